This design comes from an exercise in tuning for small area and few clock cycles on the open sky130 flow, not from production work.
At most, simulation tests tie the RTL to the original design; equivalence was not proved.
Order is by start time. A run may have started before the one above it ended, and the first run may already hold edits.
The series may have gaps, and a smaller design here may also do less where the tests do not look.
Only the layout flow was run in runs 13 and 14; the RTL was not checked for function there.
In runs 12 to 20 the design's own scripts or RTL, not TritonCTS, make the clock network.
The flow treats the clock pin as an ideal source. Dropping or thinning the clock tree relies on that and would not hold on a real chip.
Power is estimated from default activity; no workload was simulated.

==> flow/design.v <==
`default_nettype none
package bmpd_pkg;
    localparam int MAX_DIM   = 2048;
    localparam int BYTE_W    = 8;
    localparam int ORIGIN_W  = 11;
    localparam int COORD_W   = 12;
    localparam int CNT_W     = 12;
    localparam int CMP_W     = CNT_W + 1;
    localparam int COLOR_W   = 16;
    localparam int KIND_W    = 2;
    localparam int CFG_IDX_W = 2;
    localparam int CFG_DAT_W = ORIGIN_W;
    localparam logic [COLOR_W-1:0] KEY_COLOR = 16'hF81F;
    localparam logic [BYTE_W-1:0]  SIG_B     = 8'h42;
    localparam logic [BYTE_W-1:0]  SIG_M     = 8'h4D;
    localparam logic [31:0]        MIN_OFFSET = 32'd30;
    localparam logic [31:0]        MAX_OFFSET = 32'd65535;
    localparam logic [4:0] POS_SIG0     = 5'd0;
    localparam logic [4:0] POS_SIG1     = 5'd1;
    localparam logic [4:0] POS_OFFSET   = 5'd10;
    localparam logic [4:0] POS_OFFSET_E = 5'd13;
    localparam logic [4:0] POS_WIDTH    = 5'd18;
    localparam logic [4:0] POS_WIDTH_E  = 5'd21;
    localparam logic [4:0] POS_HEIGHT   = 5'd22;
    localparam logic [4:0] POS_HEIGHT_E = 5'd25;
    localparam logic [4:0] POS_BPP      = 5'd28;
    localparam logic [4:0] POS_BPP_E    = 5'd29;
    localparam logic [KIND_W-1:0] KIND_PIXEL    = 2'd0;
    localparam logic [KIND_W-1:0] KIND_BAD_SIG  = 2'd1;
    localparam logic [KIND_W-1:0] KIND_BAD_FMT  = 2'd2;
    localparam logic [KIND_W-1:0] KIND_BAD_SIZE = 2'd3;
    localparam logic [CFG_IDX_W-1:0] REG_ORIGIN_X   = 2'd0;
    localparam logic [CFG_IDX_W-1:0] REG_ORIGIN_Y   = 2'd1;
    localparam logic [CFG_IDX_W-1:0] REG_KEYED_MODE = 2'd2;
    typedef enum logic [4:0] {
        PH_HEADER = 5'b00001,
        PH_SKIP   = 5'b00010,
        PH_PIXELS = 5'b00100,
        PH_PAD    = 5'b01000,
        PH_IDLE   = 5'b10000
    } phase_t;
    typedef struct packed {
        logic [ORIGIN_W-1:0] origin_x;
        logic [ORIGIN_W-1:0] origin_y;
        logic                keyed_mode;
    } cfg_t;
    typedef struct packed {
        logic [KIND_W-1:0]  result_kind;
        logic [COLOR_W-1:0] pixel_color;
        logic [COORD_W-1:0] pixel_x;
        logic [COORD_W-1:0] pixel_y;
        logic               visible;
        logic               row_end;
        logic               image_done;
    } res_t;
    function automatic logic size_bad(input logic [31:0] v);
        size_bad = (v == 32'd0) || v[31] || (v > 32'(MAX_DIM));
    endfunction
    function automatic logic [31:0] lane_or32(input logic [31:0] word,
                                              input logic [7:0]  b,
                                              input logic [1:0]  lane);
        lane_or32 = word | (32'(b) << {lane, 3'b000});
    endfunction
    function automatic logic [COLOR_W-1:0] pack565(input logic [23:0] bgr);
        pack565 = {bgr[23:19], bgr[15:10], bgr[7:3]};
    endfunction
    function automatic logic [COLOR_W-1:0] swap16(input logic [COLOR_W-1:0] c);
        swap16 = {c[7:0], c[15:8]};
    endfunction
endpackage
`default_nettype wire
`default_nettype none
module bmpd_cfg_regs
(
    input  wire logic                              clk,
    input  wire logic                              rst_n,
    input  wire logic                              cfg_valid,
    output logic                                   cfg_ready,
    input  wire logic [bmpd_pkg::CFG_IDX_W-1:0]    cfg_index,
    input  wire logic [bmpd_pkg::CFG_DAT_W-1:0]    cfg_data,
    output bmpd_pkg::cfg_t                         cfg_out
);
    bmpd_pkg::cfg_t cfg_reg;
    bmpd_pkg::cfg_t cfg_next;
    assign cfg_ready = 1'b1;
    assign cfg_out   = cfg_reg;
    always_comb
    begin
        cfg_next = cfg_reg;
        if (cfg_valid)
        begin
            case (cfg_index)
                bmpd_pkg::REG_ORIGIN_X:   cfg_next.origin_x   = cfg_data;
                bmpd_pkg::REG_ORIGIN_Y:   cfg_next.origin_y   = cfg_data;
                bmpd_pkg::REG_KEYED_MODE: cfg_next.keyed_mode = cfg_data[0];
                default:                  cfg_next = cfg_reg;
            endcase
        end
    end
    always_ff @(posedge clk or negedge rst_n)
    begin
        if (!rst_n)
        begin
            cfg_reg <= '0;
        end
        else
        begin
            cfg_reg <= cfg_next;
        end
    end
endmodule
`default_nettype wire
`default_nettype none
module bmpd_out_reg
(
    input  wire logic                              clk,
    input  wire logic                              rst_n,
    input  wire logic                              res_valid,
    input  wire bmpd_pkg::res_t                    res,
    output logic                                   take,
    output logic                                   out_valid,
    input  wire logic                              out_ready,
    output logic [bmpd_pkg::KIND_W-1:0]            out_kind,
    output logic [bmpd_pkg::COLOR_W-1:0]           out_color,
    output logic [bmpd_pkg::COORD_W-1:0]           out_x,
    output logic [bmpd_pkg::COORD_W-1:0]           out_y,
    output logic                                   out_visible,
    output logic                                   out_row_end,
    output logic                                   out_image_done
);
    logic           valid_reg;
    logic           valid_next;
    bmpd_pkg::res_t res_reg;
    assign take       = !valid_reg || out_ready;
    assign valid_next = take ? res_valid : valid_reg;
    always_ff @(posedge clk or negedge rst_n)
    begin
        if (!rst_n)
        begin
            valid_reg <= 1'b0;
        end
        else
        begin
            valid_reg <= valid_next;
        end
    end
    always_ff @(posedge clk)
    begin
        if (take && res_valid)
        begin
            res_reg <= res;
        end
    end
    assign out_valid      = valid_reg;
    assign out_kind       = res_reg.result_kind;
    assign out_color      = res_reg.pixel_color;
    assign out_x          = res_reg.pixel_x;
    assign out_y          = res_reg.pixel_y;
    assign out_visible    = res_reg.visible;
    assign out_row_end    = res_reg.row_end;
    assign out_image_done = res_reg.image_done;
endmodule
`default_nettype wire
`default_nettype none
module bmpd_parser
(
    input  wire logic                        clk,
    input  wire logic                        rst_n,
    input  wire logic                        accept,
    input  wire logic [bmpd_pkg::BYTE_W-1:0] data_byte,
    input  wire logic                        file_start,
    input  wire bmpd_pkg::cfg_t              cfg,
    output logic                             res_valid,
    output bmpd_pkg::res_t                   res
);
    bmpd_pkg::phase_t                phase_reg, phase_next, cur_phase;
    logic [31:0]                     pos_reg, pos_next, cur_pos;
    logic [31:0]                     offset_reg, offset_next, cur_offset;
    logic [31:0]                     width_reg, width_next, cur_width;
    logic [31:0]                     height_reg, height_next, cur_height;
    logic [15:0]                     bpp_reg, bpp_next, cur_bpp;
    logic [1:0]                      pbi_reg, pbi_next, cur_pbi;
    logic [23:0]                     partial_reg, partial_next, cur_partial;
    logic [bmpd_pkg::CNT_W-1:0]      col_reg, col_next, cur_col;
    logic [bmpd_pkg::CNT_W-1:0]      row_reg, row_next, cur_row;
    logic [1:0]                      pad_reg, pad_next, cur_pad;
    logic [4:0]                      p5;
    logic                            hdr_low;
    logic [1:0]                      lane;
    logic                            do_pix;
    logic [2:0]                      bpb;
    logic [1:0]                      last_idx;
    logic [23:0]                     acc;
    logic [bmpd_pkg::COLOR_W-1:0]    color;
    logic [bmpd_pkg::COORD_W-1:0]    y_off;
    logic [1:0]                      row_low;
    always_comb
    begin
        cur_phase   = file_start ? bmpd_pkg::PH_HEADER : phase_reg;
        cur_pos     = file_start ? '0 : pos_reg;
        cur_offset  = file_start ? '0 : offset_reg;
        cur_width   = file_start ? '0 : width_reg;
        cur_height  = file_start ? '0 : height_reg;
        cur_bpp     = file_start ? '0 : bpp_reg;
        cur_pbi     = file_start ? '0 : pbi_reg;
        cur_partial = file_start ? '0 : partial_reg;
        cur_col     = file_start ? '0 : col_reg;
        cur_row     = file_start ? '0 : row_reg;
        cur_pad     = file_start ? '0 : pad_reg;
        phase_next   = cur_phase;
        offset_next  = cur_offset;
        width_next   = cur_width;
        height_next  = cur_height;
        bpp_next     = cur_bpp;
        pbi_next     = cur_pbi;
        partial_next = cur_partial;
        col_next     = cur_col;
        row_next     = cur_row;
        pad_next     = cur_pad;
        pos_next     = (cur_pos != '1) ? cur_pos + 32'd1 : cur_pos;
        res_valid = 1'b0;
        res       = '0;
        p5      = cur_pos[4:0];
        hdr_low = (cur_pos[31:5] == '0);
        lane    = 2'(p5[1:0] - 2'd2);
        bpb      = bpp_reg[5:3];
        last_idx = 2'(bpb - 3'd1);
        acc      = (cur_pbi != 2'd3)
                   ? (cur_partial | (24'(data_byte) << {cur_pbi, 3'b000}))
                   : cur_partial;
        color    = (bpp_reg == 16'd16) ? acc[15:0] : bmpd_pkg::pack565(acc);
        y_off    = 12'(height_reg[bmpd_pkg::COORD_W-1:0] - 12'd1 - cur_row);
        row_low  = 2'(width_reg[1:0] * bpb[1:0]);
        do_pix = 1'b0;
        case (cur_phase)
            bmpd_pkg::PH_HEADER:
            begin
                if (hdr_low)
                begin
                    if (p5 == bmpd_pkg::POS_SIG0)
                    begin
                        partial_next = 24'(data_byte);
                    end
                    else if (p5 == bmpd_pkg::POS_SIG1)
                    begin
                        if ((cur_partial != 24'(bmpd_pkg::SIG_B)) ||
                            (data_byte != bmpd_pkg::SIG_M))
                        begin
                            res_valid       = 1'b1;
                            res.result_kind = bmpd_pkg::KIND_BAD_SIG;
                            phase_next      = bmpd_pkg::PH_IDLE;
                        end
                        else
                        begin
                            partial_next = '0;
                        end
                    end
                    else if ((p5 >= bmpd_pkg::POS_OFFSET) && (p5 <= bmpd_pkg::POS_OFFSET_E))
                    begin
                        offset_next = bmpd_pkg::lane_or32(cur_offset, data_byte, lane);
                    end
                    else if ((p5 >= bmpd_pkg::POS_WIDTH) && (p5 <= bmpd_pkg::POS_WIDTH_E))
                    begin
                        width_next = bmpd_pkg::lane_or32(cur_width, data_byte, lane);
                    end
                    else if ((p5 >= bmpd_pkg::POS_HEIGHT) && (p5 <= bmpd_pkg::POS_HEIGHT_E))
                    begin
                        height_next = bmpd_pkg::lane_or32(cur_height, data_byte, lane);
                    end
                    else if ((p5 == bmpd_pkg::POS_BPP) || (p5 == bmpd_pkg::POS_BPP_E))
                    begin
                        bpp_next = cur_bpp | (p5[0] ? {data_byte, 8'h00}
                                                    : {8'h00, data_byte});
                        if (p5 == bmpd_pkg::POS_BPP_E)
                        begin
                            if (!((bpp_next == 16'd16) || (bpp_next == 16'd24) || (bpp_next == 16'd32)) ||
                                (cur_offset < bmpd_pkg::MIN_OFFSET) ||
                                (cur_offset > bmpd_pkg::MAX_OFFSET))
                            begin
                                res_valid       = 1'b1;
                                res.result_kind = bmpd_pkg::KIND_BAD_FMT;
                                phase_next      = bmpd_pkg::PH_IDLE;
                            end
                            else if (bmpd_pkg::size_bad(cur_width) ||
                                     bmpd_pkg::size_bad(cur_height))
                            begin
                                res_valid       = 1'b1;
                                res.result_kind = bmpd_pkg::KIND_BAD_SIZE;
                                phase_next      = bmpd_pkg::PH_IDLE;
                            end
                            else
                            begin
                                phase_next = bmpd_pkg::PH_SKIP;
                            end
                        end
                    end
                end
            end
            bmpd_pkg::PH_SKIP:
            begin
                if (cur_pos == cur_offset)
                begin
                    phase_next = bmpd_pkg::PH_PIXELS;
                    do_pix     = 1'b1;
                end
            end
            bmpd_pkg::PH_PIXELS:
            begin
                do_pix = 1'b1;
            end
            bmpd_pkg::PH_PAD:
            begin
                pad_next = 2'(cur_pad - 2'd1);
                if (pad_next == 2'd0)
                begin
                    phase_next = bmpd_pkg::PH_PIXELS;
                end
            end
            default:
            begin
                phase_next = cur_phase;
            end
        endcase
        if (do_pix)
        begin
            if (cur_pbi != last_idx)
            begin
                partial_next = acc;
                pbi_next     = 2'(cur_pbi + 2'd1);
            end
            else
            begin
                partial_next      = '0;
                pbi_next          = '0;
                res_valid         = 1'b1;
                res.result_kind   = bmpd_pkg::KIND_PIXEL;
                res.pixel_color   = cfg.keyed_mode ? color : bmpd_pkg::swap16(color);
                res.visible       = !(cfg.keyed_mode && (color == bmpd_pkg::KEY_COLOR));
                res.pixel_x       = 12'({1'b0, cfg.origin_x} + cur_col);
                res.pixel_y       = 12'({1'b0, cfg.origin_y} + y_off);
                if (({1'b0, cur_col} + 13'd1) >= width_reg[bmpd_pkg::CMP_W-1:0])
                begin
                    res.row_end = 1'b1;
                    col_next    = '0;
                    if (({1'b0, cur_row} + 13'd1) >= height_reg[bmpd_pkg::CMP_W-1:0])
                    begin
                        res.image_done = 1'b1;
                        phase_next     = bmpd_pkg::PH_IDLE;
                    end
                    else
                    begin
                        row_next   = 12'(cur_row + 12'd1);
                        pad_next   = 2'(2'd0 - row_low);
                        phase_next = (pad_next != 2'd0) ? bmpd_pkg::PH_PAD
                                                        : bmpd_pkg::PH_PIXELS;
                    end
                end
                else
                begin
                    col_next = 12'(cur_col + 12'd1);
                end
            end
        end
        res_valid = res_valid && accept;
    end
    always_ff @(posedge clk or negedge rst_n)
    begin
        if (!rst_n)
        begin
            phase_reg   <= bmpd_pkg::PH_HEADER;
            pos_reg     <= '0;
            offset_reg  <= '0;
            width_reg   <= '0;
            height_reg  <= '0;
            bpp_reg     <= '0;
            pbi_reg     <= '0;
            partial_reg <= '0;
            col_reg     <= '0;
            row_reg     <= '0;
            pad_reg     <= '0;
        end
        else if (accept)
        begin
            phase_reg   <= phase_next;
            pos_reg     <= pos_next;
            offset_reg  <= offset_next;
            width_reg   <= width_next;
            height_reg  <= height_next;
            bpp_reg     <= bpp_next;
            pbi_reg     <= pbi_next;
            partial_reg <= partial_next;
            col_reg     <= col_next;
            row_reg     <= row_next;
            pad_reg     <= pad_next;
        end
    end
endmodule
`default_nettype wire
`default_nettype none
module bmp_stream_to_rgb565_pixels
(
    input  wire logic         clk,
    input  wire logic         rst_n,
    input  wire logic         in_valid,
    output logic              in_ready,
    input  wire logic [7:0]   in_data,
    input  wire logic         in_file_start,
    output logic              out_valid,
    input  wire logic         out_ready,
    output logic [1:0]        out_kind,
    output logic [15:0]       out_color,
    output logic [11:0]       out_x,
    output logic [11:0]       out_y,
    output logic              out_visible,
    output logic              out_row_end,
    output logic              out_image_done,
    input  wire logic         cfg_valid,
    output logic              cfg_ready,
    input  wire logic [1:0]   cfg_index,
    input  wire logic [10:0]  cfg_data
);
    bmpd_pkg::cfg_t cfg_val;
    logic           take;
    logic           accept;
    logic           res_valid;
    bmpd_pkg::res_t res;
    assign in_ready = take;
    assign accept   = in_valid && take;
    bmpd_cfg_regs u_cfg
    (
        .clk       (clk),
        .rst_n     (rst_n),
        .cfg_valid (cfg_valid),
        .cfg_ready (cfg_ready),
        .cfg_index (cfg_index),
        .cfg_data  (cfg_data),
        .cfg_out   (cfg_val)
    );
    bmpd_parser u_parser
    (
        .clk        (clk),
        .rst_n      (rst_n),
        .accept     (accept),
        .data_byte  (in_data),
        .file_start (in_file_start),
        .cfg        (cfg_val),
        .res_valid  (res_valid),
        .res        (res)
    );
    bmpd_out_reg u_out
    (
        .clk            (clk),
        .rst_n          (rst_n),
        .res_valid      (res_valid),
        .res            (res),
        .take           (take),
        .out_valid      (out_valid),
        .out_ready      (out_ready),
        .out_kind       (out_kind),
        .out_color      (out_color),
        .out_x          (out_x),
        .out_y          (out_y),
        .out_visible    (out_visible),
        .out_row_end    (out_row_end),
        .out_image_done (out_image_done)
    );
endmodule
`default_nettype wire
==> flow/run.sh <==
#!/bin/bash
# synth_recipe.tcl (not shown) runs the flow's synth.tcl, then flattens the netlist and writes it again
# the make line also repeats each setting of config.mk as NAME=value (left out here)
make -C /OpenROAD-flow-scripts/flow DESIGN_CONFIG=/design/flow/config.mk WORK_HOME=/design/flow/orfs CLKGATE_MAP_FILE= SYNTH_SCRIPT=/design/flow/synth_recipe.tcl finish
==> flow/config.mk <==
export PLATFORM = sky130hd
export DESIGN_NAME = bmp_stream_to_rgb565_pixels
export DESIGN_NICKNAME = bmp_stream_to_rgb565_pixels
export VERILOG_FILES = /design/flow/design.v
export SDC_FILE = /design/flow/constraint.sdc
export NUM_CORES = 4
export LEC_CHECK = 0
export CAP_MARGIN = 20
export CORE_MARGIN = 2
export CORE_UTILIZATION = 40
export SLEW_MARGIN = 20
==> flow/constraint.sdc <==
create_clock -name core_clock -period 5.0 [get_ports {clk}]
set_input_delay 1.0000 -clock core_clock [delete_from_list [all_inputs] [get_ports {clk}]]
set_output_delay 1.0000 -clock core_clock [all_outputs]
set_load 0.01 [all_outputs]
==> impl_results.md, run 1 <==
- Leak: 0.00760 uW
- Share of post-route cells with drive strength above 1: 8.75%
- Layout Nets: 1739
- Avg WL per Cell: 19.4 microns
- DRC: 0
- Final setup vio count: 0
- Clock Latency Late Sink: 0.59 ns
- Final Hold Viols: 0
- Worst VDD drop: 264 uV
- Top FF cell, synth: dfrtp_1
- Yosys warns: 3
- Post-Syn Area: 0.0150 sq mm
- Fillers: 3525
- Asr flop ratio synth: 83.3%
- Num rows: 71
- Vias: 12200
- Clock skew: 0.0341 ns
- IO Count: 75
- Worst EP required: 5.51 ns
- Mapped Cells: 1578
- Diodes inserted: 0
- IO Port Bufs: 73
- Die Span X: 198 microns
- First-pass GRT wire length: 66400 microns
- DPL Wire Length: 29300 microns
- CTS tree: done
- Number of flip-flops in the largest register: 45
- Post-CTS setup buffers: 0
- Sum Neg Setup Slack: 0 ns
- Clock tree sinks: 270
- Hold Buf Count CTS: 0
- Vias in the first global route: 11700
- Num CTS Buffers: 31
- CTS H-tree depth: 1
- Library cells used by synthesis: 80
- Unrepaired setup endpoints after global routing: false
- Mux contribution to synthesized area: 3.62%
- DR vias/cell: 5.69
- Clock-pin transition on the worst setup and hold timing paths: 0.06 ns
- Area delta synth->final: 15.5%
- Initial core utilization: 40.3%
- Antenna violations before repair: 0
- Deepest clock path buffer count: 3
- Max-cap viol count: 0
- 1st-pass router iterations: 5
- CP Data Arrival Time: 4.79 ns
- Clock root cell: clkbuf_16
- Die Span Y: 198 microns
- Min-delay worst type: input pin to asynchronous set/reset pin
- WS Path Type: input pin to flop
- Setup crit end kind: flop
- Largest net degree at the start of global routing: 107
- DRT Wirelength: 41500 microns
- Gr usage total: 21.4%
- Placed Area: 0.0164 sq mm
- Slew margin rel.: 32.9%
- Crit path from: in_file_start
- Slew of the pin with the lowest slew margin: 1.00 ns
- Worst-path maximum fanout: 4
- Gates resized, CTS repair: 0
- Die ar.: 0.0392 sq mm
- PwrDens: 312 mW/mm^2
- Crit path launch type: input pin
- Post-DRT Antenna Nets: 0
- Number of enable flip-flop cells after synthesis: 45
- Adder-cell area share of the yosys netlist: 6.31%
- FF-to-FF Start: u_parser.col_reg[0]
- Sequential area share after synthesis: 46.4%
- Max-slew violations: 0
- Final RePlAce weighted congestion: 0.904
- Outcome: timing/DRC/antenna clean
- Post-layout instance area: 0.0174 sq mm
- Post-synthesis simple-gate area fraction: 19.7%
- Avg Cell Area, Syn: 9.53 sq um
- Core area: 0.0373 sq mm
- Largest family of logic cells by synthesized area: simple AND/OR/NAND/NOR gates
- Fmax: 233 MHz
- Xor/xnor cell area share of the yosys netlist: 5.53%
- Total Power: 5410 uW
- Post-synthesis compound-gate area fraction: 14.0%
- Yosys reg bits: 270
- Post-Syn Nets: 1673
- Grt total ovfl: 0
- Iter 0 DRT Violations: 954
- Post-route minimum period: 4.29 ns
- Post-layout util: 46.6%
- Final Cycle Share: 85.7%
synthesized netlist by cell type, types with 45 or more instances:
| master | count | area [sq um] |
|---|---|---|
| edfxtp_1 | 45 | 1350 |
| nor2_1 | 108 | 405 |
| a21oi_1 | 54 | 270 |
| nor4_1 | 46 | 288 |
| dfrtp_1 | 224 | 5610 |
| ha_1 | 55 | 688 |
| nor3_1 | 46 | 230 |
| nand2_1 | 199 | 747 |
| inv_1 | 93 | 349 |
| xor2_1 | 71 | 622 |
| o21ai_0 | 120 | 601 |
| clkbuf_1 | 45 | 169 |
final timing paths:
kind	slack [ns]	end	depth (start not counted)
min reg2reg	0.48	u_parser.height_reg[24]	2
max reg2reg	1.09	u_parser.pad_reg[0]	15
max in group asynchronous	3.42	u_parser.width_reg[29]	2
min	0.40	u_parser.partial_reg[14]	1
max	0.71	u_parser.pad_reg[0]	18
min in group core_clock	0.48	u_parser.height_reg[24]	2
metal layers:
| metal | up-vias | wire, microns | track usage [%] |
|---|---|---|---|
| met5 | - | 0 | 0 |
| met4 | 0 | 886 | 5.65 |
| met3 | 58 | 2620 | 2.86 |
| met2 | 391 | 19600 | 35.2 |
| met1 | 5998 | 18400 | 29.8 |
| li1 | 5733 | - | - |
final cells by class:
class / instances / area (sq um) / share of cell area (%)
multi-input combinational: 1140 / 7440 / 42.8
sequential: 270 / 6980 / 40.2
timing repair buffer: 106 / 1010 / 5.80
clock buffer: 44 / 886 / 5.10
tap: 474 / 593 / 3.41
inverter: 95 / 357 / 2.05
clock inverter: 13 / 104 / 0.598
cells in the final DEF, fill, tap and decap left out, drive strengths merged, types with 28 or more instances in the layout:
cell,instances
dfrtp,224
inv,96
xor2,71
o22ai,28
a21oi,54
nand2,199
nor2b,41
nor2,108
o21ai,130
clkdlybuf4s50,71
nand3,41
buf,35
nor4,50
edfxtp,45
ha,55
nor3,50
clkbuf,44
stage by stage:
stage	hold WS, ns	setup slack [ns]	cells
2_1_floorplan	0.444	0.00170	1578
3_3_place_gp	0.462	0.290	2085
3_5_place_dp	0.471	0.171	2085
4_1_cts	0.463	0.782	2142
5_1_grt	0.472	0.463	2142
6_report	0.402	0.715	2142
logic make-up after synthesis:
logic type | count (synthesis)
flops | 270
mux | 51
buf+inv | 168
other cells | 1
fa+ha+maj | 68
simple gates | 591
compound gates | 334
xor+xnor | 95
critical path, stage by stage:
cell and delay [ns]:
buf_2 0.19, clkinv_1 0.23, nand2_1 0.18, inv_1 0.09, ha_2 0.21, and3_1 0.19
and3_1 0.22, and3_1 0.23, and3_1 0.23, xor2_1 0.16, ha_1 0.34, and3_1 0.19
a41o_1 0.22, a21oi_1 0.22, o31a_1 0.29, nor3_1 0.12, a221oi_1 0.31, o22a_1 0.16
where the power goes:
group          switching, uW  internal (uW)  total [uW]
Combinational            503            295         799
Clock                    936           1280        2220
Sequential              87.4           2310        2400
Total                   1530           3890        5410
Testbench counts, summed over its fixed seeds: cycles 73,616.
==> inputs of run 2 (changes only) <==
==> flow/design.v (replaced) <==
package bmpd_pkg;
    localparam logic [15:0] KEY_COLOR = 16'hF81F;
    localparam logic [7:0]  SIG_B     = 8'h42;
    localparam logic [7:0]  SIG_M     = 8'h4D;
endpackage
`default_nettype none
module bmpd_cfg_regs
(
    input  wire logic        clk,
    input  wire logic        rst_n,
    input  wire logic        cfg_valid,
    input  wire logic [1:0]  cfg_index,
    input  wire logic [10:0] cfg_data,
    output logic      [10:0] origin_x,
    output logic      [10:0] origin_y,
    output logic             keyed_mode
);
    always_ff @(posedge clk or negedge rst_n)
    begin
        if (!rst_n)
        begin
            origin_x   <= '0;
            origin_y   <= '0;
            keyed_mode <= 1'b0;
        end
        else if (cfg_valid)
        begin
            if (cfg_index == 2'd0) origin_x   <= cfg_data;
            if (cfg_index == 2'd1) origin_y   <= cfg_data;
            if (cfg_index == 2'd2) keyed_mode <= cfg_data[0];
        end
    end
endmodule
`default_nettype wire
`default_nettype none
module bmp_stream_to_rgb565_pixels
(
    input  wire logic         clk,
    input  wire logic         rst_n,
    input  wire logic         in_valid,
    output logic              in_ready,
    input  wire logic [7:0]   in_data,
    input  wire logic         in_file_start,
    output logic              out_valid,
    input  wire logic         out_ready,
    output logic [1:0]        out_kind,
    output logic [15:0]       out_color,
    output logic [11:0]       out_x,
    output logic [11:0]       out_y,
    output logic              out_visible,
    output logic              out_row_end,
    output logic              out_image_done,
    input  wire logic         cfg_valid,
    output logic              cfg_ready,
    input  wire logic [1:0]   cfg_index,
    input  wire logic [10:0]  cfg_data
);
    logic [10:0] origin_x;
    logic [10:0] origin_y;
    logic        keyed;
    assign cfg_ready = 1'b1;
    bmpd_cfg_regs u_cfg
    (
        .clk        (clk),
        .rst_n      (rst_n),
        .cfg_valid  (cfg_valid),
        .cfg_index  (cfg_index),
        .cfg_data   (cfg_data),
        .origin_x   (origin_x),
        .origin_y   (origin_y),
        .keyed_mode (keyed)
    );
    logic        valid;
    logic [11:0] col,  col_n;
    logic [11:0] rows, rows_n;
    logic [11:0] wid,  wid_n;
    logic [15:0] cnt,  cnt_n;
    logic [15:0] clr,  clr_n;
    logic        fa,   fa_n;
    logic        fb,   fb_n;
    logic        b16,  b16_n;
    logic        b32,  b32_n;
    logic        accept;
    logic        res;
    logic        hdr;
    logic [4:0]  hp;
    logic [11:0] col_inc;
    logic [11:0] rows_dec;
    logic [15:0] cnt_dec;
    logic        row_end;
    logic        last_row;
    logic        done;
    logic        dead;
    logic        last_lane;
    logic [1:0]  pad;
    logic        fmt_bad;
    logic        size_bad;
    assign in_ready = !valid || out_ready;
    assign accept   = in_valid && in_ready;
    assign col_inc  = col + 12'd1;
    assign rows_dec = rows - 12'd1;
    assign cnt_dec  = cnt - 16'd1;
    assign hp  = in_file_start ? 5'd1 : col[4:0];
    assign hdr = in_file_start || (col[11] && (col[4:0] != 5'h1F));
    assign row_end   = (col_inc == wid);
    assign last_row  = (rows == 12'd0);
    assign done      = row_end && last_row && (cnt == 16'd15);
    assign dead      = fa || fb || done;
    assign last_lane = b16 ? (cnt[1:0] == 2'd2) :
                       b32 ? (cnt[1:0] == 2'd0) :
                             (cnt[1:0] == 2'd1);
    assign pad       = b16 ? {wid[0], 1'b0} :
                       b32 ? 2'd0 :
                             wid[1:0];
    assign fmt_bad  = fa || (in_data != 8'h00);
    assign size_bad = fb || rows[11] || (wid == 12'd0) || (wid[11] && (wid[10:0] != 11'd0));
    always_comb
    begin
        col_n  = col;
        rows_n = rows;
        wid_n  = wid;
        cnt_n  = cnt;
        clr_n  = clr;
        fa_n   = fa;
        fb_n   = fb;
        b16_n  = b16;
        b32_n  = b32;
        res    = 1'b0;
        if (hdr)
        begin
            col_n = in_file_start ? 12'hFE2 : col_inc;
            if (hp[4])
            begin
                cnt_n = cnt_dec;
            end
            case (hp)
                5'd1:        
                begin
                    fa_n = (in_data != bmpd_pkg::SIG_B);
                    fb_n = 1'b0;
                end
                5'd2:        
                begin
                    fa_n = 1'b0;
                    if (fa || (in_data != bmpd_pkg::SIG_M))
                    begin
                        fb_n  = 1'b1;
                        col_n = 12'hFFF;
                        res   = 1'b1;
                    end
                end
                5'd11:       
                begin
                    cnt_n[7:0] = in_data;
                end
                5'd12:       
                begin
                    cnt_n[15:8] = in_data;
                    if ((in_data == 8'h00) && (cnt[7:0] < 8'd30))
                    begin
                        fa_n = 1'b1;
                    end
                end
                5'd13, 5'd14:    
                begin
                    if (in_data != 8'h00)
                    begin
                        fa_n = 1'b1;
                    end
                end
                5'd19:       
                begin
                    wid_n[7:0] = in_data;
                end
                5'd20:       
                begin
                    wid_n[11:8] = in_data[3:0];
                    if (in_data[7:4] != 4'h0)
                    begin
                        fb_n = 1'b1;
                    end
                end
                5'd23:       
                begin
                    rows_n[7:0] = in_data;
                end
                5'd24:       
                begin
                    rows_n[11:8] = in_data[3:0];
                    if (in_data[7:4] != 4'h0)
                    begin
                        fb_n = 1'b1;
                    end
                end
                5'd21, 5'd22, 5'd25, 5'd26:   
                begin
                    if (in_data != 8'h00)
                    begin
                        fb_n = 1'b1;
                    end
                end
                5'd27:       
                begin
                    rows_n = rows_dec;
                end
                5'd29:       
                begin
                    b16_n = (in_data == 8'h10);
                    b32_n = (in_data == 8'h20);
                    if (!((in_data == 8'h10) || (in_data == 8'h18) || (in_data == 8'h20)))
                    begin
                        fa_n = 1'b1;
                    end
                end
                5'd30:       
                begin
                    fa_n = fmt_bad || size_bad;
                    fb_n = !fmt_bad && size_bad;
                    res  = fmt_bad || size_bad;
                end
                default:
                begin
                end
            endcase
        end
        else if (!dead)
        begin
            if (cnt[15:4] != 12'd0)
            begin
                cnt_n = cnt_dec;
            end
            else
            begin
                if (cnt[1:0] == 2'd3)
                begin
                    col_n  = row_end ? 12'd0 : col_inc;
                    rows_n = row_end ? rows_dec : rows;
                end
                if (b16)
                begin
                    if (cnt[1:0] == 2'd3) clr_n[7:0]  = in_data;
                    if (cnt[1:0] == 2'd2) clr_n[15:8] = in_data;
                end
                else
                begin
                    if (cnt[1:0] == 2'd3) clr_n[4:0]   = in_data[7:3];
                    if (cnt[1:0] == 2'd2) clr_n[10:5]  = in_data[7:2];
                    if (cnt[1:0] == 2'd1) clr_n[15:11] = in_data[7:3];
                end
                if (last_lane)
                begin
                    res   = 1'b1;
                    cnt_n = (row_end && !last_row) ? (16'd15 + 16'(pad)) : 16'd15;
                end
                else
                begin
                    cnt_n = cnt_dec;
                end
            end
        end
    end
    always_ff @(posedge clk or negedge rst_n)
    begin
        if (!rst_n)
        begin
            valid <= 1'b0;
            col   <= 12'hFE1;
        end
        else
        begin
            valid <= (accept && res) || (valid && !out_ready);
            if (accept)
            begin
                col <= col_n;
            end
        end
    end
    always_ff @(posedge clk)
    begin
        if (accept)
        begin
            rows <= rows_n;
            wid  <= wid_n;
            cnt  <= cnt_n;
            clr  <= clr_n;
            fa   <= fa_n;
            fb   <= fb_n;
            b16  <= b16_n;
            b32  <= b32_n;
        end
    end
    logic pix;
    assign pix            = !(fa || fb);
    assign out_valid      = valid;
    assign out_kind       = {fa, fb};
    assign out_color      = !pix   ? 16'h0000 :
                            keyed  ? clr : {clr[7:0], clr[15:8]};
    assign out_x          = pix ? ({1'b0, origin_x} + {1'b0, col[10:0]})  : 12'h000;
    assign out_y          = pix ? ({1'b0, origin_y} + {1'b0, rows[10:0]}) : 12'h000;
    assign out_visible    = pix && !(keyed && (clr == bmpd_pkg::KEY_COLOR));
    assign out_row_end    = pix && row_end;
    assign out_image_done = pix && row_end && last_row;
endmodule
`default_nettype wire
--- a/flow/config.mk
+++ b/flow/config.mk
@@ -7,2 +7,3 @@
 export LEC_CHECK = 0
+export ABC_AREA = 1
 export CAP_MARGIN = 20
==> run 2 against run 1 <==
Compared with the run above:
- non-clock buffer count fell by 22
- die area fell by 52%
- cell count fell by 40%
- largest power group is now combinational logic
- global-route usage rose by 0.97 points
- design area fell by 52%
- fmax fell by 4.2%
- largest cell class unchanged
- core utilization rose by 1.7 points
- critical path depth fell by 4
- first-iteration DRC count fell by 29%
- via count fell by 45%
- setup slack got worse by 0.19 ns
==> impl_results.md, run 2 <==
- Post-Syn Area: 0.00707 sq mm
- PwrDens: 384 mW/mm^2
- CTS tree: done
- DRT Wirelength: 20200 microns
- Yosys warns: 2
- Vias in the first global route: 6130
- Fin cells: 1279
- DR vias/cell: 5.25
- Library cells used by synthesis: 51
- Vias: 6716
- Setup crit end kind: output port
- IO Count: 75
- Gr usage total: 22.4%
- Asr flop ratio synth: 37.5%
- Die Span X: 137 microns
- Num CTS Buffers: 9
- Most Crowded Layer GR: met2
- Post-Syn Nets: 1038
- Grt total ovfl: 0
- Buf+Inv Stages, Crit Path: 1
- Crit path launch type: flop
- CTS H-tree depth: 3
- Hold Crit Endpoint: u_cfg.origin_x[10]
- Hold_ws: 0.504 ns
- Reg area: 0.00271 sq mm
- Fmax: 224 MHz
- M2 GR Usage: 35.0%
- Critical path's most frequent cell: nor2_1
- Hold Buf Count CTS: 0
- Worst-path maximum fanout: 8
- Max-slew violations: 0
- Largest stage delay, worst path: 0.61 ns
- Critical path's top delay family: simple AND/OR/NAND/NOR gates
- Inst Count DP: 1263
- Multi-input gate area: 0.00367 sq mm
- Die Span Y: 137 microns
- Outcome: timing/DRC/antenna clean
- Diodes inserted: 0
- Met1 Use GR: 32.0%
- Initial core utilization: 40.8%
- First-pass GRT wire length: 32200 microns
- Num rows: 48
- Leak: 0.00373 uW
- Largest net degree at the start of global routing: 37
- Clock Latency Late Sink: 0.36 ns
- Area delta synth->final: 18.2%
- Deepest clock path buffer count: 2
- Worst EP required: 4.00 ns
- Number of enable flip-flop cells after synthesis: 60
- Area contributors post-synth: edfxtp_1 (26%), nand2_1 (11%), dfrtp_1 (9.9%), inv_1 (7.7%), o21ai_0 (7.7%)
- Total Power: 3210 uW
- Clock tree sinks: 96
- Biggest regs: clr x16, cnt x16
- Layout Nets: 1108
- Reg2Reg Setup Slack: 1.61 ns
- WS Path Type: flop to output port
- Critical-path cell list: ha_1 > nand2_2 > nor2_1 > ha_1 > xnor2_1 > nand2_1 > nor2_1 > nand2_1 > nor2_1 > nand3_1 > nor2_1 > nand3_1 > nor3_1 > clkdlybuf4s50_1
- Top cell type's share of synthesized area: 25.5%
- DPL Wire Length: 15800 microns
- Sum Neg Setup Slack: 0 ns
- Antenna violations before repair: 0
- Crit. path cell count: 14
- Post-DRT Antenna Nets: 0
- Most frequent cells in the layout: nand2_1 (212), inv_1 (145), o21ai_0 (106)
- Cell with the most instances after synthesis: nand2_1
- Avg Cell Area, Syn: 7.22 sq um
- Post-route minimum period: 4.47 ns
- Clock root cell: clkbuf_16
- Die ar.: 0.0187 sq mm
- Final Cycle Share: 89.4%
- Share of post-route cells with drive strength above 1: 5.60%
- Max-cap viol count: 0
- Yosys reg bits: 96
- Clock-pin transition on the worst setup and hold timing paths: 0.07 ns
- Worst R2R End: rows[8]
- 1st-pass router iterations: 7
- Final setup vio count: 0
- CP Data Arrival Time: 3.47 ns
- IO Port Bufs: 73
- Min-delay worst type: flop to flop
- Core area: 0.0173 sq mm
- Gates resized, CTS repair: 0
- Sequential area share after synthesis: 38.4%
- Reg2Reg Depth: 15
- Slew of the pin with the lowest slew margin: 0.950 ns
- Final Hold Viols: 0
- Unrepaired setup endpoints after global routing: false
- Post-layout instance area: 0.00835 sq mm
- Clock skew: 0.00621 ns
- DRC: 0
- Hold_sp: u_cfg.origin_x[10]
- Mapped Cells: 979
- Post-CTS setup buffers: 0
- FF-to-FF Start: col[0]
- Cell taking the most area after synthesis: edfxtp_1
- Placed Area: 0.00804 sq mm
- Final RePlAce weighted congestion: 0.942
- CP max stage cell: dfstp_2
- Crit path from: col[0]
- Slew margin rel.: 36.2%
- Top FF cell, synth: edfxtp_1
- Post-synth top cells: nand2_1 (212), inv_1 (145), o21ai_0 (108)
- Iter 0 DRT Violations: 679
- Met3 Resource Use GR: 3.85%
- Commonest non-fill, non-tap cell in the layout: nand2_1
- Fillers: 1760
- Worst VDD drop: 208 uV
- Hold Path Stages: 2
- Avg WL per Cell: 15.8 microns
run 2: cell count changes after synthesis, sizes merged, moves of 41 or more:
| cell | delta |
|---|---|
| dfrtp | -196 |
| inv | +55 |
| nand3 | +41 |
| nor2b | -41 |
| nor4 | -41 |
| xor2 | -63 |
run 2: kinds of logic (layout without fill, tap and decap cells):
family	after synthesis	in the layout	share of synthesized area (%)
AO/OA/AOI/OAI	219	219	16.8
XOR/XNOR	15	15	2.07
adder cells (fa/ha/maj)	32	32	5.88
buffers and inverters	175	250	9.70
flip-flops	96	96	38.4
other	1	1	0.0531
AND/OR/NAND/NOR	441	441	27.1
run 2: layout make-up:
class	count	share of cell area (%)
clock buffer	11	3.30
clock inverter	5	0.494
inverter	150	6.74
multi-input combinational	708	43.9
sequential	96	32.5
tap	225	3.37
timing repair buffer	84	9.68
run 2: how the worst max path moves through the flow:
stage	end
2_1_floorplan	out_image_done
3_3_place_gp	out_image_done
3_5_place_dp	out_image_done
4_1_cts	out_image_done
5_1_grt	out_image_done
6_report	out_image_done
run 2: worst min-delay path, stage by stage, from the launching register on:
cell	delay, ns
dfrtp_1	0.35
nand2_1	0.05
o21ai_0	0.06
run 2: routing by layer:
metal  share of wire, %  up-vias
met5                  0        -
met4                1.9        0
met3                4.9       25
met1                 48     3077
met2                 45      189
li1                   -     3425
run 2: per-stage QoR:
stage	utilization, %	worst slack (ns)
after CTS	48.3	0.508
after floorplan	-	1.67
final	48.3	0.528
after global placement	46.5	0.955
after detailed placement	46.5	0.900
after global routing	48.3	0.316
run 2: where the power goes:
group	switching (uW)	internal, uW	leakage, uW	total, uW
clock network	326	405	0.000156	731
registers	162	1010	0.000985	1180
logic	802	500	0.00259	1300
Testbench counts for the RTL of run 2, summed over its fixed seeds: cycles 73,616.
==> inputs of run 3 (changes only) <==
--- a/flow/config.mk
+++ b/flow/config.mk
@@ -7,3 +7,2 @@
 export LEC_CHECK = 0
-export ABC_AREA = 1
 export CAP_MARGIN = 20
==> run 3 against run 2 <==
Compared with the run above:
- cell count down 21%
- via count down 15%
- design area down 2.7%
- clock-buffer cell count up 1
- highest routed layer unchanged
- register-to-register slack worse by 0.45 ns
- largest cell class unchanged
- fmax down 3.3%
==> impl_results.md, run 3 <==
- DR vias/cell: 5.63
- Worst EP required: 4.00 ns
- Logic pwr share: 34.5%
- Core area: 0.0166 sq mm
- Clock tree sinks: 96
- Post-route minimum period: 4.62 ns
- Unrepaired setup endpoints after global routing: false
- Max-slew violations: 0
- DRC: 0
- Area contributors post-synth: edfxtp_1 (26%), dfrtp_1 (10%), ha_1 (5.5%), nor2_1 (4.9%), xnor2_1 (4.2%)
- Worst R2R End: cnt[3]
- Post-DRT Antenna Nets: 0
- Worst VDD drop: 195 uV
- Number of enable flip-flop cells after synthesis: 60
- CP Data Arrival Time: 3.62 ns
- Yosys warns: 2
- Crit path launch type: flop
- Seq pwr share: 38.1%
- Leak: 0.00297 uW
- Crit path from: col[0]
- Setup crit end kind: output port
- Hold Crit Endpoint: col[11]
- Final RePlAce weighted congestion: 0.916
- FF-to-FF Start: col[4]
- Buf+Inv Stages, Crit Path: 2
- Reg2Reg Depth: 7
- Sum Neg Setup Slack: 0 ns
- Clock power share: 27.3%
- Post-Syn Area: 0.00682 sq mm
- Clock Latency Late Sink: 0.35 ns
- Crit. path cell count: 12
- Post-layout instance area: 0.00812 sq mm
- First-pass GRT wire length: 29200 microns
- Outcome: timing/DRC/antenna clean
- CTS H-tree depth: 3
- DPL Wire Length: 13400 microns
- Area delta synth->final: 19.2%
- Commonest non-fill, non-tap cell in the layout: nor2_1
- Hold Buf Count CTS: 0
- Layout Nets: 847
- Worst-path maximum fanout: 12
- Cell taking the most area after synthesis: edfxtp_1
- Num rows: 47
- Slew margin rel.: 35.3%
- CTS tree: done
- 1st-pass router iterations: 5
- Sw Pwr: 888 uW
- Die Span Y: 135 microns
- Cell with the most instances after synthesis: nor2_1
- Critical path's top delay family: compound AO/OA/AOI/OAI gates
- Final setup vio count: 0
- Share of post-route cells with drive strength above 1: 11.0%
- Most frequent cells in the layout: nor2_1 (89), nand2_1 (73), clkdlybuf4s50_1 (72)
- P_int: 1790 uW
- Asr flop ratio synth: 37.5%
- Largest net degree at the start of global routing: 38
- Largest stage delay, worst path: 0.51 ns
- Hold Path Stages: 2
- Inst Count DP: 996
- Deepest clock path buffer count: 2
- Top FF cell, synth: edfxtp_1
- Slew of the pin with the lowest slew margin: 0.970 ns
- CP max stage cell: clkdlybuf4s50_1
- Total Power: 2680 uW
- WS Path Type: flop to output port
- Clock skew: 0.00860 ns
- Top cell type's share of synthesized area: 26.4%
- Max-cap viol count: 0
- Hold_sp: col[11]
- Avg WL per Cell: 18.0 microns
- Iter 0 DRT Violations: 382
- Final WS setup: 0.375 ns
- Fin cells: 1013
- Sequential area share after synthesis: 39.8%
- Die Span X: 135 microns
- Clock-pin transition on the worst setup and hold timing paths: 0.07 ns
- Reg2Reg Setup Slack: 1.16 ns
- Antenna violations before repair: 0
- Clock root cell: clkbuf_16
- Avg Cell Area, Syn: 9.40 sq um
- Gr usage total: 20.6%
- Pre-CTS setup slack: 0.111 ns
- Grt total ovfl: 0
- Initial core utilization: 41.0%
- Num CTS Buffers: 9
- Final Cycle Share: 92.5%
- IO Port Bufs: 73
- Vias: 5708
- Library cells used by synthesis: 71
- Post-Syn Nets: 784
- Final Hold Viols: 0
- Post-synth top cells: nor2_1 (89), nand2_1 (73), edfxtp_1 (60)
- Diodes inserted: 0
- DRT Wirelength: 18300 microns
- Min-delay worst type: flop to flop
- Biggest regs: clr x16, cnt x16
- IO Count: 75
- Yosys reg bits: 96
- Vias in the first global route: 5439
- PwrDens: 330 mW/mm^2
- Mapped Cells: 725
- Switch share: 33.2%
- Die ar.: 0.0181 sq mm
- Critical-path cell list: buf_4 > ha_1 > fa_1 > a21o_1 > a21oi_1 > o21bai_1 > a2111oi_0 > nor3_1 > a31oi_1 > xor2_1 > nor2_1 > clkdlybuf4s50_1
- Fmax: 216 MHz
- Placed Area: 0.00778 sq mm
[run 3: per-layer routing]
metal | track usage [%] | up-vias | part of all wire, %
met5 | 0 | - | 0
met4 | 5.44 | 0 | 0.93
met3 | 3.60 | 15 | 5.2
met2 | 33.8 | 178 | 48
met1 | 28.2 | 2750 | 46
li1 | - | 2765 | -
[run 3: final cells by class]
| type | instances | area (sq um) |
|---|---|---|
| repair buffers | 91 | 861 |
| multi-input cells | 572 | 3890 |
| inverters | 18 | 67.6 |
| fillers | 1534 | 8520 |
| clock inverters | 4 | 50.0 |
| flip-flops and latches | 96 | 2710 |
| well taps | 220 | 275 |
| clock buffers | 12 | 268 |
[run 3: timing repair]
action	CTS	global route
endpoints found under the setup margin	2	2
gates resized for setup	2	2
setup buffers	0	1
[run 3: worst max-delay path by stage]
stage                     end  slack (ns)
2_1_floorplan  out_image_done        1.04
3_3_place_gp   out_image_done        0.12
3_5_place_dp   out_image_done        0.11
4_1_cts        out_image_done        0.11
5_1_grt             out_x[10]        0.13
6_report            out_x[10]        0.38
[run 3: metrics by stage]
stage	util (%)	hold WS [ns]
2_1_floorplan	-	0.469
3_3_place_gp	46.7	0.491
3_5_place_dp	46.7	0.506
4_1_cts	48.7	0.512
5_1_grt	48.8	0.536
6_report	48.8	0.513
[run 3: power by group through the flow]
stage,Combinational [uW],Sequential [uW],Clock [uW]
after floorplan,654,998,0
after global placement,891,1040,0
after detailed placement,904,1040,0
after CTS,914,1030,746
after global routing,1020,1030,780
final,925,1020,732
[run 3: logic make-up after synthesis]
kind of cell / count (synthesis) / synth area share (%)
DFF: 96 / 39.8
buffers and inverters: 57 / 3.54
muxes: 47 / 7.36
xor gates and xnor gates: 56 / 7.42
other: 1 / 0.0550
AOI/OAI and AO/OA: 146 / 14.3
and+or+nand+nor: 290 / 21.5
adders and majority gates: 32 / 6.09
[run 3: tightest hold or removal path: cells and delay by family, from the launching register on]
family | cells | cell delay, ns
buffers and inverters | 1 | 0.05
AO/OA/AOI/OAI | 1 | 0.06
flip-flops | 1 | 0.40
==> inputs of run 4 (changes only) <==
--- a/flow/design.v
+++ b/flow/design.v
@@ -4,2 +4,48 @@
     localparam logic [7:0]  SIG_M     = 8'h4D;
+    function automatic logic [11:0] inc12(input logic [11:0] a);
+        logic c;
+        c = 1'b1;
+        for (int i = 0; i < 12; i++)
+        begin
+            inc12[i] = a[i] ^ c;
+            c        = c & a[i];
+        end
+    endfunction
+    function automatic logic [11:0] dec12(input logic [11:0] a);
+        logic b;
+        b = 1'b1;
+        for (int i = 0; i < 12; i++)
+        begin
+            dec12[i] = a[i] ^ b;
+            b        = b & ~a[i];
+        end
+    endfunction
+    function automatic logic [15:0] dec16(input logic [15:0] a);
+        logic b;
+        b = 1'b1;
+        for (int i = 0; i < 16; i++)
+        begin
+            dec16[i] = a[i] ^ b;
+            b        = b & ~a[i];
+        end
+    endfunction
+    function automatic logic [3:0] dec4(input logic [3:0] a);
+        logic b;
+        b = 1'b1;
+        for (int i = 0; i < 4; i++)
+        begin
+            dec4[i] = a[i] ^ b;
+            b       = b & ~a[i];
+        end
+    endfunction
+    function automatic logic [11:0] add11(input logic [10:0] a, input logic [10:0] b);
+        logic c;
+        c = 1'b0;
+        for (int i = 0; i < 11; i++)
+        begin
+            add11[i] = a[i] ^ b[i] ^ c;
+            c        = (a[i] & b[i]) | (c & (a[i] ^ b[i]));
+        end
+        add11[11] = c;
+    endfunction
 endpackage
@@ -77,3 +123,4 @@
     logic [15:0] cnt,  cnt_n;
-    logic [15:0] clr,  clr_n;
+    logic [3:0]  clr;
+    logic [15:0] color, color_n;
     logic        fa,   fa_n;
@@ -94,2 +141,5 @@
     logic        last_lane;
+    logic        started;
+    logic        pix_byte;
+    logic [3:0]  lane_dec;
     logic [1:0]  pad;
@@ -99,5 +149,5 @@
     assign accept   = in_valid && in_ready;
-    assign col_inc  = col + 12'd1;
-    assign rows_dec = rows - 12'd1;
-    assign cnt_dec  = cnt - 16'd1;
+    assign col_inc  = bmpd_pkg::inc12(col);
+    assign rows_dec = bmpd_pkg::dec12(rows);
+    assign cnt_dec  = bmpd_pkg::dec16(cnt);
     assign hp  = in_file_start ? 5'd1 : col[4:0];
@@ -106,3 +156,7 @@
     assign last_row  = (rows == 12'd0);
-    assign done      = row_end && last_row && (cnt == 16'd15);
+    assign started   = !col[11];
+    assign color     = {cnt[15:4], clr};
+    assign pix_byte  = started ? (cnt[3:2] == 2'b11) : (cnt == 16'd15);
+    assign lane_dec  = bmpd_pkg::dec4(cnt[3:0]);
+    assign done      = row_end && last_row && (cnt[3:0] == 4'hF);
     assign dead      = fa || fb || done;
@@ -122,3 +176,3 @@
         cnt_n  = cnt;
-        clr_n  = clr;
+        color_n = color;
         fa_n   = fa;
@@ -158,3 +212,3 @@
                     cnt_n[15:8] = in_data;
-                    if ((in_data == 8'h00) && (cnt[7:0] < 8'd30))
+                    if ((in_data == 8'h00) && (cnt[7:5] == 3'd0) && (cnt[4:1] != 4'hF))
                     begin
@@ -227,5 +281,5 @@
         begin
-            if (cnt[15:4] != 12'd0)
+            if (!pix_byte)
             begin
-                cnt_n = cnt_dec;
+                cnt_n = started ? {cnt[15:4], lane_dec} : cnt_dec;
             end
@@ -240,4 +294,4 @@
                 begin
-                    if (cnt[1:0] == 2'd3) clr_n[7:0]  = in_data;
-                    if (cnt[1:0] == 2'd2) clr_n[15:8] = in_data;
+                    if (cnt[1:0] == 2'd3) color_n[7:0]  = in_data;
+                    if (cnt[1:0] == 2'd2) color_n[15:8] = in_data;
                 end
@@ -245,10 +299,11 @@
                 begin
-                    if (cnt[1:0] == 2'd3) clr_n[4:0]   = in_data[7:3];
-                    if (cnt[1:0] == 2'd2) clr_n[10:5]  = in_data[7:2];
-                    if (cnt[1:0] == 2'd1) clr_n[15:11] = in_data[7:3];
+                    if (cnt[1:0] == 2'd3) color_n[4:0]   = in_data[7:3];
+                    if (cnt[1:0] == 2'd2) color_n[10:5]  = in_data[7:2];
+                    if (cnt[1:0] == 2'd1) color_n[15:11] = in_data[7:3];
                 end
+                cnt_n[15:4] = color_n[15:4];
                 if (last_lane)
                 begin
-                    res   = 1'b1;
-                    cnt_n = (row_end && !last_row) ? (16'd15 + 16'(pad)) : 16'd15;
+                    res        = 1'b1;
+                    cnt_n[3:0] = (row_end && !last_row) ? bmpd_pkg::dec4({2'b00, pad}) : 4'hF;
                 end
@@ -256,3 +311,3 @@
                 begin
-                    cnt_n = cnt_dec;
+                    cnt_n[3:0] = lane_dec;
                 end
@@ -284,3 +339,3 @@
             cnt  <= cnt_n;
-            clr  <= clr_n;
+            clr  <= color_n[3:0];
             fa   <= fa_n;
@@ -296,6 +351,6 @@
     assign out_color      = !pix   ? 16'h0000 :
-                            keyed  ? clr : {clr[7:0], clr[15:8]};
-    assign out_x          = pix ? ({1'b0, origin_x} + {1'b0, col[10:0]})  : 12'h000;
-    assign out_y          = pix ? ({1'b0, origin_y} + {1'b0, rows[10:0]}) : 12'h000;
-    assign out_visible    = pix && !(keyed && (clr == bmpd_pkg::KEY_COLOR));
+                            keyed  ? color : {color[7:0], color[15:8]};
+    assign out_x          = pix ? bmpd_pkg::add11(origin_x, col[10:0])  : 12'h000;
+    assign out_y          = pix ? bmpd_pkg::add11(origin_y, rows[10:0]) : 12'h000;
+    assign out_visible    = pix && !(keyed && (color == bmpd_pkg::KEY_COLOR));
     assign out_row_end    = pix && row_end;
==> run 4 against run 3 <==
Compared with the run above:
- the layout now fails its checks (negative setup slack)
- non-clock buffer count up 4
- register-to-register slack worse by 0.73 ns
- cell count down 13%
- first-iteration DRC count down 14%
- die area down 12%
- design area down 10%
- worst hold slack worse by 0.027 ns
- clock power down 7.1%
- critical endpoint unchanged
==> impl_results.md, run 4 <==
- WS Path Type: flop to output port
- Clock Latency Late Sink: 0.35 ns
- Gr usage total: 20.8%
- Max-slew violations: 0
- Diodes inserted: 0
- Outcome: failed layout checks
- Yosys warns: 2
- Number of flip-flops in the largest register: 16
- Crit path launch type: flop
- DRC: 0
- Post-layout util: 50.1%
- Iter 0 DRT Violations: 330
- Critical-path cell list: ha_4 > inv_2 > fa_2 > fa_2 > fa_2 > fa_2 > fa_2 > fa_2 > fa_2 > fa_2 > inv_2 > fa_1 > inv_1 > fa_2 > nor2_2 > buf_2
- Final WS setup: -0.757 ns
- First-pass GRT wire length: 25800 microns
- Slew margin rel.: 35.6%
- 1st-pass router iterations: 5
- Avg WL per Cell: 18.3 microns
- Cell with the most instances after synthesis: nor2_1
- Die ar.: 0.0159 sq mm
- Yosys reg bits: 84
- Vias: 4821
- Final Cycle Share: 115%
- CP Data Arrival Time: 4.76 ns
- Num rows: 44
- Slew of the pin with the lowest slew margin: 0.966 ns
- Sum Neg Setup Slack: -3.98 ns
- Die Span Y: 126 microns
- Buf+Inv Stages, Crit Path: 4
- Deepest clock path buffer count: 2
- Largest stage delay, worst path: 0.55 ns
- Worst-path maximum fanout: 2
- Asr flop ratio synth: 42.9%
- IO Port Bufs: 73
- Share of post-route cells with drive strength above 1: 16.9%
- Vias in the first global route: 4824
- Most frequent cells in the layout: nor2_1 (70), inv_1 (68), clkdlybuf4s50_1 (61)
- IO Count: 75
- Number of enable flip-flop cells after synthesis: 48
- Reg2Reg Setup Slack: 0.43 ns
- Fmax: 174 MHz
- Cell taking the most area after synthesis: edfxtp_1
- Layout Check Fails: negative setup slack
- DPL Wire Length: 12400 microns
- Critical path's top delay family: adder cells
- Top cell type's share of synthesized area: 24.2%
- Commonest non-fill, non-tap cell in the layout: nor2_1
- Critical path's most frequent cell: fa_2
- CTS tree: done
- DRT Wirelength: 16100 microns
- Library cells used by synthesis: 69
- Hold Buf Count CTS: 0
- Clock-pin transition on the worst setup and hold timing paths: 0.06 ns
- Final RePlAce weighted congestion: 0.907
- Grt total ovfl: 0
- Clock tree sinks: 84
- Setup crit end kind: output port
- Post-Syn Nets: 701
- Layout Nets: 776
- Die Span X: 126 microns
- Final setup vio count: 9
- Avg Cell Area, Syn: 9.69 sq um
- Worst EP required: 4.00 ns
- PwrDens: 310 mW/mm^2
- Area contributors post-synth: edfxtp_1 (24%), dfrtp_1 (12%), ha_1 (8.4%), fa_1 (6.7%), nor2_1 (4.7%)
- Antenna violations before repair: 0
- Core area: 0.0145 sq mm
- Min-delay worst type: flop to flop
- Top FF cell, synth: edfxtp_1
- Area delta synth->final: 22.4%
- Worst VDD drop: 134 uV
- Sequential area share after synthesis: 39.6%
- Leak: 0.00305 uW
- Post-synth top cells: nor2_1 (74), inv_1 (72), edfxtp_1 (48)
- Final Hold Viols: 0
- Post-route minimum period: 5.76 ns
- Max-cap viol count: 0
- Unrepaired setup endpoints after global routing: true
- CP max stage cell: dfstp_2
- Clock skew: 0.00539 ns
- Largest net degree at the start of global routing: 43
- Mapped Cells: 614
- Initial core utilization: 40.9%
- Clock root cell: clkbuf_16
- Post-Syn Area: 0.00595 sq mm
- CTS H-tree depth: 3
- Num CTS Buffers: 9
- DR vias/cell: 5.49
- Post-DRT Antenna Nets: 0
-- run 4: worst paths after layout --
path | startpoint | to | depth (start not counted)
max | col[0] | out_x[10] | 16
max in group asynchronous | rst_n | u_cfg.origin_x[6] | 1
min in group asynchronous | rst_n | u_cfg.origin_x[9] | 1
min reg2reg | col[5] | col[5] | 2
max reg2reg | col[0] | cnt[9] | 18
min | col[5] | col[5] | 2
-- run 4: where the power goes --
part | internal (uW) | switching (uW) | total (uW)
Combinational | 313 | 387 | 700
Clock | 400 | 279 | 680
Sequential | 824 | 51.1 | 875
-- run 4: stage by stage --
step                      cells  hold WS, ns  instance area [sq um]  total power, uW  worst slack, ns
after global placement      859        0.474                   6970             1570           -0.720
after floorplan             614        0.460                   6020             1350           -0.202
after detailed placement    859        0.476                   6970             1590           -0.762
after global routing        878        0.504                   7280             2390           -0.880
after CTS                   877        0.485                   7280             2270           -0.785
final                       878        0.485                   7280             2250           -0.757
-- run 4: cell type report --
class                           instances  area, sq um
Fill cell                            1362         7250
Multi-Input combinational cell        427         3280
Sequential cell                        84         2350
Timing Repair Buffer                   95          852
Inverter                               72          270
Clock buffer                           12          246
Tap cell                              184          230
Clock inverter                          4         48.8
-- run 4: logic make-up after synthesis --
logic type | after synthesis | share of synthesized area (%)
AND/OR/NAND/NOR | 205 | 16.7
AO/OA/AOI/OAI | 112 | 12.9
buffers and inverters | 103 | 7.09
flip-flops | 84 | 39.6
adder cells (fa/ha/maj) | 60 | 15.1
multiplexers | 34 | 6.04
XOR/XNOR | 15 | 2.57
other | 1 | 0.0631
-- run 4: repair_timing --
action / in CTS / in global routing
gates resized for setup: 48 / 3
setup buffers: 2 / 1
setup endpoints to repair: 12 / 11
pin swaps: 2 / 0
-- run 4: worst min-delay path, cell delays in order (launching register included) --
cell     delay, ns
dfstp_2       0.38
nand2_1       0.05
o31ai_1       0.06
-- run 4: per-layer routing --
metal | vias up | GRT usage, % | wire length (microns)
li1 | 2307 | - | -
met2 | 144 | 33.7 | 7650
met1 | 2349 | 29.1 | 7350
met3 | 21 | 2.72 | 789
met5 | - | 0 | 0
met4 | 0 | 6.79 | 275
Testbench counts for the RTL of run 4, summed over its fixed seeds: cycles 73,616.
==> inputs of run 5 (changes only) <==
--- a/flow/design.v
+++ b/flow/design.v
@@ -42,4 +42,8 @@
         logic c;
+        logic c6;
+        logic cg;
+        logic pp;
+        logic p;
         c = 1'b0;
-        for (int i = 0; i < 11; i++)
+        for (int i = 0; i < 6; i++)
         begin
@@ -48,3 +52,13 @@
         end
-        add11[11] = c;
+        c6 = c;
+        cg = 1'b0;
+        pp = 1'b1;
+        for (int i = 6; i < 11; i++)
+        begin
+            p        = a[i] ^ b[i];
+            add11[i] = p ^ (cg | (c6 & pp));
+            cg       = (a[i] & b[i]) | (cg & p);
+            pp       = pp & p;
+        end
+        add11[11] = cg | (c6 & pp);
     endfunction
==> run 5 against run 4 <==
Compared with the run above:
- sequential cell count unchanged
- critical path type unchanged
- power is 10% higher
- register-to-register slack better by 0.04 ns
- fmax rose by 19%
- largest cell class unchanged
- combinational power increased by about 30%
- global-route usage about the same
- now clean on timing, DRC and antenna
- area after synthesis is 0.93% higher
- sequential power grew 4.9%
==> impl_results.md, run 5 <==
- Outcome: timing/DRC/antenna clean
- Clock skew: 0.00767 ns
- First-pass GRT wire length: 26000 microns
- Vias in the first global route: 4841
- WS Path Type: flop to output port
- Most Crowded Layer GR: met2
- Leak: 0.00305 uW
- Setup crit end kind: output port
- Yosys warns: 2
- Met1 Use GR: 29.5%
- Critical path's most frequent cell: fa_2
- Gr usage total: 20.8%
- Asr flop ratio synth: 42.9%
- DPL Wire Length: 12400 microns
- Cell with the most instances after synthesis: nor2_1
- Final setup vio count: 0
- Iter 0 DRT Violations: 511
- Mux contribution to synthesized area: 9.30%
- CP max stage cell: dfstp_2
- Sum Neg Setup Slack: 0 ns
- Min-delay worst type: flop to flop
- Area delta synth->final: 22.4%
- Worst-path maximum fanout: 2
- Die Span Y: 126 microns
- CTS tree: done
- Diodes inserted: 0
- Adder-cell area share of the yosys netlist: 14.4%
- Post-Syn Area: 0.00600 sq mm
- CTS H-tree depth: 3
- Clock-pin transition on the worst setup and hold timing paths: 0.07 ns
- Layout Nets: 786
- Post-synthesis simple-gate area fraction: 17.7%
- Grt total ovfl: 0
- Mapped Cells: 619
- Library cells used by synthesis: 64
- DRT Wirelength: 16400 microns
- Top FF cell, synth: edfxtp_1
- Largest net degree at the start of global routing: 41
- Clock root cell: clkbuf_16
- Critical-path cell list: ha_1 > inv_1 > fa_2 > fa_2 > fa_2 > fa_2 > fa_2 > nor2b_1 > o21ai_1 > a21boi_1 > o21a_1 > o21a_1 > o21a_1 > clkdlybuf4s15_2
- Post-DRT Antenna Nets: 0
- Crit path launch type: flop
- Number of enable flip-flop cells after synthesis: 48
- Unrepaired setup endpoints after global routing: false
- Area contributors post-synth: edfxtp_1 (24%), dfrtp_1 (12%), ha_1 (10%), nor2_1 (4.6%), mux2i_1 (4.2%)
- Antenna violations before repair: 0
- Vias: 4897
- Xor/xnor cell area share of the yosys netlist: 2.56%
- Post-synthesis compound-gate area fraction: 11.2%
- IO Port Bufs: 73
- Worst EP required: 4.00 ns
- Clock tree sinks: 84
- Top cell type's share of synthesized area: 24.0%
- Cell taking the most area after synthesis: edfxtp_1
- Yosys reg bits: 84
- Critical path's top delay family: adder cells
- Met3 Resource Use GR: 2.74%
- Num rows: 44
- Avg Cell Area, Syn: 9.70 sq um
- Final Cycle Share: 96.9%
- Hold Buf Count CTS: 0
- Clock Latency Late Sink: 0.35 ns
- Avg WL per Cell: 18.6 microns
- Post-layout util: 50.4%
- Die ar.: 0.0160 sq mm
- Largest stage delay, worst path: 0.54 ns
- Initial core utilization: 41.1%
- Sequential area share after synthesis: 39.2%
- Final Hold Viols: 0
- M2 GR Usage: 33.6%
- DRC: 0
- Fmax: 206 MHz
- Number of flip-flops in the largest register: 16
- Num CTS Buffers: 9
- Post-Syn Nets: 708
- DR vias/cell: 5.53
- Post-synth top cells: nor2_1 (74), inv_1 (54), nand2_1 (52)
- Post-route minimum period: 4.85 ns
- Max-cap viol count: 0
- Largest family of logic cells by synthesized area: simple AND/OR/NAND/NOR gates
- Commonest non-fill, non-tap cell in the layout: nor2_1
- Final RePlAce weighted congestion: 0.924
- Max-slew violations: 0
- Hold_ws: 0.510 ns
- Worst VDD drop: 161 uV
- Share of post-route cells with drive strength above 1: 14.5%
- 1st-pass router iterations: 6
- Slew margin rel.: 27.4%
- Buf+Inv Stages, Crit Path: 2
- Most frequent cells in the layout: nor2_1 (74), clkdlybuf4s50_1 (58), inv_1 (54)
- Deepest clock path buffer count: 2
- CP Data Arrival Time: 3.85 ns
- Die Span X: 126 microns
- Core area: 0.0146 sq mm
- Slew of the pin with the lowest slew margin: 1.08 ns
- PwrDens: 339 mW/mm^2
- IO Count: 75
[run 5: logic make-up (layout without fill, tap and decap cells)]
group	Yosys count	after routing
AOI/OAI and AO/OA	101	101
xor gates and xnor gates	16	16
adders and majority gates	62	62
buffers and inverters	83	166
DFF	84	84
muxes	52	52
other	1	1
and+or+nand+nor	220	220
[run 5: cell type report]
| cell class | count | area, sq um |
|---|---|---|
| timing repair buffer | 96 | 881 |
| inverter | 54 | 203 |
| fill | 1342 | 7240 |
| tap | 184 | 230 |
| multi-input combinational | 452 | 3380 |
| clock buffer | 10 | 250 |
| clock inverter | 6 | 46.3 |
| sequential | 84 | 2350 |
[run 5: metal layers]
layer | routed length, microns | up-vias | share of wire [%]
met5 | 0 | - | 0
met4 | 193 | 0 | 1.2
met3 | 844 | 15 | 5.1
met2 | 7620 | 152 | 46
met1 | 7790 | 2369 | 47
li1 | - | 2361 | -
[run 5: per-stage QoR]
step	power [uW]	worst slack, ns	cells	area [sq um]
after detailed placement	1810	-0.103	863	6950
after floorplan	1480	0.367	619	6000
after CTS	2490	0.0121	883	7290
after global placement	1800	-0.00488	863	6950
final	2490	0.155	886	7350
after global routing	2630	0.00624	886	7350
[run 5: what timing repair did]
item / CTS / global route
gates resized for setup: 26 / 18
endpoints found under the setup margin: 14 / 12
endpoints found under the hold margin: 0 / 0
pin swaps: 6 / 7
gates cloned: 0 / 0
setup buffers: 4 / 3
[run 5: final timing paths]
kind	start	endpoint	slack, ns	cells past startpoint
setup / recovery	col[0]	out_x[11]	0.15	14
hold reg to reg	u_cfg.origin_y[5]	u_cfg.origin_y[5]	0.51	1
hold / removal	u_cfg.origin_y[5]	u_cfg.origin_y[5]	0.51	1
max in group asynchronous	rst_n	u_cfg.origin_y[0]	3.69	1
min in group asynchronous	rst_n	col[4]	0.76	1
setup reg to reg	col[0]	rows[3]	0.47	19
[run 5: worst register-to-register path: stages (launching register included)]
cell     delay [ns]
dfstp_2        0.37
buf_6          0.14
ha_1           0.22
ha_1           0.18
ha_1           0.18
ha_1           0.18
ha_1           0.18
ha_1           0.19
ha_1           0.19
ha_1           0.18
ha_1           0.20
ha_4           0.22
xnor2_1        0.12
nand4_1        0.15
buf_4          0.14
buf_4          0.12
nor3_4         0.05
a21oi_2        0.37
a41o_4         0.43
o221a_2        0.38
[run 5: power by group]
part           switching (uW)  internal (uW)
Combinational             493            417
Clock                     290            370
Sequential               91.7            827
Testbench counts for the RTL of run 5, summed over its fixed seeds: cycles 73,616.
==> inputs of run 6 (changes only) <==
==> flow/flow/run.sh (new file) <==
#!/bin/bash
# Own layout flow: the standard flow (standard synthesis unchanged), with
#  - the port buffers made as sky130_fd_sc_hd__buf_1 instead of the default pick,
#  - CTS on small clock buffers, in small sink clusters, without dummy loads.
# The full output of the run goes to standard.log in this folder; ORFS keeps
# each step's own log under orfs/logs/.
set -euo pipefail
bash standard.sh \
  "BUFFER_PORTS_ARGS=-buffer_cell sky130_fd_sc_hd__buf_1" \
  "CTS_ARGS=-sink_clustering_enable -repair_clock_nets -dont_use_dummy_load -sink_clustering_size 6 -sink_clustering_max_diameter 40 -buf_list sky130_fd_sc_hd__clkbuf_4 -root_buf sky130_fd_sc_hd__clkbuf_8" \
  finish > standard.log 2>&1
==> flow/standard.sh (new file) <==
#!/bin/bash
# synth_recipe.tcl (not shown) runs the flow's synth.tcl, then flattens the netlist and writes it again
# the make line also repeats each setting of config.mk as NAME=value (left out here)
make -C /OpenROAD-flow-scripts/flow DESIGN_CONFIG=/design/flow/config.mk WORK_HOME=/design/flow/orfs CLKGATE_MAP_FILE= SYNTH_SCRIPT=/design/flow/synth_recipe.tcl "${@:-finish}"
removed: flow/run.sh
==> run 6 against run 5 <==
Compared with the run above:
- die area unchanged
- fmax up 0.47%
- setup slack better by 0.023 ns
- power down 15%
- cell count down 2.0%
- core utilization down 4.7 points
- non-clock buffer count down 11
- critical endpoint is now out_image_done
- largest power group unchanged
- highest routed layer unchanged
==> impl_results.md, run 6 <==
- Outcome: timing/DRC/antenna clean
- Post-DRT Antenna Nets: 0
- Leak: 0.00269 uW
- Worst R2R End: rows[0]
- DRT Wirelength: 16300 microns
- Asr flop ratio synth: 42.9%
- Worst-path maximum fanout: 13
- Share of post-route cells with drive strength above 1: 12.4%
- Number of enable flip-flop cells after synthesis: 48
- Yosys reg bits: 84
- CP max stage cell: dfstp_2
- PwrDens: 319 mW/mm^2
- DRC: 0
- Post-layout util: 45.7%
- Clock-pin transition on the worst setup and hold timing paths: 0.07 ns
- Num rows: 44
- Setup crit end kind: output port
- Met1 Wirelength: 7420 microns
- Slew margin rel.: 30.4%
- Avg WL per Cell: 18.8 microns
- Metal2 WL: 7470 microns
- Yosys warns: 2
- IO Port Bufs: 73
- Reg area: 0.00235 sq mm
- IO Count: 75
- Antenna violations before repair: 0
- Final WS setup: 0.177 ns
- Post-route minimum period: 4.82 ns
- Cell with the most instances after synthesis: nor2_1
- Top Layer Used: met4
- Slew of the pin with the lowest slew margin: 1.03 ns
- Pre-CTS setup slack: 0.179 ns
- Final setup vio count: 0
- Area delta synth->final: 11.0%
- 1st-pass router iterations: 5
- Number of flip-flops in the largest register: 16
- Hold_sp: u_cfg.origin_x[0]
- First-pass GRT wire length: 26200 microns
- Initial core utilization: 41.1%
- Deepest clock path buffer count: 2
- DR vias/cell: 5.63
- Layout Nets: 775
- CTS H-tree depth: 3
- Clock tree sinks: 84
- Area contributors post-synth: edfxtp_1 (24%), dfrtp_1 (12%), ha_1 (10%), nor2_1 (4.6%), mux2i_1 (4.2%)
- FF-to-FF Start: col[0]
- Vias in the first global route: 4874
- Most frequent cells in the layout: nor2_1 (74), buf_1 (67), inv_1 (54)
- Die Span X: 126 microns
- Post-synth top cells: nor2_1 (74), inv_1 (54), nand2_1 (52)
- Fillers: 1385
- CP Data Arrival Time: 3.82 ns
- Largest net degree at the start of global routing: 41
- Post-layout instance area: 0.00666 sq mm
- Top FF cell, synth: edfxtp_1
- Fmax: 207 MHz
- Num CTS Buffers: 9
- Reg2Reg Depth: 18
- Final Cycle Share: 96.5%
- Critical-path cell list: buf_4 > ha_1 > ha_1 > ha_1 > ha_1 > ha_1 > ha_1 > ha_1 > ha_1 > ha_1 > ha_4 > xnor2_1 > nand4_1 > nor4_4 > nor2b_2 > buf_2
- Commonest non-fill, non-tap cell in the layout: nor2_1
- Largest stage delay, worst path: 0.37 ns
- Gr usage total: 20.9%
- Crit path launch type: flop
- Placed Area: 0.00644 sq mm
- Post-Syn Area: 0.00600 sq mm
- Top cell type's share of synthesized area: 24.0%
- Worst VDD drop: 110 uV
- Die ar.: 0.0160 sq mm
- Mapped Cells: 619
- Library cells used by synthesis: 64
- DPL Wire Length: 12400 microns
- Max-slew violations: 0
- Avg Cell Area, Syn: 9.70 sq um
- Clock root cell: clkbuf_8
- CTS tree: done
- Post-Syn Nets: 708
- Min-delay worst type: flop to flop
- Hold_ws: 0.521 ns
- Worst EP required: 4.00 ns
- Final Hold Viols: 0
- Routed wl met3: 1000 microns
- Vias: 4885
- Hold Path Stages: 1
- Critical path's most frequent cell: ha_1
- Grt total ovfl: 0
- Die Span Y: 126 microns
- Max-cap viol count: 0
- Sequential area share after synthesis: 39.2%
- Clock Latency Late Sink: 0.37 ns
- WS Path Type: flop to output port
- Reg2Reg Setup Slack: 0.54 ns
- Final RePlAce weighted congestion: 0.932
- Multi-input gate area: 0.00338 sq mm
- Iter 0 DRT Violations: 427
- Cell taking the most area after synthesis: edfxtp_1
- Diodes inserted: 0
- Core area: 0.0146 sq mm
- Hold Crit Endpoint: u_cfg.origin_x[0]
- Clock skew: 0.0133 ns
- Hold Buf Count CTS: 0
run 6: cell counts after synthesis:
No cell type changed its count.
run 6: kinds of logic after synthesis:
kind of cell / after synthesis / synth area share (%)
AOI/OAI and AO/OA: 101 / 11.2
xor gates and xnor gates: 16 / 2.56
adders and majority gates: 62 / 14.4
buffers and inverters: 83 / 5.61
DFF: 84 / 39.2
muxes: 52 / 9.30
other: 1 / 0.0625
and+or+nand+nor: 220 / 17.7
run 6: per-stage QoR:
| stage | TNS, ns | total power, uW | cells |
|---|---|---|---|
| final | 0 | 2120 | 868 |
| after detailed placement | 0 | 1710 | 855 |
| after global routing | -0.0167 | 2270 | 868 |
| after CTS | 0 | 2110 | 865 |
| after floorplan | 0 | 1480 | 619 |
| after global placement | 0 | 1700 | 855 |
run 6: repair_timing:
action,4_1_cts,5_1_grt
pin swaps,5,9
setup endpoints to repair,6,7
resized for setup,6,16
setup buffers,1,3
run 6: critical path, delay by kind of cell, from the launching register on:
kind | cells | cell delay, ns
xor+xnor | 1 | 0.11
simple gates | 3 | 0.67
buf+inv | 2 | 0.32
fa+ha+maj | 10 | 2.00
flops | 1 | 0.37
run 6: worst max-delay path by stage:
stage	startpoint	to	cells past startpoint
6_report	col[0]	out_image_done	16
4_1_cts	col[0]	out_x[10]	14
5_1_grt	col[0]	out_image_done	16
3_3_place_gp	col[0]	out_x[10]	14
3_5_place_dp	col[0]	out_x[10]	14
2_1_floorplan	col[1]	out_x[10]	13
run 6: layout make-up:
| type | instances | share of cell area, % |
|---|---|---|
| clock buffers | 9 | 1.86 |
| inverters | 54 | 3.04 |
| multi-input cells | 452 | 50.8 |
| flip-flops and latches | 84 | 35.3 |
| well taps | 184 | 3.46 |
| repair buffers | 85 | 5.58 |
run 6: routing by layer:
| metal | vias to the layer above | global-route usage [%] |
|---|---|---|
| li1 | 2316 | - |
| met1 | 2364 | 28.8 |
| met2 | 173 | 33.2 |
| met3 | 32 | 3.12 |
| met4 | 0 | 8.21 |
| met5 | - | 0 |
run 6: report_power, final:
| part | switching (uW) | internal (uW) |
|---|---|---|
| clock | 234 | 161 |
| combinational | 483 | 321 |
| sequential | 100 | 826 |
==> inputs of run 7 (changes only) <==
==> flow/flow/run.sh (replaced) <==
#!/bin/bash
# Own layout flow: the standard flow (standard synthesis unchanged), with
#  - the port buffers made as sky130_fd_sc_hd__buf_1 instead of the default pick,
#  - CTS on small clock buffers, without dummy loads.
# The full output of the run goes to standard.log in this folder; ORFS keeps
# each step's own log under orfs/logs/.
set -euo pipefail
bash standard.sh \
  "BUFFER_PORTS_ARGS=-buffer_cell sky130_fd_sc_hd__buf_1" \
  "CTS_ARGS=-sink_clustering_enable -repair_clock_nets -dont_use_dummy_load -buf_list sky130_fd_sc_hd__clkbuf_8 -root_buf sky130_fd_sc_hd__clkbuf_8" \
  finish > standard.log 2>&1
==> run 7 against run 6 <==
Compared with the run above:
- die area did not move
- via count is the same
- setup slack unchanged
- critical path depth stayed put
- design area stayed put
- cell count unchanged
- first-iteration DRC count stayed put
- combinational power is essentially flat
- clock-buffer cell count unchanged
- synthesized cell count unchanged
- highest routed layer unchanged
==> impl_results.md, run 7 <==
- Post-layout instance area: 0.00666 sq mm
- Hold Crit Endpoint: u_cfg.origin_x[0]
- Cell with the most instances after synthesis: nor2_1
- Critical-path cell list: buf_4 > ha_1 > ha_1 > ha_1 > ha_1 > ha_1 > ha_1 > ha_1 > ha_1 > ha_1 > ha_4 > xnor2_1 > nand4_1 > nor4_4 > nor2b_2 > buf_2
- Sequential area share after synthesis: 39.2%
- Inst Count DP: 855
- CTS tree: done
- Outcome: timing/DRC/antenna clean
- Area delta synth->final: 11.0%
- DR vias/cell: 5.63
- Final Cycle Share: 96.5%
- Clock Latency Late Sink: 0.37 ns
- Grt total ovfl: 0
- Hold_sp: u_cfg.origin_x[0]
- 1st-pass router iterations: 5
- CP Data Arrival Time: 3.82 ns
- Yosys reg bits: 84
- Setup crit end kind: output port
- Critical path's top delay family: adder cells
- Placed Area: 0.00644 sq mm
- Vias: 4885
- Iter 0 DRT Violations: 427
- Diodes inserted: 0
- Clock root cell: clkbuf_8
- Asr flop ratio synth: 42.9%
- Post-Syn Nets: 708
- WS Path Type: flop to output port
- Antenna violations before repair: 0
- Crit path launch type: flop
- Max-cap viol count: 0
- Post-DRT Antenna Nets: 0
- Die Span Y: 126 microns
- Post-Syn Area: 0.00600 sq mm
- Leak: 0.00269 uW
- Clock-pin transition on the worst setup and hold timing paths: 0.07 ns
- Share of post-route cells with drive strength above 1: 12.4%
- Die ar.: 0.0160 sq mm
- Post-synth top cells: nor2_1 (74), inv_1 (54), nand2_1 (52)
- Cell taking the most area after synthesis: edfxtp_1
- Worst R2R End: rows[0]
- Final RePlAce weighted congestion: 0.932
- Core area: 0.0146 sq mm
- Vias in the first global route: 4874
- Die Span X: 126 microns
- Gr usage total: 20.9%
- Largest stage delay, worst path: 0.37 ns
- Library cells used by synthesis: 64
- Most frequent cells in the layout: nor2_1 (74), buf_1 (67), inv_1 (54)
- IO Port Bufs: 73
- Area contributors post-synth: edfxtp_1 (24%), dfrtp_1 (12%), ha_1 (10%), nor2_1 (4.6%), mux2i_1 (4.2%)
- Final Hold Viols: 0
- Clock skew: 0.0133 ns
- IO Count: 75
- Avg WL per Cell: 18.8 microns
- Number of enable flip-flop cells after synthesis: 48
- Fmax: 207 MHz
- Mapped Cells: 619
- Hold Path Stages: 1
- Num CTS Buffers: 9
- Total Power: 2120 uW
- Top cell type's share of synthesized area: 24.0%
- DRC: 0
- Worst EP required: 4.00 ns
- Slew margin rel.: 30.4%
- Largest net degree at the start of global routing: 41
- Buf+Inv Stages, Crit Path: 2
- Worst-path maximum fanout: 13
- Commonest non-fill, non-tap cell in the layout: nor2_1
- Yosys warns: 2
- DPL Wire Length: 12400 microns
- Min-delay worst type: flop to flop
- Fin cells: 868
- Top FF cell, synth: edfxtp_1
- Final setup vio count: 0
- CTS H-tree depth: 3
- PwrDens: 319 mW/mm^2
- Post-route minimum period: 4.82 ns
- Number of flip-flops in the largest register: 16
- Hold Buf Count CTS: 0
- Initial core utilization: 41.1%
- Critical path's most frequent cell: ha_1
- Reg2Reg Setup Slack: 0.54 ns
- Num rows: 44
- Max-slew violations: 0
- CP max stage cell: dfstp_2
- Avg Cell Area, Syn: 9.70 sq um
- Post-layout util: 45.7%
- DRT Wirelength: 16300 microns
- Deepest clock path buffer count: 2
- First-pass GRT wire length: 26200 microns
- Reg2Reg Depth: 18
- Crit. path cell count: 16
- FF-to-FF Start: col[0]
- Worst VDD drop: 110 uV
- Clock tree sinks: 84
- Layout Nets: 775
- Slew of the pin with the lowest slew margin: 1.03 ns
==> run 7: cell counts in the layout (fill, tap and decap cells not counted) <==
Identical to the previous run, type by type.
==> run 7: how the worst max path moves through the flow <==
| stage | start | to | slack [ns] |
|---|---|---|---|
| after floorplan | col[1] | out_x[10] | 0.37 |
| after global placement | col[0] | out_x[10] | 0.30 |
| after detailed placement | col[0] | out_x[10] | 0.18 |
| after CTS | col[0] | out_x[10] | 0.01 |
| after global routing | col[0] | out_image_done | -0.02 |
| final | col[0] | out_image_done | 0.18 |
==> run 7: where the power goes <==
group / total [uW] / internal [uW] / switching [uW] / leakage [uW]
registers: 926 / 826 / 100 / 0.000857
logic: 804 / 321 / 483 / 0.00177
clock network: 395 / 161 / 234 / 0.0000647
==> run 7: stage by stage <==
| stage | setup slack (ns) | setup TNS [ns] | hold WS (ns) |
|---|---|---|---|
| 2_1_floorplan | 0.367 | 0 | 0.479 |
| 3_5_place_dp | 0.179 | 0 | 0.510 |
| 5_1_grt | -0.0167 | -0.0167 | 0.541 |
| 4_1_cts | 0.0120 | 0 | 0.527 |
| 3_3_place_gp | 0.305 | 0 | 0.494 |
| 6_report | 0.177 | 0 | 0.521 |
==> run 7: logic make-up after synthesis <==
family                     share of synthesized area, %
buffers and inverters                              5.61
other                                            0.0625
muxes                                              9.30
adders and majority gates                          14.4
DFF                                                39.2
and+or+nand+nor                                    17.7
xor gates and xnor gates                           2.56
AOI/OAI and AO/OA                                  11.2
==> run 7: timing repair <==
action | CTS | global route
setup buffers | 1 | 3
gates cloned | 0 | 0
gates resized for setup | 6 | 16
setup endpoints to repair | 6 | 7
pin swaps | 5 | 9
==> run 7: per-layer routing <==
layer	GRT usage [%]	share of wire, %
met1	28.8	45
met2	33.2	46
met4	8.21	2.6
met3	3.12	6.1
met5	0	0
==> run 7: worst register-to-register path, stage by stage (launching register included) <==
cell and delay (ns):
dfstp_2 0.37, buf_4 0.18, ha_1 0.22, ha_1 0.18
ha_1 0.18, ha_1 0.18, ha_1 0.18, ha_1 0.19
ha_1 0.19, ha_1 0.19, ha_1 0.21, ha_4 0.22
xnor2_1 0.12, nand4_1 0.14, buf_4 0.16, nor3_4 0.05
a21oi_2 0.38, a41o_4 0.44, o221a_2 0.38
==> run 7: area by class of cell <==
| type | count | area [sq um] |
|---|---|---|
| clock buffers | 9 | 124 |
| fillers | 1385 | 7930 |
| inverters | 54 | 203 |
| multi-input cells | 452 | 3380 |
| flip-flops and latches | 84 | 2350 |
| well taps | 184 | 230 |
| repair buffers | 85 | 372 |
==> inputs of run 8 (changes only) <==
--- a/flow/config.mk
+++ b/flow/config.mk
@@ -9,3 +9,4 @@
 export CORE_MARGIN = 2
-export CORE_UTILIZATION = 40
+export CORE_UTILIZATION = 65
+export PLACE_DENSITY = 0.75
 export SLEW_MARGIN = 20
==> run 8 against run 7 <==
Compared with the run above:
- still clean
- sequential power is essentially flat
- clock skew up 0.013 ns
- design area down 1.4%
- first-iteration DRC count down 1.2%
- global-route usage is 11 points higher
- cell count fell by 8.4%
- setup slack lost 0.047 ns
- fmax shrank 0.97%
- via count up 1.4%
- critical endpoint is now out_x[11]
==> impl_results.md, run 8 <==
- Outcome: timing/DRC/antenna clean
- Hold Buf Count CTS: 0
- Antenna violations before repair: 0
- DPL Wire Length: 11700 microns
- Crit path launch type: flop
- Inst Count DP: 780
- Critical path's top delay family: adder cells
- Final Cycle Share: 97.4%
- Critical path's most frequent cell: fa_2
- Diodes inserted: 0
- DRC: 0
- CTS H-tree depth: 3
- Avg Cell Area, Syn: 9.70 sq um
- Share of post-route cells with drive strength above 1: 12.3%
- Layout Nets: 775
- Leak: 0.00268 uW
- Vias in the first global route: 4682
- Yosys warns: 2
- Final Hold Viols: 0
- Cell with the most instances after synthesis: nor2_1
- Fillers: 743
- Die Span X: 100 microns
- Post-Syn Nets: 708
- Clock skew: 0.0264 ns
- Critical-path cell list: ha_1 > inv_1 > fa_1 > fa_2 > fa_2 > fa_2 > fa_2 > nor2b_1 > o21ai_1 > a21boi_1 > o21a_1 > o21a_1 > o21a_1 > buf_2
- Initial core utilization: 65.9%
- Reg2Reg Depth: 17
- DRT Wirelength: 15700 microns
- CTS tree: done
- Final RePlAce weighted congestion: 0.962
- Reg2Reg Setup Slack: 0.63 ns
- FF-to-FF Start: col[0]
- 1st-pass router iterations: 5
- Area delta synth->final: 9.46%
- Number of enable flip-flop cells after synthesis: 48
- Crit. path cell count: 14
- Iter 0 DRT Violations: 422
- Worst-path maximum fanout: 3
- Slew margin rel.: 28.8%
- Worst EP required: 4.00 ns
- DR vias/cell: 6.23
- Post-synth top cells: nor2_1 (74), inv_1 (54), nand2_1 (52)
- Worst R2R End: rows[7]
- CP Data Arrival Time: 3.87 ns
- Final setup vio count: 0
- Worst VDD drop: 151 uV
- Deepest clock path buffer count: 2
- Avg WL per Cell: 19.8 microns
- Core area: 0.00911 sq mm
- Post-layout instance area: 0.00657 sq mm
- Most frequent cells in the layout: nor2_1 (74), buf_1 (68), inv_1 (54)
- Number of flip-flops in the largest register: 16
- Die ar.: 0.0100 sq mm
- Top FF cell, synth: edfxtp_1
- Placed Area: 0.00633 sq mm
- First-pass GRT wire length: 24400 microns
- Post-route minimum period: 4.87 ns
- WS Path Type: flop to output port
- Fin cells: 795
- Mapped Cells: 619
- Final WS setup: 0.130 ns
- Pre-CTS setup slack: 0.170 ns
- Max-slew violations: 0
- Sum Neg Setup Slack: 0 ns
- Grt total ovfl: 0
- Worst setup path end: out_x[11]
- Yosys reg bits: 84
- Clock-pin transition on the worst setup and hold timing paths: 0.07 ns
- Die Span Y: 100 microns
- Fmax: 205 MHz
- Total Power: 2130 uW
- Top cell type's share of synthesized area: 24.0%
- Min-delay worst type: flop to flop
- Post-DRT Antenna Nets: 0
- Hold_sp: u_cfg.origin_y[1]
- IO Port Bufs: 73
- Sequential area share after synthesis: 39.2%
- Post-Syn Area: 0.00600 sq mm
- Setup crit end kind: output port
- CP max stage cell: dfstp_2
- Clock tree sinks: 84
- Num CTS Buffers: 9
- Num rows: 35
- Vias: 4955
- PwrDens: 324 mW/mm^2
- Slew of the pin with the lowest slew margin: 1.06 ns
- Library cells used by synthesis: 64
- Clock Latency Late Sink: 0.36 ns
- Max-cap viol count: 0
- Area contributors post-synth: edfxtp_1 (24%), dfrtp_1 (12%), ha_1 (10%), nor2_1 (4.6%), mux2i_1 (4.2%)
- Gr usage total: 32.0%
- Cell taking the most area after synthesis: edfxtp_1
- Asr flop ratio synth: 42.9%
- Largest net degree at the start of global routing: 41
- Crit path from: col[0]
- Commonest non-fill, non-tap cell in the layout: nor2_1
- Buf+Inv Stages, Crit Path: 2
- Clock root cell: clkbuf_8
- IO Count: 75
- Largest stage delay, worst path: 0.53 ns
[run 8: cell counts after synthesis]
No cell type changed its count.
[run 8: timing repair]
item,in CTS,in global routing
setup buffers,2,4
pin swaps,3,8
gates resized for setup,5,19
setup endpoints to repair,6,8
[run 8: worst min path at each step]
stage	end	cells after the start	slack, ns
after floorplan	u_cfg.origin_y[1]	1	0.48
after global placement	u_cfg.origin_y[1]	1	0.49
final	u_cfg.origin_y[1]	1	0.52
after detailed placement	u_cfg.origin_y[1]	1	0.50
after global routing	u_cfg.origin_y[1]	1	0.53
after CTS	u_cfg.origin_y[1]	1	0.51
[run 8: area by class of cell]
cell class,instances,area [sq um],area share (%)
Multi-Input combinational cell,452,3380,51.5
Sequential cell,84,2350,35.8
Timing Repair Buffer,85,370,5.64
Inverter,54,203,3.09
Tap cell,111,139,2.11
Clock buffer,9,124,1.89
[run 8: metrics by stage]
stage	hold WS, ns	utilization [%]
4_1_cts	0.515	71.2
5_1_grt	0.531	72.1
2_1_floorplan	0.479	-
3_3_place_gp	0.490	69.5
6_report	0.517	72.1
3_5_place_dp	0.499	69.5
[run 8: per-layer routing]
metal,routed length (microns),vias to the layer above,global-route usage [%]
li1,-,2319,-
met1,6700,2394,45.6
met2,7580,215,51.5
met3,1120,27,4.81
met4,326,0,9.17
met5,0,-,0
[run 8: cells by family after synthesis]
group,after synthesis,synth area share [%]
XOR/XNOR,16,2.56
buffers and inverters,83,5.61
AND/OR/NAND/NOR,220,17.7
adder cells (fa/ha/maj),62,14.4
multiplexers,52,9.30
flip-flops,84,39.2
other,1,0.0625
AO/OA/AOI/OAI,101,11.2
[run 8: where the power goes]
group / internal [uW] / switching [uW]
sequential: 826 / 97.6
combinational: 331 / 489
clock: 162 / 223
total: 1320 / 810
==> inputs of run 9 (changes only) <==
==> flow/flow/run.sh (replaced) <==
#!/bin/bash
# Own layout flow: the standard flow, with
#  - synthesis: the standard flow's synthesis script and ORFS's synth.tcl as they are, except that the one
#    ABC technology-mapping call uses flow/abc_area.script (area-recovering mapping) instead of
#    ORFS's speed script; registers are mapped before ABC and are untouched by it,
#  - the port buffers made as sky130_fd_sc_hd__buf_1 instead of the default pick,
#  - CTS on clkbuf_8 buffers, without dummy loads.
# The full output of the run goes to standard.log in this folder; ORFS keeps each step's own
# log under orfs/logs/.
set -euo pipefail
W=$(pwd)
line='  log_cmd abc {*}$abc_args'
[[ $(grep -cxF "$line" "$FLOW_HOME/scripts/synth.tcl") == 1 ]]
awk -v s="$W/flow/abc_area.script" -v l="$line" \
  '$0 == l { print "  set abc_args [lreplace $abc_args 1 1 " s "]" } { print }' \
  "$FLOW_HOME/scripts/synth.tcl" > "$W/synth_area.tcl"
src='source $::env(SCRIPTS_DIR)/synth.tcl'
[[ $(grep -cxF "$src" synth_recipe.tcl) == 1 ]]
awk -v s="source $W/synth_area.tcl" -v l="$src" '{ print ($0 == l ? s : $0) }' \
  synth_recipe.tcl > "$W/synth_recipe_area.tcl"
bash standard.sh \
  "SYNTH_SCRIPT=$W/synth_recipe_area.tcl" \
  "BUFFER_PORTS_ARGS=-buffer_cell sky130_fd_sc_hd__buf_1" \
  "CTS_ARGS=-sink_clustering_enable -repair_clock_nets -dont_use_dummy_load -buf_list sky130_fd_sc_hd__clkbuf_8 -root_buf sky130_fd_sc_hd__clkbuf_8" \
  finish > standard.log 2>&1
==> flow/flow/abc_area.script (new file) <==
&get -n
&st
&dch
&nf -R 1000
&st
&syn2
&if -g -K 6
&synch2
&nf -R 1000
&st
&syn2
&if -g -K 6
&synch2
&nf -R 1000
&st
&dch -f
&nf -R 1000 -p
&put
topo
--- a/flow/config.mk
+++ b/flow/config.mk
@@ -9,4 +9,3 @@
 export CORE_MARGIN = 2
-export CORE_UTILIZATION = 65
-export PLACE_DENSITY = 0.75
+export CORE_UTILIZATION = 40
 export SLEW_MARGIN = 20
==> run 9 against run 8 <==
Compared with the run above:
- area after synthesis fell by 5.5%
- non-clock buffer count rose by 11
- clock skew fell by 0.011 ns
- largest cell class unchanged
- cell count rose by 11%
==> impl_results.md, run 9 <==
- Critical-path cell list: ha_1 > clkinv_1 > fa_2 > fa_2 > fa_2 > fa_2 > fa_2 > nor2b_1 > o21ai_0 > nand2b_1 > a21o_1 > and2_4 > o21ai_0 > a21oi_1 > buf_2
- DRT Wirelength: 15800 microns
- Leak: 0.00245 uW
- Final setup vio count: 0
- Diodes inserted: 0
- Largest net degree at the start of global routing: 37
- Fmax: 208 MHz
- Clock root cell: clkbuf_8
- Layout Nets: 795
- Commonest non-fill, non-tap cell in the layout: nor2_1
- Unrepaired setup endpoints after global routing: true
- Final Cycle Share: 96.3%
- Library cells used by synthesis: 48
- CTS tree: done
- Mapped Cells: 602
- Sum Neg Setup Slack: 0 ns
- Fin cells: 884
- Critical path's top delay family: adder cells
- M2 GR Usage: 35.8%
- Number of flip-flops in the largest register: 16
- DRC: 0
- Asr flop ratio synth: 42.9%
- Cell with the most instances after synthesis: nor2_1
- Gr usage total: 22.1%
- Max-slew violations: 0
- Worst EP required: 4.00 ns
- DPL Wire Length: 12100 microns
- DR vias/cell: 5.48
- Slew of the pin with the lowest slew margin: 1.02 ns
- Die Span Y: 123 microns
- Setup crit end kind: output port
- Initial core utilization: 40.9%
- Min-delay worst type: flop to flop
- Vias: 4843
- Deepest clock path buffer count: 2
- First-pass GRT wire length: 25200 microns
- Avg WL per Cell: 17.8 microns
- Iter 0 DRT Violations: 387
- Clock Latency Late Sink: 0.38 ns
- Number of enable flip-flop cells after synthesis: 48
- Final WS setup: 0.184 ns
- Num rows: 43
- Worst-path maximum fanout: 3
- Hold Buf Count CTS: 0
- Area delta synth->final: 14.9%
- Post-DRT Antenna Nets: 0
- Clock-pin transition on the worst setup and hold timing paths: 0.07 ns
- Max-cap viol count: 0
- Top cell type's share of synthesized area: 25.4%
- Post-Syn Area: 0.00567 sq mm
- Clock skew: 0.0153 ns
- Total Power: 2370 uW
- Largest stage delay, worst path: 0.54 ns
- CP max stage cell: dfstp_2
- Final Hold Viols: 0
- Inst Count DP: 869
- Area contributors post-synth: edfxtp_1 (25%), dfrtp_1 (12%), ha_1 (11%), nor2_1 (6.0%), a21oi_1 (5.0%)
- Sequential area share after synthesis: 41.5%
- Yosys reg bits: 84
- Post-Syn Nets: 691
- Final RePlAce weighted congestion: 0.923
- Clock tree sinks: 84
- Cell taking the most area after synthesis: edfxtp_1
- Slew margin rel.: 31.2%
- Buf+Inv Stages, Crit Path: 2
- Most frequent cells in the layout: nor2_1 (90), buf_1 (67), a21oi_1 (57)
- IO Port Bufs: 73
- Most Crowded Layer GR: met2
- Post-synth top cells: nor2_1 (90), a21oi_1 (57), clkinv_1 (56)
- WS Path Type: flop to output port
- Met3 Resource Use GR: 3.18%
- Critical path's most frequent cell: fa_2
- 1st-pass router iterations: 5
- Vias in the first global route: 4745
- Die Span X: 123 microns
- Grt total ovfl: 0
- Outcome: timing/DRC/antenna clean
- IO Count: 75
- Antenna violations before repair: 0
- Share of post-route cells with drive strength above 1: 8.81%
- Worst VDD drop: 123 uV
- Num CTS Buffers: 9
- Post-route minimum period: 4.82 ns
- Die ar.: 0.0152 sq mm
- Hold_ws: 0.498 ns
- Core area: 0.0139 sq mm
- PwrDens: 364 mW/mm^2
- Top FF cell, synth: edfxtp_1
- Met1 Use GR: 30.4%
- CP Data Arrival Time: 3.82 ns
- Pre-CTS setup slack: 0.283 ns
- Yosys warns: 2
- Avg Cell Area, Syn: 9.43 sq um
- CTS H-tree depth: 3
- Crit path launch type: flop
[run 9: cell types whose count changed in the layout (fill, tap and decap cells not counted), moves of 14 or more]
cell	change
clkinv_1	+56
inv_1	-54
a21oi_1	+31
o21ai_0	+24
mux2_2	-22
mux2i_1	-19
nor2_1	+16
nor3_1	-14
[run 9: kinds of logic (layout without fill, tap and decap cells)]
kind of cell / count (synthesis) / in the layout / share of synthesized area (%)
other: 1 / 1 / 0.0661
adders and majority gates: 62 / 62 / 15.3
AOI/OAI and AO/OA: 141 / 141 / 14.6
muxes: 21 / 21 / 4.04
buffers and inverters: 59 / 161 / 4.10
xor gates and xnor gates: 21 / 21 / 3.24
DFF: 84 / 84 / 41.5
and+or+nand+nor: 213 / 213 / 17.3
[run 9: final timing paths]
path	startpoint	cells past startpoint	slack, ns	end
max reg2reg	col[0]	21	0.43	rows[9]
max in group asynchronous	rst_n	1	3.67	valid
min in group asynchronous	rst_n	1	0.75	u_cfg.origin_x[7]
min reg2reg	u_cfg.origin_x[9]	1	0.50	u_cfg.origin_x[9]
max	col[0]	15	0.18	out_x[11]
min	u_cfg.origin_x[9]	1	0.50	u_cfg.origin_x[9]
[run 9: report_power, final]
group	switching, uW	internal, uW	total (uW)	leakage [uW]
registers	123	875	998	0.000852
clock network	233	161	395	0.0000647
logic	578	400	978	0.00153
[run 9: metrics by stage]
step	utilization (%)	instance area, sq um
after floorplan	-	5690
after global placement	45.4	6300
after detailed placement	45.4	6300
after CTS	46.4	6440
after global routing	47.0	6520
final	47.0	6520
[run 9: layer usage]
metal	wire, microns	part of all wire (%)	vias up
li1	-	-	2380
met2	7480	47	116
met4	271	1.7	0
met1	7320	46	2326
met3	711	4.5	21
met5	0	0	-
[run 9: final cells by class]
type	instances	area, sq um
sequential	84	2350
multi-input combinational	459	3160
inverter	56	210
timing repair buffer	96	454
tap	180	225
clock buffer	9	124
fill	1388	7360
[run 9: what timing repair did]
action | CTS | global route
gates resized for setup | 9 | 13
cloned | 0 | 0
setup buffers | 1 | 5
pin swaps | 1 | 7
endpoints found under the setup margin | 4 | 6
==> inputs of run 10 (changes only) <==
--- a/flow/config.mk
+++ b/flow/config.mk
@@ -7,5 +7,5 @@
 export LEC_CHECK = 0
-export CAP_MARGIN = 20
+export CAP_MARGIN = 5
 export CORE_MARGIN = 2
 export CORE_UTILIZATION = 40
-export SLEW_MARGIN = 20
+export SLEW_MARGIN = 5
==> run 10 against run 9 <==
Compared with the run above:
- via count is the same
- largest power group unchanged
- global-route usage is the same
- critical endpoint unchanged
- critical path type unchanged
- clock power is essentially flat
- largest cell class unchanged
- fmax is the same
- sequential power is essentially flat
==> impl_results.md, run 10 <==
- Outcome: timing/DRC/antenna clean
- Worst-path maximum fanout: 3
- Die ar.: 0.0152 sq mm
- Library cells used by synthesis: 48
- Area delta synth->final: 14.9%
- Grt total ovfl: 0
- CTS tree: done
- Fin cells: 884
- Die Span Y: 123 microns
- Max-slew violations: 0
- Total Power: 2370 uW
- PwrDens: 364 mW/mm^2
- Vias in the first global route: 4745
- Leak: 0.00245 uW
- Clock-pin transition on the worst setup and hold timing paths: 0.07 ns
- Initial core utilization: 40.9%
- Hold Buf Count CTS: 0
- Post-Syn Nets: 691
- Clock root cell: clkbuf_8
- Placed Area: 0.00630 sq mm
- Reg2Reg Depth: 21
- Inst Count DP: 869
- Number of flip-flops in the largest register: 16
- Reg area: 0.00235 sq mm
- Hold_sp: u_cfg.origin_x[9]
- Slew of the pin with the lowest slew margin: 1.02 ns
- CP Data Arrival Time: 3.82 ns
- Area contributors post-synth: edfxtp_1 (25%), dfrtp_1 (12%), ha_1 (11%), nor2_1 (6.0%), a21oi_1 (5.0%)
- Die Span X: 123 microns
- WS Path Type: flop to output port
- Asr flop ratio synth: 42.9%
- Crit path launch type: flop
- Setup crit end kind: output port
- DRT Wirelength: 15800 microns
- Top cell type's share of synthesized area: 25.4%
- Avg Cell Area, Syn: 9.43 sq um
- Critical-path cell list: ha_1 > clkinv_1 > fa_2 > fa_2 > fa_2 > fa_2 > fa_2 > nor2b_1 > o21ai_0 > nand2b_1 > a21o_1 > and2_4 > o21ai_0 > a21oi_1 > buf_2
- Post-DRT Antenna Nets: 0
- First-pass GRT wire length: 25200 microns
- Clock skew: 0.0153 ns
- Final Cycle Share: 96.3%
- Commonest non-fill, non-tap cell in the layout: nor2_1
- IO Port Bufs: 73
- Post-synth top cells: nor2_1 (90), a21oi_1 (57), clkinv_1 (56)
- Number of enable flip-flop cells after synthesis: 48
- Buf+Inv Stages, Crit Path: 2
- Min-delay worst type: flop to flop
- Cell with the most instances after synthesis: nor2_1
- Fmax: 208 MHz
- Clock Latency Late Sink: 0.38 ns
- Gr usage total: 22.1%
- IO Count: 75
- Top FF cell, synth: edfxtp_1
- Final setup vio count: 0
- Deepest clock path buffer count: 2
- DRC: 0
- Clock tree sinks: 84
- Post-Syn Area: 0.00567 sq mm
- CTS H-tree depth: 3
- Diodes inserted: 0
- Fillers: 1388
- Slew margin rel.: 31.2%
- Antenna violations before repair: 0
- Num rows: 43
- Cell taking the most area after synthesis: edfxtp_1
- Reg2Reg Setup Slack: 0.43 ns
- Sequential area share after synthesis: 41.5%
- Multi-input gate area: 0.00316 sq mm
- Yosys reg bits: 84
- 1st-pass router iterations: 5
- Core area: 0.0139 sq mm
- Largest net degree at the start of global routing: 37
- Num CTS Buffers: 9
- Yosys warns: 2
- Worst EP required: 4.00 ns
- Worst R2R End: rows[9]
- Hold Crit Endpoint: u_cfg.origin_x[9]
- Post-layout instance area: 0.00652 sq mm
- FF-to-FF Start: col[0]
- Unrepaired setup endpoints after global routing: true
- Critical path's most frequent cell: fa_2
- Worst VDD drop: 123 uV
- Mapped Cells: 602
- Avg WL per Cell: 17.8 microns
- Largest stage delay, worst path: 0.54 ns
- DR vias/cell: 5.48
- Layout Nets: 795
- Most frequent cells in the layout: nor2_1 (90), buf_1 (67), a21oi_1 (57)
- Vias: 4843
- Iter 0 DRT Violations: 387
- DPL Wire Length: 12100 microns
- Max-cap viol count: 0
- Post-route minimum period: 4.82 ns
- Critical path's top delay family: adder cells
- Hold Path Stages: 1
- Share of post-route cells with drive strength above 1: 8.81%
- CP max stage cell: dfstp_2
- Final Hold Viols: 0
- Post-layout util: 47.0%
- Final RePlAce weighted congestion: 0.923
-- run 10: cell counts in the layout (fill, tap and decap cells not counted) --
No cell type changed its count.
-- run 10: cell families (layout without fill, tap and decap cells) --
logic type               Yosys count  count (layout)  synth area share, %
AND/OR/NAND/NOR                  213             213                 17.3
AO/OA/AOI/OAI                    141             141                 14.6
adder cells (fa/ha/maj)           62              62                 15.3
buffers and inverters             59             161                 4.10
flip-flops                        84              84                 41.5
multiplexers                      21              21                 4.04
XOR/XNOR                          21              21                 3.24
other                              1               1               0.0661
-- run 10: report_power, final --
group	leakage [uW]	total, uW	internal, uW	switching [uW]
Sequential	0.000852	998	875	123
Combinational	0.00153	978	400	578
Clock	0.0000647	395	161	233
-- run 10: worst reg2reg max path, stage by stage (launching register included) --
cell     delay [ns]
dfstp_2        0.37
buf_4          0.17
ha_2           0.20
ha_1           0.18
ha_1           0.18
ha_1           0.18
ha_1           0.19
ha_1           0.18
ha_1           0.19
ha_1           0.18
ha_1           0.21
ha_4           0.28
xor2_1         0.14
nor2_1         0.08
buf_4          0.13
nand4_1        0.08
nor2_1         0.09
a31oi_1        0.23
nand2_1        0.16
o31ai_4        0.23
o21ai_0        0.18
a21oi_1        0.41
-- run 10: stage by stage --
step	setup TNS [ns]	worst slack, ns	hold WS, ns
after floorplan	0	0.183	0.465
after global placement	0	0.356	0.476
after detailed placement	0	0.283	0.487
after CTS	0	0.00845	0.506
after global routing	-0.0649	-0.0471	0.526
final	0	0.184	0.498
-- run 10: layout make-up --
cell class | instances | share of cell area [%]
Clock buffer | 9 | 1.90
Inverter | 56 | 3.22
Multi-Input combinational cell | 459 | 48.4
Sequential cell | 84 | 36.1
Timing Repair Buffer | 96 | 6.96
Tap cell | 180 | 3.45
-- run 10: metal layers --
metal	vias to the layer above	track usage (%)	share of wire (%)
met5	-	0	0
met3	21	3.18	4.5
met4	0	7.24	1.7
li1	2380	-	-
met2	116	35.8	47
met1	2326	30.4	46
-- run 10: what timing repair did --
item | in CTS | in global routing
pin swaps | 1 | 7
resized for setup | 9 | 13
endpoints found under the setup margin | 4 | 6
hold endpoints to repair | 0 | 0
setup buffers | 1 | 5
-- run 10: worst max-delay path by stage --
stage	startpoint	to	cells after the start
finish	col[0]	out_x[11]	15
global route	col[0]	out_x[10]	15
CTS	col[0]	out_image_done	17
detailed placement	col[0]	out_x[11]	15
global placement	col[0]	out_x[11]	15
floorplan	col[1]	rows[0]	19
==> inputs of run 11 (changes only) <==
==> flow/flow/abc_area.script (replaced) <==
strash
dc2
dch -f
amap
strash
dc2
dch -f
amap
strash
dch -f
amap
topo
--- a/flow/config.mk
+++ b/flow/config.mk
@@ -7,5 +7,5 @@
 export LEC_CHECK = 0
-export CAP_MARGIN = 5
+export CAP_MARGIN = 20
 export CORE_MARGIN = 2
 export CORE_UTILIZATION = 40
-export SLEW_MARGIN = 5
+export SLEW_MARGIN = 20
==> run 11 against run 10 <==
Compared with the run above:
- still clean on timing, DRC and antenna
- register-to-register slack worse by 0.13 ns
- worst hold slack better by 0.0063 ns
- area after synthesis decreased by 1.8%
- synthesized cell count is 0.33% higher
- sequential power decreased by 4.0%
- sequential share of layout area grew 0.70 points
- core utilization shrank 0.35 points
- clock-buffer cell count stayed put
- setup slack got worse by 0.022 ns
- routed wire length down 1.7%
==> impl_results.md, run 11 <==
- Layout Nets: 793
- Area contributors post-synth: edfxtp_1 (26%), dfrtp_1 (13%), ha_1 (11%), clkinv_1 (7.1%), nor2_1 (6.7%)
- Buf+Inv Stages, Crit Path: 3
- Yosys reg bits: 84
- 1st-pass router iterations: 5
- Reg2Reg Depth: 22
- Clock Latency Late Sink: 0.38 ns
- Iter 0 DRT Violations: 431
- Share of post-route cells with drive strength above 1: 9.12%
- IO Port Bufs: 73
- Post-DRT Antenna Nets: 0
- Fmax: 207 MHz
- Setup crit end kind: output port
- Top FF cell, synth: edfxtp_1
- PwrDens: 364 mW/mm^2
- DRT Wirelength: 15500 microns
- Post-route minimum period: 4.84 ns
- Reg2Reg Setup Slack: 0.30 ns
- Hold Buf Count CTS: 0
- Num CTS Buffers: 9
- Hold_sp: col[6]
- Leak: 0.00229 uW
- Gr usage total: 21.7%
- Cell with the most instances after synthesis: clkinv_1
- Final Cycle Share: 96.8%
- Slew margin rel.: 38.5%
- Area delta synth->final: 14.8%
- Avg WL per Cell: 17.6 microns
- Max-cap viol count: 0
- Largest stage delay, worst path: 0.56 ns
- Yosys warns: 2
- Die ar.: 0.0149 sq mm
- First-pass GRT wire length: 24600 microns
- Crit. path cell count: 16
- Clock root cell: clkbuf_8
- Asr flop ratio synth: 42.9%
- Deepest clock path buffer count: 2
- Cell taking the most area after synthesis: edfxtp_1
- Hold Path Stages: 2
- Unrepaired setup endpoints after global routing: true
- Final Hold Viols: 0
- Die Span Y: 122 microns
- Number of flip-flops in the largest register: 16
- Initial core utilization: 40.6%
- IO Count: 75
- Total Power: 2330 uW
- Sequential area share after synthesis: 42.2%
- Mapped Cells: 604
- Outcome: timing/DRC/antenna clean
- Sum Neg Setup Slack: 0 ns
- Critical-path cell list: ha_1 > clkinv_1 > fa_2 > fa_2 > fa_2 > fa_2 > fa_2 > clkinv_1 > a21oi_1 > nor2_1 > o21a_1 > o21a_1 > o21a_1 > nor2_1 > nor2_1 > buf_2
- Worst EP required: 4.00 ns
- Worst VDD drop: 155 uV
- Fillers: 1317
- Post-layout util: 46.6%
- CTS H-tree depth: 3
- CP max stage cell: dfstp_2
- Worst-path maximum fanout: 3
- CP Data Arrival Time: 3.84 ns
- Avg Cell Area, Syn: 9.23 sq um
- Post-synth top cells: clkinv_1 (105), nor2_1 (100), ha_1 (50)
- Commonest non-fill, non-tap cell in the layout: clkinv_1
- Grt total ovfl: 0
- Max-slew violations: 0
- Placed Area: 0.00611 sq mm
- Final RePlAce weighted congestion: 0.966
- Critical path's most frequent cell: fa_2
- Clock tree sinks: 84
- Num rows: 43
- WS Path Type: flop to output port
- Slew of the pin with the lowest slew margin: 0.922 ns
- Clock skew: 0.0233 ns
- Diodes inserted: 0
- Largest net degree at the start of global routing: 44
- DPL Wire Length: 12100 microns
- Library cells used by synthesis: 41
- Most frequent cells in the layout: clkinv_1 (104), nor2_1 (99), buf_1 (66)
- DR vias/cell: 5.68
- Die Span X: 122 microns
- Post-Syn Area: 0.00557 sq mm
- Number of enable flip-flop cells after synthesis: 48
- Min-delay worst type: flop to flop
- Crit path launch type: flop
- Antenna violations before repair: 0
- Post-layout instance area: 0.00640 sq mm
- Vias in the first global route: 4765
- Clock-pin transition on the worst setup and hold timing paths: 0.07 ns
- Final setup vio count: 0
- FF-to-FF Start: col[0]
- Top cell type's share of synthesized area: 25.9%
- DRC: 0
- Core area: 0.0137 sq mm
- Vias: 5011
- CTS tree: done
- Crit path from: col[0]
- Critical path's top delay family: adder cells
- Post-Syn Nets: 693
- Hold_ws: 0.505 ns
run 11: where the power goes:
| part | switching [uW] | total, uW | internal (uW) |
|---|---|---|---|
| logic | 595 | 979 | 384 |
| clock network | 227 | 388 | 161 |
| registers | 89.7 | 958 | 869 |
| total | 912 | 2330 | 1410 |
run 11: final timing paths:
path	to
worst max register to register	cnt[6]
max in group asynchronous	col[2]
min in group asynchronous	u_cfg.origin_x[10]
worst min-delay path	col[6]
worst max-delay path	out_x[11]
worst min register to register	col[6]
run 11: cell type report:
type	instances	area [sq um]	share of cell area, %
inverters	105	395	6.18
multi-input cells	412	2880	44.9
repair buffers	92	425	6.65
flip-flops and latches	84	2350	36.8
well taps	180	225	3.52
clock buffers	9	124	1.94
run 11: kinds of logic (layout without fill, tap and decap cells):
family,Yosys count,after routing,synth area share [%]
AND/OR/NAND/NOR,186,186,14.9
AO/OA/AOI/OAI,162,162,19.7
buffers and inverters,108,206,7.48
flip-flops,84,84,42.2
adder cells (fa/ha/maj),62,62,15.5
other,1,1,0.0673
XOR/XNOR,1,1,0.157
run 11: timing repair:
action | 4_1_cts | 5_1_grt
pin swaps | 5 | 11
gates resized for setup | 13 | 19
cloned | 0 | 0
endpoints found under the setup margin | 8 | 22
setup buffers | 7 | 4
run 11: routing by layer:
metal | wire [microns] | global-route usage [%] | vias up
met3 | 1250 | 5.38 | 27
met2 | 6970 | 32.9 | 216
met1 | 6930 | 30.2 | 2377
li1 | - | - | 2391
met5 | 0 | 0 | -
met4 | 355 | 7.83 | 0
run 11: tightest hold or removal path: stages, from the launching register on:
cell      delay (ns)
dfstp_2         0.38
clkinv_1        0.06
a21oi_1         0.06
run 11: through the flow:
| step | setup slack [ns] | cells |
|---|---|---|
| 3_5_place_dp | 0.0940 | 862 |
| 2_1_floorplan | 0.474 | 604 |
| 5_1_grt | -0.0624 | 882 |
| 4_1_cts | 0.00121 | 878 |
| 6_report | 0.162 | 882 |
| 3_3_place_gp | 0.223 | 862 |
==> inputs of run 12 (changes only) <==
--- a/flow/flow/run.sh
+++ b/flow/flow/run.sh
@@ -6,3 +6,4 @@
 #  - the port buffers made as sky130_fd_sc_hd__buf_1 instead of the default pick,
-#  - CTS on clkbuf_8 buffers, without dummy loads.
+#  - the clock tree built by flow/clock_tree.tcl (one level of four clkbuf_16 buffers) in place
+#    of clock_tree_synthesis's H-tree.
 # The full output of the run goes to standard.log in this folder; ORFS keeps each step's own
@@ -23,3 +24,3 @@
   "BUFFER_PORTS_ARGS=-buffer_cell sky130_fd_sc_hd__buf_1" \
-  "CTS_ARGS=-sink_clustering_enable -repair_clock_nets -dont_use_dummy_load -buf_list sky130_fd_sc_hd__clkbuf_8 -root_buf sky130_fd_sc_hd__clkbuf_8" \
+  "PRE_CTS_TCL=$W/flow/clock_tree.tcl" \
   finish > standard.log 2>&1
==> flow/flow/clock_tree.tcl (new file) <==
# Clock distribution, run as ORFS's PRE_CTS_TCL hook. The clock port drives four
# sky130_fd_sc_hd__clkbuf_16 buffers, one per quarter of the registers (split at the median x,
# then each half at its median y), each placed at its quarter's centre and driving that
# quarter's clock pins: one buffer level for every register, so all clock paths match in
# structure. It takes the place of clock_tree_synthesis's H-tree (a root and eight leaf
# buffers for this design's ~84 registers); the rest of ORFS's CTS step (legalisation,
# timing repair) runs as usual.
set block [ord::get_db_block]
set clk [$block findNet clk]
set sinks {}
foreach it [$clk getITerms] {
  set box [[$it getInst] getBBox]
  lappend sinks [list $it [expr {([$box xMin] + [$box xMax]) / 2}] \
                          [expr {([$box yMin] + [$box yMax]) / 2}]]
}
proc my_split_half {lst idx} {
  set s [lsort -integer -index $idx $lst]
  set h [expr {[llength $s] / 2}]
  return [list [lrange $s 0 [expr {$h - 1}]] [lrange $s $h end]]
}
set groups {}
foreach half [my_split_half $sinks 1] {
  foreach quarter [my_split_half $half 2] {
    lappend groups $quarter
  }
}
set master [[ord::get_db] findMaster sky130_fd_sc_hd__clkbuf_16]
set k 0
foreach g $groups {
  set n [llength $g]
  if {$n == 0} { continue }
  set sx 0
  set sy 0
  foreach s $g {
    incr sx [lindex $s 1]
    incr sy [lindex $s 2]
  }
  set buf [odb::dbInst_create $block $master "clkbuf_q$k"]
  set net [odb::dbNet_create $block "clknet_q$k"]
  $net setSigType CLOCK
  [$buf findITerm A] connect $clk
  [$buf findITerm X] connect $net
  foreach s $g {
    set it [lindex $s 0]
    $it disconnect
    $it connect $net
  }
  $buf setLocation [expr {$sx / $n}] [expr {$sy / $n}]
  $buf setPlacementStatus PLACED
  puts "clock buffer clkbuf_q$k drives $n clock pins"
  incr k
}
# The tree is built: CTS proper only has to switch timing to propagated clocks.
proc clock_tree_synthesis {args} {
  set_propagated_clock [all_clocks]
}
==> run 12 against run 11 <==
Compared with the run above:
- cell count decreased by 1.5%
- first-iteration DRC count increased by 3.7%
- largest power group is now registers
- clock power decreased by 16%
- highest routed layer unchanged
- still clean on timing, DRC and antenna
- sequential share of layout area increased by 0.67 points
- via count decreased by 1.7%
- area after synthesis unchanged
- fmax increased by 0.35%
- critical endpoint is now out_row_end
==> impl_results.md, run 12 <==
- Outcome: timing/DRC/antenna clean
- Yosys warns: 2
- Clock-pin transition on the worst setup and hold timing paths: 0.08 ns
- Iter 0 DRT Violations: 447
- Initial core utilization: 40.6%
- Grt total ovfl: 0
- DPL Wire Length: 12100 microns
- Min-delay worst type: flop to flop
- Worst-path maximum fanout: 7
- Diodes inserted: 0
- Sw Pwr: 857 uW
- IO Port Bufs: 73
- Antenna violations before repair: 0
- Avg Cell Area, Syn: 9.23 sq um
- Hold Path Stages: 2
- Number of flip-flops in the largest register: 16
- Area delta synth->final: 12.7%
- Top cell type's share of synthesized area: 25.9%
- Leak: 0.00223 uW
- Final setup vio count: 0
- Post-Syn Area: 0.00557 sq mm
- Cell with the most instances after synthesis: clkinv_1
- Post-DRT Antenna Nets: 0
- Adder-cell area share of the yosys netlist: 15.5%
- Number of enable flip-flop cells after synthesis: 48
- Unrepaired setup endpoints after global routing: true
- Sequential area share after synthesis: 42.2%
- Top FF cell, synth: edfxtp_1
- Mux contribution to synthesized area: 0%
- Share of post-route cells with drive strength above 1: 5.66%
- Mapped Cells: 604
- Logic pwr share: 42.0%
- IO Count: 75
- Hold_sp: col[5]
- Vias in the first global route: 4680
- Max-slew violations: 0
- Slew of the pin with the lowest slew margin: 0.962 ns
- Crit path launch type: flop
- Worst EP required: 4.00 ns
- Placed Area: 0.00611 sq mm
- Xor/xnor cell area share of the yosys netlist: 0.157%
- Fmax: 207 MHz
- Asr flop ratio synth: 42.9%
- Multi-input gate area: 0.00285 sq mm
- Die ar.: 0.0149 sq mm
- Gr usage total: 20.4%
- Die Span X: 122 microns
- Post-synth top cells: clkinv_1 (105), nor2_1 (100), ha_1 (50)
- DRC: 0
- Most frequent cells in the layout: clkinv_1 (104), nor2_1 (99), buf_1 (69)
- P_int: 1370 uW
- Switch share: 38.5%
- Max-cap viol count: 0
- Commonest non-fill, non-tap cell in the layout: clkinv_1
- Die Span Y: 122 microns
- Avg WL per Cell: 17.6 microns
- Vias: 4927
- Final Cycle Share: 96.4%
- Post-layout instance area: 0.00628 sq mm
- Yosys reg bits: 84
- DR vias/cell: 5.67
- Final RePlAce weighted congestion: 0.966
- Clock skew: 0.0128 ns
- Cell taking the most area after synthesis: edfxtp_1
- Post-synthesis simple-gate area fraction: 14.9%
- Final Hold Viols: 0
- Largest family of logic cells by synthesized area: compound AO/OA/AOI/OAI gates
- PwrDens: 354 mW/mm^2
- WS Path Type: flop to output port
- Post-Syn Nets: 693
- Post-route minimum period: 4.82 ns
- Reg2Reg Depth: 21
- Reg2Reg Setup Slack: 0.24 ns
- Layout Nets: 780
- 1st-pass router iterations: 5
- FF-to-FF Start: col[0]
- Area contributors post-synth: edfxtp_1 (26%), dfrtp_1 (13%), ha_1 (11%), clkinv_1 (7.1%), nor2_1 (6.7%)
- Clock Latency Late Sink: 0.16 ns
- DRT Wirelength: 15300 microns
- Clock power share: 14.7%
- Library cells used by synthesis: 41
- Slew margin rel.: 35.9%
- Setup crit end kind: output port
- Hold Crit Endpoint: col[5]
- Reg area: 0.00235 sq mm
- CP Data Arrival Time: 3.82 ns
- Sum Neg Setup Slack: 0 ns
- Largest net degree at the start of global routing: 44
- Post-synthesis compound-gate area fraction: 19.7%
- Core area: 0.0137 sq mm
- Worst R2R End: cnt[7]
- Fillers: 1327
- Num rows: 43
- First-pass GRT wire length: 24300 microns
- Worst VDD drop: 181 uV
- Seq pwr share: 43.3%
run 12: cell counts after synthesis:
No cell type changed its count.
run 12: worst max path at each step:
stage | from | end | depth (start not counted)
6_report | col[0] | out_row_end | 18
5_1_grt | col[0] | out_image_done | 18
4_1_cts | col[0] | out_x[11] | 16
3_5_place_dp | col[0] | out_image_done | 17
3_3_place_gp | col[0] | out_image_done | 17
2_1_floorplan | col[0] | out_image_done | 16
run 12: cell type report:
cell class / instances / area share (%)
Tap cell: 180 / 3.58
Buffer: 4 / 1.59
Sequential cell: 84 / 37.4
Multi-Input combinational cell: 412 / 45.3
Timing Repair Buffer: 84 / 5.76
Inverter: 105 / 6.29
run 12: cell families after synthesis:
group                      after synthesis
other                                    1
xor gates and xnor gates                 1
adders and majority gates               62
AOI/OAI and AO/OA                      162
buffers and inverters                  108
and+or+nand+nor                        186
DFF                                     84
run 12: metal layers:
layer  vias up  GRT usage (%)  share of wire [%]
li1       2373              -                  -
met4         0           4.81                2.3
met2       175           32.3                 45
met5         -              0                  0
met1      2356           30.2                 46
met3        23           1.83                6.9
run 12: through the flow:
stage	power, uW	hold slack [ns]	utilization, %	setup WS (ns)	instances
floorplan	1590	0.470	-	0.474	604
global placement	1860	0.488	44.5	0.223	862
detailed placement	1880	0.500	44.5	0.0940	862
CTS	2210	0.512	45.3	0.0406	866
global route	2400	0.538	45.8	-0.0277	869
finish	2220	0.502	45.8	0.179	869
run 12: power groups by stage:
stage          Clock, uW  Sequential, uW  Combinational (uW)
2_1_floorplan          0             944                 642
3_3_place_gp           0             971                 890
3_5_place_dp           0             973                 906
4_1_cts              335             959                 912
5_1_grt              359             973                1070
6_report             326             962                 935
run 12: what timing repair did:
action,in CTS,in global routing
setup buffers,0,3
resized for setup,2,15
pin swaps,0,8
hold buffers,0,0
cloned,0,0
endpoints found under the setup margin,1,14
run 12: worst max-delay path, cell delays in order (launching register included):
cell and delay (ns):
dfstp_2 0.43, ha_2 0.21, ha_1 0.19, ha_1 0.18
ha_1 0.18, ha_1 0.18, ha_1 0.18, ha_1 0.19
ha_1 0.19, ha_1 0.18, ha_2 0.19, nor2_2 0.11
a21oi_2 0.06, xnor2_1 0.12, or4_1 0.41, nor3_2 0.26
clkinv_2 0.15, nor2_1 0.11, buf_1 0.15
==> inputs of run 13 (changes only) <==
--- a/flow/design.v
+++ b/flow/design.v
@@ -174,3 +174,3 @@
     assign lane_dec  = bmpd_pkg::dec4(cnt[3:0]);
-    assign done      = row_end && last_row && (cnt[3:0] == 4'hF);
+    assign done      = row_end && last_row && !((cnt[3:2] == 2'b11) && (cnt[1:0] != 2'b11));
     assign dead      = fa || fb || done;
@@ -321,3 +321,3 @@
                     res        = 1'b1;
-                    cnt_n[3:0] = (row_end && !last_row) ? bmpd_pkg::dec4({2'b00, pad}) : 4'hF;
+                    cnt_n[3:0] = row_end ? bmpd_pkg::dec4({2'b00, pad}) : 4'hF;
                 end
==> run 13 against run 12 <==
Compared with the run above:
- critical path type unchanged
- design area increased by 2.9%
- sequential cell count unchanged
- synthesized cell count decreased by 1.5%
- core utilization increased by 2.6 points
- area after synthesis decreased by 1.0%
- critical path depth increased by 2
- clock power about the same
- critical endpoint unchanged
- combinational power increased by 29%
- global-route usage increased by 0.31 points
==> impl_results.md, run 13 <==
- Outcome: timing/DRC/antenna clean
- Unrepaired setup endpoints after global routing: true
- Post-layout util: 48.4%
- Final RePlAce weighted congestion: 0.939
- Clock skew: 0.0101 ns
- Number of enable flip-flop cells after synthesis: 48
- Hold Buf Count CTS: 0
- Max-cap viol count: 0
- Post-route minimum period: 4.92 ns
- Leak: 0.00233 uW
- Num rows: 42
- DPL Wire Length: 11800 microns
- Yosys warns: 2
- Die Span X: 121 microns
- Final Hold Viols: 0
- Fmax: 203 MHz
- IO Port Bufs: 73
- Grt total ovfl: 0
- Library cells used by synthesis: 42
- FF-to-FF Start: col[1]
- Post-DRT Antenna Nets: 0
- Post-Syn Area: 0.00552 sq mm
- Die ar.: 0.0147 sq mm
- Post-synth top cells: nor2_1 (110), clkinv_1 (94), ha_1 (50)
- Slew margin rel.: 35.6%
- Gr usage total: 20.7%
- Post-Syn Nets: 684
- DRT Wirelength: 15200 microns
- Sequential area share after synthesis: 42.6%
- Final Cycle Share: 98.5%
- Setup crit end kind: output port
- Crit path from: col[1]
- Final setup vio count: 0
- Worst EP required: 4.00 ns
- Die Span Y: 121 microns
- DR vias/cell: 5.65
- Core area: 0.0133 sq mm
- Worst VDD drop: 211 uV
- Avg WL per Cell: 17.5 microns
- Cell taking the most area after synthesis: edfxtp_1
- WS Path Type: flop to output port
- Top FF cell, synth: edfxtp_1
- Top cell type's share of synthesized area: 26.1%
- Share of post-route cells with drive strength above 1: 9.90%
- Iter 0 DRT Violations: 412
- Max-slew violations: 0
- PwrDens: 397 mW/mm^2
- Initial core utilization: 41.3%
- DRC: 0
- Clock Latency Late Sink: 0.16 ns
- Commonest non-fill, non-tap cell in the layout: nor2_1
- Vias: 4933
- Crit path launch type: flop
- Avg Cell Area, Syn: 9.27 sq um
- Largest net degree at the start of global routing: 37
- Hold_sp: col[7]
- Clock-pin transition on the worst setup and hold timing paths: 0.09 ns
- Layout Nets: 788
- Mapped Cells: 595
- Diodes inserted: 0
- Fillers: 1304
- Number of flip-flops in the largest register: 16
- IO Count: 75
- Area delta synth->final: 17.2%
- Sum Neg Setup Slack: 0 ns
- Most frequent cells in the layout: nor2_1 (109), clkinv_1 (92), buf_1 (68)
- 1st-pass router iterations: 5
- CP Data Arrival Time: 3.92 ns
- Yosys reg bits: 84
- Worst-path maximum fanout: 4
- Antenna violations before repair: 0
- Vias in the first global route: 4685
- Min-delay worst type: flop to flop
- Area contributors post-synth: edfxtp_1 (26%), dfrtp_1 (13%), ha_1 (11%), nor2_1 (7.5%), clkinv_1 (6.4%)
- Slew of the pin with the lowest slew margin: 0.965 ns
- Asr flop ratio synth: 42.9%
- Cell with the most instances after synthesis: nor2_1
- First-pass GRT wire length: 24400 microns
-- run 13: worst max-delay path, stage by stage (launching register included) --
cell       delay [ns]
dfrtp_1          0.41
ha_2             0.20
ha_4             0.17
ha_4             0.15
ha_2             0.17
ha_1             0.18
ha_2             0.19
ha_4             0.16
ha_4             0.15
ha_4             0.26
nand2_1          0.05
o21ai_1          0.06
o221ai_1         0.11
a2111o_1         0.30
or4_4            0.43
a2111oi_4        0.20
buf_4            0.18
clkinv_4         0.06
buf_6            0.12
nor2_4           0.10
buf_6            0.12
-- run 13: where the power goes --
part / internal (uW) / switching (uW)
logic: 496 / 714
clock network: 146 / 177
registers: 917 / 117
total: 1560 / 1010
-- run 13: worst paths after layout --
kind | slack, ns | cells past startpoint | endpoint
setup / recovery | 0.08 | 20 | out_row_end
setup reg to reg | 0.16 | 25 | rows[6]
min in group asynchronous | 0.97 | 1 | u_cfg.origin_x[10]
hold / removal | 0.52 | 2 | col[7]
max in group asynchronous | 3.42 | 1 | u_cfg.origin_y[6]
hold reg to reg | 0.52 | 2 | col[7]
-- run 13: area by class of cell --
cell class | count | area, sq um | area share, %
plain buffers | 4 | 100 | 1.55
inverters | 94 | 362 | 5.59
repair inverters | 1 | 5.00 | 0.0774
repair buffers | 100 | 497 | 7.68
well taps | 176 | 220 | 3.41
multi-input cells | 414 | 2930 | 45.3
flip-flops and latches | 84 | 2350 | 36.4
-- run 13: logic make-up (layout without fill, tap and decap cells) --
kind of cell | after synthesis | count (layout) | synth area share (%)
simple gates | 206 | 206 | 16.5
compound gates | 145 | 145 | 18.3
buf+inv | 97 | 199 | 6.80
flops | 84 | 84 | 42.6
fa+ha+maj | 62 | 62 | 15.7
other cells | 1 | 1 | 0.0680
-- run 13: stage by stage --
step	worst slack [ns]	instances	total power [uW]	instance area (sq um)	hold WS [ns]
after floorplan	0.0557	595	1770	5520	0.465
after global placement	-0.0996	860	2110	6130	0.484
after detailed placement	-0.163	860	2140	6130	0.493
after CTS	0.00932	865	2510	6350	0.522
after global routing	-0.0876	873	2780	6460	0.532
final	0.0772	873	2570	6460	0.517
-- run 13: timing repair --
action,4_1_cts,5_1_grt
setup endpoints to repair,39,42
gates cloned,0,1
gates resized for setup,26,17
pin swaps,1,9
setup buffers,1,7
-- run 13: routing by layer --
layer	global-route usage [%]	vias up	routed length (microns)
met1	30.2	2361	6900
met5	0	-	0
li1	-	2371	-
met3	2.21	22	1070
met4	2.08	0	208
met2	34.6	179	7070
==> inputs of run 14 (changes only) <==
--- a/flow/config.mk
+++ b/flow/config.mk
@@ -10,2 +10,3 @@
 export CORE_UTILIZATION = 40
+export GPL_TIMING_DRIVEN = 0
 export SLEW_MARGIN = 20
==> run 14 against run 13 <==
Compared with the run above:
- now fails the layout checks on negative setup slack
- die area is the same
- worst hold slack lost 0.018 ns
- global-route usage shrank 0.50 points
- clock skew shrank 0.0025 ns
- cell count shrank 1.0%
- via count shrank 1.4%
- sequential share of layout area shrank 0.11 points
- sequential cell count is the same
- combinational power is essentially flat
- critical path depth shrank 1
- highest routed layer unchanged
==> impl_results.md, run 14 <==
- Outcome: failed layout checks
- Layout Check Fails: negative setup slack
- Area contributors post-synth: edfxtp_1 (26%), dfrtp_1 (13%), ha_1 (11%), nor2_1 (7.5%), clkinv_1 (6.4%)
- Placed Area: 0.00608 sq mm
- DRT Wirelength: 15000 microns
- Avg Cell Area, Syn: 9.27 sq um
- Vias in the first global route: 4627
- Vias: 4865
- Post-synth top cells: nor2_1 (110), clkinv_1 (94), ha_1 (50)
- Commonest non-fill, non-tap cell in the layout: nor2_1
- Core area: 0.0133 sq mm
- Final WS setup: -0.0179 ns
- Post-route minimum period: 5.02 ns
- Hold_sp: col[10]
- Top cell type's share of synthesized area: 26.1%
- WS Path Type: flop to output port
- Post-DRT Antenna Nets: 0
- First-pass GRT wire length: 23800 microns
- Die ar.: 0.0147 sq mm
- Post-Syn Nets: 684
- Largest net degree at the start of global routing: 25
- Number of enable flip-flop cells after synthesis: 48
- Sequential area share after synthesis: 42.6%
- Die Span Y: 121 microns
- Initial core utilization: 41.3%
- Avg WL per Cell: 17.4 microns
- Reg2Reg Depth: 23
- CP Data Arrival Time: 4.02 ns
- Yosys reg bits: 84
- Gr usage total: 20.2%
- DRC: 0
- Post-layout instance area: 0.00648 sq mm
- Worst EP required: 4.00 ns
- Share of post-route cells with drive strength above 1: 9.59%
- FF-to-FF Start: col[1]
- Num rows: 42
- Most frequent cells in the layout: nor2_1 (108), clkinv_1 (91), buf_1 (67)
- Slew margin rel.: 33.4%
- DPL Wire Length: 11700 microns
- Worst R2R End: cnt[1]
- Max-slew violations: 0
- Slew of the pin with the lowest slew margin: 0.995 ns
- Yosys warns: 2
- Max-cap viol count: 0
- Cell with the most instances after synthesis: nor2_1
- PwrDens: 395 mW/mm^2
- Top FF cell, synth: edfxtp_1
- Iter 0 DRT Violations: 401
- Min-delay worst type: flop to flop
- Area delta synth->final: 17.5%
- Clock-pin transition on the worst setup and hold timing paths: 0.09 ns
- Hold Path Stages: 2
- Worst VDD drop: 189 uV
- Hold Buf Count CTS: 0
- Worst-path maximum fanout: 3
- Layout Nets: 779
- Cell taking the most area after synthesis: edfxtp_1
- Mapped Cells: 595
- Number of flip-flops in the largest register: 16
- Reg2Reg Setup Slack: 0.19 ns
- Final Cycle Share: 100%
- Setup crit end kind: output port
- Clock Latency Late Sink: 0.16 ns
- Final RePlAce weighted congestion: 0.923
- IO Port Bufs: 73
- Crit path launch type: flop
- Leak: 0.00231 uW
- Asr flop ratio synth: 42.9%
- Unrepaired setup endpoints after global routing: true
- Antenna violations before repair: 0
- Diodes inserted: 0
- Pre-CTS setup slack: -0.684 ns
- Fmax: 199 MHz
- DR vias/cell: 5.63
- Library cells used by synthesis: 42
- Post-Syn Area: 0.00552 sq mm
- Final Hold Viols: 0
- Grt total ovfl: 0
- Total Power: 2560 uW
- Die Span X: 121 microns
- Final setup vio count: 1
- IO Count: 75
- 1st-pass router iterations: 6
- Clock skew: 0.00759 ns
- Hold Crit Endpoint: col[10]
[run 14: kinds of logic after synthesis]
logic type	count (synthesis)	synth area share (%)
buffers and inverters	97	6.80
adders and majority gates	62	15.7
and+or+nand+nor	206	16.5
AOI/OAI and AO/OA	145	18.3
DFF	84	42.6
other	1	0.0680
[run 14: critical path: stages (launching register included)]
cell and delay, ns:
dfrtp_1 0.42, ha_4 0.18, ha_4 0.16, ha_4 0.16
ha_4 0.15, ha_4 0.16, ha_4 0.16, ha_4 0.16
ha_4 0.16, ha_4 0.26, nand2_1 0.05, o21ai_1 0.06
o221ai_1 0.12, a2111o_1 0.36, or4_4 0.50, a2111oi_4 0.26
clkinv_2 0.17, buf_6 0.16, nor2_4 0.11, buf_6 0.12
[run 14: final cells by class]
| type | instances | area (sq um) |
|---|---|---|
| plain buffers | 7 | 123 |
| flip-flops and latches | 84 | 2350 |
| multi-input cells | 414 | 2980 |
| repair buffers | 89 | 453 |
| well taps | 176 | 220 |
| fillers | 1287 | 6860 |
| inverters | 94 | 358 |
[run 14: where the power goes]
part / switching [uW] / internal (uW)
sequential: 125 / 917
combinational: 697 / 494
clock: 183 / 146
[run 14: stage by stage]
stage / setup TNS [ns] / utilization (%) / std cells / hold slack [ns]
2_1_floorplan: 0 / - / 595 / 0.465
3_3_place_gp: -23.51 / 45.0 / 844 / 0.484
3_5_place_dp: -17.07 / 45.5 / 847 / 0.482
4_1_cts: -0.0881 / 47.1 / 855 / 0.496
5_1_grt: -1.01 / 48.6 / 864 / 0.524
6_report: -0.0179 / 48.6 / 864 / 0.499
[run 14: repair_timing]
action / in CTS / in global routing
setup endpoints to repair: 44 / 45
cloned: 0 / 0
pin swaps: 2 / 11
setup buffers: 4 / 9
resized for setup: 21 / 29
[run 14: worst max path at each step]
stage | startpoint | to | slack [ns]
floorplan | col[0] | rows[0] | 0.06
global route | col[1] | out_row_end | -0.16
CTS | col[0] | out_row_end | -0.07
global placement | col[0] | rows[6] | -1.01
detailed placement | col[0] | rows[6] | -0.68
finish | col[1] | out_row_end | -0.02
[run 14: metal layers]
| layer | up-vias | track usage [%] | routed length (microns) |
|---|---|---|---|
| li1 | 2359 | - | - |
| met4 | 0 | 2.51 | 240 |
| met5 | - | 0 | 0 |
| met3 | 17 | 2.44 | 984 |
| met2 | 141 | 33.1 | 6960 |
| met1 | 2348 | 29.5 | 6820 |
==> inputs of run 15 (changes only) <==
--- a/flow/design.v
+++ b/flow/design.v
@@ -168,3 +168,3 @@
     assign hdr = in_file_start || (col[11] && (col[4:0] != 5'h1F));
-    assign row_end   = (col_inc == wid);
+    assign row_end   = (col == wid);
     assign last_row  = (rows == 12'd0);
@@ -179,7 +179,7 @@
                              (cnt[1:0] == 2'd1);
-    assign pad       = b16 ? {wid[0], 1'b0} :
+    assign pad       = b16 ? {!wid[0], 1'b0} :
                        b32 ? 2'd0 :
-                             wid[1:0];
+                             {wid[1] ^ wid[0], !wid[0]};
     assign fmt_bad  = fa || (in_data != 8'h00);
-    assign size_bad = fb || rows[11] || (wid == 12'd0) || (wid[11] && (wid[10:0] != 11'd0));
+    assign size_bad = fb || rows[11] || wid[11];
     always_comb
@@ -238,9 +238,9 @@
                 end
-                5'd19:       
+                5'd19, 5'd23:    
                 begin
-                    wid_n[7:0] = in_data;
+                    rows_n[7:0] = in_data;
                 end
-                5'd20:       
+                5'd20, 5'd24:    
                 begin
-                    wid_n[11:8] = in_data[3:0];
+                    rows_n[11:8] = in_data[3:0];
                     if (in_data[7:4] != 4'h0)
@@ -250,10 +250,14 @@
                 end
-                5'd23:       
+                5'd21:       
                 begin
-                    rows_n[7:0] = in_data;
+                    rows_n = rows_dec;
+                    if (in_data != 8'h00)
+                    begin
+                        fb_n = 1'b1;
+                    end
                 end
-                5'd24:       
+                5'd22:       
                 begin
-                    rows_n[11:8] = in_data[3:0];
-                    if (in_data[7:4] != 4'h0)
+                    wid_n = rows;
+                    if (in_data != 8'h00)
                     begin
@@ -262,3 +266,3 @@
                 end
-                5'd21, 5'd22, 5'd25, 5'd26:   
+                5'd25, 5'd26:   
                 begin
--- a/flow/config.mk
+++ b/flow/config.mk
@@ -10,3 +10,2 @@
 export CORE_UTILIZATION = 40
-export GPL_TIMING_DRIVEN = 0
 export SLEW_MARGIN = 20
==> run 15 against run 14 <==
Compared with the run above:
- the run now finishes clean
- first-iteration DRC count decreased by 7.0%
- design area decreased by 4.8%
- largest cell class unchanged
- clock skew increased by 0.0050 ns
- via count decreased by 0.35%
- largest power group is now registers
- area after synthesis unchanged
- synthesized cell count increased by 0.34%
- power decreased by 9.0%
- die area unchanged
==> impl_results.md, run 15 <==
- Fin cells: 855
- Core area: 0.0133 sq mm
- Largest stage delay, worst path: 0.42 ns
- Diodes inserted: 0
- Max-cap viol count: 0
- Antenna violations before repair: 0
- Outcome: timing/DRC/antenna clean
- Sequential area share after synthesis: 42.6%
- Top FF cell, synth: edfxtp_1
- Worst EP required: 4.00 ns
- Final WS setup: 0.170 ns
- Inst Count DP: 847
- Slew margin rel.: 33.5%
- Top cell type's share of synthesized area: 26.1%
- Post-Syn Area: 0.00552 sq mm
- Final setup vio count: 0
- Placed Area: 0.00602 sq mm
- Final Cycle Share: 96.6%
- WS Path Type: flop to output port
- Grt total ovfl: 0
- Avg WL per Cell: 18.2 microns
- Critical-path cell list: ha_1 > clkinv_1 > fa_1 > fa_1 > fa_1 > fa_2 > fa_2 > clkinv_1 > a21oi_1 > nor2_1 > o21a_1 > o21a_1 > or2_1 > and2_0 > nor2_1 > nor2_1 > clkbuf_2
- 1st-pass router iterations: 4
- Layout Nets: 770
- Largest net degree at the start of global routing: 43
- IO Port Bufs: 73
- Area contributors post-synth: edfxtp_1 (26%), dfrtp_1 (13%), ha_1 (11%), clkinv_1 (6.7%), nor2_1 (6.7%)
- Setup crit end kind: output port
- Slew of the pin with the lowest slew margin: 0.993 ns
- Die Span X: 121 microns
- Clock-pin transition on the worst setup and hold timing paths: 0.08 ns
- Avg Cell Area, Syn: 9.24 sq um
- Vias: 4848
- Sw Pwr: 913 uW
- Crit path launch type: flop
- Most frequent cells in the layout: clkinv_1 (99), nor2_1 (99), buf_1 (70)
- Clock Latency Late Sink: 0.16 ns
- Worst-path maximum fanout: 4
- DR vias/cell: 5.67
- Hold Path Stages: 0
- Number of enable flip-flop cells after synthesis: 48
- Logic pwr share: 42.5%
- Sum Neg Setup Slack: 0 ns
- Post-DRT Antenna Nets: 0
- Leak: 0.00226 uW
- Seq pwr share: 43.4%
- Number of flip-flops in the largest register: 16
- Final RePlAce weighted congestion: 0.922
- Final Hold Viols: 0
- Clock power share: 14.0%
- Die Span Y: 121 microns
- DRT Wirelength: 15500 microns
- Switch share: 39.1%
- Worst VDD drop: 165 uV
- Max-slew violations: 0
- CP max stage cell: edfxtp_1
- First-pass GRT wire length: 24800 microns
- Post-Syn Nets: 686
- Fmax: 207 MHz
- Min-delay worst type: flop to flop
- Mapped Cells: 597
- Clock skew: 0.0126 ns
- Share of post-route cells with drive strength above 1: 4.42%
- Hold_ws: 0.478 ns
- P_int: 1420 uW
- Critical path's top delay family: adder cells
- Cell taking the most area after synthesis: edfxtp_1
- Die ar.: 0.0147 sq mm
- Yosys warns: 2
- Reg2Reg Depth: 15
- Post-synth top cells: clkinv_1 (99), nor2_1 (99), ha_1 (50)
- IO Count: 75
- Crit. path cell count: 17
- Iter 0 DRT Violations: 373
- CP Data Arrival Time: 3.83 ns
- Area delta synth->final: 11.8%
- Gr usage total: 21.2%
- Vias in the first global route: 4686
- Initial core utilization: 41.3%
- Buf+Inv Stages, Crit Path: 3
- PwrDens: 378 mW/mm^2
- Post-route minimum period: 4.83 ns
- DPL Wire Length: 12200 microns
- Asr flop ratio synth: 42.9%
- Hold Buf Count CTS: 0
- Pre-CTS setup slack: 0.168 ns
- Post-layout instance area: 0.00617 sq mm
- Yosys reg bits: 84
- Num rows: 42
- Library cells used by synthesis: 40
- DRC: 0
run 15: changes by cell type after synthesis, moves of 4 or more:
cell / before / now
nor2_1: 110 / 99
o22ai_1: 16 / 25
o21a_1: 7 / 15
nand3_1: 8 / 15
clkinv_1: 94 / 99
nor4_1: 11 / 6
a32oi_1: 4 / 0
run 15: worst register-to-register path, delay by kind of cell (launching register included):
kind / cells / cell delay [ns]
AOI/OAI and AO/OA: 7 / 1.41
DFF: 1 / 0.58
buffers and inverters: 4 / 0.71
and+or+nand+nor: 4 / 1.09
run 15: final cells by class:
class / count / area [sq um]
timing repair buffer: 81 / 338
fill: 1331 / 7180
multi-input combinational: 411 / 2790
tap: 176 / 220
inverter: 99 / 372
buffer: 4 / 100
sequential: 84 / 2350
run 15: per-stage QoR:
stage	util (%)	power, uW
final	46.2	2330
after global routing	46.2	2510
after CTS	45.8	2300
after detailed placement	45.1	1980
after global placement	45.1	1950
after floorplan	-	1670
run 15: kinds of logic (layout without fill, tap and decap cells):
group           after synthesis  after routing  share of synthesized area (%)
flops                        84             84                           42.6
other cells                   1              1                         0.0680
compound gates              158            158                           19.5
buf+inv                     102            184                           7.14
fa+ha+maj                    62             62                           15.7
simple gates                190            190                           15.0
run 15: final timing paths:
path                       startpoint                 end  slack, ns
setup / recovery              rows[0]           out_y[11]       0.17
setup reg to reg              col[11]             rows[2]       0.90
hold / removal                rows[1]              wid[1]       0.48
max in group asynchronous       rst_n  u_cfg.origin_y[10]       3.41
min in group asynchronous       rst_n   u_cfg.origin_y[8]       0.99
hold reg to reg               rows[1]              wid[1]       0.48
run 15: per-layer routing:
metal  share of wire [%]  routed length (microns)  track usage, %  up-vias
met5                   0                        0               0        -
met4                 1.1                      172            2.01        0
li1                    -                        -               -     2321
met3                 4.9                      756            1.08       13
met1                  47                     7270            31.3     2381
met2                  47                     7350            35.9      133
run 15: what timing repair did:
action / CTS / global route
resized for setup: 0 / 11
endpoints found under the setup margin: 0 / 5
setup buffers: 0 / 4
endpoints found under the hold margin: 0 / 0
run 15: power by group through the flow:
stage / clock network, uW / logic [uW] / registers, uW
after floorplan: 0 / 686 / 982
after global placement: 0 / 933 / 1020
after detailed placement: 0 / 951 / 1030
after CTS: 334 / 957 / 1010
after global routing: 362 / 1120 / 1030
final: 327 / 993 / 1010
Testbench counts for the RTL of run 15, summed over its fixed seeds: cycles 73,616.
==> inputs of run 16 (changes only) <==
==> flow/flow/abc_area.script (replaced) <==
strash
dc2
dch -f
amap
strash
dc2
dch -f
amap
strash
dc2
dch -f
amap
topo
==> run 16 against run 15 <==
Compared with the run above:
- still clean on timing, DRC and antenna
- routed wire length shrank 1.2%
- area after synthesis down 0.64%
- clock power about the same
- power grew 6.6%
- first-iteration DRC count grew 24%
- largest cell class unchanged
- largest power group is now combinational logic
==> impl_results.md, run 16 <==
- Initial core utilization: 41.2%
- Critical path's top delay family: adder cells
- Slew of the pin with the lowest slew margin: 1.03 ns
- Final Hold Viols: 0
- Mapped Cells: 590
- Top FF cell, synth: edfxtp_1
- Worst VDD drop: 159 uV
- Outcome: timing/DRC/antenna clean
- Diodes inserted: 0
- Grt total ovfl: 0
- Leak: 0.00227 uW
- Post-layout util: 46.2%
- Largest net degree at the start of global routing: 45
- Min-delay worst type: flop to flop
- Die ar.: 0.0147 sq mm
- Clock-pin transition on the worst setup and hold timing paths: 0.09 ns
- Die Span X: 121 microns
- Share of post-route cells with drive strength above 1: 4.30%
- Final WS setup: 0.154 ns
- Worst-path maximum fanout: 3
- Post-Syn Nets: 679
- Sw Pwr: 1000 uW
- Critical-path cell list: ha_1 > clkinv_1 > fa_1 > fa_2 > fa_2 > fa_1 > fa_2 > clkinv_1 > a21oi_1 > nor2_1 > o21a_1 > o21a_1 > o21a_1 > nor2_1 > nor2_1 > clkbuf_2
- Num rows: 42
- Setup crit end kind: output port
- Iter 0 DRT Violations: 462
- Hold Buf Count CTS: 0
- Top cell type's share of synthesized area: 26.3%
- Commonest non-fill, non-tap cell in the layout: clkinv_1
- Vias: 4893
- Asr flop ratio synth: 42.9%
- CP Data Arrival Time: 3.85 ns
- Seq pwr share: 41.9%
- Library cells used by synthesis: 42
- DRC: 0
- Die Span Y: 121 microns
- Worst EP required: 4.00 ns
- Gr usage total: 20.9%
- Number of enable flip-flop cells after synthesis: 48
- Area contributors post-synth: edfxtp_1 (26%), dfrtp_1 (13%), ha_1 (11%), clkinv_1 (7.9%), nor2_1 (5.5%)
- Max-cap viol count: 0
- DPL Wire Length: 12100 microns
- CP max stage cell: dfstp_2
- WS Path Type: flop to output port
- Placed Area: 0.00601 sq mm
- Post-DRT Antenna Nets: 0
- Final setup vio count: 0
- Logic pwr share: 44.9%
- 1st-pass router iterations: 8
- P_int: 1480 uW
- Largest stage delay, worst path: 0.55 ns
- IO Port Bufs: 73
- Clock skew: 0.00894 ns
- Post-synth top cells: clkinv_1 (115), nor2_1 (80), ha_1 (50)
- PwrDens: 405 mW/mm^2
- Clock power share: 13.2%
- First-pass GRT wire length: 24400 microns
- Post-route minimum period: 4.85 ns
- Sum Neg Setup Slack: 0 ns
- Final RePlAce weighted congestion: 0.938
- Pre-CTS setup slack: 0.110 ns
- DRT Wirelength: 15400 microns
- Post-layout instance area: 0.00614 sq mm
- Yosys reg bits: 84
- Most frequent cells in the layout: clkinv_1 (115), nor2_1 (80), buf_1 (70)
- Number of flip-flops in the largest register: 16
- Yosys warns: 2
- Avg Cell Area, Syn: 9.29 sq um
- Clock Latency Late Sink: 0.16 ns
- Fmax: 206 MHz
- Layout Nets: 765
- Post-Syn Area: 0.00548 sq mm
- Buf+Inv Stages, Crit Path: 3
- Slew margin rel.: 30.3%
- DR vias/cell: 5.76
- Cell taking the most area after synthesis: edfxtp_1
- Switch share: 40.4%
- Final Cycle Share: 96.9%
- Max-slew violations: 0
- Antenna violations before repair: 0
- Sequential area share after synthesis: 42.9%
- Avg WL per Cell: 18.1 microns
- Cell with the most instances after synthesis: clkinv_1
- IO Count: 75
- Vias in the first global route: 4652
- Crit path launch type: flop
- Core area: 0.0133 sq mm
- Hold_ws: 0.477 ns
- Area delta synth->final: 12.1%
run 16: cell types whose count changed in the layout (fill, tap and decap cells not counted), moves of 4 or more:
cell and change:
nand4_1 +4, nand2_1 +9, a21oi_1 -18, clkinv_1 +16, o22a_1 -11, nand3_1 -5, a31oi_1 -4, o21ai_0 +5
o22ai_1 +5, o221ai_1 +8, nor2_1 -19, o21a_1 -7
run 16: metrics by stage:
step / power [uW] / std cells
finish: 2490 / 850
global route: 2670 / 850
CTS: 2470 / 848
detailed placement: 2140 / 843
global placement: 2100 / 843
floorplan: 1780 / 590
run 16: per-layer routing:
layer	GRT usage [%]	vias to the layer above	share of wire (%)
met2	32.2	177	45
met5	0	-	0
met3	1.97	27	6.8
met1	32.0	2382	46
met4	4.29	0	2.5
li1	-	2307	-
run 16: worst paths after layout:
check                           startpoint                  to  slack, ns  depth (start not counted)
worst max register to register      col[0]              col[1]       1.18                         15
worst min-delay path               rows[1]              wid[1]       0.48                          0
worst min register to register     rows[1]              wid[1]       0.48                          0
min in group asynchronous            rst_n  u_cfg.origin_y[10]       0.96                          1
max in group asynchronous            rst_n   u_cfg.origin_x[9]       3.45                          1
worst max-delay path                col[0]           out_x[11]       0.15                         16
run 16: what timing repair did:
item	CTS	global route
setup buffers	1	2
setup endpoints to repair	1	4
resized for setup	0	7
hold endpoints to repair	0	0
pin swaps	0	2
run 16: final cells by class:
| type | count | area [sq um] |
|---|---|---|
| Fill cell | 1327 | 7150 |
| Multi-Input combinational cell | 388 | 2690 |
| Sequential cell | 84 | 2350 |
| Inverter | 115 | 432 |
| Timing Repair Buffer | 83 | 353 |
| Tap cell | 176 | 220 |
| Buffer | 4 | 100 |
run 16: cells by family (layout without fill, tap and decap cells):
logic type                 after synthesis  in the layout  synth area share, %
and+or+nand+nor                        183            183                 14.8
adders and majority gates               62             62                 15.8
DFF                                     84             84                 42.9
other                                    1              1               0.0684
buffers and inverters                  118            202                 8.29
AOI/OAI and AO/OA                      142            142                 18.1
run 16: power groups by stage:
stage / registers, uW / logic, uW / clock network, uW
floorplan: 1020 / 759 / 0
global placement: 1060 / 1040 / 0
detailed placement: 1060 / 1080 / 0
CTS: 1040 / 1100 / 330
global route: 1060 / 1260 / 349
finish: 1040 / 1120 / 328
==> inputs of run 17 (changes only) <==
--- a/flow/design.v
+++ b/flow/design.v
@@ -13,8 +13,8 @@
     endfunction
-    function automatic logic [11:0] dec12(input logic [11:0] a);
+    function automatic logic [10:0] dec11(input logic [10:0] a);
         logic b;
         b = 1'b1;
-        for (int i = 0; i < 12; i++)
+        for (int i = 0; i < 11; i++)
         begin
-            dec12[i] = a[i] ^ b;
+            dec11[i] = a[i] ^ b;
             b        = b & ~a[i];
@@ -134,4 +134,4 @@
     logic [11:0] col,  col_n;
-    logic [11:0] rows, rows_n;
-    logic [11:0] wid,  wid_n;
+    logic [10:0] rows, rows_n;
+    logic [10:0] wid,  wid_n;
     logic [15:0] cnt,  cnt_n;
@@ -148,3 +148,3 @@
     logic [11:0] col_inc;
-    logic [11:0] rows_dec;
+    logic [10:0] rows_dec;
     logic [15:0] cnt_dec;
@@ -164,3 +164,3 @@
     assign col_inc  = bmpd_pkg::inc12(col);
-    assign rows_dec = bmpd_pkg::dec12(rows);
+    assign rows_dec = bmpd_pkg::dec11(rows);
     assign cnt_dec  = bmpd_pkg::dec16(cnt);
@@ -168,4 +168,4 @@
     assign hdr = in_file_start || (col[11] && (col[4:0] != 5'h1F));
-    assign row_end   = (col == wid);
-    assign last_row  = (rows == 12'd0);
+    assign row_end   = (col == {1'b0, wid});
+    assign last_row  = (rows == 11'd0);
     assign started   = !col[11];
@@ -183,3 +183,3 @@
     assign fmt_bad  = fa || (in_data != 8'h00);
-    assign size_bad = fb || rows[11] || wid[11];
+    assign size_bad = fb;
     always_comb
@@ -244,4 +244,5 @@
                 begin
-                    rows_n[11:8] = in_data[3:0];
-                    if (in_data[7:4] != 4'h0)
+                    rows_n[10:8] = in_data[2:0];
+                    if ((in_data[7:4] != 4'h0) ||
+                        (in_data[3] != ((in_data[2:0] == 3'd0) && (rows[7:0] == 8'd0))))
                     begin
@@ -371,3 +372,3 @@
     assign out_x          = pix ? bmpd_pkg::add11(origin_x, col[10:0])  : 12'h000;
-    assign out_y          = pix ? bmpd_pkg::add11(origin_y, rows[10:0]) : 12'h000;
+    assign out_y          = pix ? bmpd_pkg::add11(origin_y, rows) : 12'h000;
     assign out_visible    = pix && !(keyed && (color == bmpd_pkg::KEY_COLOR));
==> flow/flow/abc_area.script (replaced) <==
strash
dc2
dch -f
amap
strash
dc2
dch -f
amap
strash
dch -f
amap
topo
==> run 17 against run 16 <==
Compared with the run above:
- power down 5.2%
- core utilization down 0.43 points
- worst hold slack worse by 0.012 ns
- cell count down 0.82%
- setup slack better by 0.014 ns
- sequential share of layout area down 0.48 points
- highest routed layer unchanged
==> impl_results.md, run 17 <==
- Fillers: 1336
- Critical path's most frequent cell: fa_2
- Critical path's top delay family: adder cells
- Clock-pin transition on the worst setup and hold timing paths: 0.09 ns
- WS Path Type: flop to output port
- DR vias/cell: 5.74
- Final setup vio count: 0
- DRT Wirelength: 15400 microns
- Final Cycle Share: 96.7%
- Worst VDD drop: 160 uV
- CP Data Arrival Time: 3.83 ns
- Largest stage delay, worst path: 0.60 ns
- 1st-pass router iterations: 5
- Worst setup path end: out_x[7]
- Yosys reg bits: 82
- FF-to-FF Start: col[4]
- CP max stage cell: dfstp_2
- Xor/xnor cell area share of the yosys netlist: 0.162%
- DRC: 0
- Initial core utilization: 40.9%
- Min-delay worst type: flop to flop
- Post-Syn Area: 0.00541 sq mm
- Clock Latency Late Sink: 0.16 ns
- Mux contribution to synthesized area: 0%
- Die Span X: 120 microns
- Most frequent cells in the layout: nor2_1 (104), clkinv_1 (100), buf_1 (71)
- Sequential area share after synthesis: 42.3%
- Buf+Inv Stages, Crit Path: 3
- Gr usage total: 21.5%
- Area contributors post-synth: edfxtp_1 (26%), dfrtp_1 (13%), ha_1 (11%), nor2_1 (7.2%), clkinv_1 (6.9%)
- Slew margin rel.: 37.4%
- Max-slew violations: 0
- Vias in the first global route: 4658
- Post-layout util: 45.8%
- Hold Buf Count CTS: 0
- Cell taking the most area after synthesis: edfxtp_1
- Fmax: 207 MHz
- Largest family of logic cells by synthesized area: compound AO/OA/AOI/OAI gates
- Slew of the pin with the lowest slew margin: 0.939 ns
- IO Port Bufs: 73
- Post-synthesis simple-gate area fraction: 16.2%
- Worst-path maximum fanout: 7
- Outcome: timing/DRC/antenna clean
- Die Span Y: 120 microns
- Num rows: 42
- Share of post-route cells with drive strength above 1: 4.05%
- Post-synth top cells: nor2_1 (104), clkinv_1 (100), ha_1 (49)
- Sum Neg Setup Slack: 0 ns
- Library cells used by synthesis: 39
- Area delta synth->final: 11.9%
- Clock skew: 0.0146 ns
- Adder-cell area share of the yosys netlist: 15.8%
- Number of flip-flops in the largest register: 16
- Iter 0 DRT Violations: 580
- Avg WL per Cell: 18.3 microns
- Post-layout instance area: 0.00606 sq mm
- Biggest regs: cnt x16, col x12
- Reg2Reg Depth: 15
- First-pass GRT wire length: 24800 microns
- Setup crit end kind: output port
- PwrDens: 389 mW/mm^2
- Crit path launch type: flop
- Number of enable flip-flop cells after synthesis: 46
- Largest net degree at the start of global routing: 44
- Top FF cell, synth: edfxtp_1
- Cell with the most instances after synthesis: nor2_1
- Post-DRT Antenna Nets: 0
- Asr flop ratio synth: 43.9%
- DPL Wire Length: 12100 microns
- Vias: 4835
- Critical-path cell list: ha_1 > clkinv_1 > fa_2 > fa_2 > fa_2 > fa_2 > fa_2 > buf_4 > fa_1 > a211oi_1 > buf_1
- Reg2Reg Setup Slack: 0.76 ns
- Mapped Cells: 585
- Commonest non-fill, non-tap cell in the layout: nor2_1
- Worst R2R End: rows[5]
- Max-cap viol count: 0
- Avg Cell Area, Syn: 9.25 sq um
- Final RePlAce weighted congestion: 0.920
- Layout Nets: 757
- Antenna violations before repair: 0
- IO Count: 75
- Worst EP required: 4.00 ns
- Diodes inserted: 0
- Top cell type's share of synthesized area: 25.5%
- Post-Syn Nets: 673
- Placed Area: 0.00592 sq mm
- Yosys warns: 2
- Core area: 0.0132 sq mm
- Final Hold Viols: 0
- Crit. path cell count: 11
- Post-route minimum period: 4.83 ns
- Crit path from: col[0]
- Die ar.: 0.0145 sq mm
- Grt total ovfl: 0
- Leak: 0.00218 uW
- Post-synthesis compound-gate area fraction: 18.1%
==> run 17: layout make-up <==
type	instances	area, sq um	area share (%)
buffer	4	100	1.65
inverter	100	375	6.19
multi-input combinational	400	2740	45.1
sequential	82	2290	37.8
tap	176	220	3.63
timing repair buffer	81	337	5.55
==> run 17: how the worst min path moves through the flow <==
stage,from,to,slack [ns],cells past startpoint
3_5_place_dp,rows[1],wid[1],0.44,0
5_1_grt,rows[1],wid[1],0.47,0
4_1_cts,rows[1],wid[1],0.46,0
6_report,rows[1],wid[1],0.47,0
3_3_place_gp,rows[1],wid[1],0.44,0
2_1_floorplan,rows[1],wid[1],0.43,0
==> run 17: through the flow <==
stage | hold slack [ns] | setup WS, ns | instances | power, uW
floorplan | 0.435 | 0.495 | 585 | 1670
global placement | 0.442 | 0.301 | 835 | 1960
detailed placement | 0.442 | 0.213 | 835 | 2000
CTS | 0.463 | 0.0180 | 839 | 2320
global route | 0.468 | -0.0221 | 843 | 2540
finish | 0.465 | 0.167 | 843 | 2360
==> run 17: where the power goes <==
| part | switching (uW) | leakage [uW] | internal [uW] |
|---|---|---|---|
| combinational | 642 | 0.00132 | 395 |
| clock | 177 | 0.0000493 | 146 |
| sequential | 113 | 0.000813 | 885 |
==> run 17: kinds of logic (layout without fill, tap and decap cells) <==
logic type               after synthesis  count (layout)
other                                  1               1
XOR/XNOR                               1               1
flip-flops                            82              82
buffers and inverters                103             185
AO/OA/AOI/OAI                        141             141
AND/OR/NAND/NOR                      196             196
adder cells (fa/ha/maj)               61              61
==> run 17: repair_timing <==
action	4_1_cts	5_1_grt
setup buffers	0	4
resized for setup	0	7
endpoints found under the setup margin	0	4
==> run 17: metal layers <==
metal | up-vias | GRT usage, % | part of all wire, %
met5 | - | 0 | 0
met4 | 0 | 2.69 | 1.6
met3 | 24 | 0.849 | 6.3
met2 | 193 | 35.1 | 47
met1 | 2329 | 32.8 | 46
li1 | 2289 | - | -
Testbench counts for the RTL of run 17, summed over its fixed seeds: cycles 73,616.
==> inputs of run 18 (changes only) <==
==> flow/flow/abc_area.script (replaced) <==
strash
dc2
dch -f
amap
strash
dc2
dch -f
amap
strash
dc2
dch -f
amap
topo
==> run 18 against run 17 <==
Compared with the run above:
- largest power group unchanged
- critical path type unchanged
- synthesized cell count grew 2.1%
- sequential share of layout area down 0.55 points
- largest cell class unchanged
- core utilization increased by 0.67 points
- fmax up 1.2%
==> impl_results.md, run 18 <==
- Worst EP required: 4.00 ns
- Post-layout instance area: 0.00615 sq mm
- Crit path launch type: flop
- Final Cycle Share: 95.5%
- DRT Wirelength: 15100 microns
- Reg2Reg Setup Slack: 1.09 ns
- Avg Cell Area, Syn: 9.09 sq um
- Top cell type's share of synthesized area: 25.4%
- CP Data Arrival Time: 3.77 ns
- DR vias/cell: 5.58
- Final Hold Viols: 0
- 1st-pass router iterations: 7
- Most Crowded Layer GR: met2
- Die Span X: 120 microns
- Largest net degree at the start of global routing: 37
- Max-slew violations: 0
- Core area: 0.0132 sq mm
- Post-route minimum period: 4.77 ns
- Avg WL per Cell: 17.5 microns
- Share of post-route cells with drive strength above 1: 5.56%
- Crit. path cell count: 17
- Layout Nets: 774
- Sequential area share after synthesis: 42.2%
- Critical-path cell list: ha_1 > clkinv_1 > fa_1 > fa_2 > fa_2 > fa_2 > fa_2 > clkinv_1 > a21oi_1 > nor2_1 > o21a_1 > o21a_1 > or2_1 > and2_0 > nor2_1 > nor2_1 > clkbuf_2
- Yosys warns: 2
- IO Port Bufs: 73
- M2 GR Usage: 35.2%
- Area contributors post-synth: edfxtp_1 (25%), dfrtp_1 (13%), ha_1 (11%), clkinv_1 (7.6%), nor2_1 (6.3%)
- PwrDens: 404 mW/mm^2
- Sum Neg Setup Slack: 0 ns
- First-pass GRT wire length: 24500 microns
- Vias in the first global route: 4567
- Worst setup path end: out_y[11]
- Crit path from: rows[0]
- Critical path's most frequent cell: fa_2
- Max-cap viol count: 0
- Worst R2R End: rows[0]
- Post-synth top cells: clkinv_1 (110), nor2_1 (91), ha_1 (49)
- Most frequent cells in the layout: clkinv_1 (110), nor2_1 (91), buf_1 (70)
- Clock Latency Late Sink: 0.16 ns
- Largest stage delay, worst path: 0.42 ns
- Worst-path maximum fanout: 3
- Clock skew: 0.0127 ns
- Biggest regs: cnt x16, col x12
- Gr usage total: 21.1%
- Area delta synth->final: 13.3%
- Fmax: 210 MHz
- Met3 Resource Use GR: 1.23%
- Initial core utilization: 41.0%
- Cell with the most instances after synthesis: clkinv_1
- Die Span Y: 120 microns
- FF-to-FF Start: rows[0]
- Clock-pin transition on the worst setup and hold timing paths: 0.09 ns
- WS Path Type: flop to output port
- Asr flop ratio synth: 43.9%
- Library cells used by synthesis: 42
- Reg2Reg Depth: 17
- Final setup vio count: 0
- Post-Syn Area: 0.00543 sq mm
- Worst VDD drop: 166 uV
- Yosys reg bits: 82
- DPL Wire Length: 11900 microns
- Min-delay worst type: flop to flop
- Post-Syn Nets: 685
- DRC: 0
- Die ar.: 0.0145 sq mm
- Iter 0 DRT Violations: 243
- Outcome: timing/DRC/antenna clean
- Cell taking the most area after synthesis: edfxtp_1
- Buf+Inv Stages, Crit Path: 3
- Placed Area: 0.00594 sq mm
- Grt total ovfl: 0
- Antenna violations before repair: 0
- Number of flip-flops in the largest register: 16
- Critical path's top delay family: adder cells
- Unrepaired setup endpoints after global routing: false
- Number of enable flip-flop cells after synthesis: 46
- Fillers: 1330
- Met1 Use GR: 30.9%
- Hold_ws: 0.464 ns
- Diodes inserted: 0
- Hold Buf Count CTS: 0
- Vias: 4796
- Final RePlAce weighted congestion: 0.942
- Top FF cell, synth: edfxtp_1
- Mapped Cells: 597
- Slew of the pin with the lowest slew margin: 0.796 ns
- Slew margin rel.: 46.5%
- Commonest non-fill, non-tap cell in the layout: clkinv_1
- Setup crit end kind: output port
- Num rows: 42
- CP max stage cell: fa_2
- Leak: 0.00226 uW
- IO Count: 75
- Post-DRT Antenna Nets: 0
run 18: kinds of logic after synthesis:
family | count (synthesis) | synth area share, %
XOR/XNOR | 1 | 0.161
AND/OR/NAND/NOR | 200 | 16.4
other | 1 | 0.0691
AO/OA/AOI/OAI | 139 | 17.4
flip-flops | 82 | 42.2
adder cells (fa/ha/maj) | 61 | 15.7
buffers and inverters | 113 | 8.02
run 18: power by group:
part / switching, uW / leakage, uW / internal [uW]
combinational: 689 / 0.00137 / 417
clock: 181 / 0.0000493 / 146
sequential: 139 / 0.000842 / 914
total: 1010 / 0.00226 / 1480
run 18: how the worst min path moves through the flow:
stage	start	end	slack [ns]	cells past startpoint
2_1_floorplan	rows[1]	wid[1]	0.43	0
3_3_place_gp	rows[1]	wid[1]	0.44	0
3_5_place_dp	rows[1]	wid[1]	0.45	0
4_1_cts	rows[1]	wid[1]	0.47	0
5_1_grt	rows[1]	wid[1]	0.49	0
6_report	rows[1]	wid[1]	0.46	0
run 18: final cells by class:
class / instances / area, sq um / area share, %
multi-input cells: 402 / 2730 / 44.4
flip-flops and latches: 82 / 2290 / 37.3
inverters: 110 / 413 / 6.71
repair buffers: 86 / 395 / 6.43
well taps: 176 / 220 / 3.58
plain buffers: 4 / 100 / 1.63
run 18: per-layer routing:
metal,up-vias,wire length [microns]
met5,-,0
met4,0,238
met3,16,791
met2,155,6980
met1,2289,7060
li1,2336,-
run 18: timing repair:
item                       in CTS  in global routing
setup endpoints to repair       0                  4
gates resized for setup         0                 13
setup buffers                   0                  7
run 18: through the flow:
stage | setup WS [ns] | util (%) | cells | power [uW]
6_report | 0.227 | 46.4 | 860 | 2490
5_1_grt | 0.0236 | 46.4 | 860 | 2680
4_1_cts | 0.0438 | 45.6 | 852 | 2440
3_5_place_dp | 0.202 | 44.9 | 848 | 2110
3_3_place_gp | 0.301 | 44.9 | 848 | 2090
2_1_floorplan | 0.503 | - | 597 | 1760
==> inputs of run 19 (changes only) <==
--- a/flow/design.v
+++ b/flow/design.v
@@ -166,4 +166,4 @@
     assign cnt_dec  = bmpd_pkg::dec16(cnt);
-    assign hp  = in_file_start ? 5'd1 : col[4:0];
-    assign hdr = in_file_start || (col[11] && (col[4:0] != 5'h1F));
+    assign hp  = in_file_start ? 5'd0 : col[4:0];
+    assign hdr = in_file_start || (col[11] && (col[4:1] != 4'hF));
     assign row_end   = (col == {1'b0, wid});
@@ -198,4 +198,4 @@
         begin
-            col_n = in_file_start ? 12'hFE2 : col_inc;
-            if (hp[4])
+            col_n = in_file_start ? 12'h801 : col_inc;
+            if (hp[4] || (hp[3:0] == 4'hF))     
             begin
@@ -204,3 +204,3 @@
             case (hp)
-                5'd1:        
+                5'd0:        
                 begin
@@ -209,3 +209,3 @@
                 end
-                5'd2:        
+                5'd1:        
                 begin
@@ -215,3 +215,3 @@
                         fb_n  = 1'b1;
-                        col_n = 12'hFFF;
+                        col_n = 12'h81F;
                         res   = 1'b1;
@@ -219,3 +219,3 @@
                 end
-                5'd11:       
+                5'd10:       
                 begin
@@ -223,3 +223,3 @@
                 end
-                5'd12:       
+                5'd11:       
                 begin
@@ -231,3 +231,3 @@
                 end
-                5'd13, 5'd14:    
+                5'd12, 5'd13:    
                 begin
@@ -238,3 +238,3 @@
                 end
-                5'd19, 5'd23:    
+                5'd18, 5'd22:    
                 begin
@@ -242,3 +242,3 @@
                 end
-                5'd20, 5'd24:    
+                5'd19, 5'd23:    
                 begin
@@ -251,3 +251,3 @@
                 end
-                5'd21:       
+                5'd20:       
                 begin
@@ -259,3 +259,3 @@
                 end
-                5'd22:       
+                5'd21:       
                 begin
@@ -267,3 +267,3 @@
                 end
-                5'd25, 5'd26:   
+                5'd24, 5'd25:   
                 begin
@@ -274,3 +274,3 @@
                 end
-                5'd27:       
+                5'd26:       
                 begin
@@ -278,3 +278,3 @@
                 end
-                5'd29:       
+                5'd28:       
                 begin
@@ -287,3 +287,3 @@
                 end
-                5'd30:       
+                5'd29:       
                 begin
@@ -308,3 +308,3 @@
                 begin
-                    col_n  = row_end ? 12'd0 : col_inc;
+                    col_n  = (row_end || col[11]) ? 12'd0 : col_inc;
                     rows_n = row_end ? rows_dec : rows;
@@ -340,3 +340,3 @@
             valid <= 1'b0;
-            col   <= 12'hFE1;
+            col   <= 12'h800;
         end
==> flow/flow/abc_area.script (replaced) <==
strash
dc2
dch -f
amap
strash
dc2
dch -f
amap
strash
dch -f
amap
topo
==> run 19 against run 18 <==
Compared with the run above:
- global-route usage up 0.12 points
- power shrank 14%
- combinational power decreased by 21%
- sequential power down 12%
- critical path depth shrank 1
- clock power about the same
- setup slack lost 0.0059 ns
- critical endpoint is now out_x[11]
==> impl_results.md, run 19 <==
- Post-synth top cells: nor2_1 (101), clkinv_1 (92), ha_1 (49)
- Layout Nets: 756
- Library cells used by synthesis: 38
- Clock-pin transition on the worst setup and hold timing paths: 0.10 ns
- Unrepaired setup endpoints after global routing: true
- Final setup vio count: 0
- Setup crit end kind: output port
- DR vias/cell: 5.76
- Hold_sp: rows[1]
- IO Count: 75
- Hold Buf Count CTS: 0
- Hold Crit Endpoint: wid[1]
- Crit. path cell count: 16
- Most frequent cells in the layout: nor2_1 (101), clkinv_1 (92), buf_1 (70)
- Gr usage total: 21.2%
- Hold_ws: 0.453 ns
- FF-to-FF Start: col[4]
- 1st-pass router iterations: 5
- Post-layout instance area: 0.00601 sq mm
- Clock skew: 0.0200 ns
- Critical-path cell list: ha_1 > clkinv_1 > fa_1 > fa_1 > fa_1 > fa_1 > fa_1 > clkinv_1 > a21oi_1 > nor2_1 > o21a_1 > o21a_1 > o21a_1 > nor2_1 > nor2_1 > buf_1
- Yosys warns: 2
- Reg2Reg Depth: 13
- Crit path launch type: flop
- Total Power: 2130 uW
- Final RePlAce weighted congestion: 0.967
- Post-route minimum period: 4.78 ns
- Asr flop ratio synth: 43.9%
- Fillers: 1319
- PwrDens: 354 mW/mm^2
- Worst VDD drop: 158 uV
- CP max stage cell: fa_1
- Area delta synth->final: 12.0%
- Vias in the first global route: 4698
- Min-delay worst type: flop to flop
- Critical path's top delay family: adder cells
- Yosys reg bits: 82
- Largest stage delay, worst path: 0.43 ns
- Final Hold Viols: 0
- Clock Latency Late Sink: 0.16 ns
- Die Span Y: 120 microns
- Hold Path Stages: 0
- CP Data Arrival Time: 3.78 ns
- Post-Syn Area: 0.00536 sq mm
- Critical path's most frequent cell: fa_1
- Post-Syn Nets: 671
- First-pass GRT wire length: 24700 microns
- Top FF cell, synth: edfxtp_1
- Number of enable flip-flop cells after synthesis: 46
- DRC: 0
- Post-DRT Antenna Nets: 0
- Placed Area: 0.00587 sq mm
- Fmax: 209 MHz
- Buf+Inv Stages, Crit Path: 3
- Commonest non-fill, non-tap cell in the layout: nor2_1
- DPL Wire Length: 11800 microns
- Cell taking the most area after synthesis: edfxtp_1
- Cell with the most instances after synthesis: nor2_1
- Iter 0 DRT Violations: 333
- Slew margin rel.: 33.2%
- Avg Cell Area, Syn: 9.20 sq um
- Core area: 0.0132 sq mm
- Worst EP required: 4.00 ns
- Metal2 WL: 6920 microns
- Outcome: timing/DRC/antenna clean
- Diodes inserted: 0
- DRT Wirelength: 15100 microns
- Routed wl met3: 1010 microns
- Reg2Reg Setup Slack: 0.81 ns
- Vias: 4853
- Number of flip-flops in the largest register: 16
- Top Layer Used: met4
- Worst-path maximum fanout: 4
- Final Cycle Share: 95.6%
- Num rows: 42
- Slew of the pin with the lowest slew margin: 0.994 ns
- Top cell type's share of synthesized area: 25.8%
- Die Span X: 120 microns
- Share of post-route cells with drive strength above 1: 2.70%
- WS Path Type: flop to output port
- Die ar.: 0.0143 sq mm
- Area contributors post-synth: edfxtp_1 (26%), dfrtp_1 (16%), ha_1 (11%), nor2_1 (7.1%), clkinv_1 (6.4%)
- Met1 Wirelength: 6890 microns
- Initial core utilization: 40.7%
- Max-cap viol count: 0
- Largest net degree at the start of global routing: 37
- Sum Neg Setup Slack: 0 ns
- Avg WL per Cell: 18.0 microns
- Max-slew violations: 0
- Mapped Cells: 583
- Worst R2R End: rows[1]
- Sequential area share after synthesis: 42.6%
- Biggest regs: cnt x16, col x12
- Grt total ovfl: 0
- IO Port Bufs: 73
- Antenna violations before repair: 0
- Leak: 0.00223 uW
==> run 19: what timing repair did <==
item,in CTS,in global routing
endpoints found under the hold margin,0,0
setup endpoints to repair,0,3
resized for setup,0,3
setup buffers,0,4
==> run 19: worst max path at each step <==
stage	startpoint	slack, ns	endpoint
floorplan	rows[0]	0.64	out_y[10]
CTS	rows[0]	0.19	out_y[11]
detailed placement	rows[0]	0.36	out_y[11]
global placement	rows[0]	0.48	out_y[11]
global route	rows[0]	-0.02	out_y[11]
finish	col[0]	0.22	out_x[11]
==> run 19: kinds of logic after synthesis <==
| kind of cell | Yosys count | synth area share [%] |
|---|---|---|
| AOI/OAI and AO/OA | 154 | 19.1 |
| DFF | 82 | 42.6 |
| adders and majority gates | 61 | 15.9 |
| and+or+nand+nor | 190 | 15.4 |
| buffers and inverters | 95 | 6.86 |
| other | 1 | 0.0699 |
==> run 19: where the power goes <==
group / total (uW) / internal (uW) / switching (uW)
combinational: 882 / 319 / 563
clock: 324 / 146 / 178
sequential: 923 / 841 / 82.7
==> run 19: metrics by stage <==
| stage | cells | utilization [%] | setup slack (ns) |
|---|---|---|---|
| after floorplan | 583 | - | 0.641 |
| after global routing | 842 | 45.6 | -0.0246 |
| after CTS | 838 | 45.3 | 0.192 |
| final | 842 | 45.6 | 0.221 |
| after global placement | 834 | 44.5 | 0.480 |
| after detailed placement | 834 | 44.5 | 0.365 |
==> run 19: layout make-up <==
cell class | count | area [sq um] | share of cell area, %
multi-input cells | 406 | 2710 | 45.2
flip-flops and latches | 82 | 2280 | 38.0
repair buffers | 82 | 345 | 5.75
inverters | 92 | 345 | 5.75
well taps | 176 | 220 | 3.67
plain buffers | 4 | 100 | 1.67
==> run 19: routing by layer <==
layer | global-route usage, % | up-vias
met3 | 2.04 | 30
met1 | 31.5 | 2359
met4 | 3.53 | 0
li1 | - | 2284
met5 | 0 | -
met2 | 34.1 | 180
Testbench counts for the RTL of run 19, summed over its fixed seeds: cycles 73,616.
==> inputs of run 20 (changes only) <==
--- a/flow/flow/run.sh
+++ b/flow/flow/run.sh
@@ -6,3 +6,3 @@
 #  - the port buffers made as sky130_fd_sc_hd__buf_1 instead of the default pick,
-#  - the clock tree built by flow/clock_tree.tcl (one level of four clkbuf_16 buffers) in place
+#  - the clock tree built by flow/clock_tree.tcl (one level of four buf_12 buffers) in place
 #    of clock_tree_synthesis's H-tree.
--- a/flow/flow/clock_tree.tcl
+++ b/flow/flow/clock_tree.tcl
@@ -1,3 +1,3 @@
 # Clock distribution, run as ORFS's PRE_CTS_TCL hook. The clock port drives four
-# sky130_fd_sc_hd__clkbuf_16 buffers, one per quarter of the registers (split at the median x,
+# sky130_fd_sc_hd__buf_12 buffers, one per quarter of the registers (split at the median x,
 # then each half at its median y), each placed at its quarter's centre and driving that
@@ -26,3 +26,3 @@
 }
-set master [[ord::get_db] findMaster sky130_fd_sc_hd__clkbuf_16]
+set master [[ord::get_db] findMaster sky130_fd_sc_hd__buf_12]
 set k 0
==> run 20 against run 19 <==
Compared with the run above:
- still clean
- sequential cell count unchanged
- design area is 0.33% lower
- combinational power grew 1%
- via count decreased by 0.68%
- sequential share of layout area rose by 0.13 points
- die area stayed put
- worst hold slack gained 0.0050 ns
- global-route usage is 0.082 points higher
- clock power shrank 5%
- critical path depth unchanged
- fmax shrank 0.21%
- routed wire length up 1.1%
- largest power group unchanged
==> impl_results.md, run 20 <==
- PwrDens: 355 mW/mm^2
- Layout Nets: 756
- DR vias/cell: 5.72
- Mux contribution to synthesized area: 0%
- Avg Cell Area, Syn: 9.20 sq um
- FF-to-FF Start: col[4]
- Xor/xnor cell area share of the yosys netlist: 0%
- Asr flop ratio synth: 43.9%
- Critical-path cell list: ha_1 > clkinv_1 > fa_1 > fa_1 > fa_1 > fa_1 > fa_1 > clkinv_1 > a21oi_1 > nor2_1 > o21a_1 > o21a_1 > o21a_1 > nor2_1 > nor2_1 > buf_1
- Yosys warns: 2
- Area contributors post-synth: edfxtp_1 (26%), dfrtp_1 (16%), ha_1 (11%), nor2_1 (7.1%), clkinv_1 (6.4%)
- Met1 Use GR: 31.5%
- Reg2Reg Depth: 13
- Final Cycle Share: 95.8%
- Commonest non-fill, non-tap cell in the layout: nor2_1
- Worst-path maximum fanout: 4
- Biggest regs: cnt x16, col x12
- Worst R2R End: rows[1]
- Fillers: 1320
- Post-DRT Antenna Nets: 0
- Library cells used by synthesis: 38
- Adder-cell area share of the yosys netlist: 15.9%
- Largest net degree at the start of global routing: 37
- Number of enable flip-flop cells after synthesis: 46
- Fmax: 209 MHz
- Diodes inserted: 0
- Iter 0 DRT Violations: 354
- Clock Latency Late Sink: 0.13 ns
- Number of flip-flops in the largest register: 16
- Vias in the first global route: 4699
- Buf+Inv Stages, Crit Path: 3
- Die Span X: 120 microns
- Post-layout util: 45.4%
- Post-synthesis compound-gate area fraction: 19.1%
- Setup crit end kind: output port
- Post-Syn Area: 0.00536 sq mm
- Post-synth top cells: nor2_1 (101), clkinv_1 (92), ha_1 (49)
- Top cell type's share of synthesized area: 25.8%
- Die Span Y: 120 microns
- Crit path from: col[0]
- Placed Area: 0.00587 sq mm
- Critical path's top delay family: adder cells
- Antenna violations before repair: 0
- Post-layout instance area: 0.00599 sq mm
- Mapped Cells: 583
- Clock skew: 0.0138 ns
- Critical path's most frequent cell: fa_1
- Share of post-route cells with drive strength above 1: 2.70%
- Core area: 0.0132 sq mm
- Num rows: 42
- 1st-pass router iterations: 8
- Min-delay worst type: flop to flop
- Clock-pin transition on the worst setup and hold timing paths: 0.10 ns
- Grt total ovfl: 0
- M2 GR Usage: 34.5%
- Outcome: timing/DRC/antenna clean
- Sequential area share after synthesis: 42.6%
- Post-route minimum period: 4.79 ns
- Worst VDD drop: 153 uV
- Post-Syn Nets: 671
- Leak: 0.00222 uW
- Final WS setup: 0.211 ns
- Largest family of logic cells by synthesized area: compound AO/OA/AOI/OAI gates
- DRT Wirelength: 15300 microns
- IO Port Bufs: 73
- Hold_sp: rows[1]
- Vias: 4820
- Most frequent cells in the layout: nor2_1 (101), clkinv_1 (92), buf_1 (70)
- Yosys reg bits: 82
- Hold Path Stages: 0
- Die ar.: 0.0143 sq mm
- CP max stage cell: fa_1
- Area delta synth->final: 11.7%
- WS Path Type: flop to output port
- Crit path launch type: flop
- Pre-CTS setup slack: 0.365 ns
- CP Data Arrival Time: 3.79 ns
- Cell taking the most area after synthesis: edfxtp_1
- Post-synthesis simple-gate area fraction: 15.4%
- Max-cap viol count: 0
- Max-slew violations: 0
- Avg WL per Cell: 18.2 microns
- Initial core utilization: 40.7%
- IO Count: 75
- Reg2Reg Setup Slack: 0.74 ns
- DPL Wire Length: 11800 microns
- Cell with the most instances after synthesis: nor2_1
- Gr usage total: 21.3%
- Slew margin rel.: 33.8%
- Hold Crit Endpoint: wid[1]
- Final setup vio count: 0
- Slew of the pin with the lowest slew margin: 0.985 ns
- First-pass GRT wire length: 24800 microns
- Worst EP required: 4.00 ns
- DRC: 0
- Final Hold Viols: 0
- Largest stage delay, worst path: 0.43 ns
- Top FF cell, synth: edfxtp_1
- Met3 Resource Use GR: 2.33%
- Most Crowded Layer GR: met2
- Final RePlAce weighted congestion: 0.967
==> run 20: cell counts after synthesis <==
Identical to the previous run, type by type.
==> run 20: routing by layer <==
layer,part of all wire [%],vias to the layer above
met5,0,-
li1,-,2289
met1,46,2327
met3,6.5,16
met4,1.3,0
met2,46,188
==> run 20: worst max path at each step <==
stage,endpoint,slack [ns],cells after the start
2_1_floorplan,out_y[10],0.64,14
3_3_place_gp,out_y[11],0.48,16
3_5_place_dp,out_y[11],0.36,16
4_1_cts,out_x[11],0.20,16
5_1_grt,out_y[10],-0.05,15
6_report,out_x[11],0.21,16
==> run 20: worst reg2reg max path, stage by stage, from the launching register on <==
cell,delay [ns]
dfrtp_1,0.48
clkinv_1,0.26
a2111oi_0,0.49
o211ai_1,0.16
nor3_1,0.36
clkinv_1,0.32
or3_1,0.46
o21ai_0,0.22
nand3b_1,0.21
nor2_1,0.06
nand2_1,0.10
nand2_1,0.27
o21ai_0,0.28
nor2_1,0.30
==> run 20: through the flow <==
stage / power [uW] / hold slack, ns / TNS [ns] / instances
6_report: 2130 / 0.458 / 0 / 842
5_1_grt: 2260 / 0.484 / -0.0541 / 842
4_1_cts: 2100 / 0.460 / 0 / 838
2_1_floorplan: 1500 / 0.435 / 0 / 583
3_5_place_dp: 1790 / 0.454 / 0 / 834
3_3_place_gp: 1760 / 0.445 / 0 / 834
==> run 20: report_power, final <==
group / switching (uW) / internal (uW)
logic: 570 / 322
registers: 83.1 / 841
clock network: 179 / 130
==> run 20: cell type report <==
type / instances / area [sq um] / share of cell area, %
inverter: 92 / 345 / 5.77
multi-input combinational: 406 / 2710 / 45.3
timing repair buffer: 82 / 345 / 5.77
sequential: 82 / 2280 / 38.1
tap: 176 / 220 / 3.68
buffer: 4 / 80.1 / 1.34
==> run 20: cell families after synthesis <==
family                   after synthesis
buffers and inverters                 95
adder cells (fa/ha/maj)               61
AO/OA/AOI/OAI                        154
AND/OR/NAND/NOR                      190
flip-flops                            82
other                                  1
==> run 20: timing repair <==
item | CTS | global route
gates resized for setup | 0 | 3
setup endpoints to repair | 0 | 3
hold buffers | 0 | 0
setup buffers | 0 | 4

==> afterwards: timing with drivers on the ports <==
How much do the figures lean on ideal ports? The routed layouts below were timed once more, with nothing changed but the port constraints.
Step 1 assumes that a clkbuf_16 drives the clock port and a buf_2 every other input.
Step 2, shift: input delay + t, output delay - t, t = (earliest + latest rising clock arrival at the registers) / 2. This alone moves slack from input paths to output paths.
Slacks: ideal / step 1 / step 2; pairs: ideal / step 1.
| run | t, ns | slack for setup (ns) | worst setup path after step 2 | worst register clock-pin slew, ns |
|---|---|---|---|---|
| run 1 | 0.625 | 0.715 / 0.743 / 0.118 | input to register | 0.06 / 0.06 |
| run 2 | 0.393 | 0.528 / 0.488 / 0.881 | register to output | 0.07 / 0.07 |
| run 3 | 0.387 | 0.375 / 0.332 / 0.718 | register to output | 0.07 / 0.07 |
| run 4 | 0.390 | -0.757 / -0.798 / -0.409 | register to output | 0.07 / 0.07 |
| run 5 | 0.384 | 0.155 / 0.114 / 0.472 | register to register | 0.07 / 0.07 |
| run 6 | 0.410 | 0.177 / 0.140 / 0.539 | register to register | 0.10 / 0.10 |
| run 7 | 0.410 | 0.177 / 0.140 / 0.539 | register to register | 0.10 / 0.10 |
| run 8 | 0.385 | 0.130 / 0.094 / 0.479 | register to output | 0.10 / 0.10 |
| run 9 | 0.404 | 0.184 / 0.150 / 0.427 | register to register | 0.09 / 0.09 |
| run 10 | 0.404 | 0.184 / 0.150 / 0.427 | register to register | 0.09 / 0.09 |
| run 11 | 0.400 | 0.162 / 0.126 / 0.301 | register to register | 0.09 / 0.09 |
| run 12 | 0.241 | 0.179 / 0.091 / 0.244 | register to register | 0.09 / 0.09 |
| run 13 | 0.240 | 0.077 / -0.014 / 0.162 | register to register | 0.09 / 0.09 |
| run 14 | 0.241 | -0.018 / -0.108 / 0.134 | register to output | 0.09 / 0.09 |
| run 15 | 0.238 | 0.170 / 0.084 / 0.322 | register to output | 0.10 / 0.10 |
| run 16 | 0.239 | 0.154 / 0.065 / 0.304 | register to output | 0.09 / 0.09 |
| run 17 | 0.236 | 0.167 / 0.081 / 0.318 | register to output | 0.09 / 0.09 |
| run 18 | 0.235 | 0.227 / 0.143 / 0.378 | register to output | 0.09 / 0.09 |
| run 19 | 0.232 | 0.221 / 0.139 / 0.372 | register to output | 0.10 / 0.10 |
| run 20 | 0.218 | 0.211 / 0.119 / 0.337 | register to output | 0.10 / 0.10 |
The setup slack of run 1, which loses most, moves by +0.028 ns with the drivers and by -0.597 ns with both steps.
